From an optimization exercise on the open Yosys and OpenROAD flow, aimed at small area and a short achievable clock period; shortcuts taken in it are not production practice. At most, simulation tests tie the RTL to the original design; equivalence was not proved. Order is by start time. A run may have started before the one above it ended, and the first run may already hold edits. Not every run is shown, and edits may drop behaviour that the tests do not exercise. The RTL of runs 3 to 5 was laid out without a check of its function. No activity file was given, so power comes from the tool's default toggle rates.

[flow/config.mk]
export PLATFORM = sky130hd
export DESIGN_NAME = nn_param_loader
export DESIGN_NICKNAME = nn_param_loader
export VERILOG_FILES = /design/flow/design.v
export SDC_FILE = /design/flow/constraint.sdc
export NUM_CORES = 4
export LEC_CHECK = 0
export CAP_MARGIN = 20
export CORE_MARGIN = 2
export CORE_UTILIZATION = 40
export SLEW_MARGIN = 20
[flow/constraint.sdc]
create_clock -name core_clock -period 6.0 [get_ports {clk}]
set_input_delay 1.2000 -clock core_clock [delete_from_list [all_inputs] [get_ports {clk}]]
set_output_delay 1.2000 -clock core_clock [all_outputs]
set_load 0.01 [all_outputs]
[flow/design.v]
package nn_pkg;
  localparam int DW_DEF    = 16;
  localparam int DEPTH_DEF = 64;
  localparam int CW_DEF    = $clog2(DEPTH_DEF) + 1;
  localparam int Q_INT_BITS  = 8;
  localparam int Q_FRAC_BITS = 8;
  typedef enum logic [1:0] {
    IDLE = 2'd0,
    FILL = 2'd1,
    RUN  = 2'd2
  } ld_state_t;
  function automatic logic [6:0] fill_threshold(input logic [5:0] nl);
    fill_threshold = (nl == 6'd0) ? 7'd1 : {1'b0, nl};
  endfunction
endpackage
module nn_sync_fifo #(
  parameter int DW    = 16,
  parameter int DEPTH = 64,
  parameter int CW    = $clog2(DEPTH) + 1
) (
  input  logic          clk,
  input  logic          rst_n,
  input  logic          flush,
  input  logic          wr_en,
  input  logic [DW-1:0] wr_data,
  input  logic          rd_en,
  output logic [DW-1:0] rd_data,
  output logic [CW-1:0] count,
  output logic          full,
  output logic          empty
);
  localparam int AW = (DEPTH > 1) ? $clog2(DEPTH) : 1;
  logic [DW-1:0] mem [DEPTH];
  logic [AW-1:0] wr_ptr_reg;
  logic [AW-1:0] rd_ptr_reg;
  logic [CW-1:0] count_reg;
  logic          do_wr;
  logic          do_rd;
  assign full  = (count_reg == CW'(DEPTH));
  assign empty = (count_reg == '0);
  assign count = count_reg;
  assign do_wr = wr_en && !full  && !flush;
  assign do_rd = rd_en && !empty && !flush;
  assign rd_data = empty ? '0 : mem[rd_ptr_reg];
  always_ff @(posedge clk) begin
    if (do_wr) begin
      mem[wr_ptr_reg] <= wr_data;
    end
  end
  always_ff @(posedge clk or negedge rst_n) begin
    if (!rst_n) begin
      wr_ptr_reg <= '0;
      rd_ptr_reg <= '0;
      count_reg  <= '0;
    end else if (flush) begin
      wr_ptr_reg <= '0;
      rd_ptr_reg <= '0;
      count_reg  <= '0;
    end else begin
      if (do_wr) begin
        wr_ptr_reg <= (wr_ptr_reg == AW'(DEPTH - 1)) ? '0 : wr_ptr_reg + 1'b1;
      end
      if (do_rd) begin
        rd_ptr_reg <= (rd_ptr_reg == AW'(DEPTH - 1)) ? '0 : rd_ptr_reg + 1'b1;
      end
      if (do_wr && !do_rd) begin
        count_reg <= count_reg + 1'b1;
      end else if (do_rd && !do_wr) begin
        count_reg <= count_reg - 1'b1;
      end
    end
  end
endmodule
module nn_param_loader #(
  parameter int DW    = nn_pkg::DW_DEF,
  parameter int DEPTH = nn_pkg::DEPTH_DEF,
  parameter int CW    = $clog2(DEPTH) + 1
) (
  input  logic          clk,
  input  logic          rst_n,
  input  logic [DW-1:0] s_data,
  input  logic          s_is_bias,
  input  logic          s_valid,
  output logic          s_ready,
  input  logic          run_req,
  input  logic          flush,
  input  logic [5:0]    nl_first,
  input  logic          weight_en,
  input  logic          bias_en,
  input  logic          tot_complete,
  output logic [DW-1:0] wt_in,
  output logic [DW-1:0] bias_in,
  output logic          start,
  output logic          busy,
  output logic [CW-1:0] wt_count,
  output logic [CW-1:0] bias_count,
  output logic          underflow
);
  logic      wt_full, wt_empty;
  logic      bias_full, bias_empty;
  logic      wt_push, bias_push;
  logic      fill_done;
  logic      pop_empty;
  nn_pkg::ld_state_t state_reg, state_next;
  logic      start_reg, start_next;
  logic      underflow_reg;
  assign s_ready   = s_is_bias ? !bias_full : !wt_full;
  assign wt_push   = s_valid && !s_is_bias && !wt_full;
  assign bias_push = s_valid &&  s_is_bias && !bias_full;
  nn_sync_fifo #(.DW(DW), .DEPTH(DEPTH), .CW(CW)) u_wt_fifo (
    .clk     (clk),
    .rst_n   (rst_n),
    .flush   (flush),
    .wr_en   (wt_push),
    .wr_data (s_data),
    .rd_en   (weight_en),
    .rd_data (wt_in),
    .count   (wt_count),
    .full    (wt_full),
    .empty   (wt_empty)
  );
  nn_sync_fifo #(.DW(DW), .DEPTH(DEPTH), .CW(CW)) u_bias_fifo (
    .clk     (clk),
    .rst_n   (rst_n),
    .flush   (flush),
    .wr_en   (bias_push),
    .wr_data (s_data),
    .rd_en   (bias_en),
    .rd_data (bias_in),
    .count   (bias_count),
    .full    (bias_full),
    .empty   (bias_empty)
  );
  assign fill_done = (32'(wt_count)   >= 32'(nn_pkg::fill_threshold(nl_first))) &&
                     (32'(bias_count) >= 32'(nn_pkg::fill_threshold(nl_first)));
  assign pop_empty = (weight_en && wt_empty) || (bias_en && bias_empty);
  always_comb begin
    state_next = state_reg;
    start_next = 1'b0;
    if (flush) begin
      state_next = nn_pkg::IDLE;
    end else begin
      unique case (state_reg)
        nn_pkg::IDLE: if (run_req) state_next = nn_pkg::FILL;
        nn_pkg::FILL: begin
          if (fill_done) begin
            state_next = nn_pkg::RUN;
            start_next = 1'b1;
          end
        end
        nn_pkg::RUN:  if (tot_complete) state_next = nn_pkg::IDLE;
        default: state_next = nn_pkg::IDLE;
      endcase
    end
  end
  always_ff @(posedge clk or negedge rst_n) begin
    if (!rst_n) begin
      state_reg <= nn_pkg::IDLE;
      start_reg <= 1'b0;
    end else begin
      state_reg <= state_next;
      start_reg <= start_next;
    end
  end
  always_ff @(posedge clk or negedge rst_n) begin
    if (!rst_n) begin
      underflow_reg <= 1'b0;
    end else if (flush) begin
      underflow_reg <= 1'b0;
    end else if (pop_empty) begin
      underflow_reg <= 1'b1;
    end
  end
  assign start     = start_reg;
  assign busy      = (state_reg != nn_pkg::IDLE);
  assign underflow = underflow_reg;
endmodule
[flow/run.sh]
#!/bin/bash
# synth_recipe.tcl (not shown) runs the flow's synth.tcl, then flattens the netlist and writes it again
# the make line also repeats each setting of config.mk as NAME=value (left out here)
make -C /OpenROAD-flow-scripts/flow DESIGN_CONFIG=/design/flow/config.mk WORK_HOME=/design/flow/orfs CLKGATE_MAP_FILE= SYNTH_SCRIPT=/design/flow/synth_recipe.tcl finish
==> reports/qor.txt, run 1 <==
Final non-filler cell total: 7035
Share of power burned in the clock network: 36.7%
Cell taking the most area after synthesis: edfxtp_1
Cts repair resizes: 0
CTS Buffer Depth: 3
Final WS setup: 252.8 ps
WL met1: 83.79 mm
First-pass detailed-route iteration total: 5
Syn avg cell area: 20.82 µm²
Vias in the first global route: 40345
Clk slew on worst S/H paths: 60 ps
Cell total after placement: 6646
CTS buffer count: 207
Setup crit end kind: output port
Power Internal: 0.02598 W
Post-synth top area share: 75.87%
Clock Skew: 67.55 ps
Final Critical Period: 5747 ps
CP arrival: 4550 ps
Starting DRT DRC Count: 4261
Critical path type: flop to output port
Async S/R FF share, synth: 2.010%
Crit Path Max Fanout: 50
I/O pins: 81
WL/cell: 28.55 µm
Core Rows: 165
Switch Pwr: 0.008762 W
Pins Over Slew Limit: 0
Initial antenna violation count: 3
Worst-margin pin slew: 1062 ps
Post-DP HPWL: 119.4 mm
RSZ-0062 raised after global routing: false
Setup violators final: 0
Full die area: 206300 µm²
Largest regs: u_bias_fifo.mem: 1024 flops, u_wt_fifo.mem: 1024 flops
VDD IR max: 306.6 µV
First-pass GRT wire length: 291.4 mm
Switch share: 25.22%
Place WS: 936.6 ps
Slew HR: 29.22%
Seq/Total Area, Yosys: 77.17%
DRC violations left: 0
Top_reg_cell synth: edfxtp_1
Setup TNS: 0 ps
Synthesized cell area: 81060 µm²
Max_cap viols: 0
Starting Density: 40.19%
CP Cell Sequence: buf_12 -> nor4bb_4 -> buf_4 -> a22oi_1 -> nand2_1 -> nor3_1 -> buf_4 -> o21ai_0 -> nand2_1 -> clkdlybuf4s50_1
FF+latch count, synth: 2090
Syn Inst Count: 3893
Hold Path Class: input port to asynchronous set/reset pin
Syn Nets: 3952
Root Driver: clkbuf_16
Slowest Stage Delay on Critical Path: 850 ps
Top cells by count, synth: edfxtp_1 (2048), mux4_2 (457), nor2_1 (183)
Grt ovf: 0
Wire length on met3: 12.65 mm
FF-to-FF path depth: 12
Worst path slowest cell: dfrtp_4
Netlist cell types: 66
Comb power frac: 16.4%
Required time worst endpoint: 4800 ps
CORE AREA: 201700 µm²
Startpoint Class: flop
Via count: 39900
Hold-fix buffers, CTS: 0
Final period util: 95.79%
Fmax: 0.1740 GHz
Die outline height: 454.2 µm
Top area cells in the synthesized netlist: edfxtp_1 (76%), mux4_2 (13%), mux2i_1 (2.0%), a22oi_1 (1.6%), dfrtp_1 (1.3%)
Vias/cell: 5.672
CTS tree: built
DR top layer: met4
Most instantiated library cell after synthesis: edfxtp_1
Leak pwr: 28.58 nW
Worst skew pair latency: 850 ps
Largest net degree at the start of global routing: 90
Area Overhead vs Synth: 14.67%
Share of cells above drive strength 1: 23.74%
Post-CTS Setup Bufs: 0
Ys Warns: 2
Port Buf Inserts: 80
Post-synth EDFFs: 2048
Final WL: 200.9 mm
Routed Antenna Nets: 0
Met2 Wirelength: 99.97 mm
H-tree levels: 4
Status: no timing/DRC/antenna violations
Total GRT Usage: 19.50%
Flop pwr share: 46.9%
P per Cell Area: 373.8 nW/µm²
GPL Wtd Cong: 0.8021
TritonCTS Sinks: 2090
Die X: 454.2 µm
Reg2Reg Setup Slack: 1320 ps
Nets: 4242
Final-report hold violation count: 0
[cell usage in the layout, fill, tap and decap left out, types with 11 or more instances in the layout]
| cell | instances |
|---|---|
| a211oi_1 | 20 |
| a21oi_1 | 68 |
| a22oi_1 | 172 |
| buf_12 | 15 |
| buf_4 | 221 |
| bufinv_16 | 17 |
| clkbuf_1 | 47 |
| clkbuf_16 | 207 |
| clkdlybuf4s50_1 | 62 |
| clkinv_1 | 49 |
| clkinv_2 | 33 |
| dfrtp_1 | 36 |
| edfxtp_1 | 2048 |
| ha_1 | 26 |
| inv_1 | 15 |
| mux2i_1 | 158 |
| mux4_2 | 457 |
| nand2_1 | 128 |
| nand3_1 | 45 |
| nor2_1 | 179 |
| nor3_1 | 39 |
| o21ai_0 | 50 |
| o22ai_1 | 58 |
| o311a_1 | 11 |
[power groups by stage]
| stage | combinational [W] | sequential [W] | clock (W) |
|---|---|---|---|
| 2_1_floorplan | 0.00385 | 0.0165 | 0 |
| 3_3_place_gp | 0.00577 | 0.0166 | 0 |
| 3_5_place_dp | 0.00581 | 0.0166 | 0 |
| 4_1_cts | 0.00582 | 0.0163 | 0.0130 |
| 5_1_grt | 0.00613 | 0.0163 | 0.0136 |
| 6_report | 0.00571 | 0.0163 | 0.0127 |
[final timing paths]
path | from | end
worst max-delay path | u_bias_fifo.rd_ptr_reg[0]$_DFFE_PN0P_ | bias_in[6]
worst min-delay path | rst_n | start_reg$_DFF_PN0_
worst max register to register | u_wt_fifo.count_reg[1]$_DFFE_PN0P_ | u_wt_fifo.count_reg[6]$_DFFE_PN0P_
worst min register to register | state_reg[1]$_DFFE_PN0P_ | start_reg$_DFF_PN0_
max in group asynchronous | rst_n | u_bias_fifo.rd_ptr_reg[1]$_DFFE_PN0P_
min in group core_clock | state_reg[1]$_DFFE_PN0P_ | start_reg$_DFF_PN0_
[kinds of logic (layout without fill, tap and decap cells)]
group	Yosys count	count (layout)	share of synthesized area [%]
compound gates	430	430	3.610
xor+xnor	15	15	0.1852
fa+ha+maj	28	28	0.4507
buf+inv	240	706	1.235
flops	2090	2090	77.17
mux	618	618	14.69
other cells	0	4	0
simple gates	472	472	2.661
[worst max-delay path, delay by kind of cell, from the launching register on]
kind	cells	cell delay, ps
DFF	1	850
and+or+nand+nor	4	1060
buffers and inverters	4	1470
AOI/OAI and AO/OA	2	280
[stage by stage]
step                      hold slack [ps]  area [µm²]  utilization (%)  total power, W
after floorplan                     459.9       81060                -         0.02033
after global placement              481.7       86140            42.71         0.02237
after detailed placement            499.3       86220            42.75         0.02241
after CTS                           446.9       92930            46.07         0.03511
after global routing                479.7       92940            46.08         0.03602
final                               474.7       92950            46.08         0.03474
[routing by layer]
layer,vias to the layer above,track usage [%]
met2,1428,32.33
li1,16861,-
met5,-,0
met3,277,3.097
met1,21334,27.03
met4,0,4.869
[area by class of cell]
| type | count | area (µm²) |
|---|---|---|
| fill | 16768 | 108700 |
| sequential | 2090 | 62570 |
| multi-input combinational | 1563 | 17620 |
| clock buffer | 258 | 5411 |
| tap | 2672 | 3343 |
| timing repair buffer | 306 | 2643 |
| clock inverter | 127 | 1300 |
| inverter | 15 | 56.30 |
| antenna | 4 | 10.01 |
==> inputs of run 2 (changes only) <==
--- a/flow/design.v
+++ b/flow/design.v
@@ -29,10 +29,10 @@
   output logic          full,
   output logic          empty
 );
-  localparam int AW = (DEPTH > 1) ? $clog2(DEPTH) : 1;
-  logic [DW-1:0] mem [DEPTH];
-  logic [AW-1:0] wr_ptr_reg;
-  logic [AW-1:0] rd_ptr_reg;
+  logic [DW-1:0] body [0:DEPTH-2];
+  logic [DW-1:0] head_reg;
+  logic [DW-1:0] head_next;
+  logic [DW-1:0] second;
   logic [CW-1:0] count_reg;
   logic          do_wr;
   logic          do_rd;
@@ -41,28 +41,39 @@
   assign count = count_reg;
   assign do_wr = wr_en && !full  && !flush;
   assign do_rd = rd_en && !empty && !flush;
-  assign rd_data = empty ? '0 : mem[rd_ptr_reg];
+  assign rd_data = head_reg;
   always_ff @(posedge clk) begin
     if (do_wr) begin
-      mem[wr_ptr_reg] <= wr_data;
+      body[0] <= wr_data;
+      for (int i = 1; i < DEPTH - 1; i++) begin
+        body[i] <= body[i-1];
+      end
+    end
+  end
+  always_comb begin
+    second = '0;
+    for (int i = 0; i < DEPTH - 1; i++) begin
+      if (count_reg == CW'(i + 2)) second = second | body[i];
+    end
+  end
+  always_comb begin
+    if (do_rd) begin
+      head_next = second | ((do_wr && count_reg == CW'(1)) ? wr_data : '0);
+    end else if (do_wr && empty) begin
+      head_next = wr_data;
+    end else begin
+      head_next = head_reg;
     end
   end
   always_ff @(posedge clk or negedge rst_n) begin
     if (!rst_n) begin
-      wr_ptr_reg <= '0;
-      rd_ptr_reg <= '0;
-      count_reg  <= '0;
+      head_reg  <= '0;
+      count_reg <= '0;
     end else if (flush) begin
-      wr_ptr_reg <= '0;
-      rd_ptr_reg <= '0;
-      count_reg  <= '0;
+      head_reg  <= '0;
+      count_reg <= '0;
     end else begin
-      if (do_wr) begin
-        wr_ptr_reg <= (wr_ptr_reg == AW'(DEPTH - 1)) ? '0 : wr_ptr_reg + 1'b1;
-      end
-      if (do_rd) begin
-        rd_ptr_reg <= (rd_ptr_reg == AW'(DEPTH - 1)) ? '0 : rd_ptr_reg + 1'b1;
-      end
+      head_reg <= head_next;
       if (do_wr && !do_rd) begin
         count_reg <= count_reg + 1'b1;
       end else if (do_rd && !do_wr) begin
==> run 2 against run 1 <==
Against the previous run:
- total power grew 3.5%
- final cell count grew 0.64%
- final area shrank 5.0%
- combinational power shrank 4.4%
- via count grew 21%
- sequential power grew 7%
- still clean
- synthesized cell count grew 5.1%
- clock power is essentially flat
- global-route usage grew 8.6 points
==> reports/qor.txt, run 2 <==
Final-report hold violation count: 0 (unchanged)
Setup crit end kind: output port (unchanged)
FF-to-FF path depth: 11 (was 12)
Switch Pwr: 0.01039 W (was 0.008762 W)
Slew HR: 10.93% (was 29.22%)
Startpoint Class: flop (unchanged)
FILL cells: 15794 (was 16768)
Top_reg_cell synth: edfxtp_1 (unchanged)
Pins Over Slew Limit: 0 (unchanged)
Vias in the first global route: 44641 (was 40345)
Worst R2R Start: u_wt_fifo.count_reg[0]$_DFFE_PN0P_ (was u_wt_fifo.count_reg[1]$_DFFE_PN0P_)
First-pass detailed-route iteration total: 9 (was 5)
Port Buf Inserts: 80 (unchanged)
Crit Path Max Fanout: 29 (was 50)
Grt ovf: 0 (unchanged)
Vias/cell: 6.846 (was 5.672)
Nets: 4444 (was 4242)
Synthesized cell area: 76160 µm² (was 81060 µm²)
Status: no timing/DRC/antenna violations (unchanged)
Area Overhead vs Synth: 15.93% (was 14.67%)
Syn avg cell area: 18.62 µm² (was 20.82 µm²)
Top cells by count, synth: edfxtp_1 (2016), a22oi_1 (467), a22o_1 (220) (was edfxtp_1 (2048), mux4_2 (457), nor2_1 (183))
Syn Nets: 4144 (was 3952)
Required time worst endpoint: 4800 ps (about the same)
DRC violations left: 0 (unchanged)
Final period util: 76.42% (was 95.79%)
CTS Buffer Depth: 3 (unchanged)
Routed Antenna Nets: 0 (unchanged)
CTS buffer count: 198 (was 207)
Largest regs: u_bias_fifo.body: 1008 flops, u_wt_fifo.body: 1008 flops (was u_bias_fifo.mem: 1024 flops, u_wt_fifo.mem: 1024 flops)
Starting Density: 40.17% (was 40.19%)
Cell taking the most area after synthesis: edfxtp_1 (unchanged)
Critical R2R Capture: u_wt_fifo.head_reg[8]$_DFFE_PN0P_ (was u_wt_fifo.count_reg[6]$_DFFE_PN0P_)
Leak pwr: 27.22 nW (was 28.58 nW)
WL/cell: 39.60 µm (was 28.55 µm)
Die outline height: 440.3 µm (was 454.2 µm)
Power Internal: 0.02556 W (was 0.02598 W)
Most instantiated library cell after synthesis: edfxtp_1 (unchanged)
Setup violators final: 0 (unchanged)
RSZ-0062 raised after global routing: false (unchanged)
Reg2Reg Setup Slack: 1740 ps (was 1320 ps)
Post-DP HPWL: 178.0 mm (was 119.4 mm)
Full die area: 193900 µm² (was 206300 µm²)
Largest net degree at the start of global routing: 200 (was 90)
Core Rows: 160 (was 165)
I/O pins: 81 (unchanged)
Share of cells above drive strength 1: 15.53% (was 23.74%)
Post-synth EDFFs: 2016 (was 2048)
Setup TNS: 0 ps (unchanged)
FF+latch count, synth: 2066 (was 2090)
CP arrival: 3390 ps (was 4550 ps)
Flop pwr share: 48.6% (was 46.9%)
Cell total after placement: 6702 (was 6646)
Final non-filler cell total: 7080 (was 7035)
Most common cell after layout, fill and taps aside: edfxtp_1 (unchanged)
Starting DRT DRC Count: 10417 (was 4261)
First-pass GRT wire length: 373.2 mm (was 291.4 mm)
Switch share: 28.90% (was 25.22%)
VDD IR max: 302.2 µV (was 306.6 µV)
Die X: 440.3 µm (was 454.2 µm)
Cts repair resizes: 0 (unchanged)
Share of power burned in the clock network: 36.2% (was 36.7%)
Hold-fix buffers, CTS: 0 (unchanged)
Post-CTS Setup Bufs: 0 (unchanged)
Ys Warns: 3 (was 2)
Commonest cells after routing, fill and taps aside: edfxtp_1 (2016), a22oi_1 (467), a22o_1 (220) (was edfxtp_1 (2048), mux4_2 (457), buf_4 (221))
Fmax: 0.2181 GHz (was 0.1740 GHz)
Seq/Total Area, Yosys: 81.13% (was 77.17%)
Async S/R FF share, synth: 2.420% (was 2.010%)
GPL Wtd Cong: 0.9617 (was 0.8021)
TritonCTS Sinks: 2066 (was 2090)
Syn Inst Count: 4091 (was 3893)
Top area cells in the synthesized netlist: edfxtp_1 (79%), a22oi_1 (4.6%), a22o_1 (2.5%), a221oi_1 (2.3%), dfrtp_1 (1.6%) (was edfxtp_1 (76%), mux4_2 (13%), mux2i_1 (2.0%), a22oi_1 (1.6%), dfrtp_1 (1.3%))
Clock Skew: 31.76 ps (was 67.55 ps)
Initial antenna violation count: 17 (was 3)
CTS tree: built (unchanged)
H-tree levels: 4 (unchanged)
Clk slew on worst S/H paths: 70 ps (was 60 ps)
Netlist cell types: 93 (was 66)
Final Critical Period: 4585 ps (was 5747 ps)
Max_cap viols: 0 (unchanged)
Hold Path Class: input port to asynchronous set/reset pin (unchanged)
Root Driver: clkbuf_16 (unchanged)
Worst skew pair latency: 870 ps (was 850 ps)
Critical path type: flop to output port (unchanged)
Worst-margin pin slew: 1333 ps (was 1062 ps)
CORE AREA: 189600 µm² (was 201700 µm²)
Total GRT Usage: 28.14% (was 19.50%)
Post-synth top area share: 79.49% (was 75.87%)
Comb power frac: 15.2% (was 16.4%)
P per Cell Area: 407.1 nW/µm² (was 373.8 nW/µm²)
Via count: 48469 (was 39900)
Final WL: 280.4 mm (was 200.9 mm)
run 2: changes by cell type after synthesis, moves of 50 or more:
cell,delta
o22ai_1,-50
a22oi_1,+295
nand4_1,+127
mux2i_1,-120
a22o_1,+220
clkbuf_1,-52
a221oi_1,+193
mux4_2,-457
run 2: worst max path at each step:
stage                     cells past startpoint                            endpoint                                  from  slack [ps]
after floorplan                               5  u_wt_fifo.count_reg[0]$_DFFE_PN0P_                                 flush      -14170
after global placement                        5   u_bias_fifo.body[39][2]$_DFFE_PP_                                 flush        1510
after detailed placement                      5   u_bias_fifo.body[28][2]$_DFFE_PP_                                 flush        1500
after CTS                                     6                             s_ready  u_bias_fifo.count_reg[0]$_DFFE_PN0P_        1390
after global routing                          6                             s_ready  u_bias_fifo.count_reg[0]$_DFFE_PN0P_        1330
final                                         5                             s_ready    u_wt_fifo.count_reg[4]$_DFFE_PN0P_        1410
run 2: cells by family after synthesis:
group,share of synthesized area (%)
and+or+nand+nor,4.843
buffers and inverters,1.359
DFF,81.13
adders and majority gates,0.3614
AOI/OAI and AO/OA,11.46
muxes,0.7212
xor gates and xnor gates,0.1265
run 2: critical path, cell delays in order (launching register included):
cell	delay (ps)
dfrtp_4	640
buf_4	380
nor4bb_4	490
and2_4	350
mux2i_1	110
clkdlybuf4s50_1	490
run 2: per-stage QoR:
stage | setup WS [ps] | util [%] | power, W | hold slack, ps | instance area, µm²
6_report | 1415 | 46.57 | 0.03594 | 317.1 | 88290
5_1_grt | 1330 | 46.57 | 0.03661 | 311.6 | 88280
4_1_cts | 1389 | 46.56 | 0.03575 | 291.5 | 88280
3_5_place_dp | 1499 | 43.02 | 0.02296 | 429.0 | 81550
3_3_place_gp | 1508 | 43.01 | 0.02295 | 421.3 | 81540
2_1_floorplan | -14170 | - | 0.02042 | 416.7 | 76180
run 2: metal layers:
layer  up-vias  global-route usage [%]  part of all wire [%]  routed length (µm)
li1      18092                       -                     -                   -
met1     24465                   39.44                    36              101900
met2      4974                   37.84                    40              112700
met3       930                   10.01                    17               46830
met4         8                   15.62                   6.7               18870
met5         -                       0                 0.016                  46
run 2: power by group through the flow:
| stage | Clock, W | Combinational, W | Sequential [W] |
|---|---|---|---|
| 2_1_floorplan | 0 | 0.00275 | 0.0177 |
| 3_3_place_gp | 0 | 0.00523 | 0.0177 |
| 3_5_place_dp | 0 | 0.00523 | 0.0177 |
| 4_1_cts | 0.0131 | 0.00525 | 0.0174 |
| 5_1_grt | 0.0136 | 0.00553 | 0.0175 |
| 6_report | 0.0130 | 0.00546 | 0.0175 |
run 2: cell type report:
cell class	instances	area [µm²]	share of cell area, %
antenna	4	10.01	0.01134
clock buffer	250	5341	6.050
clock inverter	124	1386	1.570
inverter	12	45.04	0.05102
multi-input combinational	1818	13820	15.66
sequential	2066	61800	70.00
tap	2511	3142	3.559
timing repair buffer	295	2741	3.105
==> inputs of run 3 (changes only) <==
--- a/flow/design.v
+++ b/flow/design.v
@@ -36,7 +36,7 @@
   logic [CW-1:0] count_reg;
   logic          do_wr;
   logic          do_rd;
-  assign full  = (count_reg == CW'(DEPTH));
+  assign full  = count_reg[CW-1];
   assign empty = (count_reg == '0);
   assign count = count_reg;
   assign do_wr = wr_en && !full  && !flush;
--- a/flow/config.mk
+++ b/flow/config.mk
@@ -8,4 +8,5 @@
 export CAP_MARGIN = 20
 export CORE_MARGIN = 2
 export CORE_UTILIZATION = 40
+export SETUP_SLACK_MARGIN = 3.0
 export SLEW_MARGIN = 20
==> run 3 against run 2 <==
Against the previous run:
- still clean on timing, DRC and antenna
- combinational power rose by 19%
- critical path depth increased by 5
- via count up 0.46%
- first-iteration DRC count shrank 5.7%
- sequential share of layout area decreased by 2.3 points
- fmax grew 48%
- critical path type is now flop to flop
- largest cell class unchanged
==> reports/qor.txt, run 3 <==
Die outline height: 439.1 µm (was 440.3 µm)
Startpoint Class: flop (unchanged)
FF+latch count, synth: 2066 (unchanged)
Slew HR: 28.28% (was 10.93%)
Main combinational cell family by area after synthesis: compound AO/OA/AOI/OAI gates (unchanged)
Critical R2R Capture: u_wt_fifo.head_reg[4]$_DFFE_PN0P_ (was u_wt_fifo.head_reg[8]$_DFFE_PN0P_)
Final WL: 278.3 mm (was 280.4 mm)
Most common cell after layout, fill and taps aside: edfxtp_1 (unchanged)
Reg2Reg Setup Slack: 2900 ps (was 1740 ps)
CTS Buffer Depth: 3 (unchanged)
First-pass detailed-route iteration total: 9 (unchanged)
Placed Area: 80960 µm² (was 81550 µm²)
Largest net degree at the start of global routing: 209 (was 200)
Die X: 439.1 µm (was 440.3 µm)
VDD IR max: 273.5 µV (was 302.2 µV)
Port Buf Inserts: 80 (unchanged)
CP dominant cell by count: buf_4
Largest regs: u_bias_fifo.body: 1008 flops, u_wt_fifo.body: 1008 flops (unchanged)
Delay-heaviest family, CP: simple AND/OR/NAND/NOR gates (was buffers and inverters)
Required time worst endpoint: 6710 ps (was 4800 ps)
Final Critical Period: 3102 ps (was 4585 ps)
CP Cell Sequence: buf_4 -> nand4bb_4 -> nor2_4 -> buf_4 -> a22oi_1 -> nand4_1 -> or4_4 -> nor4_4 -> buf_6 -> o21ai_2 (was buf_4 -> nor4bb_4 -> and2_4 -> mux2i_1 -> clkdlybuf4s50_1)
Critical path type: flop to flop (was flop to output port)
Post-synthesis simple-gate area fraction: 4.912% (was 4.843%)
H-tree levels: 4 (unchanged)
Post-synth EDFFs: 2016 (unchanged)
Post-synthesis compound-gate area fraction: 11.47% (was 11.46%)
Synthesized cell area: 75710 µm² (was 76160 µm²)
Clock Skew: 33.36 ps (was 31.76 ps)
Slowest Stage Delay on Critical Path: 480 ps (was 640 ps)
First-pass GRT wire length: 369.4 mm (was 373.2 mm)
Hold Crit Start: u_wt_fifo.body[48][1]$_DFFE_PP_
Via count: 48693 (was 48469)
Netlist cell types: 74 (was 93)
CP arrival: 3820 ps (was 3390 ps)
I/O pins: 81 (unchanged)
Worst Hold Endpoint: u_wt_fifo.body[49][1]$_DFFE_PP_
CTS tree: built (unchanged)
Most instantiated library cell after synthesis: edfxtp_1 (unchanged)
Fmax: 0.3224 GHz (was 0.2181 GHz)
Hold Path Class: flop to flop (was input port to asynchronous set/reset pin)
Vias in the first global route: 45056 (was 44641)
Post-Layout Inst Area: 91360 µm² (was 88290 µm²)
Xor/xnor share of the synthesized area: 0.1504% (was 0.1265%)
Cell taking the most area after synthesis: edfxtp_1 (unchanged)
Starting Density: 40.27% (was 40.17%)
Area Overhead vs Synth: 20.67% (was 15.93%)
CORE AREA: 188000 µm² (was 189600 µm²)
Async S/R FF share, synth: 2.420% (unchanged)
Ys Warns: 3 (unchanged)
DRC violations left: 0 (unchanged)
Worst-margin pin slew: 1061 ps (was 1333 ps)
WL/cell: 38.29 µm (was 39.60 µm)
Full die area: 192800 µm² (was 193900 µm²)
Setup crit end kind: flop (was output port)
Top cells by count, synth: edfxtp_1 (2016), a22oi_1 (439), a22o_1 (244) (was edfxtp_1 (2016), a22oi_1 (467), a22o_1 (220))
GPL Wtd Cong: 0.9532 (was 0.9617)
Clk slew on worst S/H paths: 70 ps (about the same)
Adder-cell area share of the yosys netlist: 0.3636% (was 0.3614%)
Initial antenna violation count: 9 (was 17)
TritonCTS Sinks: 2066 (unchanged)
Nets: 4664 (was 4444)
Pins Over Slew Limit: 0 (unchanged)
Syn Nets: 4148 (was 4144)
Share of cells above drive strength 1: 21.59% (was 15.53%)
RSZ-0062 raised after global routing: true (was false)
Crit Path Max Fanout: 14 (was 29)
Final period util: 51.69% (was 76.42%)
Top area cells in the synthesized netlist: edfxtp_1 (80%), a22oi_1 (4.4%), a22o_1 (2.8%), a221oi_1 (2.7%), dfrtp_1 (1.7%) (was edfxtp_1 (79%), a22oi_1 (4.6%), a22o_1 (2.5%), a221oi_1 (2.3%), dfrtp_1 (1.6%))
Worst skew pair latency: 840 ps (was 870 ps)
Setup TNS: 0 ps (unchanged)
Hold Path Depth: 0
Post-synthesis mux area share: 0.2727% (was 0.7212%)
Syn avg cell area: 18.49 µm² (was 18.62 µm²)
Vias/cell: 6.701 (was 6.846)
Seq/Total Area, Yosys: 81.62% (was 81.13%)
Status: no timing/DRC/antenna violations (unchanged)
FF-to-FF path depth: 10 (was 11)
Post-DP HPWL: 174.0 mm (was 178.0 mm)
Top_reg_cell synth: edfxtp_1 (unchanged)
Syn Inst Count: 4095 (was 4091)
Setup violators final: 0 (unchanged)
Core Util, Final: 48.59% (was 46.57%)
Final-report hold violation count: 0 (unchanged)
Grt ovf: 0 (unchanged)
Leak pwr: 29.65 nW (was 27.22 nW)
Worst path slowest cell: dfrtp_4 (unchanged)
Root Driver: clkbuf_16 (unchanged)
Total GRT Usage: 27.73% (was 28.14%)
Worst R2R Start: u_wt_fifo.count_reg[3]$_DFFE_PN0P_ (was u_wt_fifo.count_reg[0]$_DFFE_PN0P_)
Buf/Inv on CP: 3 (was 2)
Hold-fix buffers, CTS: 0 (unchanged)
CTS buffer count: 192 (was 198)
Routed Antenna Nets: 0 (unchanged)
Commonest cells after routing, fill and taps aside: edfxtp_1 (2016), a22oi_1 (425), buf_4 (329) (was edfxtp_1 (2016), a22oi_1 (467), a22o_1 (220))
Starting DRT DRC Count: 9828 (was 10417)
P per Cell Area: 400.5 nW/µm² (was 407.1 nW/µm²)
Core Rows: 159 (was 160)
Max_cap viols: 0 (unchanged)
Post-synth top area share: 79.96% (was 79.49%)
Smallest hold slack: 432.6 ps (was 317.1 ps)
==> run 3: cells by family (layout without fill, tap and decap cells) <==
family	after synthesis	count (layout)
AO/OA/AOI/OAI	1087	1087
XOR/XNOR	13	13
adder cells (fa/ha/maj)	22	22
buffers and inverters	218	889
flip-flops	2066	2066
multiplexers	20	20
other	0	5
AND/OR/NAND/NOR	669	670
==> run 3: through the flow <==
stage / power, W / std cells / setup slack, ps
2_1_floorplan: 0.01999 / 4095 / 522.8
3_3_place_gp: 0.02260 / 6668 / 1421
3_5_place_dp: 0.02264 / 6670 / 1817
4_1_cts: 0.03574 / 7134 / 2798
5_1_grt: 0.03732 / 7262 / 2882
6_report: 0.03659 / 7267 / 2898
==> run 3: repair_timing <==
| action | 4_1_cts | 5_1_grt |
|---|---|---|
| setup endpoints to repair | 1532 | 528 |
| pin swaps | 33 | 87 |
| endpoints found under the hold margin | 0 | 0 |
| gates resized for setup | 307 | 199 |
| setup buffers | 111 | 124 |
| gates cloned | 3 | 4 |
==> run 3: worst max-delay path by stage <==
stage          depth (start not counted)                                    to  slack [ps]                            startpoint
2_1_floorplan                          9  u_bias_fifo.head_reg[10]$_DFFE_PN0P_         520                                 flush
3_3_place_gp                           7     u_wt_fifo.head_reg[6]$_DFFE_PN0P_        1420                                 flush
3_5_place_dp                           8   u_bias_fifo.head_reg[7]$_DFFE_PN0P_        1820                                 flush
4_1_cts                                8   u_bias_fifo.head_reg[1]$_DFFE_PN0P_        2800  u_bias_fifo.count_reg[2]$_DFFE_PN0P_
5_1_grt                                2                         bias_count[2]        2880  u_bias_fifo.count_reg[2]$_DFFE_PN0P_
6_report                              10     u_wt_fifo.head_reg[4]$_DFFE_PN0P_        2900    u_wt_fifo.count_reg[3]$_DFFE_PN0P_
==> run 3: report_power, final <==
group / internal, W / switching (W)
logic: 0.00241 / 0.00411
registers: 0.0170 / 0.000738
clock network: 0.00686 / 0.00549
total: 0.0263 / 0.0103
==> run 3: final cells by class <==
type	instances	area [µm²]
well taps	2495	3122
fillers	15259	96640
diodes	5	12.51
flip-flops and latches	2066	61840
clock buffers	242	5109
multi-input cells	1812	15010
inverters	13	82.58
repair buffers	526	5066
clock inverters	108	1114
==> run 3: worst register-to-register path, stage by stage, from the launching register on <==
cell and delay [ps]:
dfrtp_4 480, buf_4 290, nand4bb_4 330, nor2_4 130, buf_4 270, a22oi_1 270, nand4_1 140, or4_4 450
nor4_4 360, buf_6 190, o21ai_2 60
==> run 3: layer usage <==
layer | routed length (µm) | global-route usage [%] | share of wire [%] | up-vias
met1 | 94930 | 35.34 | 34 | 24447
li1 | - | - | - | 18525
met4 | 19440 | 15.64 | 7.0 | 8
met5 | 53 | 0 | 0.019 | -
met3 | 38040 | 7.513 | 14 | 1029
met2 | 125800 | 42.92 | 45 | 4684
==> inputs of run 4 (changes only) <==
--- a/flow/config.mk
+++ b/flow/config.mk
@@ -7,6 +7,6 @@
 export LEC_CHECK = 0
 export CAP_MARGIN = 20
 export CORE_MARGIN = 2
-export CORE_UTILIZATION = 40
+export CORE_UTILIZATION = 65
 export SETUP_SLACK_MARGIN = 3.0
 export SLEW_MARGIN = 20
==> run 4 against run 3 <==
Against the previous run:
- hold slack lost 160 ps
- still clean
- via count rose by 3.8%
- critical endpoint is now u_wt_fifo.head_reg[15]$_DFFE_PN0P_
- clock skew down 11 ps
- sequential cell count unchanged
- global-route usage grew 17 points
==> reports/qor.txt, run 4 <==
Full die area: 119200 µm² (was 192800 µm²)
Post-synth top area share: 79.96% (unchanged)
Core Rows: 125 (was 159)
TritonCTS Sinks: 2066 (unchanged)
Final-report hold violation count: 0 (unchanged)
Hold Path Class: input port to asynchronous set/reset pin (was flop to flop)
Ys Warns: 3 (unchanged)
Reg2Reg Setup Slack: 2830 ps (was 2900 ps)
First-pass detailed-route iteration total: 19 (was 9)
Final Critical Period: 3174 ps (was 3102 ps)
Post-synth EDFFs: 2016 (unchanged)
Crit Path Max Fanout: 8 (was 14)
Nets: 4685 (was 4664)
CORE AREA: 115900 µm² (was 188000 µm²)
Synthesized cell area: 75710 µm² (unchanged)
Die outline height: 345.3 µm (was 439.1 µm)
Via count: 50557 (was 48693)
CP arrival: 3870 ps (was 3820 ps)
FF+latch count, synth: 2066 (unchanged)
Root Driver: clkbuf_16 (unchanged)
Async S/R FF share, synth: 2.420% (unchanged)
Total GRT Usage: 45.20% (was 27.73%)
I/O pins: 81 (unchanged)
Final period util: 52.90% (was 51.69%)
CTS Buffer Depth: 3 (unchanged)
Vias/cell: 7.977 (was 6.701)
Required time worst endpoint: 6700 ps (was 6710 ps)
Syn Nets: 4148 (unchanged)
Syn avg cell area: 18.49 µm² (unchanged)
Largest regs: u_bias_fifo.body: 1008 flops, u_wt_fifo.body: 1008 flops (unchanged)
Final WS setup: 2826 ps (was 2898 ps)
Seq/Total Area, Yosys: 81.62% (unchanged)
Top_reg_cell synth: edfxtp_1 (unchanged)
Smallest hold slack: 269.5 ps (was 432.6 ps)
Final WL: 276.1 mm (was 278.3 mm)
Share of cells above drive strength 1: 21.84% (was 21.59%)
Netlist cell types: 74 (unchanged)
DRC violations left: 0 (unchanged)
Starting DRT DRC Count: 10714 (was 9828)
Post-DP HPWL: 167.4 mm (was 174.0 mm)
VDD IR max: 329.8 µV (was 273.5 µV)
Slew HR: 18.34% (was 28.28%)
Critical path type: flop to flop (unchanged)
Top area cells in the synthesized netlist: edfxtp_1 (80%), a22oi_1 (4.4%), a22o_1 (2.8%), a221oi_1 (2.7%), dfrtp_1 (1.7%) (unchanged)
Commonest cells after routing, fill and taps aside: edfxtp_1 (2016), a22oi_1 (431), buf_4 (337) (was edfxtp_1 (2016), a22oi_1 (425), buf_4 (329))
First-pass GRT wire length: 368.5 mm (was 369.4 mm)
Area Overhead vs Synth: 19.39% (was 20.67%)
Place WS: 1601 ps (was 1817 ps)
GPL Wtd Cong: 0.9852 (was 0.9532)
Routed Antenna Nets: 0 (unchanged)
H-tree levels: 4 (unchanged)
Worst-margin pin slew: 1225 ps (was 1061 ps)
Final non-filler cell total: 6338 (was 7267)
Grt ovf: 0 (unchanged)
Setup violators final: 0 (unchanged)
Vias in the first global route: 47161 (was 45056)
Top cells by count, synth: edfxtp_1 (2016), a22oi_1 (439), a22o_1 (244) (unchanged)
P per Cell Area: 403.4 nW/µm² (was 400.5 nW/µm²)
CTS tree: built (unchanged)
Port Buf Inserts: 80 (unchanged)
WL/cell: 43.56 µm (was 38.29 µm)
Fmax: 0.3150 GHz (was 0.3224 GHz)
Syn Inst Count: 4095 (unchanged)
Setup TNS: 0 ps (unchanged)
Status: no timing/DRC/antenna violations (unchanged)
Initial antenna violation count: 9 (unchanged)
Largest net degree at the start of global routing: 207 (was 209)
Max_cap viols: 0 (unchanged)
Cell taking the most area after synthesis: edfxtp_1 (unchanged)
Most common cell after layout, fill and taps aside: edfxtp_1 (unchanged)
Leak pwr: 29.75 nW (was 29.65 nW)
RSZ-0062 raised after global routing: true (unchanged)
Core Util, Final: 77.99% (was 48.59%)
Clock Skew: 21.99 ps (was 33.36 ps)
CTS buffer count: 195 (was 192)
Pins Over Slew Limit: 0 (unchanged)
Hold-fix buffers, CTS: 0 (unchanged)
Starting Density: 65.33% (was 40.27%)
Clk slew on worst S/H paths: 70 ps (about the same)
Worst skew pair latency: 850 ps (was 840 ps)
Startpoint Class: flop (unchanged)
Die X: 345.3 µm (was 439.1 µm)
Setup crit end kind: flop (unchanged)
Cell total after placement: 5685 (was 6670)
Most instantiated library cell after synthesis: edfxtp_1 (unchanged)
[run 4: cell counts after synthesis]
Identical to the previous run, type by type.
[run 4: final timing paths]
check	cells after the start	endpoint	startpoint
max	12	u_wt_fifo.head_reg[15]$_DFFE_PN0P_	u_wt_fifo.count_reg[0]$_DFFE_PN0P_
min	1	u_wt_fifo.head_reg[14]$_DFFE_PN0P_	rst_n
max reg2reg	12	u_wt_fifo.head_reg[15]$_DFFE_PN0P_	u_wt_fifo.count_reg[0]$_DFFE_PN0P_
min reg2reg	0	u_wt_fifo.body[31][11]$_DFFE_PP_	u_wt_fifo.body[30][11]$_DFFE_PP_
max in group asynchronous	2	u_wt_fifo.count_reg[3]$_DFFE_PN0P_	rst_n
min in group core_clock	0	u_wt_fifo.body[31][11]$_DFFE_PP_	u_wt_fifo.body[30][11]$_DFFE_PP_
[run 4: layout make-up]
cell class,count,area (µm²)
Clock inverter,116,1071
Multi-Input combinational cell,1811,14810
Sequential cell,2066,61830
Timing Repair Buffer,545,5469
Inverter,13,82.58
Antenna cell,16,40.04
Tap cell,1524,1907
Clock buffer,247,5179
Fill cell,6124,25510
[run 4: routing by layer]
layer / routed length, µm / vias to the layer above / global-route usage [%]
met5: 45 / - / 0
met4: 26730 / 8 / 35.25
met3: 43200 / 1497 / 14.35
met2: 121400 / 5829 / 66.70
met1: 84710 / 24670 / 56.15
li1: - / 18553 / -
[run 4: timing repair]
item                                     CTS  global route
setup buffers                            152           119
pin swaps                                 28            59
gates cloned                               2             1
endpoints found under the setup margin  1453           577
resized for setup                        288           168
[run 4: critical path, stage by stage, from the launching register on]
cell and delay [ps]:
dfrtp_2 430, clkinvlp_4 190, ha_4 250, buf_4 150, nand4bb_4 110, buf_12 140, nor2_4 100, buf_4 240
a22o_1 280, a221oi_1 360, nand4_1 220, nor4_2 380, o21ai_0 140
[run 4: kinds of logic after synthesis]
group | Yosys count | synth area share [%]
compound gates | 1087 | 11.47
xor+xnor | 13 | 0.1504
fa+ha+maj | 22 | 0.3636
buf+inv | 218 | 1.213
flops | 2066 | 81.62
mux | 20 | 0.2727
simple gates | 669 | 4.912
[run 4: stage by stage]
stage | area (µm²) | power [W]
after floorplan | 75830 | 0.01999
after global placement | 79650 | 0.02229
after detailed placement | 79670 | 0.02237
after CTS | 88400 | 0.03532
after global routing | 90350 | 0.03706
final | 90390 | 0.03646
[run 4: where the power goes]
group	internal, W	switching (W)	leakage, nW
clock	0.00685	0.00545	3.05
sequential	0.0170	0.000753	19.1
combinational	0.00244	0.00400	7.60
total	0.0263	0.0102	29.8
==> inputs of run 5 (changes only) <==
--- a/flow/design.v
+++ b/flow/design.v
@@ -7,7 +7,7 @@
   typedef enum logic [1:0] {
     IDLE = 2'd0,
     FILL = 2'd1,
-    RUN  = 2'd2
+    RUN  = 2'd3
   } ld_state_t;
   function automatic logic [6:0] fill_threshold(input logic [5:0] nl);
     fill_threshold = (nl == 6'd0) ? 7'd1 : {1'b0, nl};
@@ -29,17 +29,28 @@
   output logic          full,
   output logic          empty
 );
-  logic [DW-1:0] body [0:DEPTH-2];
+  localparam int AW = CW - 1;           
+  localparam int LW = AW / 2;           
+  localparam int HW = AW - LW;          
+  localparam int NL = 1 << LW;
+  localparam int NH = 1 << HW;
+  logic [DW-1:0] body [DEPTH-1];
   logic [DW-1:0] head_reg;
   logic [DW-1:0] head_next;
   logic [DW-1:0] second;
-  logic [CW-1:0] count_reg;
+  logic [CW-1:0] count_reg;             
+  logic [CW-1:0] count_out;             
+  logic          full_out;              
+  logic [CW-1:0] count_next;
+  logic [CW-1:0] sec_idx;
+  logic [NL-1:0] sel_lo;                
+  logic [NH-1:0] sel_hi;                
   logic          do_wr;
   logic          do_rd;
-  assign full  = count_reg[CW-1];
   assign empty = (count_reg == '0);
-  assign count = count_reg;
-  assign do_wr = wr_en && !full  && !flush;
+  assign count = count_out;
+  assign full  = full_out;
+  assign do_wr = wr_en && !count_reg[CW-1] && !flush;
   assign do_rd = rd_en && !empty && !flush;
   assign rd_data = head_reg;
   always_ff @(posedge clk) begin
@@ -51,9 +62,35 @@
     end
   end
   always_comb begin
+    count_next = count_reg;
+    if (flush) begin
+      count_next = '0;
+    end else if (do_wr && !do_rd) begin
+      count_next = count_reg + 1'b1;
+    end else if (do_rd && !do_wr) begin
+      count_next = count_reg - 1'b1;
+    end
+  end
+  assign sec_idx = count_next - CW'(2);
+  always_ff @(posedge clk) begin
+    for (int k = 0; k < NL; k++) begin
+      sel_lo[k] <= (sec_idx[LW-1:0] == LW'(k));
+    end
+    for (int j = 0; j < NH; j++) begin
+      sel_hi[j] <= (count_next >= CW'(2)) && (sec_idx[AW-1:LW] == HW'(j));
+    end
+  end
+  always_comb begin
+    logic [DW-1:0] grp;
     second = '0;
-    for (int i = 0; i < DEPTH - 1; i++) begin
-      if (count_reg == CW'(i + 2)) second = second | body[i];
+    for (int j = 0; j < NH; j++) begin
+      grp = '0;
+      for (int k = 0; k < NL; k++) begin
+        if (j * NL + k < DEPTH - 1) begin
+          grp = grp | ({DW{sel_lo[k]}} & body[j * NL + k]);
+        end
+      end
+      second = second | ({DW{sel_hi[j]}} & grp);
     end
   end
   always_comb begin
@@ -69,16 +106,13 @@
     if (!rst_n) begin
       head_reg  <= '0;
       count_reg <= '0;
-    end else if (flush) begin
-      head_reg  <= '0;
-      count_reg <= '0;
-    end else begin
-      head_reg <= head_next;
-      if (do_wr && !do_rd) begin
-        count_reg <= count_reg + 1'b1;
-      end else if (do_rd && !do_wr) begin
-        count_reg <= count_reg - 1'b1;
-      end
+      count_out <= '0;
+      full_out  <= 1'b0;
+    end else begin
+      head_reg  <= flush ? '0 : head_next;
+      count_reg <= count_next;
+      count_out <= count_next;
+      full_out  <= count_next[CW-1];
     end
   end
 endmodule
@@ -183,6 +217,6 @@
     end
   end
   assign start     = start_reg;
-  assign busy      = (state_reg != nn_pkg::IDLE);
+  assign busy      = state_reg[0];
   assign underflow = underflow_reg;
 endmodule
--- a/flow/config.mk
+++ b/flow/config.mk
@@ -7,6 +7,6 @@
 export LEC_CHECK = 0
 export CAP_MARGIN = 20
 export CORE_MARGIN = 2
-export CORE_UTILIZATION = 65
-export SETUP_SLACK_MARGIN = 3.0
+export CORE_UTILIZATION = 40
+export SETUP_SLACK_MARGIN = 3.2
 export SLEW_MARGIN = 20
==> run 5 against run 4 <==
Against the previous run:
- routed wire length decreased by 32%
- global-route usage decreased by 27 points
- total power increased by 3.2%
- sequential share of layout area increased by 3.2 points
- sequential power about the same
- final area decreased by 3.4%
- clock power about the same
- first-iteration DRC count decreased by 49%
- largest cell class unchanged
- largest power group unchanged
- highest routed layer unchanged
==> reports/qor.txt, run 5 <==
Setup violators final: 0 (unchanged)
Syn avg cell area: 18.47 µm² (was 18.49 µm²)
Post-synth top area share: 79.75% (was 79.96%)
Adder-cell area share of the yosys netlist: 0.3593% (was 0.3636%)
Nets: 4317 (was 4685)
Die X: 439.6 µm (was 345.3 µm)
Worst path slowest cell: or4b_4 (was dfrtp_2)
Post-synthesis simple-gate area fraction: 3.401% (was 4.912%)
Vias/cell: 6.093 (was 7.977)
Final period util: 48.20% (was 52.90%)
Post-Layout Inst Area: 87320 µm² (was 90390 µm²)
Async S/R FF share, synth: 2.383% (was 2.420%)
Starting Density: 40.33% (was 65.33%)
Post-synthesis mux area share: 0.1418% (was 0.2727%)
FF+latch count, synth: 2098 (was 2066)
Syn Nets: 4161 (was 4148)
H-tree levels: 4 (unchanged)
Synthesized cell area: 75910 µm² (was 75710 µm²)
Largest net degree at the start of global routing: 195 (was 207)
Top cells by count, synth: edfxtp_1 (2016), a22oi_1 (1121), nand4_1 (260) (was edfxtp_1 (2016), a22oi_1 (439), a22o_1 (244))
Die outline height: 439.6 µm (was 345.3 µm)
Clock Skew: 47.01 ps (was 21.99 ps)
Delay-heaviest family, CP: simple AND/OR/NAND/NOR gates (unchanged)
Largest regs: u_bias_fifo.body: 1008 flops, u_wt_fifo.body: 1008 flops (unchanged)
Area Overhead vs Synth: 15.04% (was 19.39%)
Cell total after placement: 6467 (was 5685)
Most instantiated library cell after synthesis: edfxtp_1 (unchanged)
Buf/Inv on CP: 2 (was 4)
GPL Wtd Cong: 0.8006 (was 0.9852)
Top area cells in the synthesized netlist: edfxtp_1 (80%), a22oi_1 (11%), nand4_1 (2.1%), dfrtp_1 (1.6%), clkbuf_1 (1.2%) (was edfxtp_1 (80%), a22oi_1 (4.4%), a22o_1 (2.8%), a221oi_1 (2.7%), dfrtp_1 (1.7%))
CP Cell Sequence: clkdlybuf4s50_1 -> a21boi_4 -> buf_4 -> nor4bb_4 -> nor4_4 -> a41oi_2 -> or4b_4 -> a21oi_2 (was clkinvlp_4 -> ha_4 -> buf_4 -> nand4bb_4 -> buf_12 -> nor2_4 -> buf_4 -> a22o_1 -> a221oi_1 -> nand4_1 -> nor4_2 -> o21ai_0)
Critical path type: input port to flop (was flop to flop)
Placed Area: 79620 µm² (was 79670 µm²)
Share of cells above drive strength 1: 12.40% (was 21.84%)
Main combinational cell family by area after synthesis: compound AO/OA/AOI/OAI gates (unchanged)
First-pass GRT wire length: 271.7 mm (was 368.5 mm)
Ys Warns: 3 (unchanged)
CORE AREA: 188200 µm² (was 115900 µm²)
Leak pwr: 27.22 nW (was 29.75 nW)
TritonCTS Sinks: 2098 (was 2066)
CTS buffer count: 196 (was 195)
CP arrival: 3670 ps (was 3870 ps)
Final non-filler cell total: 6925 (was 6338)
Full die area: 193300 µm² (was 119200 µm²)
Initial antenna violation count: 5 (was 9)
Setup TNS: 0 ps (unchanged)
Fmax: 0.3458 GHz (was 0.3150 GHz)
Netlist cell types: 66 (was 74)
VDD IR max: 436.8 µV (was 329.8 µV)
Slew HR: 24.71% (was 18.34%)
Startpoint Class: input port (was flop)
Final-report hold violation count: 0 (unchanged)
FILL cells: 15845 (was 6124)
Final WL: 187.2 mm (was 276.1 mm)
First-pass detailed-route iteration total: 8 (was 19)
Syn Inst Count: 4110 (was 4095)
Status: no timing/DRC/antenna violations (unchanged)
Cell taking the most area after synthesis: edfxtp_1 (unchanged)
Max_cap viols: 0 (unchanged)
Commonest cells after routing, fill and taps aside: edfxtp_1 (2016), a22oi_1 (1119), nand4_1 (260) (was edfxtp_1 (2016), a22oi_1 (431), buf_4 (337))
Post-synthesis compound-gate area fraction: 12.22% (was 11.47%)
Post-DP HPWL: 89.67 mm (was 167.4 mm)
Top_reg_cell synth: edfxtp_1 (unchanged)
CTS Buffer Depth: 3 (unchanged)
Vias in the first global route: 41308 (was 47161)
Core Rows: 159 (was 125)
Port Buf Inserts: 80 (unchanged)
Final Critical Period: 2892 ps (was 3174 ps)
WL/cell: 27.03 µm (was 43.56 µm)
Seq/Total Area, Yosys: 82.25% (was 81.62%)
DRC violations left: 0 (unchanged)
Most common cell after layout, fill and taps aside: edfxtp_1 (unchanged)
Setup crit end kind: flop (unchanged)
Slowest Stage Delay on Critical Path: 580 ps (was 430 ps)
Core Util, Final: 46.40% (was 77.99%)
I/O pins: 81 (unchanged)
Hold Path Class: flop to flop (was input port to asynchronous set/reset pin)
Post-synth EDFFs: 2016 (unchanged)
Hold-fix buffers, CTS: 0 (unchanged)
Total GRT Usage: 18.43% (was 45.20%)
Clk slew on worst S/H paths: 60 ps (was 70 ps)
Routed Antenna Nets: 0 (unchanged)
Worst skew pair latency: 840 ps (was 850 ps)
RSZ-0062 raised after global routing: true (unchanged)
Xor/xnor share of the synthesized area: 0.1269% (was 0.1504%)
Via count: 42195 (was 50557)
Grt ovf: 0 (unchanged)
Pins Over Slew Limit: 0 (unchanged)
Crit Path Max Fanout: 8 (unchanged)
Starting DRT DRC Count: 5419 (was 10714)
Required time worst endpoint: 6780 ps (was 6700 ps)
P per Cell Area: 430.9 nW/µm² (was 403.4 nW/µm²)
Power, Total: 0.03762 W (was 0.03646 W)
CTS tree: built (unchanged)
Root Driver: clkbuf_16 (unchanged)
Worst-margin pin slew: 1129 ps (was 1225 ps)
run 5: cell type report:
type / count / area, µm² / share of cell area (%)
timing repair buffer: 222 / 2395 / 2.742
clock buffer: 238 / 5062 / 5.797
antenna: 2 / 5.005 / 0.005731
timing repair inverter: 7 / 98.84 / 0.1132
multi-input combinational: 1717 / 12710 / 14.56
clock inverter: 122 / 1252 / 1.434
tap: 2495 / 3122 / 3.575
inverter: 24 / 152.6 / 0.1748
sequential: 2098 / 62520 / 71.60
run 5: routing by layer:
layer,up-vias,track usage (%),share of wire [%]
li1,17809,-,-
met1,22050,26.44,43
met2,2004,28.30,46
met3,330,3.467,8.1
met4,2,6.253,3.2
met5,-,0,0.0069
run 5: through the flow:
step	worst slack [ps]	hold WS (ps)
detailed placement	1243	432.8
global placement	1359	428.4
CTS	3101	395.9
global route	3052	420.0
finish	3108	411.3
floorplan	640.8	426.0
run 5: logic make-up after synthesis:
group                    after synthesis
XOR/XNOR                              11
AND/OR/NAND/NOR                      437
AO/OA/AOI/OAI                       1235
flip-flops                          2098
buffers and inverters                297
multiplexers                          10
adder cells (fa/ha/maj)               22
run 5: timing repair:
item | CTS | global route
setup buffers | 48 | 35
gates resized for setup | 155 | 56
cloned | 9 | 4
pin swaps | 11 | 27
setup endpoints to repair | 1836 | 406
run 5: final timing paths:
| check | end | startpoint | cells after the start | slack [ps] |
|---|---|---|---|---|
| worst max-delay path | u_bias_fifo.sel_hi[7]$_DFF_P_ | bias_en | 8 | 3110 |
| worst min-delay path | u_wt_fifo.body[22][1]$_DFFE_PP_ | u_wt_fifo.body[21][1]$_DFFE_PP_ | 0 | 410 |
| worst max register to register | u_bias_fifo.sel_hi[7]$_DFF_P_ | u_bias_fifo.count_reg[6]$_DFF_PN0_ | 10 | 3190 |
| worst min register to register | u_wt_fifo.body[22][1]$_DFFE_PP_ | u_wt_fifo.body[21][1]$_DFFE_PP_ | 0 | 410 |
| max in group asynchronous | u_bias_fifo.head_reg[1]$_DFFE_PN0P_ | rst_n | 2 | 5000 |
| min in group asynchronous | state_reg[0]$_DFFE_PN0P_ | rst_n | 2 | 440 |
run 5: where the power goes:
group	total (W)	switching, W	leakage (nW)	internal [W]
clock	0.0123	0.00557	3.07	0.00669
sequential	0.0174	0.000862	19.4	0.0166
combinational	0.00793	0.00516	4.71	0.00277
total	0.0376	0.0116	27.2	0.0260
==> inputs of run 6 (changes only) <==
--- a/flow/design.v
+++ b/flow/design.v
@@ -42,9 +42,8 @@
   logic [CW-1:0] count_out;             
   logic          full_out;              
   logic [CW-1:0] count_next;
-  logic [CW-1:0] sec_idx;
   logic [NL-1:0] sel_lo;                
-  logic [NH-1:0] sel_hi;                
+  logic [NH:0]   sel_hi;                
   logic          do_wr;
   logic          do_rd;
   assign empty = (count_reg == '0);
@@ -71,13 +70,24 @@
       count_next = count_reg - 1'b1;
     end
   end
-  assign sec_idx = count_next - CW'(2);
-  always_ff @(posedge clk) begin
-    for (int k = 0; k < NL; k++) begin
-      sel_lo[k] <= (sec_idx[LW-1:0] == LW'(k));
-    end
-    for (int j = 0; j < NH; j++) begin
-      sel_hi[j] <= (count_next >= CW'(2)) && (sec_idx[AW-1:LW] == HW'(j));
+  localparam logic [NL-1:0] LO_RST = NL'(1) << (NL - 2);    
+  localparam logic [NH:0]   HI_RST = (NH + 1)'(1);
+  logic count_up, count_down;
+  assign count_up   = do_wr && !do_rd;
+  assign count_down = do_rd && !do_wr;
+  always_ff @(posedge clk or negedge rst_n) begin
+    if (!rst_n) begin
+      sel_lo <= LO_RST;
+      sel_hi <= HI_RST;
+    end else if (flush) begin
+      sel_lo <= LO_RST;
+      sel_hi <= HI_RST;
+    end else if (count_up) begin
+      sel_lo <= {sel_lo[NL-2:0], sel_lo[NL-1]};
+      if (sel_lo[NL-1]) sel_hi <= {sel_hi[NH-1:0], 1'b0};
+    end else if (count_down) begin
+      sel_lo <= {sel_lo[0], sel_lo[NL-1:1]};
+      if (sel_lo[0]) sel_hi <= {1'b0, sel_hi[NH:1]};
     end
   end
   always_comb begin
@@ -90,7 +100,7 @@
           grp = grp | ({DW{sel_lo[k]}} & body[j * NL + k]);
         end
       end
-      second = second | ({DW{sel_hi[j]}} & grp);
+      second = second | ({DW{sel_hi[j+1]}} & grp);
     end
   end
   always_comb begin
--- a/flow/config.mk
+++ b/flow/config.mk
@@ -8,5 +8,7 @@
 export CAP_MARGIN = 20
 export CORE_MARGIN = 2
 export CORE_UTILIZATION = 40
+export CTS_CLUSTER_DIAMETER = 100
+export CTS_CLUSTER_SIZE = 24
 export SETUP_SLACK_MARGIN = 3.2
 export SLEW_MARGIN = 20
==> run 6 against run 5 <==
Against the previous run:
- final cell count is 2.5% lower
- largest cell class unchanged
- still clean on timing, DRC and antenna
- hold slack improved by 13 ps
- register-to-register slack better by 60 ps
- via count down 0.20%
- die area is 0.48% higher
- non-clock buffer count increased by 1
- critical path depth down 5
- sequential share of layout area rose by 2.9 points
- setup slack got worse by 160 ps
- final area down 3.6%
- global-route usage increased by 0.17 points
- critical endpoint is now s_ready
==> reports/qor.txt, run 6 <==
Delay-heaviest family, CP: multiplexers (was simple AND/OR/NAND/NOR gates)
Top area cells in the synthesized netlist: edfxtp_1 (79%), a22oi_1 (10%), dfrtp_1 (2.6%), nand4_1 (1.7%), clkbuf_1 (1.1%) (was edfxtp_1 (80%), a22oi_1 (11%), nand4_1 (2.1%), dfrtp_1 (1.6%), clkbuf_1 (1.2%))
Root Driver: clkbuf_16 (unchanged)
Critical path type: input port to output port (was input port to flop)
CTS buffer count: 97 (was 196)
Clock Skew: 44.78 ps (was 47.01 ps)
CP Cell Sequence: buf_8 -> mux2i_4 -> buf_6 (was clkdlybuf4s50_1 -> a21boi_4 -> buf_4 -> nor4bb_4 -> nor4_4 -> a41oi_2 -> or4b_4 -> a21oi_2)
First-pass GRT wire length: 273.1 mm (was 271.7 mm)
Setup crit end kind: output port (was flop)
Smallest hold slack: 424.0 ps (was 411.3 ps)
Synthesized cell area: 76280 µm² (was 75910 µm²)
Worst-margin pin slew: 1101 ps (was 1129 ps)
Sequential Area: 62740 µm² (was 62520 µm²)
Fmax: 0.3271 GHz (was 0.3458 GHz)
Required time worst endpoint: 4800 ps (was 6780 ps)
Setup TNS: 0 ps (unchanged)
Placed Area: 79960 µm² (was 79620 µm²)
Worst path slowest cell: mux2i_4 (was or4b_4)
Most instantiated library cell after synthesis: edfxtp_1 (unchanged)
Setup violators final: 0 (unchanged)
Full die area: 194200 µm² (was 193300 µm²)
DRC violations left: 0 (unchanged)
Initial antenna violation count: 7 (was 5)
Largest net degree at the start of global routing: 113 (was 195)
Hold Path Class: flop to flop (unchanged)
Leak pwr: 25.69 nW (was 27.22 nW)
Post-Layout Inst Area: 84170 µm² (was 87320 µm²)
Syn avg cell area: 18.55 µm² (was 18.47 µm²)
Grt ovf: 0 (unchanged)
Largest regs: u_bias_fifo.body: 1008 flops, u_wt_fifo.body: 1008 flops (unchanged)
Final period util: 50.95% (was 48.20%)
Ys Warns: 3 (unchanged)
Starting DRT DRC Count: 6140 (was 5419)
Pins Over Slew Limit: 0 (unchanged)
Async S/R FF share, synth: 4.000% (was 2.383%)
Seq/Total Area, Yosys: 82.13% (was 82.25%)
Syn Inst Count: 4113 (was 4110)
Share of cells above drive strength 1: 8.278% (was 12.40%)
First-pass detailed-route iteration total: 6 (was 8)
Slew HR: 26.57% (was 24.71%)
RSZ-0062 raised after global routing: true (unchanged)
Core Rows: 160 (was 159)
CTS tree: built (unchanged)
H-tree levels: 3 (was 4)
Clk slew on worst S/H paths: 100 ps (was 60 ps)
VDD IR max: 220.6 µV (was 436.8 µV)
FF+latch count, synth: 2100 (was 2098)
Area Overhead vs Synth: 10.35% (was 15.04%)
Final Critical Period: 3057 ps (was 2892 ps)
CORE AREA: 189800 µm² (was 188200 µm²)
Vias/cell: 6.240 (was 6.093)
FF-to-FF path depth: 7 (was 10)
GPL Wtd Cong: 0.8065 (was 0.8006)
Post-synth EDFFs: 2016 (unchanged)
Vias in the first global route: 40221 (was 41308)
CTS Buffer Depth: 3 (unchanged)
Cell taking the most area after synthesis: edfxtp_1 (unchanged)
Top cells by count, synth: edfxtp_1 (2016), a22oi_1 (1018), clkbuf_1 (215) (was edfxtp_1 (2016), a22oi_1 (1121), nand4_1 (260))
Port Buf Inserts: 80 (unchanged)
Commonest cells after routing, fill and taps aside: edfxtp_1 (2016), a22oi_1 (1016), nand4_1 (210) (was edfxtp_1 (2016), a22oi_1 (1119), nand4_1 (260))
Syn Nets: 4162 (was 4161)
Post-synth top area share: 79.37% (was 79.75%)
Crit Path Max Fanout: 3 (was 8)
Area occupied by multi-input gates: 12530 µm² (was 12710 µm²)
Most common cell after layout, fill and taps aside: edfxtp_1 (unchanged)
Max_cap viols: 0 (unchanged)
I/O pins: 81 (unchanged)
TritonCTS Sinks: 2100 (was 2098)
Die X: 440.7 µm (was 439.6 µm)
Buf/Inv on CP: 2 (unchanged)
WL/cell: 28.25 µm (was 27.03 µm)
P per Cell Area: 339.8 nW/µm² (was 430.9 nW/µm²)
Final-report hold violation count: 0 (unchanged)
Startpoint Class: input port (unchanged)
Via count: 42112 (was 42195)
Netlist cell types: 67 (was 66)
Total GRT Usage: 18.61% (was 18.43%)
Hold Path Depth: 0 (unchanged)
Routed Antenna Nets: 0 (unchanged)
Starting Density: 40.19% (was 40.33%)
Core Util, Final: 44.35% (was 46.40%)
Die outline height: 440.7 µm (was 439.6 µm)
Top_reg_cell synth: edfxtp_1 (unchanged)
Post-DP HPWL: 91.46 mm (was 89.67 mm)
Worst skew pair latency: 760 ps (was 840 ps)
FILL cells: 16236 (was 15845)
Cell depth of the worst setup path: 3 (was 8)
Slowest Stage Delay on Critical Path: 410 ps (was 580 ps)
CP arrival: 1860 ps (was 3670 ps)
Nets: 4194 (was 4317)
Status: no timing/DRC/antenna violations (unchanged)
Final WL: 190.6 mm (was 187.2 mm)
-- run 6: cell count changes after synthesis, moves of 30 or more --
cell and delta:
a22oi_1 -103, buf_1 +31, a22o_1 +32, a31oi_1 +32, nand4_1 -50, a221o_1 +32
dfrtp_1 +30, dfxtp_1 -32, a221oi_1 +32
-- run 6: kinds of logic after synthesis --
logic type | share of synthesized area [%]
xor+xnor | 0.09185
simple gates | 2.721
flops | 82.13
mux | 0.1968
fa+ha+maj | 0.2953
buf+inv | 1.631
compound gates | 12.93
-- run 6: layout make-up --
cell class,instances,share of cell area [%]
diodes,10,0.02973
clock buffers,175,3.257
clock inverters,7,0.1130
inverters,15,0.1293
multi-input cells,1703,14.89
flip-flops and latches,2100,74.54
well taps,2511,3.732
repair buffers,223,3.227
repair inverters,5,0.08473
-- run 6: report_power, final --
| part | internal, W | switching [W] | leakage [nW] | total (W) |
|---|---|---|---|---|
| clock | 0.00315 | 0.00449 | 1.34 | 0.00764 |
| sequential | 0.0165 | 0.000501 | 19.6 | 0.0170 |
| combinational | 0.00136 | 0.00262 | 4.78 | 0.00398 |
| total | 0.0210 | 0.00761 | 25.7 | 0.0286 |
-- run 6: worst paths after layout --
path | startpoint | to | slack, ps
min in group asynchronous | rst_n | start_reg$_DFF_PN0_ | 570
max | s_is_bias | s_ready | 2940
min | u_bias_fifo.body[54][12]$_DFFE_PP_ | u_bias_fifo.body[55][12]$_DFFE_PP_ | 420
min reg2reg | u_bias_fifo.body[54][12]$_DFFE_PP_ | u_bias_fifo.body[55][12]$_DFFE_PP_ | 420
max reg2reg | u_bias_fifo.sel_lo[6]$_DFFE_PN1P_ | u_bias_fifo.head_reg[8]$_DFFE_PN0P_ | 3250
max in group asynchronous | rst_n | u_wt_fifo.sel_lo[3]$_DFFE_PN0P_ | 4360
-- run 6: what timing repair did --
| item | in CTS | in global routing |
|---|---|---|
| setup buffers | 52 | 17 |
| cloned | 11 | 4 |
| hold buffers | 0 | 0 |
| pin swaps | 4 | 0 |
| setup endpoints to repair | 1780 | 965 |
| resized for setup | 151 | 16 |
-- run 6: metal layers --
layer / part of all wire, % / track usage (%)
met4: 3.6 / 6.578
met1: 42 / 27.07
met2: 46 / 28.82
met5: 0 / 0
met3: 8.0 / 2.459
-- run 6: stage by stage --
stage / cells / worst slack, ps / power (W)
finish: 6749 / 2943 / 0.02860
floorplan: 4113 / 703.8 / 0.01937
CTS: 6718 / 2855 / 0.02866
detailed placement: 6473 / 1502 / 0.02090
global route: 6741 / 2987 / 0.02953
global placement: 6472 / 1500 / 0.02086
==> inputs of run 7 (changes only) <==
--- a/flow/config.mk
+++ b/flow/config.mk
@@ -10,5 +10,5 @@
 export CORE_UTILIZATION = 40
 export CTS_CLUSTER_DIAMETER = 100
 export CTS_CLUSTER_SIZE = 24
-export SETUP_SLACK_MARGIN = 3.2
+export SETUP_SLACK_MARGIN = 3.4
 export SLEW_MARGIN = 20
==> run 7 against run 6 <==
Against the previous run:
- first-iteration DRC count increased by 5.5%
- synthesized cell count stayed put
- global-route usage up 0.88 points
- clock skew decreased by 2.6 ps
- clock-buffer cell count stayed put
- utilization is 0.59 points higher
- sequential power about the same
- sequential share of layout area is 0.98 points lower
- critical path type unchanged
- still clean on timing, DRC and antenna
- final area grew 1.3%
- clock power about the same
- combinational power grew 13%
==> reports/qor.txt, run 7 <==
Status: no timing/DRC/antenna violations (unchanged)
Share of power burned in the clock network: 26.3% (was 26.7%)
Switch Pwr: 0.007773 W (was 0.007609 W)
Largest regs: u_bias_fifo.body: 1008 flops, u_wt_fifo.body: 1008 flops (unchanged)
CTS buffer count: 97 (unchanged)
Hold Path Class: flop to flop (unchanged)
Core Rows: 160 (unchanged)
RSZ-0062 raised after global routing: true (unchanged)
FF-to-FF path depth: 10 (was 7)
P per Cell Area: 340.0 nW/µm² (was 339.8 nW/µm²)
Largest net degree at the start of global routing: 113 (unchanged)
Via count: 42844 (was 42112)
Pins Over Slew Limit: 0 (unchanged)
CTS tree: built (unchanged)
Synthesized cell area: 76280 µm² (unchanged)
CTS Buffer Depth: 3 (unchanged)
Worst skew pair latency: 770 ps (was 760 ps)
Required time worst endpoint: 4800 ps (about the same)
Final non-filler cell total: 6806 (was 6749)
Worst R2R Start: u_bias_fifo.count_reg[6]$_DFFE_PN0P_ (was u_bias_fifo.sel_lo[6]$_DFFE_PN1P_)
Full die area: 194200 µm² (unchanged)
Comb power frac: 15.5% (was 13.9%)
Netlist cell types: 67 (unchanged)
CP Cell Sequence: buf_8 -> mux2i_4 -> buf_6 (unchanged)
Final WL: 196.4 mm (was 190.6 mm)
WL/cell: 28.86 µm (was 28.25 µm)
Worst path slowest cell: mux2i_4 (unchanged)
Most instantiated library cell after synthesis: edfxtp_1 (unchanged)
Startpoint Class: input port (unchanged)
GPL Wtd Cong: 0.8065 (unchanged)
Cell total after placement: 6473 (unchanged)
Post-synth top area share: 79.37% (unchanged)
Crit Path Max Fanout: 2 (was 3)
Port Buf Inserts: 80 (unchanged)
Share of cells above drive strength 1: 10.84% (was 8.278%)
Syn Nets: 4162 (unchanged)
Vias in the first global route: 40707 (was 40221)
Most common cell after layout, fill and taps aside: edfxtp_1 (unchanged)
TritonCTS Sinks: 2100 (unchanged)
Syn Inst Count: 4113 (unchanged)
Final period util: 50.58% (was 50.95%)
VDD IR max: 214.9 µV (was 220.6 µV)
Top cells by count, synth: edfxtp_1 (2016), a22oi_1 (1018), clkbuf_1 (215) (unchanged)
CORE AREA: 189800 µm² (unchanged)
Vias/cell: 6.295 (was 6.240)
FF+latch count, synth: 2100 (unchanged)
Starting Density: 40.19% (unchanged)
CP arrival: 1830 ps (was 1860 ps)
Setup violators final: 0 (unchanged)
Reg2Reg Setup Slack: 3460 ps (was 3250 ps)
Fmax: 0.3295 GHz (was 0.3271 GHz)
Final Critical Period: 3035 ps (was 3057 ps)
Clk slew on worst S/H paths: 100 ps (about the same)
H-tree levels: 3 (unchanged)
Routed Antenna Nets: 0 (unchanged)
Buf/Inv on CP: 2 (unchanged)
First-pass GRT wire length: 283.1 mm (was 273.1 mm)
Max_cap viols: 0 (unchanged)
Worst Hold Endpoint: u_bias_fifo.body[55][12]$_DFFE_PP_ (unchanged)
Post-synth EDFFs: 2016 (unchanged)
Async S/R FF share, synth: 4.000% (unchanged)
Hold-fix buffers, CTS: 0 (unchanged)
Cell taking the most area after synthesis: edfxtp_1 (unchanged)
Ys Warns: 3 (unchanged)
DRC violations left: 0 (unchanged)
Setup crit end kind: output port (unchanged)
Total GRT Usage: 19.49% (was 18.61%)
Flop pwr share: 58.2% (was 59.4%)
Worst-margin pin slew: 1058 ps (was 1101 ps)
Hold Path Depth: 0 (unchanged)
Delay-heaviest family, CP: multiplexers (unchanged)
Grt ovf: 0 (unchanged)
First-pass detailed-route iteration total: 9 (was 6)
Commonest cells after routing, fill and taps aside: edfxtp_1 (2016), a22oi_1 (1016), nand4_1 (210) (unchanged)
I/O pins: 81 (unchanged)
Setup TNS: 0 ps (unchanged)
Initial antenna violation count: 6 (was 7)
Switch share: 26.80% (was 26.60%)
Die X: 440.7 µm (unchanged)
Leak pwr: 26.25 nW (was 25.69 nW)
Slew HR: 29.48% (was 26.57%)
Slowest Stage Delay on Critical Path: 390 ps (was 410 ps)
Root Driver: clkbuf_16 (unchanged)
Power Internal: 0.02123 W (was 0.02099 W)
Critical path type: input port to output port (unchanged)
Die outline height: 440.7 µm (unchanged)
Power, Total: 0.02900 W (was 0.02860 W)
Critical R2R Capture: u_bias_fifo.count_reg[4]$_DFFE_PN0P_ (was u_bias_fifo.head_reg[8]$_DFFE_PN0P_)
Starting DRT DRC Count: 6477 (was 6140)
Final-report hold violation count: 0 (unchanged)
Syn avg cell area: 18.55 µm² (unchanged)
Nets: 4257 (was 4194)
Seq/Total Area, Yosys: 82.13% (unchanged)
Top_reg_cell synth: edfxtp_1 (unchanged)
Top area cells in the synthesized netlist: edfxtp_1 (79%), a22oi_1 (10%), dfrtp_1 (2.6%), nand4_1 (1.7%), clkbuf_1 (1.1%) (unchanged)
Hold Crit Start: u_bias_fifo.body[54][12]$_DFFE_PP_ (unchanged)
Area Overhead vs Synth: 11.83% (was 10.35%)
Post-DP HPWL: 91.46 mm (unchanged)
Clock Skew: 42.22 ps (was 44.78 ps)
[run 7: routing by layer]
| layer | up-vias | GRT usage [%] | share of wire [%] |
|---|---|---|---|
| met1 | 22725 | 28.11 | 42 |
| met4 | 0 | 7.349 | 3.9 |
| li1 | 17644 | - | - |
| met5 | - | 0 | 0 |
| met3 | 262 | 2.899 | 8.1 |
| met2 | 2213 | 29.99 | 46 |
[run 7: worst max-delay path by stage]
stage / startpoint / endpoint / depth (start not counted) / slack [ps]
after floorplan: flush / u_wt_fifo.count_reg[5]$_DFFE_PN0P_ / 9 / 700
after global placement: s_is_bias / u_bias_fifo.sel_lo[2]$_DFFE_PN0P_ / 7 / 1500
after detailed placement: s_is_bias / u_bias_fifo.sel_lo[4]$_DFFE_PN0P_ / 7 / 1500
after CTS: s_is_bias / s_ready / 3 / 2940
after global routing: s_is_bias / s_ready / 3 / 2990
final: s_is_bias / s_ready / 3 / 2970
[run 7: cells by family (layout without fill, tap and decap cells)]
family                   count (synthesis)  count (layout)  share of synthesized area (%)
other                                    0               4                              0
AO/OA/AOI/OAI                         1296            1296                          12.93
buffers and inverters                  310             487                          1.631
adder cells (fa/ha/maj)                 18              18                         0.2953
flip-flops                            2100            2100                          82.13
AND/OR/NAND/NOR                        366             367                          2.721
multiplexers                            15              15                         0.1968
XOR/XNOR                                 8               8                        0.09185
[run 7: final cells by class]
class,instances,area [µm²]
inverter,15,108.9
timing repair buffer,282,3630
clock inverter,7,95.09
timing repair inverter,8,166.4
antenna,4,10.01
clock buffer,175,2741
multi-input combinational,1704,12660
tap,2511,3142
fill,16146,104500
sequential,2100,62740
[run 7: per-stage QoR]
stage          setup slack, ps  utilization [%]  area [µm²]  hold WS [ps]
2_1_floorplan            703.8                -       76360         426.0
3_3_place_gp              1500            42.12       79930         428.1
3_5_place_dp              1502            42.13       79960         433.4
4_1_cts                   2936            44.67       84770         419.3
5_1_grt                   2994            44.94       85290         432.3
6_report                  2965            44.94       85300         427.9
[run 7: power groups by stage]
stage          sequential (W)  combinational, W  clock, W
6_report               0.0169           0.00448   0.00763
5_1_grt                0.0169           0.00475   0.00827
4_1_cts                0.0169           0.00429   0.00781
3_5_place_dp           0.0175           0.00342         0
3_3_place_gp           0.0175           0.00338         0
2_1_floorplan          0.0170           0.00235         0
[run 7: repair_timing]
item,in CTS,in global routing
resized for setup,347,51
endpoints found under the setup margin,1785,638
pin swaps,6,11
cloned,24,4
setup buffers,93,26
==> inputs of run 8 (changes only) <==
--- a/flow/config.mk
+++ b/flow/config.mk
@@ -7,8 +7,8 @@
 export LEC_CHECK = 0
 export CAP_MARGIN = 20
 export CORE_MARGIN = 2
-export CORE_UTILIZATION = 40
+export CORE_UTILIZATION = 55
 export CTS_CLUSTER_DIAMETER = 100
 export CTS_CLUSTER_SIZE = 24
-export SETUP_SLACK_MARGIN = 3.4
+export SETUP_SLACK_MARGIN = 3.2
 export SLEW_MARGIN = 20
==> run 8 against run 7 <==
Against the previous run:
- setup slack better by 84 ps
- fmax up 2.9%
- global-route usage up 6.0 points
- critical path depth unchanged
- sequential share of layout area up 2.1 points
- clock-buffer cell count down 2
- sequential power about the same
- non-clock buffer count down 73
- area after synthesis unchanged
- via count down 3.0%
- total power down 2.0%
==> reports/qor.txt, run 8 <==
Starting DRT DRC Count: 5625 (was 6477)
Top_reg_cell synth: edfxtp_1 (unchanged)
Final-report hold violation count: 0 (unchanged)
Largest net degree at the start of global routing: 139 (was 113)
First-pass detailed-route iteration total: 6 (was 9)
RSZ-0062 raised after global routing: true (unchanged)
Cell taking the most area after synthesis: edfxtp_1 (unchanged)
First-pass GRT wire length: 270.7 mm (was 283.1 mm)
FILL cells: 9958 (was 16146)
Final non-filler cell total: 6003 (was 6806)
Via count: 41543 (was 42844)
Required time worst endpoint: 4800 ps (about the same)
Final WL: 185.3 mm (was 196.4 mm)
Syn Nets: 4162 (unchanged)
TritonCTS Sinks: 2100 (unchanged)
GPL Wtd Cong: 0.7817 (was 0.8065)
Most common cell after layout, fill and taps aside: edfxtp_1 (unchanged)
Die outline height: 376.4 µm (was 440.7 µm)
Top area cells in the synthesized netlist: edfxtp_1 (79%), a22oi_1 (10%), dfrtp_1 (2.6%), nand4_1 (1.7%), clkbuf_1 (1.1%) (unchanged)
Post-synth top area share: 79.37% (unchanged)
Full die area: 141700 µm² (was 194200 µm²)
Worst-margin pin slew: 1041 ps (was 1058 ps)
Syn avg cell area: 18.55 µm² (unchanged)
CP Cell Sequence: clkbuf_2 -> mux2i_1 -> clkdlybuf4s15_2 (was buf_8 -> mux2i_4 -> buf_6)
DRC violations left: 0 (unchanged)
Fmax: 0.3390 GHz (was 0.3295 GHz)
FF+latch count, synth: 2100 (unchanged)
Starting Density: 55.48% (was 40.19%)
Cell total after placement: 5770 (was 6473)
Post-DP HPWL: 94.07 mm (was 91.46 mm)
Max_cap viols: 0 (unchanged)
Root Driver: clkbuf_16 (unchanged)
Largest regs: u_bias_fifo.body: 1008 flops, u_wt_fifo.body: 1008 flops (unchanged)
Area Overhead vs Synth: 8.756% (was 11.83%)
Final Critical Period: 2950 ps (was 3035 ps)
Slowest Stage Delay on Critical Path: 250 ps (was 390 ps)
Final period util: 49.17% (was 50.58%)
Most instantiated library cell after synthesis: edfxtp_1 (unchanged)
Clock Skew: 23.17 ps (was 42.22 ps)
Total GRT Usage: 25.54% (was 19.49%)
Hold Path Class: flop to flop (unchanged)
Port Buf Inserts: 80 (unchanged)
Smallest hold slack: 442.4 ps (was 427.9 ps)
Status: no timing/DRC/antenna violations (unchanged)
Async S/R FF share, synth: 4.000% (unchanged)
Ys Warns: 3 (unchanged)
Grt ovf: 0 (unchanged)
Post-synth EDFFs: 2016 (unchanged)
CORE AREA: 137500 µm² (was 189800 µm²)
Placed Area: 79160 µm² (was 79960 µm²)
VDD IR max: 260.5 µV (was 214.9 µV)
WL/cell: 30.87 µm (was 28.86 µm)
CTS tree: built (unchanged)
CTS buffer count: 97 (unchanged)
Worst path slowest cell: clkdlybuf4s15_2 (was mux2i_4)
I/O pins: 81 (unchanged)
Netlist cell types: 67 (unchanged)
Core Rows: 136 (was 160)
Synthesized cell area: 76280 µm² (unchanged)
Nets: 4180 (was 4257)
Setup crit end kind: output port (unchanged)
Top cells by count, synth: edfxtp_1 (2016), a22oi_1 (1018), clkbuf_1 (215) (unchanged)
Crit Path Max Fanout: 3 (was 2)
Initial antenna violation count: 3 (was 6)
Vias in the first global route: 40266 (was 40707)
CP arrival: 1750 ps (was 1830 ps)
Seq/Total Area, Yosys: 82.13% (unchanged)
Startpoint Class: input port (unchanged)
Worst skew pair latency: 740 ps (was 770 ps)
Commonest cells after routing, fill and taps aside: edfxtp_1 (2016), a22oi_1 (1016), nand4_1 (210) (unchanged)
Share of cells above drive strength 1: 7.842% (was 10.84%)
Leak pwr: 25.58 nW (was 26.25 nW)
Critical path type: input port to output port (unchanged)
Routed Antenna Nets: 0 (unchanged)
Post-Layout Inst Area: 82950 µm² (was 85300 µm²)
Clk slew on worst S/H paths: 90 ps (was 100 ps)
Vias/cell: 6.920 (was 6.295)
CTS Buffer Depth: 3 (unchanged)
P per Cell Area: 342.6 nW/µm² (was 340.0 nW/µm²)
Slew HR: 30.63% (was 29.48%)
Setup violators final: 0 (unchanged)
Die X: 376.4 µm (was 440.7 µm)
H-tree levels: 3 (unchanged)
Pins Over Slew Limit: 0 (unchanged)
Setup TNS: 0 ps (unchanged)
Syn Inst Count: 4113 (unchanged)
-- run 8: changes by cell type in the layout (fill, tap and decap cells not counted), sizes merged --
| cell | change |
|---|---|
| inv | -3 |
| clkbuf | +2 |
| and3 | -1 |
| buf | -120 |
| dlymetal6s2s | -6 |
| clkdlybuf4s50 | +6 |
| clkinv | -4 |
| clkdlybuf4s15 | +10 |
| dlygate4sd2 | +35 |
| diode | -3 |
| bufbuf | -2 |
-- run 8: repair_timing --
item / in CTS / in global routing
cloned: 13 / 0
pin swaps: 1 / 2
setup endpoints to repair: 1866 / 682
gates resized for setup: 130 / 19
hold buffers: 0 / 0
setup buffers: 32 / 11
-- run 8: worst paths after layout --
kind,slack (ps),cells past startpoint,end,startpoint
max in group asynchronous,4210,2,u_wt_fifo.sel_lo[0]$_DFFE_PN0P_,rst_n
max reg2reg,3170,7,u_bias_fifo.head_reg[1]$_DFFE_PN0P_,u_bias_fifo.sel_lo[1]$_DFFE_PN0P_
min,440,0,u_wt_fifo.body[23][3]$_DFFE_PP_,u_wt_fifo.body[22][3]$_DFFE_PP_
min in group asynchronous,540,1,u_bias_fifo.head_reg[13]$_DFFE_PN0P_,rst_n
max,3050,3,s_ready,s_is_bias
min reg2reg,440,0,u_wt_fifo.body[23][3]$_DFFE_PP_,u_wt_fifo.body[22][3]$_DFFE_PP_
-- run 8: metal layers --
metal	GRT usage, %	vias to the layer above	part of all wire [%]
met2	39.63	1961	47
met1	38.58	21870	43
li1	-	17497	-
met5	0	-	0.0038
met4	5.238	2	2.0
met3	4.390	213	8.2
-- run 8: logic make-up (layout without fill, tap and decap cells) --
group | after synthesis | count (layout) | share of synthesized area, %
flops | 2100 | 2100 | 82.13
compound gates | 1296 | 1296 | 12.93
simple gates | 366 | 366 | 2.721
buf+inv | 310 | 405 | 1.631
fa+ha+maj | 18 | 18 | 0.2953
mux | 15 | 15 | 0.1968
xor+xnor | 8 | 8 | 0.09185
other cells | 0 | 1 | 0
-- run 8: power breakdown --
part / total (W) / switching [W] / internal, W
clock: 0.00759 / 0.00442 / 0.00317
combinational: 0.00380 / 0.00249 / 0.00131
sequential: 0.0170 / 0.000555 / 0.0165
total: 0.0284 / 0.00747 / 0.0210
-- run 8: worst max-delay path, delay by kind of cell --
| kind | cells | cell delay [ps] |
|---|---|---|
| buffers and inverters | 2 | 370 |
| muxes | 1 | 190 |
-- run 8: through the flow --
stage | power (W) | utilization (%) | setup WS, ps
after floorplan | 0.01937 | - | 703.8
after global placement | 0.02091 | 57.54 | 1676
after detailed placement | 0.02096 | 57.57 | 1679
after CTS | 0.02855 | 60.20 | 2909
after global routing | 0.02937 | 60.33 | 3002
final | 0.02842 | 60.33 | 3050
-- run 8: layout make-up --
cell class	instances	area [µm²]	share of cell area (%)
Antenna cell	1	2.502	0.003017
Sequential cell	2100	62740	75.63
Inverter	15	108.9	0.1312
Clock buffer	173	2776	3.347
Clock inverter	3	41.29	0.04977
Timing Repair Buffer	209	2434	2.934
Tap cell	1794	2245	2.706
Timing Repair inverter	5	85.08	0.1026
Multi-Input combinational cell	1703	12520	15.10
==> inputs of run 9 (changes only) <==
--- a/flow/design.v
+++ b/flow/design.v
@@ -27,6 +27,7 @@
   output logic [DW-1:0] rd_data,
   output logic [CW-1:0] count,
   output logic          full,
+  output logic          full_q,
   output logic          empty
 );
   localparam int AW = CW - 1;           
@@ -38,22 +39,19 @@
   logic [DW-1:0] head_reg;
   logic [DW-1:0] head_next;
   logic [DW-1:0] second;
-  logic [CW-1:0] count_reg;             
-  logic [CW-1:0] count_out;             
-  logic          full_out;              
+  logic [CW-1:0] count_reg;
   logic [CW-1:0] count_next;
   logic [NL-1:0] sel_lo;                
   logic [NH:0]   sel_hi;                
   logic          do_wr;
   logic          do_rd;
-  assign empty = (count_reg == '0);
-  assign count = count_out;
-  assign full  = full_out;
+  assign count = {full_q, count_reg[CW-2:0]};
+  assign full  = count_reg[CW-1];
   assign do_wr = wr_en && !count_reg[CW-1] && !flush;
   assign do_rd = rd_en && !empty && !flush;
   assign rd_data = head_reg;
   always_ff @(posedge clk) begin
-    if (do_wr) begin
+    if (wr_en && !count_reg[CW-1]) begin
       body[0] <= wr_data;
       for (int i = 1; i < DEPTH - 1; i++) begin
         body[i] <= body[i-1];
@@ -103,9 +101,12 @@
       second = second | ({DW{sel_hi[j+1]}} & grp);
     end
   end
+  logic one;
+  assign empty = sel_hi[0] && sel_lo[NL-2];
+  assign one   = sel_hi[0] && sel_lo[NL-1];
   always_comb begin
     if (do_rd) begin
-      head_next = second | ((do_wr && count_reg == CW'(1)) ? wr_data : '0);
+      head_next = second | ((do_wr && one) ? wr_data : '0);
     end else if (do_wr && empty) begin
       head_next = wr_data;
     end else begin
@@ -116,13 +117,15 @@
     if (!rst_n) begin
       head_reg  <= '0;
       count_reg <= '0;
-      count_out <= '0;
-      full_out  <= 1'b0;
+      full_q    <= 1'b0;
     end else begin
       head_reg  <= flush ? '0 : head_next;
       count_reg <= count_next;
-      count_out <= count_next;
-      full_out  <= count_next[CW-1];
+      if (flush || count_down) begin
+        full_q <= 1'b0;
+      end else if (count_up && (&count_reg[CW-2:0])) begin
+        full_q <= 1'b1;
+      end
     end
   end
 endmodule
@@ -151,15 +154,15 @@
   output logic [CW-1:0] bias_count,
   output logic          underflow
 );
-  logic      wt_full, wt_empty;
-  logic      bias_full, bias_empty;
+  logic      wt_full, wt_empty, wt_full_q;
+  logic      bias_full, bias_empty, bias_full_q;
   logic      wt_push, bias_push;
   logic      fill_done;
   logic      pop_empty;
   nn_pkg::ld_state_t state_reg, state_next;
   logic      start_reg, start_next;
   logic      underflow_reg;
-  assign s_ready   = s_is_bias ? !bias_full : !wt_full;
+  assign s_ready   = s_is_bias ? !bias_full_q : !wt_full_q;
   assign wt_push   = s_valid && !s_is_bias && !wt_full;
   assign bias_push = s_valid &&  s_is_bias && !bias_full;
   nn_sync_fifo #(.DW(DW), .DEPTH(DEPTH), .CW(CW)) u_wt_fifo (
@@ -172,6 +175,7 @@
     .rd_data (wt_in),
     .count   (wt_count),
     .full    (wt_full),
+    .full_q  (wt_full_q),
     .empty   (wt_empty)
   );
   nn_sync_fifo #(.DW(DW), .DEPTH(DEPTH), .CW(CW)) u_bias_fifo (
@@ -184,6 +188,7 @@
     .rd_data (bias_in),
     .count   (bias_count),
     .full    (bias_full),
+    .full_q  (bias_full_q),
     .empty   (bias_empty)
   );
   assign fill_done = (32'(wt_count)   >= 32'(nn_pkg::fill_threshold(nl_first))) &&
==> flow/flow/run.sh (new file) <==
#!/bin/bash
# Standard layout, with one addition: the IO placer keeps the pins of the
# input-to-output path s_is_bias -> s_ready next to each other.
set -euo pipefail
W=$(pwd)
bash standard.sh PRE_IO_PLACEMENT_TCL="$W/flow/pre_io.tcl" finish > "$W/orfs_make.log" 2>&1
==> flow/flow/pre_io.tcl (new file) <==
# Place s_is_bias and s_ready side by side: the only path from an input
# straight to an output runs between them.
set_io_pin_constraint -pin_names {s_is_bias s_ready} -group -order
==> flow/standard.sh (new file) <==
#!/bin/bash
# synth_recipe.tcl (not shown) runs the flow's synth.tcl, then flattens the netlist and writes it again
# the make line also repeats each setting of config.mk as NAME=value (left out here)
make -C /OpenROAD-flow-scripts/flow DESIGN_CONFIG=/design/flow/config.mk WORK_HOME=/design/flow/orfs CLKGATE_MAP_FILE= SYNTH_SCRIPT=/design/flow/synth_recipe.tcl "${@:-finish}"
--- a/flow/config.mk
+++ b/flow/config.mk
@@ -7,8 +7,8 @@
 export LEC_CHECK = 0
 export CAP_MARGIN = 20
 export CORE_MARGIN = 2
-export CORE_UTILIZATION = 55
+export CORE_UTILIZATION = 40
 export CTS_CLUSTER_DIAMETER = 100
 export CTS_CLUSTER_SIZE = 24
-export SETUP_SLACK_MARGIN = 3.2
+export SETUP_SLACK_MARGIN = 3.4
 export SLEW_MARGIN = 20
removed: flow/run.sh
==> run 9 against run 8 <==
Against the previous run:
- clock skew increased by 13 ps
- utilization shrank 16 points
- sequential power rose by 12%
- routed wire length is 5.3% higher
- synthesized cell count is 0.41% higher
- global-route usage shrank 6.4 points
- largest cell class unchanged
- highest routed layer is now met4
==> reports/qor.txt, run 9 <==
Async S/R FF share, synth: 4.091% (was 4.000%)
Vias/cell: 6.273 (was 6.920)
Slew HR: 34.43% (was 30.63%)
Syn Inst Count: 4130 (was 4113)
Routing usage on met2: 28.93% (was 39.63%)
Post-synthesis compound-gate area fraction: 12.82% (was 12.93%)
Startpoint Class: input port (unchanged)
Die outline height: 441.6 µm (was 376.4 µm)
First-pass detailed-route iteration total: 7 (was 6)
Area Overhead vs Synth: 11.14% (was 8.756%)
Clock Skew: 35.84 ps (was 23.17 ps)
Required time worst endpoint: 6690 ps (was 4800 ps)
Worst skew pair latency: 760 ps (was 740 ps)
Via count: 42630 (was 41543)
Top area cells in the synthesized netlist: edfxtp_1 (79%), a22oi_1 (10%), dfrtp_1 (2.7%), nand4_1 (1.8%), clkbuf_1 (0.75%) (was edfxtp_1 (79%), a22oi_1 (10%), dfrtp_1 (2.6%), nand4_1 (1.7%), clkbuf_1 (1.1%))
Hold-fix buffers, CTS: 0 (unchanged)
Main combinational cell family by area after synthesis: compound AO/OA/AOI/OAI gates (unchanged)
VDD IR max: 224.4 µV (was 260.5 µV)
Fmax: 0.3547 GHz (was 0.3390 GHz)
RSZ-0062 raised after global routing: true (unchanged)
Root Driver: clkbuf_16 (unchanged)
FF+latch count, synth: 2102 (was 2100)
Nets: 4264 (was 4180)
FILL cells: 16209 (was 9958)
Grt ovf: 0 (unchanged)
Setup TNS: 0 ps (unchanged)
Worst-margin pin slew: 983.6 ps (was 1041 ps)
Crit Path Max Fanout: 5 (was 3)
Setup crit end kind: flop (was output port)
Synthesized cell area: 76590 µm² (was 76280 µm²)
Post-synthesis mux area share: 0.1960% (was 0.1968%)
Routed Antenna Nets: 0 (unchanged)
Port Buf Inserts: 80 (unchanged)
Syn avg cell area: 18.54 µm² (was 18.55 µm²)
Xor/xnor share of the synthesized area: 0.1356% (was 0.09186%)
Die X: 441.6 µm (was 376.4 µm)
Worst R2R Start: u_wt_fifo.count_reg[6]$_DFFE_PN0P_ (was u_bias_fifo.sel_lo[1]$_DFFE_PN0P_)
Area occupied by multi-input gates: 12840 µm² (was 12520 µm²)
Setup violators final: 0 (unchanged)
Placed Area: 80260 µm² (was 79160 µm²)
Initial antenna violation count: 5 (was 3)
Most instantiated library cell after synthesis: edfxtp_1 (unchanged)
Full die area: 195000 µm² (was 141700 µm²)
TritonCTS Sinks: 2102 (was 2100)
CTS Buffer Depth: 3 (unchanged)
CORE AREA: 190200 µm² (was 137500 µm²)
GR Util met1: 29.32% (was 38.58%)
CP arrival: 3510 ps (was 1750 ps)
DRC violations left: 0 (unchanged)
H-tree levels: 3 (unchanged)
Critical path type: input port to flop (was input port to output port)
Post-synth top area share: 79.04% (was 79.37%)
Share of cells above drive strength 1: 10.55% (was 7.842%)
Core Rows: 160 (was 136)
Top cells by count, synth: edfxtp_1 (2016), a22oi_1 (1024), nand4_1 (226) (was edfxtp_1 (2016), a22oi_1 (1018), clkbuf_1 (215))
Pins Over Slew Limit: 0 (unchanged)
Post-synthesis simple-gate area fraction: 2.913% (was 2.721%)
Most common cell after layout, fill and taps aside: edfxtp_1 (unchanged)
Total GRT Usage: 19.15% (was 25.54%)
Cell taking the most area after synthesis: edfxtp_1 (unchanged)
Seq/Total Area, Yosys: 81.86% (was 82.13%)
Vias in the first global route: 40710 (was 40266)
Leak pwr: 26.73 nW (was 25.58 nW)
WL/cell: 28.72 µm (was 30.87 µm)
Hold Path Class: input port to asynchronous set/reset pin (was flop to flop)
Final period util: 46.99% (was 49.17%)
Post-Layout Inst Area: 85120 µm² (was 82950 µm²)
CP startpoint: s_is_bias (unchanged)
Starting DRT DRC Count: 5956 (was 5625)
Sequential Area: 62790 µm² (was 62740 µm²)
Final WL: 195.2 mm (was 185.3 mm)
I/O pins: 81 (unchanged)
Ys Warns: 3 (unchanged)
Post-synth EDFFs: 2016 (unchanged)
First-pass GRT wire length: 280.9 mm (was 270.7 mm)
Largest regs: u_bias_fifo.body: 1008 flops, u_wt_fifo.body: 1008 flops (unchanged)
GPL Wtd Cong: 0.7728 (was 0.7817)
Netlist cell types: 63 (was 67)
Adder-cell area share of the yosys netlist: 0.4117% (was 0.2953%)
Final-report hold violation count: 0 (unchanged)
Largest net degree at the start of global routing: 188 (was 139)
Top_reg_cell synth: edfxtp_1 (unchanged)
Starting Density: 40.27% (was 55.48%)
Syn Nets: 4185 (was 4162)
GRT busiest layer: met1 (was met2)
Clk slew on worst S/H paths: 90 ps (about the same)
CTS buffer count: 98 (was 97)
Post-DP HPWL: 92.45 mm (was 94.07 mm)
Final Critical Period: 2819 ps (was 2950 ps)
Met3 global-route usage: 2.777% (was 4.390%)
Commonest cells after routing, fill and taps aside: edfxtp_1 (2016), a22oi_1 (1024), nand4_1 (226) (was edfxtp_1 (2016), a22oi_1 (1016), nand4_1 (210))
P per Cell Area: 369.5 nW/µm² (was 342.6 nW/µm²)
CTS tree: built (unchanged)
Max_cap viols: 0 (unchanged)
Status: no timing/DRC/antenna violations (unchanged)
## run 9: changes by cell type after synthesis, sizes merged, moves of 5 or more
| cell | delta |
|---|---|
| a211oi | +11 |
| a21o | +5 |
| a21oi | +13 |
| a22oi | +6 |
| a311oi | -6 |
| a41oi | -15 |
| buf | +54 |
| clkbuf | -62 |
| inv | +6 |
| nand4 | +16 |
| nor3b | +12 |
| o21ai | -24 |
## run 9: path summary, 6_finish.rpt
path | cells past startpoint | slack [ps] | endpoint
setup / recovery | 13 | 3180 | u_wt_fifo.count_reg[6]$_DFFE_PN0P_
hold / removal | 1 | 330 | start_reg$_DFF_PN0_
setup reg to reg | 12 | 3250 | u_wt_fifo.count_reg[6]$_DFFE_PN0P_
hold reg to reg | 0 | 420 | u_wt_fifo.body[15][3]$_DFFE_PP_
max in group asynchronous | 2 | 4460 | u_bias_fifo.sel_lo[7]$_DFFE_PN0P_
min in group core_clock | 0 | 420 | u_wt_fifo.body[15][3]$_DFFE_PP_
## run 9: report_power, final
group | internal [W] | switching [W]
combinational | 0.00160 | 0.00305
sequential | 0.0181 | 0.000964
clock | 0.00321 | 0.00449
total | 0.0230 | 0.00850
## run 9: kinds of logic after synthesis
kind of cell               after synthesis
DFF                                   2102
AOI/OAI and AO/OA                     1281
and+or+nand+nor                        391
buffers and inverters                  306
adders and majority gates               24
muxes                                   15
xor gates and xnor gates                11
## run 9: worst max-delay path, stage by stage
cell       delay [ps]
buf_8             110
or3b_4            450
clkinv_16          80
nand2_8            40
nor2_4            140
inv_4              70
ha_4              260
nor2b_4           130
o21ai_2           170
a21boi_2           80
o21a_1            200
or4_4             410
a31oi_1           170
## run 9: timing repair
action | 4_1_cts | 5_1_grt
gates cloned | 13 | 9
endpoints found under the setup margin | 1875 | 1018
pin swaps | 4 | 21
gates resized for setup | 337 | 45
setup buffers | 67 | 30
## run 9: per-stage QoR
step	utilization (%)	hold WS, ps	power (W)	setup slack [ps]	instances
2_1_floorplan	-	426.0	0.02167	597.2	4130
3_3_place_gp	42.20	428.6	0.02330	1195	6501
3_5_place_dp	42.20	432.1	0.02336	1145	6501
4_1_cts	44.39	282.1	0.03141	3206	6755
5_1_grt	44.76	312.0	0.03260	3149	6795
6_report	44.76	331.4	0.03145	3181	6796
## run 9: per-layer routing
layer	up-vias	share of wire, %
met5	-	0
met3	203	8.0
met2	2025	46
met4	0	2.0
met1	22767	44
li1	17635	-
## run 9: final cells by class
type,count,share of cell area [%]
Sequential cell,2102,73.77
Multi-Input combinational cell,1722,15.08
Timing Repair Buffer,263,3.909
Tap cell,2511,3.691
Clock buffer,167,3.234
Inverter,19,0.1485
Clock inverter,7,0.1058
Timing Repair inverter,3,0.05733
Antenna cell,2,0.005880
==> inputs of run 10 (changes only) <==
==> flow/run.sh (new file) <==
#!/bin/bash
# synth_recipe.tcl (not shown) runs the flow's synth.tcl, then flattens the netlist and writes it again
# the make line also repeats each setting of config.mk as NAME=value (left out here)
make -C /OpenROAD-flow-scripts/flow DESIGN_CONFIG=/design/flow/config.mk WORK_HOME=/design/flow/orfs CLKGATE_MAP_FILE= SYNTH_SCRIPT=/design/flow/synth_recipe.tcl finish
--- a/flow/config.mk
+++ b/flow/config.mk
@@ -7,7 +7,7 @@
 export LEC_CHECK = 0
 export CAP_MARGIN = 20
 export CORE_MARGIN = 2
-export CORE_UTILIZATION = 40
+export CORE_UTILIZATION = 55
 export CTS_CLUSTER_DIAMETER = 100
 export CTS_CLUSTER_SIZE = 24
 export SETUP_SLACK_MARGIN = 3.4
removed: flow/flow/run.sh
removed: flow/flow/pre_io.tcl
removed: flow/standard.sh
==> run 10 against run 9 <==
Against the previous run:
- still clean
- setup slack worse by 72 ps
- critical path depth unchanged
- via count down 0.48%
- die area down 27%
- global-route usage up 6.7 points
==> reports/qor.txt, run 10 <==
Status: no timing/DRC/antenna violations (unchanged)
Post-DP HPWL: 90.46 mm (was 92.45 mm)
Main combinational cell family by area after synthesis: compound AO/OA/AOI/OAI gates (unchanged)
Slew HR: 28.85% (was 34.43%)
Max_cap viols: 0 (unchanged)
FILL cells: 9964 (was 16209)
Comb power frac: 14.5% (was 14.8%)
Critical path type: input port to flop (unchanged)
Hold Path Class: input port to asynchronous set/reset pin (unchanged)
Starting Density: 55.57% (was 40.27%)
Final WL: 189.8 mm (was 195.2 mm)
CP arrival: 3540 ps (was 3510 ps)
Share of power burned in the clock network: 24.2% (was 24.5%)
Final period util: 48.19% (was 46.99%)
Die X: 377.2 µm (was 441.6 µm)
Largest net degree at the start of global routing: 169 (was 188)
Via count: 42424 (was 42630)
Port Buf Inserts: 80 (unchanged)
CTS Buffer Depth: 3 (unchanged)
TritonCTS Sinks: 2102 (unchanged)
Synthesized cell area: 76590 µm² (unchanged)
CP Cell Sequence: buf_8 -> or3b_4 -> clkinv_16 -> nand2_8 -> nor2_4 -> inv_4 -> ha_4 -> nor2b_4 -> o21ai_2 -> a21boi_2 -> o21a_1 -> or4_1 -> a31oi_1 (was buf_8 -> or3b_4 -> clkinv_16 -> nand2_8 -> nor2_4 -> inv_4 -> ha_4 -> nor2b_4 -> o21ai_2 -> a21boi_2 -> o21a_1 -> or4_4 -> a31oi_1)
Setup TNS: 0 ps (unchanged)
Die outline height: 377.2 µm (was 441.6 µm)
Buf/Inv on CP: 3 (unchanged)
Commonest cells after routing, fill and taps aside: edfxtp_1 (2016), a22oi_1 (1024), nand4_1 (226) (unchanged)
Xor/xnor share of the synthesized area: 0.1356% (unchanged)
GRT busiest layer: met1 (unchanged)
Area Overhead vs Synth: 9.500% (was 11.14%)
Post-synthesis mux area share: 0.1960% (unchanged)
Final-report hold violation count: 0 (unchanged)
Pins Over Slew Limit: 0 (unchanged)
Power Internal: 0.02278 W (was 0.02295 W)
Worst path slowest cell: or4_1 (was or3b_4)
Hold-fix buffers, CTS: 0 (unchanged)
DRC violations left: 0 (unchanged)
Top cells by count, synth: edfxtp_1 (2016), a22oi_1 (1024), nand4_1 (226) (unchanged)
Full die area: 142300 µm² (was 195000 µm²)
VDD IR max: 308.6 µV (was 224.4 µV)
Post-synth top area share: 79.04% (unchanged)
Nets: 4269 (was 4264)
Routing usage on met2: 36.45% (was 28.93%)
GR Util met1: 41.03% (was 29.32%)
Most common cell after layout, fill and taps aside: edfxtp_1 (unchanged)
First-pass GRT wire length: 272.8 mm (was 280.9 mm)
Top area cells in the synthesized netlist: edfxtp_1 (79%), a22oi_1 (10%), dfrtp_1 (2.7%), nand4_1 (1.8%), clkbuf_1 (0.75%) (unchanged)
Seq/Total Area, Yosys: 81.86% (unchanged)
Syn Nets: 4185 (unchanged)
Flop pwr share: 61.3% (was 60.7%)
CTS tree: built (unchanged)
GPL Wtd Cong: 0.7543 (was 0.7728)
Cell total after placement: 5795 (was 6501)
CTS buffer count: 97 (was 98)
Met3 global-route usage: 5.967% (was 2.777%)
Final Critical Period: 2892 ps (was 2819 ps)
Delay-heaviest family, CP: simple AND/OR/NAND/NOR gates (unchanged)
Root Driver: clkbuf_16 (unchanged)
Routed Antenna Nets: 0 (unchanged)
Grt ovf: 0 (unchanged)
Share of cells above drive strength 1: 10.37% (was 10.55%)
Netlist cell types: 63 (unchanged)
RSZ-0062 raised after global routing: true (unchanged)
P per Cell Area: 371.2 nW/µm² (was 369.5 nW/µm²)
First-pass detailed-route iteration total: 6 (was 7)
Post-synthesis compound-gate area fraction: 12.82% (unchanged)
Startpoint Class: input port (unchanged)
I/O pins: 81 (unchanged)
Top_reg_cell synth: edfxtp_1 (unchanged)
Worst-margin pin slew: 1067 ps (was 983.6 ps)
Most instantiated library cell after synthesis: edfxtp_1 (unchanged)
Adder-cell area share of the yosys netlist: 0.4117% (unchanged)
Setup violators final: 0 (unchanged)
CORE AREA: 137800 µm² (was 190200 µm²)
Required time worst endpoint: 6650 ps (was 6690 ps)
Area occupied by multi-input gates: 12840 µm² (about the same)
Syn avg cell area: 18.54 µm² (unchanged)
Post-synth EDFFs: 2016 (unchanged)
FF+latch count, synth: 2102 (unchanged)
WL/cell: 31.21 µm (was 28.72 µm)
Syn Inst Count: 4130 (unchanged)
Async S/R FF share, synth: 4.091% (unchanged)
Setup crit end kind: flop (unchanged)
H-tree levels: 3 (unchanged)
Crit Path Max Fanout: 4 (was 5)
Fmax: 0.3458 GHz (was 0.3547 GHz)
Clock Skew: 31.47 ps (was 35.84 ps)
Starting DRT DRC Count: 6265 (was 5956)
Cell taking the most area after synthesis: edfxtp_1 (unchanged)
Sequential Area: 62790 µm² (about the same)
Leak pwr: 26.58 nW (was 26.73 nW)
Largest regs: u_bias_fifo.body: 1008 flops, u_wt_fifo.body: 1008 flops (unchanged)
Slowest Stage Delay on Critical Path: 520 ps (was 450 ps)
Clk slew on worst S/H paths: 100 ps (was 90 ps)
Vias/cell: 6.976 (was 6.273)
Switch Pwr: 0.008358 W (was 0.008498 W)
Final non-filler cell total: 6081 (was 6796)
Core Rows: 136 (was 160)
Initial antenna violation count: 6 (was 5)
Worst skew pair latency: 740 ps (was 760 ps)
Post-synthesis simple-gate area fraction: 2.913% (unchanged)
Vias in the first global route: 40550 (was 40710)
Total GRT Usage: 25.88% (was 19.15%)
Ys Warns: 3 (unchanged)
Switch share: 26.85% (was 27.02%)
[run 10: final cells by class]
type / instances / share of cell area, %
Antenna cell: 6 / 0.01790
Clock buffer: 162 / 3.236
Clock inverter: 4 / 0.05520
Inverter: 19 / 0.1507
Multi-Input combinational cell: 1723 / 15.31
Sequential cell: 2102 / 74.87
Tap cell: 1794 / 2.677
Timing Repair Buffer: 268 / 3.633
Timing Repair inverter: 3 / 0.05819
[run 10: power by group through the flow]
stage / Sequential [W] / Clock [W] / Combinational, W
3_5_place_dp: 0.0195 / 0 / 0.00378
4_1_cts: 0.0191 / 0.00775 / 0.00423
3_3_place_gp: 0.0195 / 0 / 0.00376
6_report: 0.0191 / 0.00755 / 0.00450
5_1_grt: 0.0192 / 0.00817 / 0.00486
2_1_floorplan: 0.0191 / 0 / 0.00262
[run 10: per-layer routing]
layer / routed length, µm / part of all wire (%) / vias to the layer above
met5: 28 / 0.015 / -
met4: 4410 / 2.3 / 4
met3: 18660 / 9.8 / 238
met2: 82440 / 43 / 2126
met1: 84250 / 44 / 22403
li1: - / - / 17653
[run 10: cells by family (layout without fill, tap and decap cells)]
group | count (synthesis) | count (layout)
AOI/OAI and AO/OA | 1281 | 1282
buffers and inverters | 306 | 456
other | 0 | 6
xor gates and xnor gates | 11 | 11
DFF | 2102 | 2102
adders and majority gates | 24 | 24
and+or+nand+nor | 391 | 391
muxes | 15 | 15
[run 10: final timing paths]
kind	from	to	slack [ps]	cells past startpoint
max in group asynchronous	rst_n	u_bias_fifo.head_reg[8]$_DFFE_PN0P_	4590	2
min in group core_clock	u_bias_fifo.body[39][15]$_DFFE_PP_	u_bias_fifo.body[40][15]$_DFFE_PP_	440	0
max reg2reg	u_wt_fifo.count_reg[6]$_DFFE_PN0P_	u_wt_fifo.count_reg[6]$_DFFE_PN0P_	3200	12
min	rst_n	u_bias_fifo.count_reg[5]$_DFFE_PN0P_	350	1
min reg2reg	u_bias_fifo.body[39][15]$_DFFE_PP_	u_bias_fifo.body[40][15]$_DFFE_PP_	440	0
max	s_is_bias	u_wt_fifo.count_reg[6]$_DFFE_PN0P_	3110	13
[run 10: repair_timing]
action                     in CTS  in global routing
pin swaps                       9                 15
gates resized for setup       305                 53
setup endpoints to repair    1890                652
gates cloned                    6                  6
setup buffers                  61                 41
hold endpoints to repair        0                  0
[run 10: metrics by stage]
step / utilization [%] / setup WS (ps) / instance area, µm² / total power (W) / hold WS (ps)
floorplan: - / 597.2 / 76700 / 0.02167 / 426.0
global placement: 57.62 / 1278 / 79420 / 0.02329 / 428.4
detailed placement: 57.62 / 1210 / 79420 / 0.02333 / 433.3
CTS: 60.28 / 3136 / 83090 / 0.03108 / 308.7
global route: 60.83 / 3082 / 83850 / 0.03226 / 323.9
finish: 60.85 / 3108 / 83860 / 0.03113 / 350.1
==> inputs of run 11 (changes only) <==
==> flow/flow/run.sh (new file) <==
#!/bin/bash
# Standard layout, with one addition: the IO placer keeps the pins of the
# input-to-output path s_is_bias -> s_ready next to each other.
set -euo pipefail
W=$(pwd)
bash standard.sh PRE_IO_PLACEMENT_TCL="$W/flow/pre_io.tcl" finish > "$W/orfs_make.log" 2>&1
==> flow/flow/pre_io.tcl (new file) <==
# Place s_is_bias and s_ready side by side: the only path from an input
# straight to an output runs between them.
set_io_pin_constraint -pin_names {s_is_bias s_ready} -group -order
==> flow/standard.sh (new file) <==
#!/bin/bash
# synth_recipe.tcl (not shown) runs the flow's synth.tcl, then flattens the netlist and writes it again
# the make line also repeats each setting of config.mk as NAME=value (left out here)
make -C /OpenROAD-flow-scripts/flow DESIGN_CONFIG=/design/flow/config.mk WORK_HOME=/design/flow/orfs CLKGATE_MAP_FILE= SYNTH_SCRIPT=/design/flow/synth_recipe.tcl "${@:-finish}"
--- a/flow/config.mk
+++ b/flow/config.mk
@@ -10,5 +10,5 @@
 export CORE_UTILIZATION = 55
 export CTS_CLUSTER_DIAMETER = 100
 export CTS_CLUSTER_SIZE = 24
-export SETUP_SLACK_MARGIN = 3.4
+export SETUP_SLACK_MARGIN = 3.25
 export SLEW_MARGIN = 20
removed: flow/run.sh
==> run 11 against run 10 <==
Against the previous run:
- still clean
- hold slack improved by 95 ps
- sequential cell count did not move
- register-to-register slack improved by 30 ps
- critical path type unchanged
- largest cell class unchanged
==> reports/qor.txt, run 11 <==
Leak pwr: 26.27 nW (was 26.58 nW)
Top_reg_cell synth: edfxtp_1 (unchanged)
Hold-fix buffers, CTS: 0 (unchanged)
FF+latch count, synth: 2102 (unchanged)
Most instantiated library cell after synthesis: edfxtp_1 (unchanged)
Place WS: 1245 ps (was 1210 ps)
Post-synth top area share: 79.04% (unchanged)
I/O pins: 81 (unchanged)
Setup TNS: 0 ps (unchanged)
Vias in the first global route: 39773 (was 40550)
Worst setup path endpoint: u_wt_fifo.count_reg[6]$_DFFE_PN0P_ (unchanged)
Cell taking the most area after synthesis: edfxtp_1 (unchanged)
DRC violations left: 0 (unchanged)
RSZ-0062 raised after global routing: true (unchanged)
Die outline height: 377.2 µm (unchanged)
Reg2Reg Setup Slack: 3230 ps (was 3200 ps)
Final Critical Period: 2922 ps (was 2892 ps)
Syn avg cell area: 18.54 µm² (unchanged)
Cell total after placement: 5788 (was 5795)
CP startpoint: s_is_bias (unchanged)
Routed Antenna Nets: 0 (unchanged)
Syn Nets: 4185 (unchanged)
Critical path type: input port to flop (unchanged)
Clock Skew: 21.04 ps (was 31.47 ps)
Netlist cell types: 63 (unchanged)
Grt ovf: 0 (unchanged)
Slew HR: 24.48% (was 28.85%)
Startpoint Class: input port (unchanged)
FF-to-FF path depth: 12 (unchanged)
Area Overhead vs Synth: 8.662% (was 9.500%)
VDD IR max: 219.0 µV (was 308.6 µV)
Total GRT Usage: 25.13% (was 25.88%)
Share of cells above drive strength 1: 8.269% (was 10.37%)
CP Cell Sequence: buf_8 -> or3b_4 -> clkinv_16 -> nand2_4 -> nor2_4 -> inv_4 -> ha_4 -> nor2b_1 -> o21ai_1 -> a21boi_1 -> o21a_1 -> or4_1 -> a31oi_1 (was buf_8 -> or3b_4 -> clkinv_16 -> nand2_8 -> nor2_4 -> inv_4 -> ha_4 -> nor2b_4 -> o21ai_2 -> a21boi_2 -> o21a_1 -> or4_1 -> a31oi_1)
Die X: 377.2 µm (unchanged)
Top cells by count, synth: edfxtp_1 (2016), a22oi_1 (1024), nand4_1 (226) (unchanged)
Slowest Stage Delay on Critical Path: 470 ps (was 520 ps)
Final WS setup: 3078 ps (was 3108 ps)
GPL Wtd Cong: 0.7785 (was 0.7543)
Core Util, Final: 60.38% (was 60.85%)
Status: no timing/DRC/antenna violations (unchanged)
WL/cell: 30.67 µm (was 31.21 µm)
Vias/cell: 6.965 (was 6.976)
Routing usage on met2: 34.69% (was 36.45%)
Nets: 4221 (was 4269)
Syn Inst Count: 4130 (unchanged)
Pins Over Slew Limit: 0 (unchanged)
Synthesized cell area: 76590 µm² (unchanged)
Required time worst endpoint: 6650 ps (about the same)
Final-report hold violation count: 0 (unchanged)
Top area cells in the synthesized netlist: edfxtp_1 (79%), a22oi_1 (10%), dfrtp_1 (2.7%), nand4_1 (1.8%), clkbuf_1 (0.75%) (unchanged)
Via count: 42066 (was 42424)
Crit Path Max Fanout: 8 (was 4)
Clk slew on worst S/H paths: 100 ps (about the same)
Starting Density: 55.57% (unchanged)
Final period util: 48.70% (was 48.19%)
Max_cap viols: 0 (unchanged)
Root Driver: clkbuf_16 (unchanged)
TritonCTS Sinks: 2102 (unchanged)
Starting DRT DRC Count: 6246 (was 6265)
Fmax: 0.3422 GHz (was 0.3458 GHz)
CTS Buffer Depth: 3 (unchanged)
First-pass GRT wire length: 265.6 mm (was 272.8 mm)
Setup violators final: 0 (unchanged)
Placed Area: 79410 µm² (was 79420 µm²)
Post-DP HPWL: 90.26 mm (was 90.46 mm)
Setup crit end kind: flop (unchanged)
Port Buf Inserts: 80 (unchanged)
Critical R2R Capture: u_wt_fifo.count_reg[6]$_DFFE_PN0P_ (unchanged)
Largest net degree at the start of global routing: 190 (was 169)
GRT busiest layer: met1 (unchanged)
Met3 global-route usage: 5.889% (was 5.967%)
Worst skew pair latency: 730 ps (was 740 ps)
Worst path slowest cell: or3b_4 (was or4_1)
Core Rows: 136 (unchanged)
Initial antenna violation count: 10 (was 6)
CP arrival: 3570 ps (was 3540 ps)
Largest regs: u_bias_fifo.body: 1008 flops, u_wt_fifo.body: 1008 flops (unchanged)
P per Cell Area: 371.4 nW/µm² (was 371.2 nW/µm²)
Worst-margin pin slew: 1133 ps (was 1067 ps)
Final non-filler cell total: 6040 (was 6081)
GR Util met1: 40.40% (was 41.03%)
Post-synth EDFFs: 2016 (unchanged)
Commonest cells after routing, fill and taps aside: edfxtp_1 (2016), a22oi_1 (1024), nand4_1 (226) (unchanged)
Seq/Total Area, Yosys: 81.86% (unchanged)
CTS buffer count: 97 (unchanged)
Final WL: 185.3 mm (was 189.8 mm)
First-pass detailed-route iteration total: 6 (unchanged)
Full die area: 142300 µm² (unchanged)
Post-Layout Inst Area: 83220 µm² (was 83860 µm²)
Ys Warns: 3 (unchanged)
H-tree levels: 3 (unchanged)
Async S/R FF share, synth: 4.091% (unchanged)
Hold Path Class: flop to flop (was input port to asynchronous set/reset pin)
Most common cell after layout, fill and taps aside: edfxtp_1 (unchanged)
Worst R2R Start: u_wt_fifo.count_reg[6]$_DFFE_PN0P_ (unchanged)
CORE AREA: 137800 µm² (unchanged)
CTS tree: built (unchanged)
run 11: final cells by class:
class                           instances  area (µm²)
Antenna cell                            1       2.502
Clock buffer                          174        2759
Timing Repair Buffer                  221        2474
Timing Repair inverter                  3       48.80
Inverter                               19       126.4
Multi-Input combinational cell       1722       12740
Tap cell                             1794        2245
Clock inverter                          4       37.54
Fill cell                           10054       54610
Sequential cell                      2102       62790
run 11: cell families (layout without fill, tap and decap cells):
family,count (synthesis),count (layout),share of synthesized area (%)
mux,15,15,0.1960
buf+inv,306,421,1.663
flops,2102,2102,81.86
fa+ha+maj,24,24,0.4117
simple gates,391,391,2.913
xor+xnor,11,11,0.1356
compound gates,1281,1281,12.82
other cells,0,1,0
run 11: layer usage:
| metal | up-vias | share of wire (%) |
|---|---|---|
| li1 | 17569 | - |
| met1 | 22200 | 45 |
| met2 | 2065 | 42 |
| met3 | 222 | 10 |
| met4 | 10 | 2.4 |
| met5 | - | 0.035 |
run 11: worst min path at each step:
stage	endpoint	cells after the start	slack [ps]	from
detailed placement	u_wt_fifo.body[60][0]$_DFFE_PP_	0	430	u_wt_fifo.body[59][0]$_DFFE_PP_
floorplan	u_bias_fifo.body[58][0]$_DFFE_PP_	0	430	u_bias_fifo.body[57][0]$_DFFE_PP_
global route	u_wt_fifo.body[48][11]$_DFFE_PP_	0	450	u_wt_fifo.body[47][11]$_DFFE_PP_
CTS	u_bias_fifo.body[11][12]$_DFFE_PP_	0	440	u_bias_fifo.body[10][12]$_DFFE_PP_
global placement	u_bias_fifo.body[58][2]$_DFFE_PP_	0	430	u_bias_fifo.body[57][2]$_DFFE_PP_
finish	u_wt_fifo.body[48][11]$_DFFE_PP_	0	450	u_wt_fifo.body[47][11]$_DFFE_PP_
run 11: worst max-delay path, delay by kind of cell:
family	cells	cell delay, ps
adder cells (fa/ha/maj)	1	230
AND/OR/NAND/NOR	5	1250
buffers and inverters	3	240
AO/OA/AOI/OAI	4	640
run 11: what timing repair did:
action,CTS,global route
gates cloned,7,0
gates resized for setup,155,16
pin swaps,5,3
setup buffers,43,23
setup endpoints to repair,1609,794
run 11: where the power goes:
group          internal, W  leakage (nW)  switching (W)  total, W
clock network      0.00315          1.33        0.00439   0.00754
registers           0.0181          19.9        0.00101    0.0191
logic              0.00138          5.09        0.00284   0.00423
run 11: metrics by stage:
step | hold WS, ps | total power [W]
2_1_floorplan | 426.0 | 0.02167
3_3_place_gp | 428.0 | 0.02330
3_5_place_dp | 432.8 | 0.02334
4_1_cts | 439.1 | 0.03098
5_1_grt | 450.9 | 0.03206
6_report | 445.0 | 0.03091
==> inputs of run 12 (changes only) <==
--- a/flow/design.v
+++ b/flow/design.v
@@ -58,21 +58,27 @@
       end
     end
   end
-  always_comb begin
-    count_next = count_reg;
-    if (flush) begin
-      count_next = '0;
-    end else if (do_wr && !do_rd) begin
-      count_next = count_reg + 1'b1;
-    end else if (do_rd && !do_wr) begin
-      count_next = count_reg - 1'b1;
-    end
-  end
-  localparam logic [NL-1:0] LO_RST = NL'(1) << (NL - 2);    
-  localparam logic [NH:0]   HI_RST = (NH + 1)'(1);
   logic count_up, count_down;
   assign count_up   = do_wr && !do_rd;
   assign count_down = do_rd && !do_wr;
+  logic [CW-1:0] flip_up, flip_down;
+  always_comb begin
+    flip_up[0]   = 1'b1;
+    flip_down[0] = 1'b1;
+    for (int i = 1; i < CW; i++) begin
+      flip_up[i]   = flip_up[i-1] && count_reg[i-1];
+      flip_down[i] = flip_down[i-1] && !count_reg[i-1];
+    end
+  end
+  always_comb begin
+    if (flush) begin
+      count_next = '0;
+    end else begin
+      count_next = count_reg ^ ({CW{count_up}} & flip_up) ^ ({CW{count_down}} & flip_down);
+    end
+  end
+  localparam logic [NL-1:0] LO_RST = NL'(1) << (NL - 2);    
+  localparam logic [NH:0]   HI_RST = (NH + 1)'(1);
   always_ff @(posedge clk or negedge rst_n) begin
     if (!rst_n) begin
       sel_lo <= LO_RST;
--- a/flow/config.mk
+++ b/flow/config.mk
@@ -7,8 +7,8 @@
 export LEC_CHECK = 0
 export CAP_MARGIN = 20
 export CORE_MARGIN = 2
-export CORE_UTILIZATION = 55
+export CORE_UTILIZATION = 40
 export CTS_CLUSTER_DIAMETER = 100
 export CTS_CLUSTER_SIZE = 24
-export SETUP_SLACK_MARGIN = 3.25
+export SETUP_SLACK_MARGIN = 3.3
 export SLEW_MARGIN = 20
==> run 12 against run 11 <==
Against the previous run:
- synthesized cell count decreased by 0.63%
- global-route usage is 6.4 points lower
- combinational power down 34%
- fmax rose by 4.6%
- highest routed layer is now met4
- total power decreased by 9.9%
- clock power decreased by 0.8%
- sequential share of layout area fell by 0.75 points
- routed wire length increased by 2.1%
- final area rose by 1.0%
- critical path depth down 10
- sequential cell count unchanged
- utilization down 16 points
- still clean on timing, DRC and antenna
==> reports/qor.txt, run 12 <==
Status: no timing/DRC/antenna violations (unchanged)
Sequential Area: 62810 µm² (was 62790 µm²)
Netlist cell types: 50 (was 63)
P per Cell Area: 331.3 nW/µm² (was 371.4 nW/µm²)
Hold Path Class: flop to flop (unchanged)
Worst skew pair latency: 750 ps (was 730 ps)
Startpoint Class: input port (unchanged)
Required time worst endpoint: 4800 ps (was 6650 ps)
Flop pwr share: 63.1% (was 61.9%)
Largest net degree at the start of global routing: 125 (was 190)
Slew HR: 28.55% (was 24.48%)
First-pass GRT wire length: 274.9 mm (was 265.6 mm)
FF+latch count, synth: 2102 (unchanged)
GPL Wtd Cong: 0.7667 (was 0.7785)
Max_cap viols: 0 (unchanged)
Most instantiated library cell after synthesis: edfxtp_1 (unchanged)
Final WL: 189.1 mm (was 185.3 mm)
Delay-heaviest family, CP: buffers and inverters (was simple AND/OR/NAND/NOR gates)
Worst path slowest cell: mux2i_1 (was or3b_4)
Crit Path Max Fanout: 3 (was 8)
Post-synth EDFFs: 2016 (unchanged)
Vias/cell: 6.199 (was 6.965)
First-pass detailed-route iteration total: 6 (unchanged)
Starting DRT DRC Count: 5231 (was 6246)
TritonCTS Sinks: 2102 (unchanged)
VDD IR max: 257.8 µV (was 219.0 µV)
Post-synthesis compound-gate area fraction: 12.54% (was 12.82%)
H-tree levels: 3 (unchanged)
Xor/xnor share of the synthesized area: 0.1722% (was 0.1356%)
Buf/Inv on CP: 2 (was 3)
Leak pwr: 26.41 nW (was 26.27 nW)
Clk slew on worst S/H paths: 100 ps (about the same)
Top_reg_cell synth: edfxtp_1 (unchanged)
Synthesized cell area: 76310 µm² (was 76590 µm²)
Post-synth top area share: 79.33% (was 79.04%)
Clock Skew: 30.27 ps (was 21.04 ps)
Port Buf Inserts: 80 (unchanged)
Power, Total: 0.02786 W (was 0.03091 W)
Via count: 41731 (was 42066)
Post-Layout Inst Area: 84090 µm² (was 83220 µm²)
Total GRT Usage: 18.71% (was 25.13%)
Routed Antenna Nets: 0 (unchanged)
WL/cell: 28.10 µm (was 30.67 µm)
Top cells by count, synth: edfxtp_1 (2016), a22oi_1 (1024), nand4_1 (230) (was edfxtp_1 (2016), a22oi_1 (1024), nand4_1 (226))
Top area cells in the synthesized netlist: edfxtp_1 (79%), a22oi_1 (10%), dfrtp_1 (2.7%), nand4_1 (1.9%), clkbuf_1 (0.75%) (was edfxtp_1 (79%), a22oi_1 (10%), dfrtp_1 (2.7%), nand4_1 (1.8%), clkbuf_1 (0.75%))
Syn Inst Count: 4104 (was 4130)
Vias in the first global route: 40378 (was 39773)
Final WS setup: 3206 ps (was 3078 ps)
Placed Area: 80210 µm² (was 79410 µm²)
Switch share: 24.70% (was 26.64%)
Power Internal: 0.02098 W (was 0.02267 W)
Post-synthesis simple-gate area fraction: 3.097% (was 2.913%)
Commonest cells after routing, fill and taps aside: edfxtp_1 (2016), a22oi_1 (1024), nand4_1 (230) (was edfxtp_1 (2016), a22oi_1 (1024), nand4_1 (226))
Setup crit end kind: output port (was flop)
CP Cell Sequence: buf_6 -> mux2i_1 -> buf_2 (was buf_8 -> or3b_4 -> clkinv_16 -> nand2_4 -> nor2_4 -> inv_4 -> ha_4 -> nor2b_1 -> o21ai_1 -> a21boi_1 -> o21a_1 -> or4_1 -> a31oi_1)
RSZ-0062 raised after global routing: true (unchanged)
Most common cell after layout, fill and taps aside: edfxtp_1 (unchanged)
CTS Buffer Depth: 3 (unchanged)
Post-DP HPWL: 95.99 mm (was 90.26 mm)
CTS buffer count: 97 (unchanged)
Share of power burned in the clock network: 26.8% (was 24.4%)
Critical path type: input port to output port (was input port to flop)
Share of cells above drive strength 1: 9.554% (was 8.269%)
CP arrival: 1590 ps (was 3570 ps)
Place WS: 1944 ps (was 1245 ps)
Seq/Total Area, Yosys: 82.16% (was 81.86%)
Grt ovf: 0 (unchanged)
Pins Over Slew Limit: 0 (unchanged)
Ys Warns: 3 (unchanged)
Area occupied by multi-input gates: 12600 µm² (was 12740 µm²)
Cell taking the most area after synthesis: edfxtp_1 (unchanged)
Final-report hold violation count: 0 (unchanged)
Main combinational cell family by area after synthesis: compound AO/OA/AOI/OAI gates (unchanged)
I/O pins: 81 (unchanged)
Die X: 440.8 µm (was 377.2 µm)
Slowest Stage Delay on Critical Path: 170 ps (was 470 ps)
Core Rows: 160 (was 136)
FILL cells: 16248 (was 10054)
CORE AREA: 189800 µm² (was 137800 µm²)
Nets: 4202 (was 4221)
Syn avg cell area: 18.59 µm² (was 18.54 µm²)
Starting Density: 40.21% (was 55.57%)
Largest regs: u_bias_fifo.body: 1008 flops, u_wt_fifo.body: 1008 flops (unchanged)
Post-synthesis mux area share: 0.2099% (was 0.1960%)
DRC violations left: 0 (unchanged)
Fmax: 0.3579 GHz (was 0.3422 GHz)
Setup TNS: 0 ps (unchanged)
Area Overhead vs Synth: 10.20% (was 8.662%)
Setup violators final: 0 (unchanged)
Full die area: 194300 µm² (was 142300 µm²)
Hold-fix buffers, CTS: 0 (unchanged)
Comb power frac: 10.1% (was 13.7%)
Syn Nets: 4149 (was 4185)
Worst-margin pin slew: 1068 ps (was 1133 ps)
Final Critical Period: 2794 ps (was 2922 ps)
Switch Pwr: 0.006882 W (was 0.008236 W)
Die outline height: 440.8 µm (was 377.2 µm)
Adder-cell area share of the yosys netlist: 0.2295% (was 0.4117%)
Initial antenna violation count: 9 (was 10)
Final period util: 46.57% (was 48.70%)
Root Driver: clkbuf_16 (unchanged)
Async S/R FF share, synth: 4.091% (unchanged)
CTS tree: built (unchanged)
## run 12: changes by cell type after synthesis, moves of 7 or more
cell	delta
a21oi_1	-12
and3b_1	+10
nor3_1	+8
ha_1	-8
a31oi_1	+7
buf_1	+12
buf_2	-10
a211oi_1	-11
## run 12: kinds of logic (layout without fill, tap and decap cells)
kind of cell / after synthesis / after routing
flops: 2102 / 2102
compound gates: 1253 / 1253
simple gates: 407 / 407
buf+inv: 297 / 411
mux: 16 / 16
xor+xnor: 15 / 15
fa+ha+maj: 14 / 14
other cells: 0 / 3
## run 12: final cells by class
cell class              count  share of cell area [%]
diodes                      3                0.008928
clock buffers             156                   3.175
clock inverters             4                 0.05357
inverters                  12                 0.08928
multi-input cells        1705                   14.98
flip-flops and latches   2102                   74.69
well taps                2511                   3.736
repair buffers            235                   3.207
repair inverters            4                 0.05803
## run 12: power by group through the flow
stage	Clock [W]	Combinational (W)	Sequential, W
finish	0.00748	0.00280	0.0176
global route	0.00816	0.00301	0.0176
CTS	0.00768	0.00271	0.0176
detailed placement	0	0.00249	0.0180
global placement	0	0.00248	0.0180
floorplan	0	0.00166	0.0178
## run 12: final timing paths
| check | start | to | slack, ps | cells after the start |
|---|---|---|---|---|
| max | s_is_bias | s_ready | 3210 | 3 |
| max in group asynchronous | rst_n | u_bias_fifo.head_reg[6]$_DFFE_PN0P_ | 4300 | 2 |
| max reg2reg | u_bias_fifo.sel_lo[1]$_DFFE_PN0P_ | u_bias_fifo.head_reg[15]$_DFFE_PN0P_ | 3310 | 7 |
| min | u_wt_fifo.body[30][4]$_DFFE_PP_ | u_wt_fifo.body[31][4]$_DFFE_PP_ | 440 | 0 |
| min reg2reg | u_wt_fifo.body[30][4]$_DFFE_PP_ | u_wt_fifo.body[31][4]$_DFFE_PP_ | 440 | 0 |
| min in group asynchronous | rst_n | u_wt_fifo.sel_lo[0]$_DFFE_PN0P_ | 550 | 1 |
## run 12: per-layer routing
metal	up-vias	wire [µm]	global-route usage [%]
met5	-	0	0
met4	0	5250	4.971
met3	265	14380	3.076
met2	1852	88200	29.17
met1	22120	81310	27.30
li1	17494	-	-
## run 12: what timing repair did
item,in CTS,in global routing
gates cloned,8,2
endpoints found under the setup margin,1736,483
gates resized for setup,254,15
setup buffers,39,26
pin swaps,3,4
## run 12: through the flow
stage	utilization, %	instances	hold slack, ps
floorplan	-	4104	426.0
global placement	42.27	6494	427.8
detailed placement	42.27	6494	432.0
CTS	44.10	6701	440.3
global route	44.31	6730	439.5
finish	44.31	6732	439.7
==> inputs of run 13 (changes only) <==
--- a/flow/config.mk
+++ b/flow/config.mk
@@ -7,8 +7,8 @@
 export LEC_CHECK = 0
 export CAP_MARGIN = 20
 export CORE_MARGIN = 2
-export CORE_UTILIZATION = 40
+export CORE_UTILIZATION = 55
 export CTS_CLUSTER_DIAMETER = 100
 export CTS_CLUSTER_SIZE = 24
-export SETUP_SLACK_MARGIN = 3.3
+export SETUP_SLACK_MARGIN = 3.25
 export SLEW_MARGIN = 20
==> run 13 against run 12 <==
Against the previous run:
- clock skew rose by 15 ps
- sequential cell count unchanged
- total power shrank 0.10%
- final area decreased by 1.1%
- sequential power barely moved
- combinational power about the same
- clock-buffer cell count increased by 19
- synthesized cell count is the same
- utilization grew 16 points
- sequential share of layout area grew 0.83 points
- die area is 27% lower
- critical path type unchanged
- largest cell class unchanged
- highest routed layer is now met5
==> reports/qor.txt, run 13 <==
Power, Total: 0.02783 W (was 0.02786 W)
Setup crit end kind: output port (unchanged)
P per Cell Area: 334.7 nW/µm² (was 331.3 nW/µm²)
WL/cell: 30.73 µm (was 28.10 µm)
Top_reg_cell synth: edfxtp_1 (unchanged)
Crit Path Max Fanout: 2 (was 3)
Most common cell after layout, fill and taps aside: edfxtp_1 (unchanged)
Share of cells above drive strength 1: 8.351% (was 9.554%)
Final WL: 185.1 mm (was 189.1 mm)
Clk slew on worst S/H paths: 100 ps (about the same)
Post-synth top area share: 79.33% (unchanged)
Most instantiated library cell after synthesis: edfxtp_1 (unchanged)
Worst-margin pin slew: 1170 ps (was 1068 ps)
Slew HR: 22.02% (was 28.55%)
Worst path slowest cell: mux2i_1 (unchanged)
Share of power burned in the clock network: 27.0% (was 26.8%)
Syn avg cell area: 18.59 µm² (unchanged)
Flop pwr share: 63.0% (was 63.1%)
Post-synth EDFFs: 2016 (unchanged)
First-pass GRT wire length: 267.0 mm (was 274.9 mm)
CORE AREA: 137700 µm² (was 189800 µm²)
Ys Warns: 3 (unchanged)
Required time worst endpoint: 4800 ps (about the same)
Setup TNS: 0 ps (unchanged)
CTS buffer count: 97 (unchanged)
Port Buf Inserts: 80 (unchanged)
CTS tree: built (unchanged)
Vias/cell: 6.912 (was 6.199)
Commonest cells after routing, fill and taps aside: edfxtp_1 (2016), a22oi_1 (1024), nand4_1 (230) (unchanged)
Initial antenna violation count: 6 (was 9)
H-tree levels: 3 (unchanged)
Final Critical Period: 2772 ps (was 2794 ps)
Comb power frac: 10.0% (was 10.1%)
Leak pwr: 26.39 nW (was 26.41 nW)
I/O pins: 81 (unchanged)
CTS Buffer Depth: 3 (unchanged)
Final period util: 46.19% (was 46.57%)
Largest net degree at the start of global routing: 166 (was 125)
Via count: 41631 (was 41731)
Pins Over Slew Limit: 0 (unchanged)
Synthesized cell area: 76310 µm² (unchanged)
Nets: 4192 (was 4202)
Max_cap viols: 0 (unchanged)
Clock Skew: 44.79 ps (was 30.27 ps)
Seq/Total Area, Yosys: 82.16% (unchanged)
Switch share: 24.51% (was 24.70%)
Critical path type: input port to output port (unchanged)
Placed Area: 79280 µm² (was 80210 µm²)
Syn Nets: 4149 (unchanged)
Total GRT Usage: 25.21% (was 18.71%)
Slowest Stage Delay on Critical Path: 160 ps (was 170 ps)
Startpoint Class: input port (unchanged)
Fmax: 0.3608 GHz (was 0.3579 GHz)
Power Internal: 0.02101 W (was 0.02098 W)
Worst skew pair latency: 750 ps (about the same)
Core Rows: 136 (was 160)
GPL Wtd Cong: 0.7573 (was 0.7667)
Hold Path Class: flop to flop (unchanged)
Status: no timing/DRC/antenna violations (unchanged)
Largest regs: u_bias_fifo.body: 1008 flops, u_wt_fifo.body: 1008 flops (unchanged)
Grt ovf: 0 (unchanged)
Starting Density: 55.43% (was 40.21%)
VDD IR max: 255.4 µV (was 257.8 µV)
Starting DRT DRC Count: 5631 (was 5231)
Netlist cell types: 50 (unchanged)
Cell taking the most area after synthesis: edfxtp_1 (unchanged)
TritonCTS Sinks: 2102 (unchanged)
CP arrival: 1570 ps (was 1590 ps)
Smallest hold slack: 426.8 ps (was 439.7 ps)
Root Driver: clkbuf_16 (unchanged)
Syn Inst Count: 4104 (unchanged)
Top area cells in the synthesized netlist: edfxtp_1 (79%), a22oi_1 (10%), dfrtp_1 (2.7%), nand4_1 (1.9%), clkbuf_1 (0.75%) (unchanged)
FILL cells: 9857 (was 16248)
FF+latch count, synth: 2102 (unchanged)
Core Util, Final: 60.41% (was 44.31%)
Final-report hold violation count: 0 (unchanged)
Area Overhead vs Synth: 8.974% (was 10.20%)
CP Cell Sequence: buf_8 -> mux2i_1 -> buf_2 (was buf_6 -> mux2i_1 -> buf_2)
Async S/R FF share, synth: 4.091% (unchanged)
RSZ-0062 raised after global routing: true (unchanged)
Die X: 376.5 µm (was 440.8 µm)
Die outline height: 376.5 µm (was 440.8 µm)
First-pass detailed-route iteration total: 6 (unchanged)
Switch Pwr: 0.006823 W (was 0.006882 W)
Top cells by count, synth: edfxtp_1 (2016), a22oi_1 (1024), nand4_1 (230) (unchanged)
Post-DP HPWL: 91.70 mm (was 95.99 mm)
Setup violators final: 0 (unchanged)
Vias in the first global route: 39734 (was 40378)
Post-Layout Inst Area: 83160 µm² (was 84090 µm²)
Routed Antenna Nets: 0 (unchanged)
DRC violations left: 0 (unchanged)
Full die area: 141700 µm² (was 194300 µm²)
## run 13: power by group through the flow
stage / sequential [W] / combinational [W] / clock, W
detailed placement: 0.0179 / 0.00247 / 0
CTS: 0.0176 / 0.00267 / 0.00772
floorplan: 0.0178 / 0.00166 / 0
global placement: 0.0179 / 0.00245 / 0
finish: 0.0175 / 0.00278 / 0.00752
global route: 0.0176 / 0.00300 / 0.00813
## run 13: worst paths after layout
path / slack (ps) / from / to / depth (start not counted)
worst max-delay path: 3230 / s_is_bias / s_ready / 3
worst min-delay path: 430 / u_wt_fifo.body[31][12]$_DFFE_PP_ / u_wt_fifo.body[32][12]$_DFFE_PP_ / 0
worst max register to register: 3290 / u_bias_fifo.sel_lo[2]$_DFFE_PN0P_ / u_bias_fifo.head_reg[7]$_DFFE_PN0P_ / 7
worst min register to register: 430 / u_wt_fifo.body[31][12]$_DFFE_PP_ / u_wt_fifo.body[32][12]$_DFFE_PP_ / 0
max in group asynchronous: 4170 / rst_n / u_wt_fifo.head_reg[6]$_DFFE_PN0P_ / 2
min in group asynchronous: 480 / rst_n / state_reg[0]$_DFFE_PN0P_ / 1
## run 13: metal layers
| layer | global-route usage, % | wire length (µm) |
|---|---|---|
| met2 | 39.02 | 86170 |
| met5 | 0 | 9 |
| met4 | 6.649 | 4837 |
| met3 | 3.464 | 13570 |
| met1 | 38.17 | 80500 |
## run 13: final cells by class
cell class / instances / area (µm²) / area share (%)
Multi-Input combinational cell: 1705 / 12490 / 15.02
Tap cell: 1794 / 2245 / 2.699
Timing Repair inverter: 1 / 16.27 / 0.01956
Clock inverter: 4 / 50.05 / 0.06018
Sequential cell: 2102 / 62800 / 75.52
Inverter: 12 / 75.07 / 0.09028
Timing Repair Buffer: 228 / 2750 / 3.307
Clock buffer: 175 / 2730 / 3.283
Antenna cell: 2 / 5.005 / 0.006018
## run 13: worst max-delay path: cells and delay by family
| family | cells | cell delay, ps |
|---|---|---|
| buffers and inverters | 2 | 220 |
| muxes | 1 | 160 |
## run 13: through the flow
stage                     cells  setup WS, ps
final                      6023          3228
after global routing       6021          3189
after CTS                  5996          3171
after detailed placement   5779          1324
after global placement     5778          1379
after floorplan            4104        -11190
## run 13: logic make-up after synthesis
logic type | Yosys count | share of synthesized area, %
buffers and inverters | 297 | 1.594
AO/OA/AOI/OAI | 1253 | 12.54
XOR/XNOR | 15 | 0.1722
multiplexers | 16 | 0.2099
flip-flops | 2102 | 82.16
adder cells (fa/ha/maj) | 14 | 0.2296
AND/OR/NAND/NOR | 407 | 3.097
## run 13: repair_timing
item                        CTS  global route
pin swaps                     2             0
resized for setup           162            13
setup endpoints to repair  1506           444
gates cloned                  5             2
setup buffers                33            23
hold buffers                  0             0
==> inputs of run 14 (changes only) <==
--- a/flow/config.mk
+++ b/flow/config.mk
@@ -7,8 +7,8 @@
 export LEC_CHECK = 0
 export CAP_MARGIN = 20
 export CORE_MARGIN = 2
-export CORE_UTILIZATION = 55
+export CORE_UTILIZATION = 40
 export CTS_CLUSTER_DIAMETER = 100
 export CTS_CLUSTER_SIZE = 24
-export SETUP_SLACK_MARGIN = 3.25
+export SETUP_SLACK_MARGIN = 3.2
 export SLEW_MARGIN = 20
==> run 14 against run 13 <==
Against the previous run:
- area after synthesis unchanged
- die area grew 37%
- setup slack worse by 24 ps
- critical path depth is the same
- critical path type unchanged
- clock power is 0.7% lower
- register-to-register slack got worse by 40 ps
- routed wire length hardly changed
- sequential share of layout area shrank 0.43 points
- via count is 0.93% lower
- global-route usage down 6.9 points
- total power down 0.34%
==> reports/qor.txt, run 14 <==
Status: no timing/DRC/antenna violations (unchanged)
Async S/R FF share, synth: 4.091% (unchanged)
Cell taking the most area after synthesis: edfxtp_1 (unchanged)
Die outline height: 440.8 µm (was 376.5 µm)
Nets: 4165 (was 4192)
First-pass GRT wire length: 270.8 mm (was 267.0 mm)
Clock Skew: 29.27 ps (was 44.79 ps)
Critical path type: input port to output port (unchanged)
Top_reg_cell synth: edfxtp_1 (unchanged)
Vias/cell: 6.162 (was 6.912)
Area occupied by multi-input gates: 12560 µm² (was 12490 µm²)
Root Driver: clkbuf_16 (unchanged)
I/O pins: 81 (unchanged)
First-pass detailed-route iteration total: 6 (unchanged)
GPL Wtd Cong: 0.7667 (was 0.7573)
Hold Crit Start: u_wt_fifo.body[30][4]$_DFFE_PP_ (was u_wt_fifo.body[31][12]$_DFFE_PP_)
P per Cell Area: 331.6 nW/µm² (was 334.7 nW/µm²)
Pins Over Slew Limit: 0 (unchanged)
Setup TNS: 0 ps (unchanged)
Leak pwr: 26.17 nW (was 26.39 nW)
Post-synth top area share: 79.33% (unchanged)
Grt ovf: 0 (unchanged)
Post-DP HPWL: 95.99 mm (was 91.70 mm)
Clk slew on worst S/H paths: 100 ps (about the same)
Core Util, Final: 44.07% (was 60.41%)
Worst R2R Start: u_bias_fifo.sel_lo[1]$_DFFE_PN0P_ (was u_bias_fifo.sel_lo[2]$_DFFE_PN0P_)
Sequential Area: 62810 µm² (was 62800 µm²)
Seq/Total Area, Yosys: 82.16% (unchanged)
Worst-margin pin slew: 1039 ps (was 1170 ps)
Post-Layout Inst Area: 83640 µm² (was 83160 µm²)
Final period util: 46.60% (was 46.19%)
CTS Buffer Depth: 3 (unchanged)
Vias in the first global route: 40237 (was 39734)
Most instantiated library cell after synthesis: edfxtp_1 (unchanged)
CTS buffer count: 97 (unchanged)
Initial antenna violation count: 10 (was 6)
Final-report hold violation count: 0 (unchanged)
Commonest cells after routing, fill and taps aside: edfxtp_1 (2016), a22oi_1 (1024), nand4_1 (230) (unchanged)
H-tree levels: 3 (unchanged)
Syn Inst Count: 4104 (unchanged)
Ys Warns: 3 (unchanged)
Power, Total: 0.02774 W (was 0.02783 W)
Port Buf Inserts: 80 (unchanged)
Most common cell after layout, fill and taps aside: edfxtp_1 (unchanged)
DRC violations left: 0 (unchanged)
Crit Path Max Fanout: 3 (was 2)
Hold-fix buffers, CTS: 0 (unchanged)
Slew HR: 30.50% (was 22.02%)
CP startpoint: s_is_bias (unchanged)
RSZ-0062 raised after global routing: true (unchanged)
Worst skew pair latency: 750 ps (about the same)
Largest regs: u_bias_fifo.body: 1008 flops, u_wt_fifo.body: 1008 flops (unchanged)
CP arrival: 1600 ps (was 1570 ps)
Smallest hold slack: 437.3 ps (was 426.8 ps)
Core Rows: 160 (was 136)
Fmax: 0.3576 GHz (was 0.3608 GHz)
Largest net degree at the start of global routing: 125 (was 166)
Area Overhead vs Synth: 9.612% (was 8.974%)
Share of cells above drive strength 1: 8.132% (was 8.351%)
Syn avg cell area: 18.59 µm² (unchanged)
FILL cells: 16284 (was 9857)
Setup crit end kind: output port (unchanged)
CTS tree: built (unchanged)
TritonCTS Sinks: 2102 (unchanged)
Syn Nets: 4149 (unchanged)
Die X: 440.8 µm (was 376.5 µm)
Reg2Reg Setup Slack: 3250 ps (was 3290 ps)
Starting DRT DRC Count: 5161 (was 5631)
Startpoint Class: input port (unchanged)
FF-to-FF path depth: 7 (unchanged)
CORE AREA: 189800 µm² (was 137700 µm²)
Worst setup path endpoint: s_ready (unchanged)
WL/cell: 27.63 µm (was 30.73 µm)
VDD IR max: 257.8 µV (was 255.4 µV)
Synthesized cell area: 76310 µm² (unchanged)
Hold Path Class: flop to flop (unchanged)
Total GRT Usage: 18.34% (was 25.21%)
Post-synth EDFFs: 2016 (unchanged)
Top cells by count, synth: edfxtp_1 (2016), a22oi_1 (1024), nand4_1 (230) (unchanged)
Setup violators final: 0 (unchanged)
Final Critical Period: 2796 ps (was 2772 ps)
Top area cells in the synthesized netlist: edfxtp_1 (79%), a22oi_1 (10%), dfrtp_1 (2.7%), nand4_1 (1.9%), clkbuf_1 (0.75%) (unchanged)
Max_cap viols: 0 (unchanged)
Routed Antenna Nets: 0 (unchanged)
Critical R2R Capture: u_bias_fifo.head_reg[15]$_DFFE_PN0P_ (was u_bias_fifo.head_reg[7]$_DFFE_PN0P_)
Starting Density: 40.21% (was 55.43%)
FF+latch count, synth: 2102 (unchanged)
Full die area: 194300 µm² (was 141700 µm²)
Netlist cell types: 50 (unchanged)
Placed Area: 80210 µm² (was 79280 µm²)
Via count: 41242 (was 41631)
Required time worst endpoint: 4800 ps (about the same)
Final WL: 184.9 mm (was 185.1 mm)
-- run 14: area by class of cell --
class                           count  area share [%]
Antenna cell                        1        0.002992
Clock buffer                      156           3.192
Clock inverter                      4         0.05385
Inverter                           12         0.08975
Multi-Input combinational cell   1705           15.01
Sequential cell                  2102           75.09
Tap cell                         2511           3.756
Timing Repair Buffer              199           2.758
Timing Repair inverter              3         0.04488
-- run 14: critical path, stage by stage --
cell and delay [ps]:
buf_6 80, mux2i_1 170, buf_2 150
-- run 14: per-layer routing --
metal | global-route usage [%] | up-vias | part of all wire (%) | routed length [µm]
li1 | - | 17415 | - | -
met1 | 26.92 | 21837 | 44 | 80450
met2 | 28.57 | 1740 | 47 | 86050
met3 | 2.939 | 248 | 7.3 | 13510
met4 | 4.729 | 2 | 2.6 | 4882
met5 | 0 | - | 0.0070 | 13
-- run 14: timing repair --
| action | 4_1_cts | 5_1_grt |
|---|---|---|
| endpoints found under the setup margin | 1498 | 38 |
| resized for setup | 156 | 18 |
| setup buffers | 19 | 12 |
| pin swaps | 1 | 2 |
| cloned | 7 | 0 |
-- run 14: power breakdown --
part / internal, W / switching (W)
sequential: 0.0170 / 0.000649
combinational: 0.000874 / 0.00178
clock: 0.00308 / 0.00438
-- run 14: logic make-up (layout without fill, tap and decap cells) --
logic type	count (synthesis)	after routing	synth area share, %
mux	16	16	0.2099
xor+xnor	15	15	0.1722
compound gates	1253	1253	12.54
fa+ha+maj	14	14	0.2296
buf+inv	297	374	1.594
other cells	0	1	0
simple gates	407	407	3.097
flops	2102	2102	82.16
-- run 14: worst min path at each step --
stage / end / slack, ps / depth (start not counted)
2_1_floorplan: u_bias_fifo.body[58][0]$_DFFE_PP_ / 430 / 0
3_3_place_gp: u_bias_fifo.body[60][5]$_DFFE_PP_ / 430 / 0
3_5_place_dp: u_wt_fifo.body[57][4]$_DFFE_PP_ / 430 / 0
4_1_cts: u_bias_fifo.body[49][3]$_DFFE_PP_ / 440 / 0
5_1_grt: u_wt_fifo.body[31][4]$_DFFE_PP_ / 440 / 0
6_report: u_wt_fifo.body[31][4]$_DFFE_PP_ / 440 / 0
-- run 14: per-stage QoR --
step	cells	setup slack, ps
after detailed placement	6494	1944
after global placement	6494	1958
after floorplan	4104	-11190
final	6693	3204
after global routing	6693	3116
after CTS	6680	3002

re-timing with driven ports:
In the flow no input, the clock included, has a driving cell. The finished layouts below were timed again as built, in two steps. Step 1 (the two cells are an assumption about what drives the block):
set clk [get_ports {clk}]
set_driving_cell -lib_cell sky130_fd_sc_hd__clkbuf_16 $clk
set_driving_cell -lib_cell sky130_fd_sc_hd__buf_2 [delete_from_list [all_inputs] $clk]
Step 2 times the ports against the registers' clock, not the clock port: input delays grow and output delays shrink by t, the midpoint of the rising clock arrivals with the driver on. Slacks: ideal / step 1 / step 2; pairs: ideal / step 1.
run	t (ns)	slack for setup (ns)	latest minus earliest clock arrival (ns)	worst data-port slew with drivers (ns)
run 1	0.901	0.253 / 0.174 / 1.075	0.078 / 0.079	0.07
run 2	0.941	1.415 / 1.326 / 1.423	0.041 / 0.042	0.15
run 3	0.915	2.898 / 2.825 / 2.204	0.036 / 0.037	0.10
run 4	0.923	2.826 / 2.826 / 1.968	0.027 / 0.026	0.05
run 5	0.902	3.108 / 3.071 / 2.246	0.054 / 0.054	0.05
run 6	0.819	2.943 / 2.723 / 2.194	0.058 / 0.057	0.22
run 7	0.821	2.965 / 2.714 / 2.636	0.058 / 0.058	0.26
run 8	0.802	3.050 / 2.983 / 2.353	0.027 / 0.027	0.12
run 9	0.829	3.181 / 3.159 / 2.341	0.042 / 0.042	0.20
run 10	0.798	3.108 / 3.145 / 2.346	0.039 / 0.039	0.30
run 11	0.793	3.078 / 3.112 / 2.319	0.030 / 0.030	0.24
run 12	0.812	3.206 / 3.161 / 2.554	0.035 / 0.035	0.20
run 13	0.806	3.228 / 3.169 / 2.473	0.047 / 0.047	0.16
run 14	0.812	3.204 / 3.144 / 2.468	0.034 / 0.033	0.19
After both steps every run listed still meets setup and hold. For run 5, which loses most, drivers alone change the setup slack by -0.037 ns; drivers and shift together by -0.862 ns.
